From an optimization exercise on the open Yosys and OpenROAD flow, aimed at small area, a short achievable clock period and few clock cycles per item; shortcuts taken in it are not production practice. RTL that was checked went through simulation tests only; none was proved equivalent to the original. The runs stand in the order in which they began. Some may have run side by side, so a run need not build on the results above it, and the first need not be the original design. Not every run is shown, and edits may drop behaviour that the tests do not exercise. No functional check of the RTL was part of runs 3 to 5, 8, 16 and 18 to 20.

$ cat flow/run.sh
#!/bin/bash
# synth_recipe.tcl (not shown) runs the flow's synth.tcl, then flattens the netlist and writes it again
# the make line also repeats each setting of config.mk as NAME=value (left out here)
make -C /OpenROAD-flow-scripts/flow DESIGN_CONFIG=/design/flow/config.mk WORK_HOME=/design/flow/orfs CLKGATE_MAP_FILE= SYNTH_SCRIPT=/design/flow/synth_recipe.tcl finish
$ cat flow/config.mk
export PLATFORM = sky130hd
export DESIGN_NAME = consistent_hash_ring_lookup
export DESIGN_NICKNAME = consistent_hash_ring_lookup
export VERILOG_FILES = /design/flow/design.v
export SDC_FILE = /design/flow/constraint.sdc
export NUM_CORES = 4
export LEC_CHECK = 0
export CAP_MARGIN = 20
export CORE_MARGIN = 2
export CORE_UTILIZATION = 40
export SLEW_MARGIN = 20
$ cat flow/constraint.sdc
create_clock -name core_clock -period 6.0 [get_ports {clk_i}]
set_input_delay 1.2000 -clock core_clock [delete_from_list [all_inputs] [get_ports {clk_i}]]
set_output_delay 1.2000 -clock core_clock [all_outputs]
set_load 0.01 [all_outputs]
$ cat flow/design.v
`default_nettype none
package chrl_pkg;
  localparam int unsigned MAX_NODES_DEF = 16;
  localparam int unsigned HASH_BITS_DEF = 64;
  localparam int unsigned TAG_BITS_DEF  = 8;
  localparam int unsigned IN_HASH_W = 64;
  localparam int unsigned IN_TAG_W  = 8;
  localparam int unsigned IN_DATA_W = IN_HASH_W + IN_TAG_W;
  localparam int unsigned IN_USER_W = 1;
  localparam int unsigned OUT_STATUS_W = 2;
  localparam int unsigned OUT_OWNER_W  = 8;
  localparam int unsigned OUT_COUNT_W  = 5;
  localparam int unsigned OUT_USED_W   = OUT_STATUS_W + OUT_OWNER_W + OUT_COUNT_W;
  localparam int unsigned OUT_DATA_W   = ((OUT_USED_W + 7) / 8) * 8;
  localparam int unsigned OUT_OWNER_LO = OUT_STATUS_W;
  localparam int unsigned OUT_COUNT_LO = OUT_STATUS_W + OUT_OWNER_W;
  localparam logic OP_JOIN   = 1'b0;
  localparam logic OP_LOOKUP = 1'b1;
  localparam logic [OUT_STATUS_W-1:0] STAT_OK    = 2'd0;
  localparam logic [OUT_STATUS_W-1:0] STAT_EMPTY = 2'd1;
  localparam logic [OUT_STATUS_W-1:0] STAT_FULL  = 2'd2;
  typedef enum logic [1:0] {
    ST_IDLE,
    ST_LOOK,
    ST_JOIN,
    ST_FIN
  } chrl_state_e;
endpackage
`default_nettype wire
`default_nettype none
module chrl_ram #(
  parameter int unsigned WIDTH = 8,
  parameter int unsigned DEPTH = 16
) (
  input  logic                     clk_i,
  input  logic                     we_i,
  input  logic [$clog2(DEPTH)-1:0] waddr_i,
  input  logic [WIDTH-1:0]         wdata_i,
  input  logic [$clog2(DEPTH)-1:0] raddr_i,
  output logic [WIDTH-1:0]         rdata_o
);
  logic [WIDTH-1:0] mem_q [DEPTH];
  logic [WIDTH-1:0] rdata_q;
  always_ff @(posedge clk_i) begin
    if (we_i) begin
      mem_q[waddr_i] <= wdata_i;
    end
    rdata_q <= mem_q[raddr_i];
  end
  assign rdata_o = rdata_q;
endmodule
`default_nettype wire
`default_nettype none
import chrl_pkg::*;
module consistent_hash_ring_lookup #(
  parameter int unsigned MAX_NODES = chrl_pkg::MAX_NODES_DEF,
  parameter int unsigned HASH_BITS = chrl_pkg::HASH_BITS_DEF,
  parameter int unsigned TAG_BITS  = chrl_pkg::TAG_BITS_DEF
) (
  input  logic                             clk_i,
  input  logic                             rst_ni,
  input  logic                             s_axis_tvalid,
  output logic                             s_axis_tready,
  input  logic [chrl_pkg::IN_DATA_W-1:0]   s_axis_tdata,
  input  logic [chrl_pkg::IN_USER_W-1:0]   s_axis_tuser,
  output logic                             m_axis_tvalid,
  input  logic                             m_axis_tready,
  output logic [chrl_pkg::OUT_DATA_W-1:0]  m_axis_tdata
);
  localparam int unsigned IDX_W  = $clog2(MAX_NODES);
  localparam int unsigned CNT_W  = $clog2(MAX_NODES + 1);
  localparam int unsigned WORD_W = HASH_BITS + TAG_BITS;
  localparam logic [CNT_W-1:0] CNT_MAX = CNT_W'(MAX_NODES);
  localparam logic [CNT_W-1:0] CNT_ONE = CNT_W'(1);
  chrl_pkg::chrl_state_e state_q, state_d;
  logic [CNT_W-1:0]        count_q, count_d;     
  logic [CNT_W-1:0]        idx_q, idx_d;         
  logic                    pend_q, pend_d;       
  logic [TAG_BITS-1:0]     wrap_q, wrap_d;       
  logic [OUT_STATUS_W-1:0] res_status_q, res_status_d;
  logic [TAG_BITS-1:0]     res_owner_q, res_owner_d;
  logic [HASH_BITS-1:0]    hash_q;
  logic [TAG_BITS-1:0]     tag_q;
  logic                    out_valid_q, out_valid_d;
  logic [OUT_STATUS_W-1:0] out_status_q, out_status_d;
  logic [OUT_OWNER_W-1:0]  out_owner_q, out_owner_d;
  logic [OUT_COUNT_W-1:0]  out_count_q, out_count_d;
  logic                    ram_we;
  logic [IDX_W-1:0]        ram_waddr;
  logic [WORD_W-1:0]       ram_wdata;
  logic [IDX_W-1:0]        ram_raddr;
  logic [WORD_W-1:0]       ram_rdata;
  logic [HASH_BITS-1:0]    rd_hash;
  logic [TAG_BITS-1:0]     rd_tag;
  logic                    rd_hit;
  logic                    in_accept;
  assign rd_hash   = ram_rdata[HASH_BITS-1:0];
  assign rd_tag    = ram_rdata[WORD_W-1:HASH_BITS];
  assign rd_hit    = (rd_hash >= hash_q);
  assign in_accept = s_axis_tvalid && s_axis_tready;
  chrl_ram #(
    .WIDTH (WORD_W),
    .DEPTH (MAX_NODES)
  ) u_ram (
    .clk_i   (clk_i),
    .we_i    (ram_we),
    .waddr_i (ram_waddr),
    .wdata_i (ram_wdata),
    .raddr_i (ram_raddr),
    .rdata_o (ram_rdata)
  );
  always_comb begin
    state_d      = state_q;
    count_d      = count_q;
    idx_d        = idx_q;
    pend_d       = pend_q;
    wrap_d       = wrap_q;
    res_status_d = res_status_q;
    res_owner_d  = res_owner_q;
    out_status_d = out_status_q;
    out_owner_d  = out_owner_q;
    out_count_d  = out_count_q;
    out_valid_d  = out_valid_q && !m_axis_tready;
    ram_we       = 1'b0;
    ram_waddr    = idx_q[IDX_W-1:0];
    ram_wdata    = {tag_q, hash_q};
    ram_raddr    = idx_q[IDX_W-1:0];
    s_axis_tready = (state_q == ST_IDLE);
    unique case (state_q)
      ST_IDLE: begin
        if (s_axis_tvalid) begin
          pend_d       = 1'b0;
          res_owner_d  = '0;
          res_status_d = STAT_OK;
          if (s_axis_tuser[0] == OP_JOIN) begin
            if (count_q == CNT_MAX) begin
              res_status_d = STAT_FULL;
              state_d      = ST_FIN;
            end else begin
              idx_d   = count_q;
              state_d = ST_JOIN;
            end
          end else begin
            if (count_q == '0) begin
              res_status_d = STAT_EMPTY;
              state_d      = ST_FIN;
            end else begin
              idx_d   = '0;
              state_d = ST_LOOK;
            end
          end
        end
      end
      ST_LOOK: begin
        if (pend_q && rd_hit) begin
          res_owner_d = rd_tag;
          pend_d      = 1'b0;
          state_d     = ST_FIN;
        end else if (pend_q && (idx_q == count_q)) begin
          res_owner_d = (idx_q == CNT_ONE) ? rd_tag : wrap_q;
          pend_d      = 1'b0;
          state_d     = ST_FIN;
        end else begin
          ram_raddr = idx_q[IDX_W-1:0];
          idx_d     = idx_q + CNT_ONE;
          pend_d    = 1'b1;
        end
        if (pend_q && (idx_q == CNT_ONE)) begin
          wrap_d = rd_tag;
        end
      end
      ST_JOIN: begin
        if (!pend_q) begin
          if (idx_q == '0) begin
            ram_we    = 1'b1;
            count_d   = count_q + CNT_ONE;
            state_d   = ST_FIN;
          end else begin
            ram_raddr = IDX_W'(idx_q - CNT_ONE);
            pend_d    = 1'b1;
          end
        end else if (rd_hit) begin
          ram_we    = 1'b1;
          ram_wdata = ram_rdata;
          idx_d     = idx_q - CNT_ONE;
          if (idx_q > CNT_ONE) begin
            ram_raddr = IDX_W'(idx_q - CNT_W'(2));
            pend_d    = 1'b1;
          end else begin
            pend_d = 1'b0;
          end
        end else begin
          ram_we  = 1'b1;
          pend_d  = 1'b0;
          count_d = count_q + CNT_ONE;
          state_d = ST_FIN;
        end
      end
      ST_FIN: begin
        if (!out_valid_q || m_axis_tready) begin
          out_valid_d  = 1'b1;
          out_status_d = res_status_q;
          out_owner_d  = OUT_OWNER_W'(res_owner_q);
          out_count_d  = OUT_COUNT_W'(count_q);
          state_d      = ST_IDLE;
        end
      end
    endcase
  end
  always_ff @(posedge clk_i or negedge rst_ni) begin
    if (!rst_ni) begin
      state_q     <= ST_IDLE;
      count_q     <= '0;
      idx_q       <= '0;
      pend_q      <= 1'b0;
      out_valid_q <= 1'b0;
    end else begin
      state_q     <= state_d;
      count_q     <= count_d;
      idx_q       <= idx_d;
      pend_q      <= pend_d;
      out_valid_q <= out_valid_d;
    end
  end
  always_ff @(posedge clk_i) begin
    if (in_accept) begin
      hash_q <= s_axis_tdata[HASH_BITS-1:0];
      tag_q  <= TAG_BITS'(s_axis_tdata[IN_HASH_W +: IN_TAG_W]);
    end
    wrap_q       <= wrap_d;
    res_status_q <= res_status_d;
    res_owner_q  <= res_owner_d;
    out_status_q <= out_status_d;
    out_owner_q  <= out_owner_d;
    out_count_q  <= out_count_d;
  end
  assign m_axis_tvalid = out_valid_q;
  assign m_axis_tdata  = OUT_DATA_W'({out_count_q, out_owner_q, out_status_q});
endmodule
`default_nettype wire
==> results of run 1 <==
-- layer usage --
layer,up-vias,routed length [um],track usage (%)
met2,920,60000,30.8
met4,0,3030,5.85
li1,11078,-,-
met3,208,8370,3.70
met1,13718,51700,25.3
met5,-,0,0
-- kinds of logic (layout without fill, tap and decap cells) --
group | Yosys count | after routing | share of synthesized area (%)
flops | 1343 | 1343 | 76.4
compound gates | 234 | 234 | 2.93
xor+xnor | 16 | 16 | 0.271
buf+inv | 214 | 561 | 1.86
mux | 308 | 308 | 12.9
simple gates | 405 | 405 | 3.73
other cells | 1 | 1 | 0.00724
fa+ha+maj | 79 | 79 | 1.91
-- placed cells by master (no fill, tap or decap), types with 8 or more instances in the layout --
master              n
xnor2_1             8
mux2i_1            10
a21oi_1            37
a22oi_1            72
inv_1              78
nand2_1            98
edfxtp_1         1257
clkbuf_8            9
nor2_4             16
nand3_1           226
clkdlybuf4s50_1    93
clkbuf_16         141
buf_4             104
dfxtp_1            72
o21ai_0            76
nand4_1            10
mux4_2            288
clkinv_2           15
clkbuf_1           57
nor2_1             24
clkinv_1           15
dfrtp_1            14
inv_6               8
mux2_2             10
ha_1               79
buf_12             24
-- worst max-delay path by stage --
stage                          endpoint  slack, ns       start
finish              u_ram.mem_q[11][66]       1.03  hash_q[46]
global route          u_ram.rdata_q[50]       0.86  hash_q[46]
CTS                   u_ram.rdata_q[50]       1.02  hash_q[46]
detailed placement    u_ram.rdata_q[50]       1.07  hash_q[46]
global placement      u_ram.rdata_q[50]       0.71  hash_q[61]
floorplan            u_ram.mem_q[12][0]       0.99  state_q[0]
-- registers in the layout, summed over array words and instances, names as in the netlist --
signal         cells
count_q            5
hash_q            64
idx_q              5
out_count_q        5
out_owner_q        8
out_status_q       2
out_valid_q        1
pend_q             1
res_owner_q        8
res_status_q       2
state_q            2
tag_q              8
u_ram.mem_q     1152
u_ram.rdata_q     72
wrap_q             8
-- stage by stage --
step	utilization, %	area (sq um)	hold WS [ns]	worst slack (ns)
2_1_floorplan	-	51800	0.400	0.988
3_3_place_gp	43.1	55600	0.408	0.713
3_5_place_dp	43.1	55600	0.409	1.07
4_1_cts	46.5	60000	0.423	1.02
5_1_grt	46.5	60000	0.440	0.860
6_report	46.5	60000	0.419	1.03
-- cell usage after synthesis, types with 11 or more instances --
cell      number  share of area, %
a21oi_1       37              0.36
a22oi_1       72               1.0
buf_1         12             0.087
buf_2         17              0.16
buf_4         15              0.22
buf_6         11              0.24
clkbuf_1      80              0.58
dfrtp_1       14              0.68
dfxtp_1       72               2.8
edfxtp_1    1257                73
ha_1          79               1.9
inv_1         78              0.57
mux4_2       288                13
nand2_1       98              0.71
nand3_1      226               2.2
nor2_1        40              0.29
o21ai_0       80              0.77
-- final cells by class --
type                    instances  area (sq um)  area share (%)
flip-flops and latches       1343         39500            65.9
multi-input cells            1043         11400            19.1
clock buffers                 207          3870            6.44
repair buffers                221          2190            3.65
well taps                    1742          2180            3.63
clock inverters                54           499           0.832
inverters                      79           297           0.494
==> summary.md, run 1 <==
| Metric | Value |
|---|---|
| Status | `no timing/DRC/antenna violations` |
| R2R depth | `11` |
| Clock sink total | `1343` |
| Setup_tns | `0 ns` |
| Via Count | `25924` |
| Worst Clk Skew | `0.0259 ns` |
| Required @ worst endpoint | `6.45 ns` |
| Total CTS buffers | `140` |
| Data arrival, critical path | `5.43 ns` |
| Vert. Die Dim | `364 um` |
| Antenna diodes | `0` |
| Hold Path Cell Cnt | `0` |
| Initial DRC count | `2494` |
| GRT overflow | `0` |
| Pins Over Slew Limit | `0` |
| Layout cell share with drive strength beyond 1 | `22.0%` |
| FF+latch count, synth | `1343` |
| CTS clock-pin slew for the worst setup and hold paths | `0.06 ns` |
| Post-synth EDFFs | `1257` |
| Clk root buf | `clkbuf_16` |
| GRT Overall Usage | `18.8%` |
| Sequential fraction of the synthesis area | `76.4%` |
| Post-CTS setup buffers | `0` |
| Unrepaired setup endpoints after global routing | `false` |
| Reg2reg end | `u_ram.mem_q[11][66]` |
| First-pass GRT wire length | `180 mm` |
| Placer's final routability congestion estimate | `0.805` |
| Final ANT Viol Nets | `0` |
| Synthesized instance count | `2600` |
| Fin crit period | `4.97 ns` |
| CP bufs+invs | `2` |
| DR WL/cell | `26.3 um` |
| Min-Delay Endpoint | `out_status_q[1]` |
| Core area | `129000 sq um` |
| Netlist cell types | `64` |
| Critical path depth | `11` |
| Slew headroom | `31.8%` |
| Critical Path End Type | `flop` |
| Clock Latency Late Sink | `0.77 ns` |
| # rows | `132` |
| Starting Density | `40.1%` |
| Crit path launch type | `flop` |
| Final WL | `123 mm` |
| Max incr delay on CP | `0.77 ns` |
| Area grow syn2layout | `15.9%` |
| CP Max Fanout | `23` |
| DRC | `0` |
| Die X | `364 um` |
| Largest net degree at the start of global routing | `124` |
| Period Utilization, post-route | `82.9%` |
| Post-DR vias/cell | `5.53` |
| CP delay by family, top | `simple AND/OR/NAND/NOR gates` |
| Slowest CP cell | `nor3_2` |
| Post-synthesis net count | `2756` |
| Crit path cell chain | `inv_1 > ha_1 > nand4_1 > nor3_2 > nand2_2 > o41ai_1 > a211oi_2 > a21boi_1 > and2_4 > buf_4 > mux2_2` |
| CTS tree | `built` |
| R2R setup slack | `1.03 ns` |
| Nets | `2984` |
| Post-Layout Cell Count | `4689` |
| Final Hold Viols | `0` |
| I/O pin count | `95` |
| Clock buffer depth | `3` |
| Fmax | `0.201 GHz` |
| Syn_area_per_cell | `19.9 sq um` |
| Worst min-delay path startpoint | `res_status_q[1]` |
| Placed Instances | `4427` |
| Synthesized area | `51800 sq um` |
| Prevailing post-synth register cell | `edfxtp_1` |
| Reg2reg start | `hash_q[46]` |
| Synthesis Warnings | `2` |
| Vias in the first global route | `26833` |
| Final setup violation count | `0` |
| CTS hold repair buffers | `0` |
| Max-cap viol count | `0` |
| CTS resizes | `0` |
| Drt pass-1 iters | `8` |
| HP Class | `reg -> reg` |
| Fill cells | `10678` |
| Port Buffer Count | `93` |
| H-Tree Depth | `4` |
| Die ar. | `132000 sq um` |
| DP HPWL | `62.2 mm` |
| Initial antenna violation count | `0` |
| Worst-margin pin slew | `1.01 ns` |
| FFs w/ async S/R, synth | `1.04%` |
| Worst Setup Path Type | `reg -> reg` |
Testbench counts, summed over its fixed seeds: cycles 314,619, items 32,000.
Power of run 1 is not shown: the default activity estimate is doubtful for this run.
==> run 2: changes to the inputs <==
==> flow/design.v (replaced) <==
`default_nettype none
package chrl_pkg;
  localparam int unsigned MAX_NODES_DEF = 16;
  localparam int unsigned HASH_BITS_DEF = 64;
  localparam int unsigned TAG_BITS_DEF  = 8;
  localparam int unsigned IN_HASH_W = 64;
  localparam int unsigned IN_TAG_W  = 8;
  localparam int unsigned IN_DATA_W = IN_HASH_W + IN_TAG_W;
  localparam int unsigned IN_USER_W = 1;
  localparam int unsigned OUT_STATUS_W = 2;
  localparam int unsigned OUT_OWNER_W  = 8;
  localparam int unsigned OUT_COUNT_W  = 5;
  localparam int unsigned OUT_USED_W   = OUT_STATUS_W + OUT_OWNER_W + OUT_COUNT_W;
  localparam int unsigned OUT_DATA_W   = ((OUT_USED_W + 7) / 8) * 8;
  localparam int unsigned OUT_OWNER_LO = OUT_STATUS_W;
  localparam int unsigned OUT_COUNT_LO = OUT_STATUS_W + OUT_OWNER_W;
  localparam logic OP_JOIN   = 1'b0;
  localparam logic OP_LOOKUP = 1'b1;
  localparam logic [OUT_STATUS_W-1:0] STAT_OK    = 2'd0;
  localparam logic [OUT_STATUS_W-1:0] STAT_EMPTY = 2'd1;
  localparam logic [OUT_STATUS_W-1:0] STAT_FULL  = 2'd2;
  typedef enum logic [1:0] {
    ST_IDLE,
    ST_LOOK,
    ST_JOIN,
    ST_FIN
  } chrl_state_e;
endpackage
`default_nettype wire
`default_nettype none
module chrl_ram #(
  parameter int unsigned WIDTH = 8,
  parameter int unsigned DEPTH = 16
) (
  input  logic                   clk_i,
  input  logic [DEPTH-1:0]       we_i,      
  input  logic [WIDTH-1:0]       wdata_i,
  output logic [DEPTH*WIDTH-1:0] data_o     
);
  logic [DEPTH*WIDTH-1:0] mem_q;
  always_ff @(posedge clk_i) begin
    for (int i = 0; i < DEPTH; i++) begin
      if (we_i[i]) begin
        mem_q[i*WIDTH +: WIDTH] <= wdata_i;
      end
    end
  end
  assign data_o = mem_q;
endmodule
`default_nettype wire
`default_nettype none
import chrl_pkg::*;
module consistent_hash_ring_lookup #(
  parameter int unsigned MAX_NODES = chrl_pkg::MAX_NODES_DEF,
  parameter int unsigned HASH_BITS = chrl_pkg::HASH_BITS_DEF,
  parameter int unsigned TAG_BITS  = chrl_pkg::TAG_BITS_DEF
) (
  input  logic                             clk_i,
  input  logic                             rst_ni,
  input  logic                             s_axis_tvalid,
  output logic                             s_axis_tready,
  input  logic [chrl_pkg::IN_DATA_W-1:0]   s_axis_tdata,
  input  logic [chrl_pkg::IN_USER_W-1:0]   s_axis_tuser,
  output logic                             m_axis_tvalid,
  input  logic                             m_axis_tready,
  output logic [chrl_pkg::OUT_DATA_W-1:0]  m_axis_tdata
);
  localparam int unsigned N      = MAX_NODES;
  localparam int unsigned CNT_W  = $clog2(MAX_NODES + 1);
  localparam int unsigned WORD_W = HASH_BITS + TAG_BITS;
  localparam int unsigned RES_W  = OUT_USED_W;
  localparam int unsigned OBUF   = 4;   
  logic                 r_valid_q;
  logic                 r_op_q;
  logic [HASH_BITS-1:0] r_hash_q;
  logic [TAG_BITS-1:0]  r_tag_q;
  logic                 ready_q;
  logic                 in_accept;
  assign s_axis_tready = ready_q;
  assign in_accept     = s_axis_tvalid && ready_q;
  always_ff @(posedge clk_i) begin
    r_op_q   <= s_axis_tuser[0];
    r_hash_q <= s_axis_tdata[HASH_BITS-1:0];
    r_tag_q  <= TAG_BITS'(s_axis_tdata[IN_HASH_W +: IN_TAG_W]);
  end
  logic [N-1:0]         vld_q;       
  logic [CNT_W-1:0]     count_q;
  logic [N-1:0]         wsel;        
  logic                 a_join, a_lookup, a_full, a_empty, a_ins;
  logic [N-1:0]         ram_we;
  logic [N*WORD_W-1:0]  ram_data;
  logic [N-1:0]         ge;          
  assign a_join   = r_valid_q && (r_op_q == OP_JOIN);
  assign a_lookup = r_valid_q && (r_op_q == OP_LOOKUP);
  assign a_full   = vld_q[N-1];
  assign a_empty  = !vld_q[0];
  assign a_ins    = a_join && !a_full;
  always_comb begin
    for (int i = 0; i < N; i++) begin
      wsel[i] = !vld_q[i] && ((i == 0) ? 1'b1 : vld_q[i-1]);
    end
  end
  assign ram_we = a_ins ? wsel : '0;
  chrl_ram #(
    .WIDTH (WORD_W),
    .DEPTH (N)
  ) u_ram (
    .clk_i   (clk_i),
    .we_i    (ram_we),
    .wdata_i ({r_tag_q, r_hash_q}),
    .data_o  (ram_data)
  );
  always_comb begin
    for (int i = 0; i < N; i++) begin
      ge[i] = (ram_data[i*WORD_W +: HASH_BITS] >= r_hash_q);
    end
  end
  logic                    b_valid_q;
  logic                    b_ins_q;       
  logic                    b_look_q;      
  logic [N-1:0]            b_ge_q;
  logic [N-1:0]            b_vld_q;       
  logic [N-1:0]            b_wsel_q;      
  logic [TAG_BITS-1:0]     b_tag_q;
  logic [OUT_STATUS_W-1:0] b_status_q;
  logic [CNT_W-1:0]        b_count_q;     
  always_ff @(posedge clk_i) begin
    b_ins_q    <= a_ins;
    b_look_q   <= a_lookup && !a_empty;
    b_ge_q     <= ge;
    b_vld_q    <= vld_q;
    b_wsel_q   <= wsel;
    b_tag_q    <= r_tag_q;
    b_status_q <= (a_join && a_full)    ? STAT_FULL  :
                  (!a_join && a_empty)  ? STAT_EMPTY : STAT_OK;
    b_count_q  <= a_ins ? count_q + CNT_W'(1) : count_q;
  end
  logic [N-1:0]        prec_q [N];    
  logic [TAG_BITS-1:0] head_tag_q;    
  logic [N-1:0]        gm;
  logic [N-1:0]        sel;
  logic                any_ge;
  logic                new_head;
  logic [TAG_BITS-1:0] owner;
  assign gm     = b_ge_q & b_vld_q;
  assign any_ge = |gm;
  always_comb begin
    for (int i = 0; i < N; i++) begin
      sel[i] = gm[i];
      for (int j = 0; j < N; j++) begin
        if (j < i) begin
          if (gm[j] && !prec_q[i][j]) sel[i] = 1'b0;
        end else if (j > i) begin
          if (gm[j] && prec_q[j][i]) sel[i] = 1'b0;
        end
      end
    end
  end
  always_comb begin
    owner = '0;
    for (int i = 0; i < N; i++) begin
      owner |= sel[i] ? ram_data[i*WORD_W + HASH_BITS +: TAG_BITS] : '0;
    end
    if (!any_ge) owner = head_tag_q;
  end
  assign new_head = &(b_ge_q | ~b_vld_q);
  always_ff @(posedge clk_i) begin
    for (int j = 0; j < N; j++) begin
      if (b_valid_q && b_ins_q && b_wsel_q[j]) begin
        prec_q[j] <= b_ge_q;
      end
    end
    if (b_valid_q && b_ins_q && new_head) begin
      head_tag_q <= b_tag_q;
    end
  end
  logic [RES_W-1:0] b_result;
  assign b_result = {OUT_COUNT_W'(b_count_q), (b_look_q ? owner : TAG_BITS'(0)), b_status_q};
  logic [RES_W-1:0] ob_data_q [OBUF];
  logic [OBUF-1:0]  ob_vld_q;         
  logic             ob_pop;
  logic [OBUF-1:0]  ob_vld_pop;       
  assign ob_pop     = ob_vld_q[0] && m_axis_tready;
  assign ob_vld_pop = ob_pop ? (ob_vld_q >> 1) : ob_vld_q;
  always_ff @(posedge clk_i) begin
    for (int i = 0; i < OBUF; i++) begin
      if (b_valid_q && !ob_vld_pop[i] && ((i == 0) ? 1'b1 : ob_vld_pop[i-1])) begin
        ob_data_q[i] <= b_result;
      end else if (ob_pop && (i < OBUF - 1)) begin
        ob_data_q[i] <= ob_data_q[(i < OBUF - 1) ? i + 1 : i];
      end
    end
  end
  logic [2:0] inflight_d;
  always_comb begin
    inflight_d = 3'(in_accept) + 3'(r_valid_q);
    for (int i = 0; i < OBUF; i++) begin
      inflight_d += 3'(ob_vld_pop[i]);
    end
    inflight_d += 3'(b_valid_q);
  end
  always_ff @(posedge clk_i or negedge rst_ni) begin
    if (!rst_ni) begin
      r_valid_q <= 1'b0;
      b_valid_q <= 1'b0;
      ob_vld_q  <= '0;
      ready_q   <= 1'b0;
      vld_q     <= '0;
      count_q   <= '0;
    end else begin
      r_valid_q <= in_accept;
      b_valid_q <= r_valid_q;
      ob_vld_q  <= b_valid_q ? {ob_vld_pop[OBUF-2:0], 1'b1} : ob_vld_pop;
      ready_q   <= (inflight_d < 3'(OBUF));
      if (a_ins) begin
        vld_q   <= {vld_q[N-2:0], 1'b1};
        count_q <= count_q + CNT_W'(1);
      end
    end
  end
  assign m_axis_tvalid = ob_vld_q[0];
  assign m_axis_tdata  = OUT_DATA_W'(ob_data_q[0]);
endmodule
`default_nettype wire
==> run 2 against run 1 <==
Still clean on timing, DRC and antenna. Die area is 34% higher. Worst setup slack got worse by 0.17 ns. Clock skew grew 0.0024 ns. Final area grew 33%. Final cell count grew 62%. Sequential share of layout area fell by 11 points.
==> summary.md, run 2 <==
| Metric | Value |
|---|---|
| CTS resizes | `0` |
| Post-synthesis net count | `5880` |
| Worst-margin pin slew | `1.19 ns` |
| Final Hold Viols | `0` |
| CTS tree | `built` |
| Final setup violation count | `0` |
| Biggest register | `u_ram.mem_q` |
| Port Buffer Count | `93` |
| Nets | `6242` |
| Pins Over Slew Limit | `0` |
| GRT overflow | `0` |
| Post-synth top cells | `edfxtp_1, ha_1, a21oi_1` |
| Synthesized area | `69800 sq um` |
| First-pass GRT wire length | `288 mm` |
| GRT Overall Usage | `21.8%` |
| Sequential fraction of the synthesis area | `62.6%` |
| CTS clock-pin slew for the worst setup and hold paths | `0.06 ns` |
| Prevailing post-synth register cell | `edfxtp_1` |
| Synth top area share | `57.6%` |
| Area grow syn2layout | `14.5%` |
| H-Tree Depth | `4` |
| DRC | `0` |
| DR WL met3 | `12.8 mm` |
| Slew headroom | `20.0%` |
| Initial antenna violation count | `4` |
| Clock sink total | `1505` |
| Reg area | `43700 sq um` |
| Largest area contributor in the netlist | `edfxtp_1` |
| Fill cells | `15215` |
| Fmax | `0.195 GHz` |
| Highest metal used | `met5` |
| DR WL/cell | `25.8 um` |
| Post-Layout Cell Count | `7600` |
| Initial DRC count | `4385` |
| Worst Setup Path Type | `reg -> reg` |
| Setup_tns | `0 ns` |
| FFs w/ async S/R, synth | `1.86%` |
| Commonest non-fill, non-tap cell in the layout | `edfxtp_1` |
| Placer's final routability congestion estimate | `0.933` |
| Clock buffer depth | `3` |
| CTS hold repair buffers | `0` |
| Via Count | `43498` |
| Crit path launch type | `flop` |
| Biggest regs | `u_ram.mem_q (1152), prec_q (120), r_hash_q (64)` |
| Starting Density | `40.2%` |
| Wire length on met1 | `87.5 mm` |
| Final ANT Viol Nets | `0` |
| Status | `no timing/DRC/antenna violations` |
| Vias in the first global route | `43433` |
| I/O pin count | `95` |
| Unrepaired setup endpoints after global routing | `false` |
| Final WL | `196 mm` |
| Clock Latency Late Sink | `0.79 ns` |
| Post-synth EDFFs | `1340` |
| Post-DR vias/cell | `5.72` |
| Required @ worst endpoint | `6.58 ns` |
| Total CTS buffers | `164` |
| Synthesis Warnings | `4` |
| Core area | `174000 sq um` |
| Clk root buf | `clkbuf_16` |
| FF+latch count, synth | `1505` |
| Synthesized instance count | `4774` |
| Period Utilization, post-route | `85.6%` |
| Syn_area_per_cell | `14.6 sq um` |
| DP HPWL | `131 mm` |
| Post-CTS setup buffers | `0` |
| HP Class | `reg -> reg` |
| CP Max Fanout | `17` |
| Placed Instances | `7294` |
| Max reg flops | `1152` |
| Die X | `422 um` |
| Layout cell share with drive strength beyond 1 | `9.58%` |
| Dominant cells by area after synthesis | `edfxtp_1, ha_1, dfxtp_1` |
| # rows | `153` |
| Netlist cell types | `66` |
| Critical Path End Type | `flop` |
| Vert. Die Dim | `422 um` |
| Max-cap viol count | `0` |
| Area taken by multi-input logic gates | `25700 sq um` |
| Count leader, synth | `edfxtp_1` |
| Most frequent cells in the layout | `edfxtp_1, ha_1, a21oi_1` |
| Data arrival, critical path | `5.71 ns` |
| Fin crit period | `5.14 ns` |
| Drt pass-1 iters | `8` |
| Routed length on met2 | `90.0 mm` |
| Die ar. | `178000 sq um` |
| Largest net degree at the start of global routing | `62` |
| Worst Clk Skew | `0.0283 ns` |
[run 2: final cells by class]
type	count	area share [%]
diodes	1	0.00313
clock buffers	241	5.92
clock inverters	63	0.641
inverters	105	0.493
multi-input cells	3117	32.1
flip-flops and latches	1505	54.6
well taps	2325	3.64
repair buffers	243	2.60
[run 2: path summary, 6_finish.rpt]
| check | from | endpoint | slack [ns] | cells after the start |
|---|---|---|---|---|
| worst min-delay path | b_tag_q[4] | head_tag_q[4] | 0.40 | 0 |
| worst max-delay path | r_hash_q[10] | b_ge_q[5] | 0.86 | 10 |
| worst max register to register | r_hash_q[10] | b_ge_q[5] | 0.86 | 10 |
| min in group asynchronous | rst_ni | ob_vld_q[1] | 0.81 | 2 |
| max in group asynchronous | rst_ni | vld_q[14] | 4.91 | 2 |
| worst min register to register | b_tag_q[4] | head_tag_q[4] | 0.40 | 0 |
[run 2: layer usage]
layer  vias to the layer above  track usage [%]
li1                      19825                -
met4                         2             6.91
met5                         -                0
met2                      1527             34.6
met3                       327             3.28
met1                     21817             30.7
[run 2: per-stage QoR]
stage          hold WS, ns  setup slack (ns)  instance area [sq um]  utilization [%]
6_report             0.404             0.861                  80000             46.1
5_1_grt              0.408             0.743                  80000             46.1
4_1_cts              0.403             0.621                  79900             46.0
3_5_place_dp         0.390             0.684                  74700             43.0
3_3_place_gp         0.387             0.582                  74700             43.0
2_1_floorplan        0.381              1.41                  69800                -
[run 2: cells by family after synthesis]
group,Yosys count,synth area share [%]
compound gates,997,9.39
mux,48,0.769
buf+inv,152,0.887
other cells,1,0.00537
fa+ha+maj,1029,18.5
simple gates,1038,7.88
flops,1505,62.6
xor+xnor,4,0.0502
[run 2: critical path: stages, from the launching register on]
cell       delay, ns
dfxtp_1         0.75
inv_1           0.56
ha_1            0.37
a21oi_1         0.13
o21ai_0         0.26
a2111oi_0       0.67
o21ai_0         0.28
a21oi_1         0.34
o22ai_1         0.22
a211oi_1        0.98
o21ai_0         0.37
Testbench counts for the RTL of run 2, summed over its fixed seeds: cycles 32,024, items 32,000.
Power of run 2 is not shown: the default activity estimate is doubtful for this run.
==> run 3: changes to the inputs <==
--- a/flow/design.v
+++ b/flow/design.v
@@ -84,4 +84,16 @@
     r_tag_q  <= TAG_BITS'(s_axis_tdata[IN_HASH_W +: IN_TAG_W]);
   end
+  function automatic logic hash_ge(input logic [HASH_BITS-1:0] a, input logic [HASH_BITS-1:0] b);
+    logic [HASH_BITS-1:0] g, p;
+    g = a & ~b;
+    p = a | ~b;
+    for (int w = 1; w < HASH_BITS; w = w * 2) begin
+      for (int k = 0; k + w < HASH_BITS; k = k + 2 * w) begin
+        p[k] = g[k + w] | (p[k + w] & p[k]);
+        g[k] = g[k + w] | (p[k + w] & g[k]);
+      end
+    end
+    hash_ge = p[0];
+  endfunction
   logic [N-1:0]         vld_q;       
   logic [CNT_W-1:0]     count_q;
@@ -113,26 +125,17 @@
   always_comb begin
     for (int i = 0; i < N; i++) begin
-      ge[i] = (ram_data[i*WORD_W +: HASH_BITS] >= r_hash_q);
+      ge[i] = hash_ge(ram_data[i*WORD_W +: HASH_BITS], r_hash_q);
     end
   end
   logic                    b_valid_q;
+  logic                    b_join_q;
   logic                    b_ins_q;       
-  logic                    b_look_q;      
   logic [N-1:0]            b_ge_q;
-  logic [N-1:0]            b_vld_q;       
-  logic [N-1:0]            b_wsel_q;      
   logic [TAG_BITS-1:0]     b_tag_q;
-  logic [OUT_STATUS_W-1:0] b_status_q;
-  logic [CNT_W-1:0]        b_count_q;     
-  always_ff @(posedge clk_i) begin
-    b_ins_q    <= a_ins;
-    b_look_q   <= a_lookup && !a_empty;
-    b_ge_q     <= ge;
-    b_vld_q    <= vld_q;
-    b_wsel_q   <= wsel;
-    b_tag_q    <= r_tag_q;
-    b_status_q <= (a_join && a_full)    ? STAT_FULL  :
-                  (!a_join && a_empty)  ? STAT_EMPTY : STAT_OK;
-    b_count_q  <= a_ins ? count_q + CNT_W'(1) : count_q;
+  always_ff @(posedge clk_i) begin
+    b_join_q <= (r_op_q == OP_JOIN);
+    b_ins_q  <= a_ins;
+    b_ge_q   <= ge;
+    b_tag_q  <= r_tag_q;
   end
   logic [N-1:0]        prec_q [N];    
@@ -140,9 +143,14 @@
   logic [N-1:0]        gm;
   logic [N-1:0]        sel;
+  logic [N-1:0]        b_wsel;        
+  logic [N-1:0]        b_vld_old;     
   logic                any_ge;
   logic                new_head;
   logic [TAG_BITS-1:0] owner;
-  assign gm     = b_ge_q & b_vld_q;
-  assign any_ge = |gm;
+  logic [OUT_STATUS_W-1:0] b_status;
+  assign gm        = b_ge_q & vld_q;    
+  assign any_ge    = |gm;
+  assign b_vld_old = vld_q >> 1;
+  assign b_wsel    = vld_q & ~b_vld_old;
   always_comb begin
     for (int i = 0; i < N; i++) begin
@@ -164,8 +172,8 @@
     if (!any_ge) owner = head_tag_q;
   end
-  assign new_head = &(b_ge_q | ~b_vld_q);
+  assign new_head = &(b_ge_q | ~b_vld_old);
   always_ff @(posedge clk_i) begin
     for (int j = 0; j < N; j++) begin
-      if (b_valid_q && b_ins_q && b_wsel_q[j]) begin
+      if (b_valid_q && b_ins_q && b_wsel[j]) begin
         prec_q[j] <= b_ge_q;
       end
@@ -175,6 +183,12 @@
     end
   end
+  always_comb begin
+    if (b_join_q) b_status = b_ins_q ? STAT_OK : STAT_FULL;
+    else          b_status = vld_q[0] ? STAT_OK : STAT_EMPTY;
+  end
   logic [RES_W-1:0] b_result;
-  assign b_result = {OUT_COUNT_W'(b_count_q), (b_look_q ? owner : TAG_BITS'(0)), b_status_q};
+  assign b_result = {OUT_COUNT_W'(count_q),
+                     ((!b_join_q && vld_q[0]) ? owner : TAG_BITS'(0)),
+                     b_status};
   logic [RES_W-1:0] ob_data_q [OBUF];
   logic [OBUF-1:0]  ob_vld_q;         
--- a/flow/config.mk
+++ b/flow/config.mk
@@ -8,4 +8,5 @@
 export CAP_MARGIN = 20
 export CORE_MARGIN = 2
-export CORE_UTILIZATION = 40
+export CORE_UTILIZATION = 55
+export SETUP_SLACK_MARGIN = 3.3
 export SLEW_MARGIN = 20
==> run 3 against run 2 <==
Still clean. Non-clock buffer count increased by 218. Worst setup slack improved by 2.0 ns. Sequential share of layout area decreased by 1.9 points. Final area increased by 2.1%. Worst hold slack got worse by 0.0015 ns. Flip-flop and latch count decreased by 38. Final cell count decreased by 4.2%. Clock skew decreased by 0.0054 ns. Global-route usage increased by 9.0 points. Synthesized area decreased by 3.4%. Critical endpoint is now b_ge_q[12].
==> summary.md, run 3 <==
| Metric | Value |
|---|---|
| Port Buffer Count | `93` |
| Final setup violation count | `0` |
| Initial antenna violation count | `7` |
| HP Class | `reg -> reg` |
| Clk root buf | `clkbuf_16` |
| CP Max Fanout | `2` |
| Setup crit start | `r_hash_q[7]` |
| Dominant cells by area after synthesis | `edfxtp_1, maj3_1, nand2b_1` |
| Die X | `354 um` |
| CP bufs+invs | `1` |
| I/O pin count | `95` |
| Biggest register | `u_ram.mem_q` |
| Layout cell share with drive strength beyond 1 | `19.6%` |
| Vert. Die Dim | `354 um` |
| Post-synthesis net count | `5187` |
| Fin crit period | `3.16 ns` |
| Synth top area share | `59.6%` |
| Max incr delay on CP | `0.79 ns` |
| Biggest regs | `u_ram.mem_q (1152), prec_q (120), r_hash_q (64)` |
| Crit path launch type | `flop` |
| DP HPWL | `123 mm` |
| Clock sink total | `1467` |
| # rows | `128` |
| Reg2reg start | `r_hash_q[7]` |
| Critical Path End Type | `flop` |
| Final WL | `196 mm` |
| Die ar. | `125000 sq um` |
| Synthesized instance count | `5105` |
| Slew headroom | `26.5%` |
| H-Tree Depth | `4` |
| Core area | `122000 sq um` |
| GRT Overall Usage | `30.8%` |
| Unrepaired setup endpoints after global routing | `true` |
| Placer's final routability congestion estimate | `0.958` |
| CTS hold repair buffers | `0` |
| FFs w/ async S/R, synth | `1.91%` |
| Initial DRC count | `4264` |
| DRC | `0` |
| Count leader, synth | `edfxtp_1` |
| Synthesis Warnings | `4` |
| Required @ worst endpoint | `6.73 ns` |
| Prevailing post-synth register cell | `edfxtp_1` |
| Vias in the first global route | `43588` |
| R2R setup slack | `2.84 ns` |
| Setup_tns | `0 ns` |
| Sequential fraction of the synthesis area | `63.6%` |
| Synthesized area | `67500 sq um` |
| Starting Density | `55.4%` |
| Post-synth top cells | `edfxtp_1, maj3_1, nand2b_1` |
| FF+latch count, synth | `1467` |
| Post-synth EDFFs | `1340` |
| Nets | `5600` |
| Reg2reg end | `b_ge_q[12]` |
| Data arrival, critical path | `3.89 ns` |
| Max reg flops | `1152` |
| Crit path cell chain | `buf_12 > nor2b_4 > maj3_2 > maj3_2 > maj3_2 > a211oi_2 > a21o_1 > a41oi_4 > o211ai_1 > a21o_1` |
| Critical path depth | `10` |
| Clock Latency Late Sink | `0.79 ns` |
| R2R depth | `10` |
| Clock buffer depth | `3` |
| Status | `no timing/DRC/antenna violations` |
| Largest net degree at the start of global routing | `65` |
| Post-DR vias/cell | `6.12` |
| Final ANT Viol Nets | `0` |
| Finished Core Util | `67.1%` |
| Largest area contributor in the netlist | `edfxtp_1` |
| Most frequent cells in the layout | `edfxtp_1, maj3_1, nand2b_1` |
| Worst Clk Skew | `0.0229 ns` |
| Final Hold Viols | `0` |
| Via Count | `44510` |
| DR WL/cell | `26.9 um` |
| Area grow syn2layout | `21.0%` |
| CP delay by family, top | `compound AO/OA/AOI/OAI gates` |
| Slowest CP cell | `o211ai_1` |
| Syn_area_per_cell | `13.2 sq um` |
| Cell seen most often among critical-path stages | `maj3_2` |
| GRT overflow | `0` |
| Fmax | `0.316 GHz` |
| Drt pass-1 iters | `8` |
| Pins Over Slew Limit | `0` |
| First-pass GRT wire length | `284 mm` |
| Max-cap viol count | `0` |
| Worst-margin pin slew | `1.10 ns` |
| Worst Setup Path Type | `reg -> reg` |
| CTS tree | `built` |
| Total CTS buffers | `157` |
| Period Utilization, post-route | `52.7%` |
| Commonest non-fill, non-tap cell in the layout | `edfxtp_1` |
| Fill cells | `8657` |
| CP Capture Point | `b_ge_q[12]` |
| Netlist cell types | `88` |
| CTS clock-pin slew for the worst setup and hold paths | `0.06 ns` |
==> run 3: cell count changes after synthesis, moves of 178 or more <==
cell	delta
nand4_1	-178
maj3_1	+884
ha_1	-1024
a21o_1	-182
nor2b_1	+220
nand2b_1	+337
==> run 3: cells by family (layout without fill, tap and decap cells) <==
family                     count (synthesis)  in the layout  synth area share (%)
other                                      1              2               0.00556
buffers and inverters                    454            998                  2.66
muxes                                     27             27                 0.445
AOI/OAI and AO/OA                        988            988                  9.56
DFF                                     1467           1467                  63.6
adders and majority gates                904            904                  13.5
xor gates and xnor gates                   4              4                0.0519
and+or+nand+nor                         1260           1263                  10.2
==> run 3: per-layer routing <==
| layer | GRT usage (%) | up-vias | part of all wire (%) |
|---|---|---|---|
| li1 | - | 20184 | - |
| met1 | 39.8 | 22345 | 40 |
| met2 | 52.0 | 1549 | 49 |
| met3 | 4.61 | 424 | 5.9 |
| met4 | 13.2 | 8 | 4.8 |
| met5 | 0 | - | 0.028 |
==> run 3: metrics by stage <==
stage	hold WS, ns	setup slack [ns]	std cells	instance area, sq um
final	0.402	2.84	7278	81700
after global routing	0.408	2.79	7278	81700
after CTS	0.402	2.82	7217	80600
after detailed placement	0.389	1.48	6761	71000
after global placement	0.386	1.48	6760	70900
after floorplan	0.386	2.75	5105	67500
==> run 3: how the worst min path moves through the flow <==
stage / from / end / slack, ns / depth (start not counted)
6_report: b_tag_q[4] / head_tag_q[4] / 0.40 / 0
5_1_grt: b_tag_q[3] / head_tag_q[3] / 0.41 / 0
4_1_cts: b_tag_q[4] / head_tag_q[4] / 0.40 / 0
3_5_place_dp: b_tag_q[4] / head_tag_q[4] / 0.39 / 0
3_3_place_gp: b_tag_q[0] / head_tag_q[0] / 0.39 / 0
2_1_floorplan: b_tag_q[0] / head_tag_q[0] / 0.39 / 0
==> run 3: area by class of cell <==
class                           count  area (sq um)  area share, %
Timing Repair inverter              6          36.3         0.0444
Tap cell                         1625          2030           2.49
Clock buffer                      219          4580           5.60
Antenna cell                        1          2.50        0.00306
Inverter                          238          1070           1.32
Multi-Input combinational cell   3187         24600           30.2
Timing Repair Buffer              461          5370           6.57
Sequential cell                  1467         43100           52.7
Clock inverter                     74           858           1.05
==> run 3: repair_timing <==
item                       CTS  global route
gates resized for setup    653           145
setup buffers              128            55
gates cloned                35             5
setup endpoints to repair  637           237
pin swaps                  127            92
Power of run 3 is not shown: the default activity estimate is doubtful for this run.
==> run 4: changes to the inputs <==
--- a/flow/design.v
+++ b/flow/design.v
@@ -70,18 +70,17 @@
   localparam int unsigned WORD_W = HASH_BITS + TAG_BITS;
   localparam int unsigned RES_W  = OUT_USED_W;
-  localparam int unsigned OBUF   = 4;   
+  localparam int unsigned OBUF   = 3;   
+  logic                 ready_q;
+  logic                 in_accept;
   logic                 r_valid_q;
   logic                 r_op_q;
   logic [HASH_BITS-1:0] r_hash_q;
   logic [TAG_BITS-1:0]  r_tag_q;
-  logic                 ready_q;
-  logic                 in_accept;
   assign s_axis_tready = ready_q;
   assign in_accept     = s_axis_tvalid && ready_q;
-  always_ff @(posedge clk_i) begin
-    r_op_q   <= s_axis_tuser[0];
-    r_hash_q <= s_axis_tdata[HASH_BITS-1:0];
-    r_tag_q  <= TAG_BITS'(s_axis_tdata[IN_HASH_W +: IN_TAG_W]);
-  end
+  assign r_valid_q     = in_accept;
+  assign r_op_q        = s_axis_tuser[0];
+  assign r_hash_q      = s_axis_tdata[HASH_BITS-1:0];
+  assign r_tag_q       = TAG_BITS'(s_axis_tdata[IN_HASH_W +: IN_TAG_W]);
   function automatic logic hash_ge(input logic [HASH_BITS-1:0] a, input logic [HASH_BITS-1:0] b);
     logic [HASH_BITS-1:0] g, p;
@@ -208,5 +207,5 @@
   logic [2:0] inflight_d;
   always_comb begin
-    inflight_d = 3'(in_accept) + 3'(r_valid_q);
+    inflight_d = 3'(in_accept);
     for (int i = 0; i < OBUF; i++) begin
       inflight_d += 3'(ob_vld_pop[i]);
@@ -216,5 +215,4 @@
   always_ff @(posedge clk_i or negedge rst_ni) begin
     if (!rst_ni) begin
-      r_valid_q <= 1'b0;
       b_valid_q <= 1'b0;
       ob_vld_q  <= '0;
@@ -223,6 +221,5 @@
       count_q   <= '0;
     end else begin
-      r_valid_q <= in_accept;
-      b_valid_q <= r_valid_q;
+      b_valid_q <= in_accept;
       ob_vld_q  <= b_valid_q ? {ob_vld_pop[OBUF-2:0], 1'b1} : ob_vld_pop;
       ready_q   <= (inflight_d < 3'(OBUF));
--- a/flow/config.mk
+++ b/flow/config.mk
@@ -9,4 +9,6 @@
 export CORE_MARGIN = 2
 export CORE_UTILIZATION = 55
+export CTS_BUF_LIST = sky130_fd_sc_hd__clkbuf_8
+export CTS_CLUSTER_SIZE = 24
 export SETUP_SLACK_MARGIN = 3.3
 export SLEW_MARGIN = 20
==> run 4 against run 3 <==
First-iteration DRC count is 18% higher. Clock-buffer cell count grew 19. Utilization up 0.60 points. Via count grew 0.59%. Global-route usage is 1.4 points higher. Worst hold slack better by 0.0030 ns. Final area shrank 2.4%. Die area shrank 3.3%. Sequential share of layout area decreased by 1.3 points.
==> summary.md, run 4 <==
| Metric | Value |
|---|---|
| R2R setup slack | `2.98 ns` |
| Data arrival, critical path | `4.00 ns` |
| Fmax | `0.319 GHz` |
| CTS clock-pin slew for the worst setup and hold paths | `0.06 ns` |
| Status | `no timing/DRC/antenna violations` |
| Required @ worst endpoint | `6.86 ns` |
| Clock Latency Late Sink | `0.96 ns` |
| DR WL/cell | `27.9 um` |
| Final WL | `202 mm` |
| Placer's final routability congestion estimate | `0.925` |
| Final setup violation count | `0` |
| Setup crit start | `s_axis_tdata[0]` |
| Drt pass-1 iters | `6` |
| DP HPWL | `122 mm` |
| Slew headroom | `27.1%` |
| Sequential fraction of the synthesis area | `62.8%` |
| Mux cell area share after synthesis | `0.533%` |
| Clk root buf | `clkbuf_8` |
| FF+latch count, synth | `1377` |
| Clock sink total | `1377` |
| Vias in the first global route | `43012` |
| Post-layout instance area | `79700 sq um` |
| Reg2reg end | `b_ge_q[12]` |
| Biggest register | `u_ram.mem_q` |
| Synth top area share | `61.0%` |
| Hold Path Cell Cnt | `0` |
| HP Class | `reg -> reg` |
| Final Hold Viols | `0` |
| Vert. Die Dim | `348 um` |
| FFs w/ async S/R, synth | `1.89%` |
| I/O pin count | `95` |
| Worst Setup Path Type | `in -> reg` |
| R2R depth | `9` |
| CTS hold repair buffers | `0` |
| Reg2reg start | `u_ram.mem_q[888]` |
| Largest net degree at the start of global routing | `73` |
| Synthesized area | `65200 sq um` |
| Worst Clk Skew | `0.0397 ns` |
| Initial DRC count | `5021` |
| DRC | `0` |
| Biggest regs | `u_ram.mem_q (1152), prec_q (120), ob_data_q (45)` |
| Synthesized instance count | `4966` |
| Post-synthesis net count | `5047` |
| CP Capture Point | `b_ge_q[12]` |
| Max-cap viol count | `0` |
| Unrepaired setup endpoints after global routing | `true` |
| Count leader, synth | `edfxtp_1` |
| Compound-Gate Fraction of Synth Area | `9.23%` |
| Die X | `348 um` |
| First-pass GRT wire length | `285 mm` |
| Period Utilization, post-route | `52.3%` |
| Post-synthesis simple-gate area fraction | `10.7%` |
| Most frequent cells in the layout | `edfxtp_1, maj3_1, nand2b_1` |
| Initial antenna violation count | `3` |
| Total CTS buffers | `226` |
| Synthesis Warnings | `4` |
| Placed Instances | `6553` |
| Die ar. | `121000 sq um` |
| Area grow syn2layout | `22.2%` |
| Max reg flops | `1152` |
| Setup_tns | `0 ns` |
| Port Buffer Count | `93` |
| Dominant cells by area after synthesis | `edfxtp_1, maj3_1, nand2b_1` |
| CP Max Fanout | `4` |
| Largest area contributor in the netlist | `edfxtp_1` |
| Syn_area_per_cell | `13.1 sq um` |
| Via Count | `44772` |
| Post-synthesis xor/xnor area fraction | `0.0537%` |
| H-Tree Depth | `4` |
| Post-synth EDFFs | `1325` |
| Layout cell share with drive strength beyond 1 | `25.7%` |
| Post-DR vias/cell | `6.18` |
| GRT Overall Usage | `32.2%` |
| Starting Density | `55.4%` |
| Adder-Cell Fraction of Synth Area | `14.2%` |
| Post-synth top cells | `edfxtp_1, maj3_1, nand2b_1` |
| CTS tree | `built` |
| Clock buffer depth | `3` |
| Crit path launch type | `input pin` |
| # rows | `126` |
| Final ANT Viol Nets | `0` |
| GRT overflow | `0` |
| Worst-margin pin slew | `1.09 ns` |
| Netlist cell types | `89` |
| Nets | `5594` |
| Fin crit period | `3.14 ns` |
| Post-Layout Cell Count | `7240` |
| Prevailing post-synth register cell | `edfxtp_1` |
| Core area | `118000 sq um` |
| Commonest non-fill, non-tap cell in the layout | `edfxtp_1` |
| Area post-placement | `69500 sq um` |
| Pins Over Slew Limit | `0` |
| Critical Path End Type | `flop` |
| Largest family of logic cells by synthesized area | `adder cells` |
==> run 4: changes by cell type in the layout (fill, tap and decap cells not counted), sizes merged, moves of 16 or more <==
cell           before  now
buf               339  434
inv               217  297
dfxtp              99   26
clkdlybuf4s50      74   16
o21ai             254  204
clkbuf            223  269
clkinv             54   80
o221ai             37   18
a221oi             42   25
maj3              899  915
==> run 4: critical path, cell delays in order <==
cell and delay, ns:
buf_12 0.11, buf_6 0.13, nor2b_2 0.15, maj3_2 0.31
o211ai_1 0.34, a221oi_2 0.09, o211ai_1 0.48, a31oi_2 0.26
o211ai_1 0.48, a22oi_2 0.27, a21oi_1 0.18
==> run 4: per-stage QoR <==
stage	hold slack, ns	setup WS [ns]	utilization (%)
3_3_place_gp	0.386	0.684	59.0
5_1_grt	0.409	2.94	67.7
2_1_floorplan	0.386	2.62	-
3_5_place_dp	0.389	0.663	59.0
6_report	0.405	2.86	67.7
4_1_cts	0.405	2.82	65.7
==> run 4: what timing repair did <==
item / in CTS / in global routing
endpoints found under the setup margin: 570 / 568
cloned: 31 / 19
resized for setup: 756 / 303
setup buffers: 107 / 111
endpoints found under the hold margin: 0 / 0
pin swaps: 114 / 142
==> run 4: worst min-delay path by stage <==
stage | start | to | slack [ns]
finish | b_tag_q[2] | head_tag_q[2] | 0.41
global route | b_tag_q[3] | head_tag_q[3] | 0.41
CTS | b_tag_q[7] | head_tag_q[7] | 0.41
detailed placement | b_tag_q[5] | head_tag_q[5] | 0.39
global placement | b_tag_q[4] | head_tag_q[4] | 0.39
floorplan | b_tag_q[0] | head_tag_q[0] | 0.39
==> run 4: cell type report <==
type | count | area [sq um]
multi-input combinational | 3167 | 25500
clock inverter | 179 | 1000
antenna | 2 | 5.00
inverter | 218 | 1090
timing repair buffer | 513 | 5810
sequential | 1377 | 41000
tap | 1536 | 1920
timing repair inverter | 10 | 70.1
fill | 8542 | 38000
clock buffer | 238 | 3280
==> run 4: routing by layer <==
metal / wire length, um / track usage, %
met5: 13 / 0
met4: 5980 / 9.53
met3: 16600 / 5.29
met2: 93000 / 51.2
met1: 86100 / 45.8
==> run 4: cell families (layout without fill, tap and decap cells) <==
kind of cell | Yosys count | count (layout)
mux | 31 | 31
simple gates | 1285 | 1291
xor+xnor | 4 | 4
flops | 1377 | 1377
buf+inv | 428 | 1158
fa+ha+maj | 919 | 919
compound gates | 921 | 921
other cells | 1 | 3
Power of run 4 is not shown: the default activity estimate is doubtful for this run.
==> run 5: changes to the inputs <==
==> flow/design.v (replaced) <==
`default_nettype none
package chrl_pkg;
  localparam int unsigned MAX_NODES_DEF = 16;
  localparam int unsigned HASH_BITS_DEF = 64;
  localparam int unsigned TAG_BITS_DEF  = 8;
  localparam int unsigned IN_HASH_W = 64;
  localparam int unsigned IN_TAG_W  = 8;
  localparam int unsigned IN_DATA_W = IN_HASH_W + IN_TAG_W;
  localparam int unsigned IN_USER_W = 1;
  localparam int unsigned OUT_STATUS_W = 2;
  localparam int unsigned OUT_OWNER_W  = 8;
  localparam int unsigned OUT_COUNT_W  = 5;
  localparam int unsigned OUT_USED_W   = OUT_STATUS_W + OUT_OWNER_W + OUT_COUNT_W;
  localparam int unsigned OUT_DATA_W   = ((OUT_USED_W + 7) / 8) * 8;
  localparam int unsigned OUT_OWNER_LO = OUT_STATUS_W;
  localparam int unsigned OUT_COUNT_LO = OUT_STATUS_W + OUT_OWNER_W;
  localparam logic OP_JOIN   = 1'b0;
  localparam logic OP_LOOKUP = 1'b1;
  localparam logic [OUT_STATUS_W-1:0] STAT_OK    = 2'd0;
  localparam logic [OUT_STATUS_W-1:0] STAT_EMPTY = 2'd1;
  localparam logic [OUT_STATUS_W-1:0] STAT_FULL  = 2'd2;
  typedef enum logic [1:0] {
    ST_IDLE,
    ST_LOOK,
    ST_JOIN,
    ST_FIN
  } chrl_state_e;
endpackage
`default_nettype wire
`default_nettype none
module chrl_ram #(
  parameter int unsigned WIDTH = 8,
  parameter int unsigned DEPTH = 16
) (
  input  logic                   clk_i,
  input  logic                   we_i,
  input  logic [WIDTH-1:0]       wdata_i,
  output logic [DEPTH*WIDTH-1:0] data_o     
);
  logic [DEPTH*WIDTH-1:0] mem_q;
  always_ff @(posedge clk_i) begin
    mem_q <= {mem_q[(DEPTH-1)*WIDTH-1:0],
              we_i ? wdata_i : mem_q[(DEPTH-1)*WIDTH +: WIDTH]};
  end
  assign data_o = mem_q;
endmodule
`default_nettype wire
`default_nettype none
import chrl_pkg::*;
module consistent_hash_ring_lookup #(
  parameter int unsigned MAX_NODES = chrl_pkg::MAX_NODES_DEF,
  parameter int unsigned HASH_BITS = chrl_pkg::HASH_BITS_DEF,
  parameter int unsigned TAG_BITS  = chrl_pkg::TAG_BITS_DEF
) (
  input  logic                             clk_i,
  input  logic                             rst_ni,
  input  logic                             s_axis_tvalid,
  output logic                             s_axis_tready,
  input  logic [chrl_pkg::IN_DATA_W-1:0]   s_axis_tdata,
  input  logic [chrl_pkg::IN_USER_W-1:0]   s_axis_tuser,
  output logic                             m_axis_tvalid,
  input  logic                             m_axis_tready,
  output logic [chrl_pkg::OUT_DATA_W-1:0]  m_axis_tdata
);
  localparam int unsigned N      = MAX_NODES;
  localparam int unsigned CNT_W  = $clog2(MAX_NODES + 1);
  localparam int unsigned WORD_W = HASH_BITS + TAG_BITS;
  localparam int unsigned RES_W  = OUT_USED_W;
  localparam int unsigned OBUF   = 3;   
  localparam logic [CNT_W-1:0] CNT_MAX = CNT_W'(MAX_NODES);
  localparam int unsigned HALF_W = HASH_BITS / 2;
  function automatic logic [1:0] half_cmp(input logic [HALF_W-1:0] a, input logic [HALF_W-1:0] b);
    logic [HALF_W-1:0] g, p;
    g = a & ~b;
    p = a | ~b;
    for (int w = 1; w < HALF_W; w = w * 2) begin
      for (int k = 0; k + w < HALF_W; k = k + 2 * w) begin
        p[k] = g[k + w] | (p[k + w] & p[k]);
        g[k] = g[k + w] | (p[k + w] & g[k]);
      end
    end
    half_cmp = {g[0], p[0]};
  endfunction
  logic                 ready_q;
  logic                 in_accept;
  logic                 in_join;
  logic [HASH_BITS-1:0] in_hash;
  logic [TAG_BITS-1:0]  in_tag;
  assign s_axis_tready = ready_q;
  assign in_accept     = s_axis_tvalid && ready_q;
  assign in_join       = (s_axis_tuser[0] == OP_JOIN);
  assign in_hash       = s_axis_tdata[HASH_BITS-1:0];
  assign in_tag        = TAG_BITS'(s_axis_tdata[IN_HASH_W +: IN_TAG_W]);
  logic [N-1:0]         vld_q;       
  logic [CNT_W-1:0]     count_q;
  logic                 full;
  logic                 a_ins;       
  logic [N*WORD_W-1:0]  ram_data;
  logic [N-1:0]         gt_hi;
  logic [N-1:0]         ge_rest;
  assign full  = (count_q == CNT_MAX);
  assign a_ins = in_accept && in_join && !full;
  chrl_ram #(
    .WIDTH (WORD_W),
    .DEPTH (N)
  ) u_ram (
    .clk_i   (clk_i),
    .we_i    (a_ins),
    .wdata_i ({in_tag, in_hash}),
    .data_o  (ram_data)
  );
  always_comb begin
    for (int p = 0; p < N; p++) begin
      logic [1:0] hi, lo;
      hi = half_cmp(ram_data[p*WORD_W + HALF_W +: HALF_W], in_hash[HALF_W +: HALF_W]);
      lo = half_cmp(ram_data[p*WORD_W +: HALF_W], in_hash[0 +: HALF_W]);
      gt_hi[p]   = hi[1];
      ge_rest[p] = hi[0] & lo[0];
    end
  end
  logic                 b_valid_q;
  logic                 b_join_q;
  logic                 b_ins_q;       
  logic [N-1:0]         b_gt_hi_q;
  logic [N-1:0]         b_ge_rest_q;
  logic [N-1:0]         b_ge;
  logic [TAG_BITS-1:0]  b_tag_q;
  always_ff @(posedge clk_i) begin
    b_join_q <= in_join;
    b_ins_q  <= a_ins;
    b_gt_hi_q   <= gt_hi;
    b_ge_rest_q <= ge_rest;
    b_tag_q  <= in_tag;
  end
  logic [N-1:0]        prec_q [N];    
  logic [N-1:0]        prec_d [N];
  logic [TAG_BITS-1:0] head_tag_q;    
  logic [N-1:0]        bge;           
  logic [N-1:0]        gm;
  logic [N-1:0]        sel;
  logic [N-1:0]        vld_old;       
  logic                any_ge;
  logic                new_head;
  logic [TAG_BITS-1:0] owner;
  logic [OUT_STATUS_W-1:0] b_status;
  assign b_ge    = b_gt_hi_q | b_ge_rest_q;
  assign bge     = {b_ge[N-2:0], b_ge[N-1]};
  assign gm      = bge & vld_q;               
  assign any_ge  = |gm;
  assign vld_old = {vld_q[N-1:1], 1'b0};      
  always_comb begin
    for (int p = 0; p < N; p++) begin
      sel[p] = gm[p];
      for (int q = 0; q < N; q++) begin
        if (q < p) begin
          if (gm[q] && prec_q[q][p]) sel[p] = 1'b0;
        end else if (q > p) begin
          if (gm[q] && !prec_q[p][q]) sel[p] = 1'b0;
        end
      end
    end
  end
  always_comb begin
    owner = '0;
    for (int p = 0; p < N; p++) begin
      owner |= sel[p] ? ram_data[p*WORD_W + HASH_BITS +: TAG_BITS] : '0;
    end
    if (!any_ge) owner = head_tag_q;
  end
  assign new_head = &(bge | ~vld_old);
  always_comb begin
    for (int p = 0; p < N; p++) prec_d[p] = '0;
    for (int p = 0; p < N - 1; p++) begin
      for (int q = p + 1; q < N - 1; q++) begin
        prec_d[p+1][q+1] = prec_q[p][q];
      end
      prec_d[0][p+1] = !prec_q[p][N-1];
    end
    if (b_valid_q && b_ins_q) begin
      for (int q = 1; q < N - 1; q++) begin
        prec_d[1][q+1] = bge[q];
      end
      prec_d[0][1] = !bge[N-1];
    end
  end
  always_ff @(posedge clk_i) begin
    for (int p = 0; p < N; p++) begin
      for (int q = p + 1; q < N; q++) begin
        prec_q[p][q] <= prec_d[p][q];
      end
    end
    if (b_valid_q && b_ins_q && new_head) begin
      head_tag_q <= b_tag_q;
    end
  end
  always_comb begin
    if (b_join_q) b_status = b_ins_q ? STAT_OK : STAT_FULL;
    else          b_status = (count_q != '0) ? STAT_OK : STAT_EMPTY;
  end
  logic [RES_W-1:0] b_result;
  assign b_result = {OUT_COUNT_W'(count_q),
                     ((!b_join_q && (count_q != '0)) ? owner : TAG_BITS'(0)),
                     b_status};
  logic [RES_W-1:0] ob_data_q [OBUF];
  logic [OBUF-1:0]  ob_vld_q;         
  logic             ob_pop;
  logic [OBUF-1:0]  ob_vld_pop;       
  assign ob_pop     = ob_vld_q[0] && m_axis_tready;
  assign ob_vld_pop = ob_pop ? (ob_vld_q >> 1) : ob_vld_q;
  always_ff @(posedge clk_i) begin
    for (int i = 0; i < OBUF; i++) begin
      if (b_valid_q && !ob_vld_pop[i] && ((i == 0) ? 1'b1 : ob_vld_pop[i-1])) begin
        ob_data_q[i] <= b_result;
      end else if (ob_pop && (i < OBUF - 1)) begin
        ob_data_q[i] <= ob_data_q[(i < OBUF - 1) ? i + 1 : i];
      end
    end
  end
  logic [2:0] inflight_d;
  logic       room_d;
  logic [N-1:0] vld_d;
  logic [CNT_W-1:0] count_d;
  logic       go_d;
  always_comb begin
    inflight_d = 3'(in_accept) + 3'(b_valid_q) + 3'(ob_vld_pop[0]) + 3'(ob_vld_pop[1]) + 3'(ob_vld_pop[2]);
    room_d     = (inflight_d < 3'(OBUF));
    vld_d      = {vld_q[N-2:0], a_ins ? 1'b1 : vld_q[N-1]};
    count_d    = a_ins ? count_q + CNT_W'(1) : count_q;
    go_d       = (count_d == CNT_MAX) || !vld_d[N-1] ||
                 (s_axis_tvalid && !in_accept && (s_axis_tuser[0] == OP_LOOKUP));
  end
  always_ff @(posedge clk_i or negedge rst_ni) begin
    if (!rst_ni) begin
      b_valid_q <= 1'b0;
      ob_vld_q  <= '0;
      ready_q   <= 1'b0;
      vld_q     <= '0;
      count_q   <= '0;
    end else begin
      b_valid_q <= in_accept;
      ob_vld_q  <= b_valid_q ? {ob_vld_pop[OBUF-2:0], 1'b1} : ob_vld_pop;
      ready_q   <= room_d && go_d;
      vld_q     <= vld_d;
      count_q   <= count_d;
    end
  end
  assign m_axis_tvalid = ob_vld_q[0];
  assign m_axis_tdata  = OUT_DATA_W'(ob_data_q[0]);
endmodule
`default_nettype wire
--- a/flow/config.mk
+++ b/flow/config.mk
@@ -8,7 +8,5 @@
 export CAP_MARGIN = 20
 export CORE_MARGIN = 2
-export CORE_UTILIZATION = 55
-export CTS_BUF_LIST = sky130_fd_sc_hd__clkbuf_8
-export CTS_CLUSTER_SIZE = 24
+export CORE_UTILIZATION = 50
 export SETUP_SLACK_MARGIN = 3.3
 export SLEW_MARGIN = 20
==> run 5 against run 4 <==
Worst setup slack gained 0.020 ns. Routed wire length shrank 21%. First-iteration DRC count shrank 26%. Clock-buffer cell count shrank 20. Synthesized area shrank 18%. Critical path depth shrank 1. Worst hold slack lost 0.059 ns. Register-to-register slack gained 0.12 ns. Flip-flop and latch count grew 16. Final area shrank 16%. Synthesized cell count grew 0.85%. Critical endpoint is now b_ge_rest_q[0].
==> summary.md, run 5 <==
| Metric | Value |
|---|---|
| Status | `no timing/DRC/antenna violations` |
| Die X | `331 um` |
| Post-synth top cells | `dfxtp_1, maj3_1, nand2b_1` |
| Synth top area share | `49.3%` |
| Layout cell share with drive strength beyond 1 | `24.1%` |
| DR WL/cell | `23.1 um` |
| CP Max Fanout | `14` |
| HP Class | `reg -> reg` |
| Area taken by multi-input logic gates | `25600 sq um` |
| Placed Instances | `6364` |
| Initial antenna violation count | `6` |
| Required @ worst endpoint | `6.66 ns` |
| Vert. Die Dim | `331 um` |
| Clock sink total | `1393` |
| R2R setup slack | `3.10 ns` |
| H-Tree Depth | `4` |
| DP HPWL | `109 mm` |
| Biggest register | `u_ram.mem_q` |
| DRC | `0` |
| Dominant cells by area after synthesis | `dfxtp_1, maj3_1, nand2b_1` |
| Most frequent cells in the layout | `dfxtp_1, maj3_1, nand2b_1` |
| GRT Overall Usage | `28.7%` |
| Unrepaired setup endpoints after global routing | `true` |
| Core area | `106000 sq um` |
| Reg2reg start | `u_ram.mem_q[52]` |
| CTS clock-pin slew for the worst setup and hold paths | `0.07 ns` |
| Final Hold Viols | `0` |
| Total CTS buffers | `146` |
| Starting Density | `50.5%` |
| Final setup violation count | `0` |
| Die ar. | `109000 sq um` |
| Area grow syn2layout | `25.3%` |
| Count leader, synth | `dfxtp_1` |
| Antenna diodes | `0` |
| CP bufs+invs | `2` |
| Final ANT Viol Nets | `0` |
| Port Buffer Count | `93` |
| Syn_area_per_cell | `10.7 sq um` |
| Clk root buf | `clkbuf_16` |
| Final WL | `159 mm` |
| Nets | `5491` |
| Max incr delay on CP | `0.41 ns` |
| R2R depth | `10` |
| CP delay by family, top | `adder cells` |
| Post-Layout Cell Count | `6918` |
| Post-synthesis net count | `5090` |
| FFs w/ async S/R, synth | `1.87%` |
| Via Count | `39126` |
| Pins Over Slew Limit | `0` |
| Critical Path End Type | `flop` |
| GRT overflow | `0` |
| Reg2reg end | `b_ge_rest_q[0]` |
| Crit path cell chain | `buf_8 > bufbuf_16 > nand2b_1 > maj3_1 > maj3_1 > maj3_1 > a21oi_2 > o21ai_2 > a221o_1 > and3_1` |
| First-pass GRT wire length | `238 mm` |
| Slowest CP cell | `a221o_1` |
| Post-DR vias/cell | `5.66` |
| Max reg flops | `1152` |
| Worst-margin pin slew | `1.00 ns` |
| Post-synth EDFFs | `53` |
| Synthesis Warnings | `5` |
| Worst min-delay path startpoint | `u_ram.mem_q[640]` |
| Sequential fraction of the synthesis area | `53.5%` |
| Cell seen most often among critical-path stages | `maj3_1` |
| Hold Path Cell Cnt | `0` |
| Clock Latency Late Sink | `0.77 ns` |
| Fill cells | `8458` |
| Worst Clk Skew | `0.0183 ns` |
| Synthesized instance count | `5008` |
| Netlist cell types | `87` |
| Fin crit period | `3.12 ns` |
| Biggest regs | `u_ram.mem_q (1152), prec_q (120), ob_data_q (45)` |
| FF+latch count, synth | `1393` |
| Largest area contributor in the netlist | `dfxtp_1` |
| Initial DRC count | `3730` |
| I/O pin count | `95` |
| Clock buffer depth | `3` |
| Min-Delay Endpoint | `u_ram.mem_q[712]` |
| CTS hold repair buffers | `0` |
| # rows | `119` |
| Crit path launch type | `input pin` |
| Synthesized area | `53300 sq um` |
| Period Utilization, post-route | `52.0%` |
| Placer's final routability congestion estimate | `0.932` |
| Reg area | `28600 sq um` |
| Worst Setup Path Type | `in -> reg` |
| Vias in the first global route | `38514` |
| Max-cap viol count | `0` |
| Largest net degree at the start of global routing | `65` |
| Prevailing post-synth register cell | `dfxtp_1` |
| Setup_tns | `0 ns` |
| CTS tree | `built` |
| Fmax | `0.321 GHz` |
| Slew headroom | `32.2%` |
| Drt pass-1 iters | `6` |
| Data arrival, critical path | `3.78 ns` |
| Commonest non-fill, non-tap cell in the layout | `dfxtp_1` |
run 5: metal layers:
| metal | track usage [%] | vias to the layer above | wire length (um) |
|---|---|---|---|
| met5 | 0 | - | 47 |
| met4 | 9.68 | 8 | 5250 |
| met3 | 4.67 | 320 | 9200 |
| met2 | 46.9 | 1165 | 74000 |
| met1 | 38.7 | 19030 | 70900 |
| li1 | - | 18603 | - |
run 5: cells by family (layout without fill, tap and decap cells):
| logic type | Yosys count | in the layout | synth area share, % |
|---|---|---|---|
| AOI/OAI and AO/OA | 1003 | 1003 | 12.3 |
| xor gates and xnor gates | 4 | 4 | 0.0657 |
| adders and majority gates | 915 | 915 | 17.3 |
| buffers and inverters | 433 | 950 | 3.15 |
| DFF | 1393 | 1393 | 53.5 |
| muxes | 81 | 81 | 1.71 |
| other | 1 | 1 | 0.00703 |
| and+or+nand+nor | 1178 | 1180 | 12.0 |
run 5: per-stage QoR:
stage | instance area (sq um) | setup WS [ns] | utilization [%] | hold slack, ns
2_1_floorplan | 53800 | 2.61 | - | 0.323
3_3_place_gp | 56100 | 0.957 | 53.1 | 0.328
3_5_place_dp | 56100 | 0.896 | 53.1 | 0.327
4_1_cts | 65400 | 2.84 | 62.0 | 0.337
5_1_grt | 66800 | 2.81 | 63.3 | 0.345
6_report | 66800 | 2.88 | 63.3 | 0.346
run 5: how the worst max path moves through the flow:
| stage | startpoint | cells past startpoint | endpoint |
|---|---|---|---|
| 2_1_floorplan | s_axis_tdata[53] | 11 | b_ge_rest_q[0] |
| 3_3_place_gp | s_axis_tdata[51] | 10 | b_ge_rest_q[4] |
| 3_5_place_dp | s_axis_tdata[48] | 10 | b_ge_rest_q[9] |
| 4_1_cts | s_axis_tdata[52] | 12 | b_ge_rest_q[0] |
| 5_1_grt | s_axis_tdata[52] | 14 | b_gt_hi_q[1] |
| 6_report | s_axis_tdata[32] | 10 | b_ge_rest_q[0] |
run 5: cell type report:
cell class / count / share of cell area (%)
Timing Repair Buffer: 456 / 6.87
Clock inverter: 48 / 1.00
Clock buffer: 218 / 6.58
Sequential cell: 1393 / 42.8
Timing Repair inverter: 7 / 0.0749
Inverter: 221 / 1.72
Tap cell: 1391 / 2.60
Multi-Input combinational cell: 3184 / 38.3
run 5: what timing repair did:
item,4_1_cts,5_1_grt
setup buffers,200,71
resized for setup,886,224
pin swaps,192,150
endpoints found under the setup margin,134,55
gates cloned,16,1
Power of run 5 is not shown: the default activity estimate is doubtful for this run.
==> run 6: changes to the inputs <==
--- a/flow/design.v
+++ b/flow/design.v
@@ -115,6 +115,6 @@
       hi = half_cmp(ram_data[p*WORD_W + HALF_W +: HALF_W], in_hash[HALF_W +: HALF_W]);
       lo = half_cmp(ram_data[p*WORD_W +: HALF_W], in_hash[0 +: HALF_W]);
-      gt_hi[p]   = hi[1];
-      ge_rest[p] = hi[0] & lo[0];
+      gt_hi[p]   = hi[1] & vld_q[p];
+      ge_rest[p] = hi[0] & lo[0] & vld_q[p];
     end
   end
@@ -146,5 +146,5 @@
   assign b_ge    = b_gt_hi_q | b_ge_rest_q;
   assign bge     = {b_ge[N-2:0], b_ge[N-1]};
-  assign gm      = bge & vld_q;               
+  assign gm      = bge;
   assign any_ge  = |gm;
   assign vld_old = {vld_q[N-1:1], 1'b0};      
==> run 6 against run 5 <==
Still clean on timing, DRC and antenna. Fmax up 2.3%. Register-to-register slack about the same. Critical path depth stayed put. Clock-buffer cell count grew 7. Synthesized cell count up 2.7%.
==> summary.md, run 6 <==
| Metric | Value |
|---|---|
| Post-synthesis net count | `5224` |
| Post-synth top cells | `dfxtp_1, maj3_1, nand2b_1` |
| Crit path launch type | `input pin` |
| Biggest regs | `u_ram.mem_q (1152), prec_q (120), ob_data_q (45)` |
| Drt pass-1 iters | `5` |
| Most frequent cells in the layout | `dfxtp_1, maj3_1, nand2b_1` |
| Required @ worst endpoint | `6.63 ns` |
| Mux cell area share after synthesis | `1.48%` |
| Slowest CP cell | `a221oi_4` |
| Nets | `5589` |
| Post-layout instance area | `67400 sq um` |
| FFs w/ async S/R, synth | `1.87%` |
| Min-Delay Endpoint | `u_ram.mem_q[360]` |
| Critical Path End Type | `flop` |
| Reg2reg start | `u_ram.mem_q[736]` |
| Synthesized area | `54000 sq um` |
| Synthesized instance count | `5142` |
| Syn_area_per_cell | `10.5 sq um` |
| Area grow syn2layout | `24.9%` |
| DP HPWL | `112 mm` |
| H-Tree Depth | `4` |
| R2R setup slack | `3.10 ns` |
| Slew headroom | `42.8%` |
| Data arrival, critical path | `3.68 ns` |
| Finished Core Util | `63.0%` |
| Largest family of logic cells by synthesized area | `adder cells` |
| # rows | `120` |
| Worst Clk Skew | `0.0265 ns` |
| Count leader, synth | `dfxtp_1` |
| Total CTS buffers | `147` |
| Port Buffer Count | `93` |
| Fin crit period | `3.05 ns` |
| Reg2reg end | `b_ge_rest_q[10]` |
| Setup WS pre-CTS | `0.927 ns` |
| Largest net degree at the start of global routing | `34` |
| DR WL/cell | `23.2 um` |
| FF+latch count, synth | `1393` |
| Commonest non-fill, non-tap cell in the layout | `dfxtp_1` |
| Post-synth EDFFs | `53` |
| Synthesis Warnings | `5` |
| Setup_tns | `0 ns` |
| Adder-Cell Fraction of Synth Area | `17.5%` |
| Die ar. | `111000 sq um` |
| Max reg flops | `1152` |
| Placer's final routability congestion estimate | `0.931` |
| GRT Overall Usage | `28.9%` |
| Dominant cells by area after synthesis | `dfxtp_1, maj3_1, nand2b_1` |
| Max-cap viol count | `0` |
| I/O pin count | `95` |
| Unrepaired setup endpoints after global routing | `true` |
| Initial DRC count | `2885` |
| Worst-margin pin slew | `0.854 ns` |
| Clock Latency Late Sink | `0.76 ns` |
| Max incr delay on CP | `0.46 ns` |
| Vias in the first global route | `39562` |
| Status | `no timing/DRC/antenna violations` |
| CTS clock-pin slew for the worst setup and hold paths | `0.06 ns` |
| Via Count | `39642` |
| Post-synthesis xor/xnor area fraction | `0.0649%` |
| Initial antenna violation count | `8` |
| Area post-placement | `57300 sq um` |
| Pins Over Slew Limit | `0` |
| Compound-Gate Fraction of Synth Area | `12.7%` |
| CTS tree | `built` |
| Hold Path Cell Cnt | `0` |
| Starting Density | `50.4%` |
| Period Utilization, post-route | `50.8%` |
| R2R depth | `9` |
| Die X | `333 um` |
| Synth top area share | `48.7%` |
| Post-synthesis simple-gate area fraction | `12.2%` |
| Core area | `107000 sq um` |
| Clock sink total | `1393` |
| Worst Setup Path Type | `in -> reg` |
| Largest area contributor in the netlist | `dfxtp_1` |
| Biggest register | `u_ram.mem_q` |
| Final ANT Viol Nets | `0` |
| Clk root buf | `clkbuf_16` |
| Fmax | `0.328 GHz` |
| Final Hold Viols | `0` |
| HP Class | `reg -> reg` |
| Worst min-delay path startpoint | `u_ram.mem_q[288]` |
| CP Max Fanout | `9` |
| Netlist cell types | `81` |
| Final setup violation count | `0` |
| DRC | `0` |
| Setup WS post-layout | `2.95 ns` |
| Crit path cell chain | `buf_12 > inv_16 > maj3_2 > maj3_2 > maj3_2 > maj3_2 > maj3_2 > maj3_2 > a221oi_4 > a211oi_2` |
| Post-DR vias/cell | `5.64` |
| Sequential fraction of the synthesis area | `52.9%` |
| Clock buffer depth | `3` |
| Final WL | `163 mm` |
| Vert. Die Dim | `333 um` |
| First-pass GRT wire length | `245 mm` |
| Prevailing post-synth register cell | `dfxtp_1` |
| Fill cells | `8631` |
| Layout cell share with drive strength beyond 1 | `25.1%` |
| GRT overflow | `0` |
| Cell seen most often among critical-path stages | `maj3_2` |
## run 6: cell types whose count changed after synthesis, moves of 18 or more
cell and change:
a22oi_1 -18, clkbuf_1 +24, inv_1 +18, o21ai_0 +80, o2111ai_1 +25, maj3_2 +22
o21bai_1 +46, o22ai_1 -53
## run 6: per-stage QoR
stage	hold slack, ns	cells
2_1_floorplan	0.323	5142
3_3_place_gp	0.326	6506
3_5_place_dp	0.327	6506
4_1_cts	0.341	6951
5_1_grt	0.350	7030
6_report	0.341	7032
## run 6: logic make-up after synthesis
logic type / count (synthesis)
buf+inv: 457
mux: 71
flops: 1393
fa+ha+maj: 938
simple gates: 1214
compound gates: 1064
xor+xnor: 4
other cells: 1
## run 6: worst max-delay path, delay by kind of cell
kind            cells  cell delay [ns]
fa+ha+maj           6             1.82
compound gates      2             0.52
buf+inv             2             0.14
## run 6: area by class of cell
cell class	instances	area, sq um	share of cell area, %
inverter	227	1170	1.74
tap	1403	1760	2.60
antenna	4	10.0	0.0148
clock buffer	225	4490	6.66
sequential	1393	28600	42.5
multi-input combinational	3294	26500	39.3
timing repair inverter	14	105	0.156
clock inverter	42	462	0.685
timing repair buffer	430	4320	6.41
## run 6: repair_timing
item                       CTS  global route
setup endpoints to repair  116            68
gates resized for setup    813           255
cloned                      22             6
setup buffers              156            71
pin swaps                  128           124
hold buffers                 0             0
## run 6: metal layers
layer  wire [um]  track usage [%]  up-vias
met5          33                0        -
met4        4710             8.47        4
met3        9020             4.79      293
met2       75100             47.1     1112
met1       74500             39.6    19255
li1            -                -    18978
## run 6: how the worst max path moves through the flow
| stage | from | to | slack [ns] | cells past startpoint |
|---|---|---|---|---|
| 6_report | s_axis_tdata[17] | b_ge_rest_q[10] | 2.95 | 10 |
| 5_1_grt | s_axis_tdata[16] | b_ge_rest_q[10] | 2.94 | 10 |
| 4_1_cts | s_axis_tdata[16] | b_ge_rest_q[10] | 3.01 | 10 |
| 3_5_place_dp | s_axis_tdata[0] | b_ge_rest_q[9] | 0.93 | 10 |
| 3_3_place_gp | s_axis_tdata[0] | b_ge_rest_q[9] | 0.60 | 10 |
| 2_1_floorplan | s_axis_tdata[16] | b_ge_rest_q[10] | 2.65 | 9 |
Testbench counts for the RTL of run 6, summed over its fixed seeds: cycles 32,567, items 32,000.
Power of run 6 is not shown: the default activity estimate is doubtful for this run.
==> run 7: changes to the inputs <==
--- a/flow/config.mk
+++ b/flow/config.mk
@@ -9,4 +9,4 @@
 export CORE_MARGIN = 2
 export CORE_UTILIZATION = 50
-export SETUP_SLACK_MARGIN = 3.3
+export SETUP_SLACK_MARGIN = 2.9
 export SLEW_MARGIN = 20
==> run 7 against run 6 <==
Final cell count fell by 1.9%. Largest cell class unchanged. Still clean. Critical endpoint is now b_ge_rest_q[12]. Clock-buffer cell count fell by 3. Flip-flop and latch count did not move.
==> summary.md, run 7 <==
| Metric | Value |
|---|---|
| CTS tree | `built` |
| Synthesized instance count | `5142` |
| Clock sink total | `1393` |
| Antenna diodes | `0` |
| Crit path launch type | `input pin` |
| Biggest regs | `u_ram.mem_q (1152), prec_q (120), ob_data_q (45)` |
| DRC | `0` |
| Post-synth EDFFs | `53` |
| Starting Density | `50.4%` |
| Min-Delay Endpoint | `u_ram.mem_q[167]` |
| # rows | `120` |
| Commonest non-fill, non-tap cell in the layout | `dfxtp_1` |
| Max-cap viol count | `0` |
| Worst Clk Skew | `0.0332 ns` |
| Count leader, synth | `dfxtp_1` |
| Post-synthesis net count | `5224` |
| Unrepaired setup endpoints after global routing | `true` |
| Period Utilization, post-route | `51.6%` |
| Critical Path End Type | `flop` |
| Fmax | `0.323 GHz` |
| Worst Setup Path Type | `in -> reg` |
| Syn_area_per_cell | `10.5 sq um` |
| Total CTS buffers | `148` |
| Vias in the first global route | `38692` |
| Post-DR vias/cell | `5.62` |
| HP Class | `reg -> reg` |
| Reg2reg end | `ob_data_q[0][3]` |
| Largest area contributor in the netlist | `dfxtp_1` |
| Clock buffer depth | `3` |
| Fin crit period | `3.10 ns` |
| Area grow syn2layout | `18.6%` |
| Reg2reg start | `b_ge_rest_q[12]` |
| Final ANT Viol Nets | `0` |
| Drt pass-1 iters | `6` |
| DP HPWL | `110 mm` |
| Fill cells | `9050` |
| Biggest register | `u_ram.mem_q` |
| Worst-margin pin slew | `0.781 ns` |
| Netlist cell types | `81` |
| Clock Latency Late Sink | `0.77 ns` |
| CP Max Fanout | `18` |
| Die ar. | `111000 sq um` |
| GRT Overall Usage | `27.3%` |
| Hold Path Cell Cnt | `0` |
| Via Count | `38775` |
| Die X | `333 um` |
| DR WL/cell | `22.3 um` |
| Pins Over Slew Limit | `0` |
| Setup WS post-layout | `2.90 ns` |
| First-pass GRT wire length | `233 mm` |
| Final WL | `154 mm` |
| Synthesized area | `54000 sq um` |
| Synth top area share | `48.7%` |
| Vert. Die Dim | `333 um` |
| I/O pin count | `95` |
| Placer's final routability congestion estimate | `0.919` |
| R2R setup slack | `2.93 ns` |
| Setup WS pre-CTS | `0.847 ns` |
| GRT overflow | `0` |
| Final Hold Viols | `0` |
| Prevailing post-synth register cell | `dfxtp_1` |
| Final setup violation count | `0` |
| Data arrival, critical path | `3.76 ns` |
| Sequential fraction of the synthesis area | `52.9%` |
| Status | `no timing/DRC/antenna violations` |
| Setup_tns | `0 ns` |
| CTS clock-pin slew for the worst setup and hold paths | `0.07 ns` |
| Largest net degree at the start of global routing | `43` |
| Max reg flops | `1152` |
| Worst min-delay path startpoint | `u_ram.mem_q[95]` |
| FFs w/ async S/R, synth | `1.87%` |
| Synthesis Warnings | `5` |
| H-Tree Depth | `4` |
| Core area | `107000 sq um` |
| Post-synth top cells | `dfxtp_1, maj3_1, nand2b_1` |
| Initial DRC count | `2750` |
| FF+latch count, synth | `1393` |
| Dominant cells by area after synthesis | `dfxtp_1, maj3_1, nand2b_1` |
| Layout cell share with drive strength beyond 1 | `16.9%` |
| Most frequent cells in the layout | `dfxtp_1, maj3_1, nand2b_1` |
| Required @ worst endpoint | `6.66 ns` |
| Clk root buf | `clkbuf_16` |
| CTS hold repair buffers | `0` |
| Port Buffer Count | `93` |
| R2R depth | `11` |
| Nets | `5464` |
| Slew headroom | `47.9%` |
| Initial antenna violation count | `3` |
[run 7: worst max-delay path by stage]
stage	cells after the start	to	slack [ns]	startpoint
2_1_floorplan	9	b_ge_rest_q[10]	2.64	s_axis_tdata[16]
3_3_place_gp	10	b_ge_rest_q[9]	0.08	s_axis_tdata[0]
3_5_place_dp	9	b_ge_rest_q[12]	0.85	s_axis_tdata[50]
4_1_cts	10	b_ge_rest_q[12]	2.81	s_axis_tdata[55]
5_1_grt	14	b_ge_rest_q[12]	2.84	s_axis_tdata[27]
6_report	12	b_ge_rest_q[12]	2.90	s_axis_tdata[55]
[run 7: kinds of logic after synthesis]
| group | after synthesis | share of synthesized area (%) |
|---|---|---|
| other cells | 1 | 0.00695 |
| compound gates | 1064 | 12.7 |
| mux | 71 | 1.48 |
| flops | 1393 | 52.9 |
| fa+ha+maj | 938 | 17.5 |
| simple gates | 1214 | 12.2 |
| buf+inv | 457 | 3.21 |
| xor+xnor | 4 | 0.0649 |
[run 7: cell type report]
| type | count | area [sq um] | area share [%] |
|---|---|---|---|
| timing repair buffer | 307 | 2810 | 4.39 |
| timing repair inverter | 13 | 78.8 | 0.123 |
| tap | 1403 | 1760 | 2.74 |
| inverter | 227 | 1060 | 1.65 |
| multi-input combinational | 3292 | 25000 | 39.0 |
| sequential | 1393 | 28600 | 44.6 |
| clock inverter | 40 | 382 | 0.596 |
| clock buffer | 222 | 4450 | 6.95 |
[run 7: worst max-delay path, cell delays in order]
cell	delay, ns
clkdlybuf4s50_1	0.45
buf_8	0.18
nor2b_4	0.18
o31ai_4	0.08
or3_4	0.40
nor2_2	0.19
o21a_1	0.21
a2111oi_4	0.04
buf_4	0.17
o21ai_4	0.28
a211oi_4	0.16
a211oi_1	0.19
[run 7: metal layers]
metal / vias to the layer above / track usage (%) / part of all wire, %
li1: 18701 / - / -
met1: 18846 / 36.3 / 45
met2: 966 / 45.9 / 47
met3: 256 / 3.91 / 4.7
met4: 6 / 8.68 / 2.7
met5: - / 0 / 0.022
[run 7: timing repair]
item                                    in CTS  in global routing
pin swaps                                   39                 64
setup buffers                               73                 40
resized for setup                          377                195
gates cloned                                14                  4
hold endpoints to repair                     0                  0
endpoints found under the setup margin      56                 50
[run 7: through the flow]
| stage | util [%] | instances | hold slack [ns] | cell area, sq um |
|---|---|---|---|---|
| 6_report | 59.8 | 6897 | 0.333 | 64100 |
| 5_1_grt | 59.8 | 6897 | 0.341 | 64100 |
| 4_1_cts | 59.1 | 6853 | 0.328 | 63200 |
| 3_3_place_gp | 53.1 | 6503 | 0.326 | 56800 |
| 3_5_place_dp | 53.1 | 6504 | 0.331 | 56800 |
| 2_1_floorplan | - | 5142 | 0.323 | 54400 |
Power of run 7 is not shown: the default activity estimate is doubtful for this run.
==> run 8: changes to the inputs <==
--- a/flow/design.v
+++ b/flow/design.v
@@ -71,14 +71,16 @@
   localparam int unsigned HALF_W = HASH_BITS / 2;
   function automatic logic [1:0] half_cmp(input logic [HALF_W-1:0] a, input logic [HALF_W-1:0] b);
-    logic [HALF_W-1:0] g, p;
-    g = a & ~b;
-    p = a | ~b;
-    for (int w = 1; w < HALF_W; w = w * 2) begin
-      for (int k = 0; k + w < HALF_W; k = k + 2 * w) begin
-        p[k] = g[k + w] | (p[k + w] & p[k]);
-        g[k] = g[k + w] | (p[k + w] & g[k]);
-      end
-    end
-    half_cmp = {g[0], p[0]};
+    logic [HALF_W/8-1:0] gt, eq;
+    logic g, e;
+    for (int k = 0; k < HALF_W/8; k++) begin
+      gt[k] = a[8*k +: 8] > b[8*k +: 8];
+      eq[k] = a[8*k +: 8] == b[8*k +: 8];
+    end
+    g = 1'b0; e = 1'b1;
+    for (int k = HALF_W/8 - 1; k >= 0; k--) begin
+      g = g | (e & gt[k]);
+      e = e & eq[k];
+    end
+    half_cmp = {g, g | e};
   endfunction
   logic                 ready_q;
==> run 8 against run 7 <==
Final cell count grew 1.0%. Worst hold slack gained 0.011 ns. Worst setup slack lost 0.020 ns. Utilization grew 0.27 points. Clock skew shrank 0.0090 ns. Register-to-register slack is essentially flat. Fmax shrank 0.65%. Still clean. Critical path depth shrank 2.
==> summary.md, run 8 <==
| Metric | Value |
|---|---|
| Status | `no timing/DRC/antenna violations` |
| Sequential fraction of the synthesis area | `50.6%` |
| Placer's final routability congestion estimate | `0.939` |
| Die X | `340 um` |
| Initial antenna violation count | `7` |
| FF+latch count, synth | `1393` |
| First-pass GRT wire length | `234 mm` |
| Largest net degree at the start of global routing | `46` |
| Clock Latency Late Sink | `0.75 ns` |
| CTS tree | `built` |
| Slew headroom | `32.8%` |
| Starting Density | `50.2%` |
| Final WL | `155 mm` |
| Pins Over Slew Limit | `0` |
| Core area | `112000 sq um` |
| Required @ worst endpoint | `6.60 ns` |
| DRC | `0` |
| Die ar. | `115000 sq um` |
| Post-DR vias/cell | `5.57` |
| Final Hold Viols | `0` |
| Data arrival, critical path | `3.72 ns` |
| GRT overflow | `0` |
| DP HPWL | `111 mm` |
| Nets | `6453` |
| Max incr delay on CP | `0.54 ns` |
| Vias in the first global route | `39198` |
| Netlist cell types | `75` |
| Port Buffer Count | `93` |
| Count leader, synth | `dfxtp_1` |
| I/O pin count | `95` |
| Post-synthesis net count | `5995` |
| FFs w/ async S/R, synth | `1.87%` |
| Synthesis Warnings | `5` |
| Period Utilization, post-route | `52.0%` |
| Biggest regs | `u_ram.mem_q (1152), prec_q (120), ob_data_q (45)` |
| H-Tree Depth | `4` |
| Max reg flops | `1152` |
| Vert. Die Dim | `340 um` |
| Dominant cells by area after synthesis | `dfxtp_1, ha_1, o21ai_0` |
| Slowest CP cell | `clkdlybuf4s50_1` |
| Synthesized area | `56400 sq um` |
| Setup_tns | `0 ns` |
| Crit path launch type | `input pin` |
| Max-cap viol count | `0` |
| Critical Path End Type | `flop` |
| Final setup violation count | `0` |
| GRT Overall Usage | `26.5%` |
| Unrepaired setup endpoints after global routing | `true` |
| Syn_area_per_cell | `11.5 sq um` |
| Worst-margin pin slew | `1.00 ns` |
| Synth top area share | `46.7%` |
| Largest area contributor in the netlist | `dfxtp_1` |
| CP bufs+invs | `3` |
| Most frequent cells in the layout | `dfxtp_1, ha_1, o21ai_0` |
| Initial DRC count | `2431` |
| CP Max Fanout | `7` |
| Area grow syn2layout | `19.6%` |
| DR WL/cell | `22.3 um` |
| Fill cells | `9243` |
| Fmax | `0.321 GHz` |
| HP Class | `reg -> reg` |
| Fin crit period | `3.12 ns` |
| Biggest register | `u_ram.mem_q` |
| Worst Clk Skew | `0.0242 ns` |
| Final ANT Viol Nets | `0` |
| Crit path cell chain | `clkdlybuf4s50_1 > clkinvlp_4 > buf_12 > ha_1 > nand4_1 > nor2_2 > o21ai_1 > or3_1 > o31ai_1 > a211oi_1` |
| CP delay by family, top | `simple AND/OR/NAND/NOR gates` |
| Total CTS buffers | `147` |
| Prevailing post-synth register cell | `dfxtp_1` |
| Synthesized instance count | `4889` |
| Clock sink total | `1393` |
| Layout cell share with drive strength beyond 1 | `15.2%` |
| Clock buffer depth | `3` |
| Drt pass-1 iters | `5` |
| Post-synth top cells | `dfxtp_1, ha_1, o21ai_0` |
| # rows | `123` |
| Via Count | `38842` |
| Worst Setup Path Type | `in -> reg` |
| CTS clock-pin slew for the worst setup and hold paths | `0.06 ns` |
| Clk root buf | `clkbuf_16` |
| Commonest non-fill, non-tap cell in the layout | `dfxtp_1` |
| Post-synth EDFFs | `53` |
==> run 8: path summary, 6_finish.rpt <==
check	slack, ns	from	cells past startpoint	end
min in group asynchronous	0.84	rst_ni	2	ready_q
max	2.88	s_axis_tdata[47]	10	b_ge_rest_q[10]
min reg2reg	0.34	u_ram.mem_q[718]	0	u_ram.mem_q[790]
max in group asynchronous	4.87	rst_ni	2	vld_q[4]
min	0.34	u_ram.mem_q[718]	0	u_ram.mem_q[790]
max reg2reg	2.94	b_ge_rest_q[9]	10	ob_data_q[1][9]
==> run 8: area by class of cell <==
class	count	area, sq um	area share [%]
antenna	3	7.51	0.0111
clock buffer	224	4380	6.50
clock inverter	44	482	0.714
inverter	244	1090	1.61
multi-input combinational	3201	27700	41.1
sequential	1393	28600	42.4
tap	1500	1880	2.78
timing repair buffer	360	3340	4.95
==> run 8: routing by layer <==
layer | part of all wire (%) | track usage (%) | up-vias
met5 | 0.017 | 0 | -
met4 | 3.2 | 9.12 | 4
met3 | 5.2 | 4.28 | 278
met2 | 46 | 43.2 | 979
met1 | 46 | 35.7 | 18538
li1 | - | - | 19043
==> run 8: through the flow <==
| step | hold slack, ns | area, sq um | utilization [%] | setup WS (ns) | instances |
|---|---|---|---|---|---|
| floorplan | 0.330 | 56500 | - | 2.77 | 4889 |
| global placement | 0.333 | 59500 | 53.0 | 0.606 | 6480 |
| detailed placement | 0.336 | 59500 | 53.0 | 0.649 | 6480 |
| CTS | 0.345 | 67100 | 59.8 | 2.85 | 6938 |
| global route | 0.345 | 67400 | 60.1 | 2.80 | 6969 |
| finish | 0.344 | 67400 | 60.1 | 2.88 | 6969 |
==> run 8: cell families after synthesis <==
kind of cell	count (synthesis)	synth area share (%)
fa+ha+maj	1029	22.9
mux	84	1.68
other cells	1	0.00665
xor+xnor	4	0.0621
compound gates	1210	13.9
flops	1393	50.6
buf+inv	297	2.06
simple gates	871	8.79
==> run 8: what timing repair did <==
item	CTS	global route
endpoints found under the setup margin	92	91
cloned	0	2
gates resized for setup	266	68
setup buffers	190	26
hold buffers	0	0
pin swaps	59	32
Power of run 8 is not shown: the default activity estimate is doubtful for this run.
==> run 9: changes to the inputs <==
--- a/flow/design.v
+++ b/flow/design.v
@@ -71,16 +71,14 @@
   localparam int unsigned HALF_W = HASH_BITS / 2;
   function automatic logic [1:0] half_cmp(input logic [HALF_W-1:0] a, input logic [HALF_W-1:0] b);
-    logic [HALF_W/8-1:0] gt, eq;
-    logic g, e;
-    for (int k = 0; k < HALF_W/8; k++) begin
-      gt[k] = a[8*k +: 8] > b[8*k +: 8];
-      eq[k] = a[8*k +: 8] == b[8*k +: 8];
-    end
-    g = 1'b0; e = 1'b1;
-    for (int k = HALF_W/8 - 1; k >= 0; k--) begin
-      g = g | (e & gt[k]);
-      e = e & eq[k];
-    end
-    half_cmp = {g, g | e};
+    logic [HALF_W-1:0] g, p;
+    g = a & ~b;
+    p = a | ~b;
+    for (int w = 1; w < HALF_W; w = w * 2) begin
+      for (int k = 0; k + w < HALF_W; k = k + 2 * w) begin
+        p[k] = g[k + w] | (p[k + w] & p[k]);
+        g[k] = g[k + w] | (p[k + w] & g[k]);
+      end
+    end
+    half_cmp = {g[0], p[0]};
   endfunction
   logic                 ready_q;
--- a/flow/config.mk
+++ b/flow/config.mk
@@ -8,5 +8,5 @@
 export CAP_MARGIN = 20
 export CORE_MARGIN = 2
-export CORE_UTILIZATION = 50
+export CORE_UTILIZATION = 62
 export SETUP_SLACK_MARGIN = 2.9
 export SLEW_MARGIN = 20
==> run 9 against run 8 <==
Clock-buffer cell count fell by 8. Critical path type unchanged. Non-clock buffer count fell by 58. Final cell count fell by 4.7%. Fmax fell by 3.0%. Synthesized cell count rose by 5.2%. First-iteration DRC count rose by 28%. Largest cell class unchanged. Routed wire length fell by 2.4%. Worst setup slack got worse by 0.095 ns. Clock skew fell by 0.0039 ns. Synthesized area fell by 4.2%. Still clean on timing, DRC and antenna. Register-to-register slack got worse by 0.03 ns. Die area fell by 22%. Critical endpoint unchanged.
==> summary.md, run 9 <==
| Metric | Value |
|---|---|
| Commonest non-fill, non-tap cell in the layout | `dfxtp_1` |
| CTS clock-pin slew for the worst setup and hold paths | `0.06 ns` |
| Final setup violation count | `0` |
| Pins Over Slew Limit | `0` |
| Crit path cell chain | `buf_8 > buf_12 > nor2b_4 > maj3_2 > maj3_2 > maj3_2 > maj3_2 > maj3_2 > maj3_2 > a221oi_4 > a211oi_2` |
| GRT overflow | `0` |
| Max-cap viol count | `0` |
| Syn_area_per_cell | `10.5 sq um` |
| CTS tree | `built` |
| Final WL | `152 mm` |
| Max incr delay on CP | `0.45 ns` |
| Clk root buf | `clkbuf_16` |
| Count leader, synth | `dfxtp_1` |
| Status | `no timing/DRC/antenna violations` |
| Data arrival, critical path | `3.84 ns` |
| CTS hold repair buffers | `0` |
| Netlist cell types | `81` |
| # rows | `108` |
| Sequential fraction of the synthesis area | `52.9%` |
| Starting Density | `62.4%` |
| Prevailing post-synth register cell | `dfxtp_1` |
| Post-DR vias/cell | `5.93` |
| FF+latch count, synth | `1393` |
| Placer's final routability congestion estimate | `0.957` |
| Min Hold Slack | `0.338 ns` |
| Total CTS buffers | `143` |
| Highest metal used | `met5` |
| DRC | `0` |
| Drt pass-1 iters | `6` |
| Synthesis Warnings | `5` |
| Fmax | `0.311 GHz` |
| Clock Latency Late Sink | `0.76 ns` |
| Synthesized area | `54000 sq um` |
| Clock sink total | `1393` |
| Initial antenna violation count | `2` |
| Post-synthesis net count | `5224` |
| Largest net degree at the start of global routing | `70` |
| Slowest CP cell | `a221oi_4` |
| Crit path launch type | `input pin` |
| HP Class | `reg -> reg` |
| Synth top area share | `48.7%` |
| Worst Clk Skew | `0.0203 ns` |
| Largest area contributor in the netlist | `dfxtp_1` |
| Reg area | `28600 sq um` |
| Worst Setup Path Type | `in -> reg` |
| Synthesized instance count | `5142` |
| Unrepaired setup endpoints after global routing | `true` |
| Post-synth EDFFs | `53` |
| Vias in the first global route | `39225` |
| Layout cell share with drive strength beyond 1 | `16.4%` |
| Wire length on met1 | `68.0 mm` |
| Nets | `5455` |
| Routed length on met2 | `69.0 mm` |
| Biggest register | `u_ram.mem_q` |
| Antenna diodes | `0` |
| Setup_tns | `0 ns` |
| Die ar. | `89500 sq um` |
| Period Utilization, post-route | `53.6%` |
| I/O pin count | `95` |
| Most frequent cells in the layout | `dfxtp_1, maj3_1, nand2b_1` |
| FFs w/ async S/R, synth | `1.87%` |
| Via Count | `39408` |
| DR WL/cell | `22.8 um` |
| Required @ worst endpoint | `6.62 ns` |
| Final Hold Viols | `0` |
| Biggest regs | `u_ram.mem_q (1152), prec_q (120), ob_data_q (45)` |
| H-Tree Depth | `4` |
| Fin crit period | `3.21 ns` |
| Area grow syn2layout | `18.1%` |
| Slew headroom | `42.0%` |
| Final ANT Viol Nets | `0` |
| Port Buffer Count | `93` |
| Worst-margin pin slew | `0.866 ns` |
| Dominant cells by area after synthesis | `dfxtp_1, maj3_1, nand2b_1` |
| Die X | `299 um` |
| Core area | `86500 sq um` |
| Post-synth top cells | `dfxtp_1, maj3_1, nand2b_1` |
| Area taken by multi-input logic gates | `24900 sq um` |
| Max reg flops | `1152` |
| Initial DRC count | `3106` |
| Vert. Die Dim | `299 um` |
| Critical Path End Type | `flop` |
| Clock buffer depth | `3` |
| Cell seen most often among critical-path stages | `maj3_2` |
| GRT Overall Usage | `33.4%` |
| Fill cells | `6197` |
| First-pass GRT wire length | `231 mm` |
| CP Max Fanout | `4` |
| DR WL met3 | `9.05 mm` |
| DP HPWL | `105 mm` |
run 9: path summary, 6_finish.rpt:
path / slack (ns) / depth (start not counted) / startpoint / endpoint
max: 2.79 / 11 / s_axis_tdata[16] / b_ge_rest_q[10]
min: 0.34 / 0 / u_ram.mem_q[426] / u_ram.mem_q[498]
max reg2reg: 2.91 / 11 / b_gt_hi_q[10] / ob_data_q[1][3]
min reg2reg: 0.34 / 0 / u_ram.mem_q[426] / u_ram.mem_q[498]
max in group asynchronous: 4.86 / 2 / rst_ni / vld_q[11]
min in group asynchronous: 0.84 / 2 / rst_ni / ob_vld_q[1]
run 9: area by class of cell:
cell class / count / share of cell area [%]
sequential: 1393 / 44.8
multi-input combinational: 3292 / 39.0
clock buffer: 216 / 6.56
timing repair buffer: 302 / 4.73
tap: 1155 / 2.27
inverter: 227 / 1.66
clock inverter: 45 / 0.867
timing repair inverter: 14 / 0.129
run 9: critical path, delay by kind of cell:
kind / cells / cell delay [ns]
fa+ha+maj: 6 / 1.90
buf+inv: 2 / 0.18
compound gates: 2 / 0.51
simple gates: 1 / 0.03
run 9: kinds of logic (layout without fill, tap and decap cells):
kind of cell / count (synthesis) / count (layout) / synth area share [%]
compound gates: 1064 / 1064 / 12.7
xor+xnor: 4 / 4 / 0.0649
buf+inv: 457 / 804 / 3.21
fa+ha+maj: 938 / 938 / 17.5
simple gates: 1214 / 1214 / 12.2
other cells: 1 / 1 / 0.00695
flops: 1393 / 1393 / 52.9
mux: 71 / 71 / 1.48
run 9: through the flow:
stage	worst slack [ns]	std cells	util [%]	instance area (sq um)
4_1_cts	2.79	6617	73.0	63200
2_1_floorplan	2.64	5142	-	54400
3_5_place_dp	0.452	6248	65.3	56500
5_1_grt	2.77	6644	73.8	63800
3_3_place_gp	0.436	6248	65.3	56500
6_report	2.79	6644	73.8	63800
run 9: layer usage:
layer | global-route usage (%) | up-vias
met2 | 53.5 | 1232
li1 | - | 18703
met3 | 5.92 | 328
met1 | 45.2 | 19141
met5 | 0 | -
met4 | 12.7 | 4
run 9: repair_timing:
action,in CTS,in global routing
setup buffers,87,23
setup endpoints to repair,55,44
pin swaps,41,47
gates resized for setup,402,145
gates cloned,21,4
Testbench counts for the RTL of run 9, summed over its fixed seeds: cycles 32,567, items 32,000.
Power of run 9 is not shown: the default activity estimate is doubtful for this run.
==> run 10: changes to the inputs <==
--- a/flow/design.v
+++ b/flow/design.v
@@ -97,6 +97,5 @@
   logic                 a_ins;       
   logic [N*WORD_W-1:0]  ram_data;
-  logic [N-1:0]         gt_hi;
-  logic [N-1:0]         ge_rest;
+  logic [N-1:0]         ge;          
   assign full  = (count_q == CNT_MAX);
   assign a_ins = in_accept && in_join && !full;
@@ -115,6 +114,5 @@
       hi = half_cmp(ram_data[p*WORD_W + HALF_W +: HALF_W], in_hash[HALF_W +: HALF_W]);
       lo = half_cmp(ram_data[p*WORD_W +: HALF_W], in_hash[0 +: HALF_W]);
-      gt_hi[p]   = hi[1] & vld_q[p];
-      ge_rest[p] = hi[0] & lo[0] & vld_q[p];
+      ge[p] = (hi[1] | (hi[0] & lo[0])) & vld_q[p];
     end
   end
@@ -122,13 +120,10 @@
   logic                 b_join_q;
   logic                 b_ins_q;       
-  logic [N-1:0]         b_gt_hi_q;
-  logic [N-1:0]         b_ge_rest_q;
-  logic [N-1:0]         b_ge;
+  logic [N-1:0]         b_ge_q;
   logic [TAG_BITS-1:0]  b_tag_q;
   always_ff @(posedge clk_i) begin
     b_join_q <= in_join;
     b_ins_q  <= a_ins;
-    b_gt_hi_q   <= gt_hi;
-    b_ge_rest_q <= ge_rest;
+    b_ge_q   <= ge;
     b_tag_q  <= in_tag;
   end
@@ -144,6 +139,5 @@
   logic [TAG_BITS-1:0] owner;
   logic [OUT_STATUS_W-1:0] b_status;
-  assign b_ge    = b_gt_hi_q | b_ge_rest_q;
-  assign bge     = {b_ge[N-2:0], b_ge[N-1]};
+  assign bge     = {b_ge_q[N-2:0], b_ge_q[N-1]};
   assign gm      = bge;
   assign any_ge  = |gm;
==> flow/flow/run.sh (new file) <==
#!/bin/bash
# The standard layout, except that the buffers the standard flow's flow puts on every
# input and output port are buf_4 cells instead of the slow delay buffers
# buffer_ports picks by default.
set -euo pipefail
export BUFFER_PORTS_ARGS="-buffer_cell sky130_fd_sc_hd__buf_4"
bash standard.sh > standard.log 2>&1
==> flow/standard.sh (new file) <==
#!/bin/bash
# synth_recipe.tcl (not shown) runs the flow's synth.tcl, then flattens the netlist and writes it again
# the make line also repeats each setting of config.mk as NAME=value (left out here)
make -C /OpenROAD-flow-scripts/flow DESIGN_CONFIG=/design/flow/config.mk WORK_HOME=/design/flow/orfs CLKGATE_MAP_FILE= SYNTH_SCRIPT=/design/flow/synth_recipe.tcl "${@:-finish}"
--- a/flow/config.mk
+++ b/flow/config.mk
@@ -8,5 +8,5 @@
 export CAP_MARGIN = 20
 export CORE_MARGIN = 2
-export CORE_UTILIZATION = 62
+export CORE_UTILIZATION = 50
 export SETUP_SLACK_MARGIN = 2.9
 export SLEW_MARGIN = 20
removed: flow/run.sh
==> run 10 against run 9 <==
Synthesized area shrank 1.9%. Worst hold slack lost 0.0043 ns. Clock-buffer cell count shrank 4. Final cell count grew 1.6%. Sequential share of layout area grew 0.85 points. Synthesized cell count shrank 0.68%.
==> summary.md, run 10 <==
| Metric | Value |
|---|---|
| Syn_area_per_cell | `10.4 sq um` |
| Fmax | `0.317 GHz` |
| I/O pin count | `95` |
| Area grow syn2layout | `16.9%` |
| Cell seen most often among critical-path stages | `maj3_1` |
| Vias in the first global route | `36976` |
| Final Hold Viols | `0` |
| Biggest register | `u_ram.mem_q` |
| Required @ worst endpoint | `6.63 ns` |
| Most frequent cells in the layout | `dfxtp_1, maj3_1, nand2b_1` |
| Synthesis Warnings | `5` |
| Crit path launch type | `input pin` |
| Total CTS buffers | `148` |
| Biggest regs | `u_ram.mem_q (1152), prec_q (120), ob_data_q (45)` |
| Final WL | `155 mm` |
| Port Buffer Count | `93` |
| GRT overflow | `0` |
| Die X | `329 um` |
| Final ANT Viol Nets | `0` |
| Drt pass-1 iters | `6` |
| Largest net degree at the start of global routing | `56` |
| Slowest CP cell | `maj3_1` |
| Core area | `105000 sq um` |
| Slew headroom | `16.0%` |
| Worst Clk Skew | `0.0263 ns` |
| Fin crit period | `3.16 ns` |
| Nets | `5317` |
| H-Tree Depth | `4` |
| Layout cell share with drive strength beyond 1 | `15.8%` |
| Post-synthesis net count | `5189` |
| Starting Density | `50.4%` |
| Max-cap viol count | `0` |
| Synthesized instance count | `5107` |
| Netlist cell types | `80` |
| Synthesized area | `52900 sq um` |
| Antenna diodes | `0` |
| Post-synth top cells | `dfxtp_1, maj3_1, nand2b_1` |
| Placer's final routability congestion estimate | `0.929` |
| Clock sink total | `1377` |
| Largest area contributor in the netlist | `dfxtp_1` |
| Commonest non-fill, non-tap cell in the layout | `dfxtp_1` |
| # rows | `119` |
| Clock Latency Late Sink | `0.76 ns` |
| Worst Setup Path Type | `in -> reg` |
| Initial DRC count | `3358` |
| DRC | `0` |
| First-pass GRT wire length | `230 mm` |
| Crit path cell chain | `buf_4 > clkinvlp_4 > buf_12 > maj3_1 > maj3_1 > maj3_1 > o211a_4 > a21boi_0 > buf_4 > a21oi_2 > o21ai_1` |
| Via Count | `38641` |
| Post-DR vias/cell | `5.73` |
| DR WL/cell | `22.9 um` |
| FFs w/ async S/R, synth | `1.89%` |
| Status | `no timing/DRC/antenna violations` |
| Critical Path End Type | `flop` |
| Vert. Die Dim | `329 um` |
| Period Utilization, post-route | `52.6%` |
| Dominant cells by area after synthesis | `dfxtp_1, maj3_1, nand2b_1` |
| Placed Instances | `6392` |
| Unrepaired setup endpoints after global routing | `true` |
| Sequential fraction of the synthesis area | `53.3%` |
| Worst min-delay path startpoint | `u_ram.mem_q[977]` |
| Clock buffer depth | `3` |
| Die ar. | `109000 sq um` |
| Setup crit start | `s_axis_tdata[53]` |
| HP Class | `reg -> reg` |
| FF+latch count, synth | `1377` |
| Final setup violation count | `0` |
| Data arrival, critical path | `3.79 ns` |
| Worst-margin pin slew | `1.25 ns` |
| Post-synth EDFFs | `53` |
| Count leader, synth | `dfxtp_1` |
| Finished Core Util | `58.9%` |
| Synth top area share | `49.1%` |
| DP HPWL | `110 mm` |
| Post-Layout Cell Count | `6749` |
| CTS clock-pin slew for the worst setup and hold paths | `0.06 ns` |
| Setup_tns | `0 ns` |
| Reg2reg start | `b_ge_q[13]` |
| Prevailing post-synth register cell | `dfxtp_1` |
| Initial antenna violation count | `7` |
| Clk root buf | `clkbuf_16` |
| Pins Over Slew Limit | `0` |
| CP Max Fanout | `4` |
| CTS tree | `built` |
| GRT Overall Usage | `28.1%` |
| Max incr delay on CP | `0.40 ns` |
| Max reg flops | `1152` |
[run 10: path summary, 6_finish.rpt]
| check | to | slack (ns) | cells after the start |
|---|---|---|---|
| worst max-delay path | b_ge_q[8] | 2.84 | 11 |
| worst min-delay path | u_ram.mem_q[1049] | 0.33 | 0 |
| worst max register to register | ob_data_q[0][5] | 2.94 | 10 |
| worst min register to register | u_ram.mem_q[1049] | 0.33 | 0 |
| max in group asynchronous | count_q[0] | 5.25 | 1 |
| min in group asynchronous | vld_q[13] | 0.40 | 1 |
[run 10: layout make-up]
| class | count | area, sq um |
|---|---|---|
| Fill cell | 8920 | 43200 |
| Sequential cell | 1377 | 28300 |
| Multi-Input combinational cell | 3250 | 23900 |
| Clock buffer | 212 | 4390 |
| Timing Repair Buffer | 200 | 1800 |
| Tap cell | 1391 | 1740 |
| Inverter | 250 | 1140 |
| Clock inverter | 61 | 671 |
| Timing Repair inverter | 8 | 47.5 |
[run 10: critical path: cells and delay by family]
kind,cells,cell delay [ns]
AOI/OAI and AO/OA,4,0.80
adders and majority gates,3,1.10
buffers and inverters,4,0.67
[run 10: kinds of logic after synthesis]
logic type                 share of synthesized area, %
buffers and inverters                              3.43
adders and majority gates                          16.2
muxes                                              1.29
xor gates and xnor gates                         0.0662
AOI/OAI and AO/OA                                  13.0
other                                           0.00708
DFF                                                53.3
and+or+nand+nor                                    12.7
[run 10: repair_timing]
| action | in CTS | in global routing |
|---|---|---|
| resized for setup | 147 | 120 |
| hold buffers | 0 | 0 |
| setup endpoints to repair | 48 | 54 |
| cloned | 8 | 3 |
| setup buffers | 34 | 39 |
| pin swaps | 24 | 36 |
| endpoints found under the hold margin | 0 | 0 |
[run 10: metrics by stage]
stage	instance area (sq um)	setup WS, ns	hold slack (ns)
2_1_floorplan	53800	2.41	0.323
3_3_place_gp	55100	0.677	0.326
3_5_place_dp	55200	1.25	0.327
4_1_cts	61100	2.88	0.339
5_1_grt	61900	2.80	0.348
6_report	61900	2.84	0.334
[run 10: layer usage]
metal  vias to the layer above  share of wire, %  track usage [%]
li1                      18414                 -                -
met1                     18723                46             39.8
met2                      1229                44             43.0
met5                         -             0.036                0
met4                         8               2.7             9.01
met3                       267               6.8             5.46
Testbench counts for the RTL of run 10, summed over its fixed seeds: cycles 32,567, items 32,000.
Power of run 10 is not shown: the default activity estimate is doubtful for this run.
==> run 11: changes to the inputs <==
==> flow/flow/run.sh (replaced) <==
#!/bin/bash
# The standard layout with two changes:
#  - synthesis maps the logic with flow/abc_map.script (see flow/abc_override.tcl);
#    the synthesis script is otherwise the standard flow's synth_recipe.tcl, unchanged;
#  - the buffers on every input and output port are buf_4 cells instead of the
#    slow delay buffers buffer_ports picks by default.
# Each tool's output goes to a log here: synthesis and the rest of the flow
# write standard.log, and ORFS keeps its per-step logs under orfs/logs.
set -euo pipefail
here=$(pwd)
export FLOW_ABC_SCRIPT="$here/flow/abc_map.script"
export BUFFER_PORTS_ARGS="-buffer_cell sky130_fd_sc_hd__buf_4"
{ head -n 1 synth_recipe.tcl; cat flow/abc_override.tcl; tail -n +2 synth_recipe.tcl; } > my_synth.tcl
sed "s#SYNTH_SCRIPT=[^ ]*synth_recipe.tcl#SYNTH_SCRIPT=$here/my_synth.tcl#" standard.sh > my_standard.sh
grep -q "SYNTH_SCRIPT=$here/my_synth.tcl" my_standard.sh
bash my_standard.sh > standard.log 2>&1
==> flow/flow/abc_map.script (new file) <==
strash
ifraig
dch -f
map -D 1200
topo
buffer -c
upsize -c -D 1200
dnsize -c -D 1200
==> flow/flow/abc_override.tcl (new file) <==
# Map the logic with flow/abc_map.script instead of ORFS's abc_speed.script:
# ORFS hands abc a clock period it reads as 6 ps, and its script then builds
# the 64-bit comparators as long maj3 chains. abc_map.script maps with a
# real delay target and recovers area under it. Everything else about the
# synthesis (registers, flattening, names) is the standard flow's.
proc abc {args} {
  set out {}
  set skip 0
  foreach a $args {
    if {$skip == 1} { lappend out $::env(FLOW_ABC_SCRIPT); set skip 0; continue }
    if {$skip == 2} { set skip 0; continue }
    if {$a eq "-script"} { lappend out $a; set skip 1; continue }
    if {$a eq "-D"} { set skip 2; continue }
    lappend out $a
  }
  yosys abc {*}$out
}
--- a/flow/config.mk
+++ b/flow/config.mk
@@ -8,5 +8,6 @@
 export CAP_MARGIN = 20
 export CORE_MARGIN = 2
-export CORE_UTILIZATION = 50
+export CORE_UTILIZATION = 60
+export GPL_TIMING_DRIVEN = 1
 export SETUP_SLACK_MARGIN = 2.9
 export SLEW_MARGIN = 20
==> run 11 against run 10 <==
Still clean. Clock skew decreased by 0.013 ns. Critical path depth decreased by 2. Fmax increased by 2.2%. Register-to-register slack improved by 0.04 ns. Routed wire length decreased by 3.9%. Synthesized area decreased by 0.13%. Global-route usage increased by 4.1 points. Worst hold slack improved by 0.0074 ns. Critical endpoint is now b_ge_q[2]. Largest cell class unchanged.
==> summary.md, run 11 <==
| Metric | Value |
|---|---|
| Status | `no timing/DRC/antenna violations` |
| Prevailing post-synth register cell | `dfxtp_1` |
| Reg2reg end | `ob_data_q[0][8]` |
| Final setup violation count | `0` |
| Synthesized area | `52900 sq um` |
| Initial antenna violation count | `8` |
| Most frequent cells in the layout | `dfxtp_1, nand2_1, nor2_1` |
| Biggest register | `u_ram.mem_q` |
| FFs w/ async S/R, synth | `1.89%` |
| Largest net degree at the start of global routing | `83` |
| CP Max Fanout | `21` |
| Core area | `87000 sq um` |
| Post-CTS setup buffers | `0` |
| Via Count | `44689` |
| Clock Latency Late Sink | `0.75 ns` |
| Post-synthesis xor/xnor area fraction | `0.0662%` |
| Post-layout instance area | `58700 sq um` |
| FF+latch count, synth | `1377` |
| Die X | `301 um` |
| GRT Overall Usage | `32.2%` |
| Die ar. | `90500 sq um` |
| First-pass GRT wire length | `226 mm` |
| Crit path cell chain | `buf_4 > clkinvlp_4 > o31ai_1 > o31ai_1 > a21oi_1 > nor2_1 > o21a_1 > o21ai_1 > a21boi_1` |
| Crit path launch type | `input pin` |
| DP HPWL | `106 mm` |
| DRC | `0` |
| Compound-Gate Fraction of Synth Area | `23.3%` |
| CTS tree | `built` |
| Final ANT Viol Nets | `0` |
| Slew headroom | `29.6%` |
| Max-cap viol count | `0` |
| Clock buffer depth | `3` |
| Slowest CP cell | `o31ai_1` |
| Fmax | `0.323 GHz` |
| Commonest non-fill, non-tap cell in the layout | `dfxtp_1` |
| Worst Clk Skew | `0.0132 ns` |
| Setup crit start | `s_axis_tdata[54]` |
| Final WL | `149 mm` |
| CTS hold repair buffers | `0` |
| Fill cells | `7028` |
| Syn_area_per_cell | `8.28 sq um` |
| Critical Path End Type | `flop` |
| Total CTS buffers | `140` |
| Starting Density | `60.8%` |
| Post-synthesis simple-gate area fraction | `15.4%` |
| Max incr delay on CP | `0.46 ns` |
| Mux cell area share after synthesis | `0%` |
| Drt pass-1 iters | `8` |
| R2R setup slack | `2.98 ns` |
| Vert. Die Dim | `301 um` |
| Fin crit period | `3.09 ns` |
| CTS clock-pin slew for the worst setup and hold paths | `0.06 ns` |
| # rows | `108` |
| Period Utilization, post-route | `51.5%` |
| Data arrival, critical path | `3.69 ns` |
| Netlist cell types | `81` |
| Port Buffer Count | `93` |
| I/O pin count | `95` |
| Area grow syn2layout | `11.1%` |
| H-Tree Depth | `4` |
| Pins Over Slew Limit | `0` |
| Vias in the first global route | `41176` |
| Synthesized instance count | `6389` |
| Post-synth EDFFs | `53` |
| HP Class | `reg -> reg` |
| Critical path depth | `9` |
| CP delay by family, top | `compound AO/OA/AOI/OAI gates` |
| Post-DR vias/cell | `5.85` |
| Required @ worst endpoint | `6.60 ns` |
| Final Hold Viols | `0` |
| Unrepaired setup endpoints after global routing | `true` |
| Reg2reg start | `b_ge_q[12]` |
| Post-synth top cells | `dfxtp_1, nand2_1, nor2_1` |
| CP bufs+invs | `2` |
| Worst-margin pin slew | `1.05 ns` |
| Placer's final routability congestion estimate | `0.927` |
| Reg area | `28200 sq um` |
| R2R depth | `10` |
| Clk root buf | `clkbuf_16` |
| Area post-placement | `53700 sq um` |
| Largest family of logic cells by synthesized area | `compound AO/OA/AOI/OAI gates` |
| Biggest regs | `u_ram.mem_q (1152), prec_q (120), ob_data_q (45)` |
| Max reg flops | `1152` |
| Synthesis Warnings | `5` |
| Largest area contributor in the netlist | `dfxtp_1` |
| Dominant cells by area after synthesis | `dfxtp_1, nand2_1, o21ai_0` |
| Worst Setup Path Type | `in -> reg` |
| Clock sink total | `1377` |
| GRT overflow | `0` |
| Nets | `6455` |
| Cell seen most often among critical-path stages | `o31ai_1` |
| Initial DRC count | `4690` |
| Setup_tns | `0 ns` |
| CP Capture Point | `b_ge_q[2]` |
| Area taken by multi-input logic gates | `20600 sq um` |
| Sequential fraction of the synthesis area | `53.4%` |
| DR WL/cell | `19.5 um` |
| Adder-Cell Fraction of Synth Area | `0.147%` |
| Layout cell share with drive strength beyond 1 | `7.93%` |
| Post-synthesis net count | `6471` |
| Synth top area share | `49.1%` |
| Count leader, synth | `dfxtp_1` |
-- run 11: cell types whose count changed in the layout (fill, tap and decap cells not counted), moves of 139 or more --
| cell | previous run | this run |
|---|---|---|
| nor2b_1 | 253 | 2 |
| o22ai_1 | 71 | 213 |
| o21ai_0 | 245 | 529 |
| a21oi_1 | 222 | 421 |
| nand2b_1 | 340 | 2 |
| inv_1 | 191 | 643 |
| maj3_2 | 139 | 0 |
| nand2_1 | 287 | 1022 |
| nor2_1 | 159 | 672 |
| maj3_1 | 709 | 0 |
-- run 11: cells by family after synthesis --
logic type      Yosys count
simple gates           2019
compound gates         2000
flops                  1377
buf+inv                 983
fa+ha+maj                 5
xor+xnor                  4
other cells               1
-- run 11: metal layers --
metal | vias to the layer above | wire (um) | GRT usage, %
li1 | 21815 | - | -
met1 | 20950 | 64900 | 43.2
met2 | 1577 | 67000 | 50.9
met3 | 339 | 10400 | 5.55
met4 | 8 | 6380 | 14.6
met5 | - | 50 | 0
-- run 11: area by class of cell --
| class | instances | area share, % |
|---|---|---|
| flip-flops and latches | 1377 | 48.1 |
| multi-input cells | 4029 | 35.1 |
| clock buffers | 216 | 7.48 |
| inverters | 721 | 4.70 |
| well taps | 1155 | 2.46 |
| repair buffers | 103 | 1.37 |
| clock inverters | 37 | 0.799 |
| diodes | 3 | 0.0128 |
| repair inverters | 1 | 0.00852 |
-- run 11: worst register-to-register path, stage by stage, from the launching register on --
cell and delay (ns):
dfxtp_1 0.57, inv_2 0.29, o22ai_1 0.24, a221oi_1 0.10, and3_1 0.42, nand2_1 0.15
nand4_1 0.10, a211oi_1 0.38, nand4_1 0.29, nand2_2 0.15, o21ai_1 0.07
-- run 11: how the worst min path moves through the flow --
stage                     startpoint                to  slack, ns  cells past startpoint
finish              u_ram.mem_q[292]  u_ram.mem_q[364]       0.34                      0
global route        u_ram.mem_q[822]  u_ram.mem_q[894]       0.35                      0
CTS                 u_ram.mem_q[638]  u_ram.mem_q[710]       0.34                      0
detailed placement  u_ram.mem_q[600]  u_ram.mem_q[672]       0.33                      0
global placement    u_ram.mem_q[138]  u_ram.mem_q[210]       0.33                      0
floorplan              prec_q[9][10]    prec_q[10][11]       0.33                      0
-- run 11: stage by stage --
step	std cells	setup slack [ns]	hold WS, ns	utilization (%)
after floorplan	6389	2.94	0.331	-
after global placement	7384	1.79	0.332	61.7
after detailed placement	7384	1.86	0.335	61.7
after CTS	7637	2.80	0.343	67.4
after global routing	7642	2.74	0.347	67.5
final	7642	2.91	0.341	67.5
-- run 11: what timing repair did --
| action | 4_1_cts | 5_1_grt |
|---|---|---|
| endpoints found under the setup margin | 24 | 49 |
| pin swaps | 0 | 0 |
| cloned | 0 | 1 |
| gates resized for setup | 11 | 30 |
Power of run 11 is not shown: the default activity estimate is doubtful for this run.
==> run 12: changes to the inputs <==
--- a/flow/config.mk
+++ b/flow/config.mk
@@ -8,6 +8,5 @@
 export CAP_MARGIN = 20
 export CORE_MARGIN = 2
-export CORE_UTILIZATION = 60
-export GPL_TIMING_DRIVEN = 1
+export CORE_UTILIZATION = 50
 export SETUP_SLACK_MARGIN = 2.9
 export SLEW_MARGIN = 20
==> run 12 against run 11 <==
Synthesized area did not move. Still clean on timing, DRC and antenna. Largest cell class unchanged. Flip-flop and latch count did not move. Global-route usage fell by 4.5 points. Utilization fell by 11 points. Final area rose by 0.49%. Final cell count rose by 3.2%. Via count fell by 1.1%. Sequential share of layout area fell by 0.25 points. Non-clock buffer count rose by 3. Routed wire length rose by 3.0%. Worst hold slack improved by 0.0027 ns.
==> summary.md, run 12 <==
| Metric | Value |
|---|---|
| Status | `no timing/DRC/antenna violations` |
| DR WL/cell | `19.4 um` |
| Nets | `6464` |
| Max-cap viol count | `0` |
| Initial DRC count | `3898` |
| Post-CTS setup buffers | `0` |
| Largest area contributor in the netlist | `dfxtp_1` |
| Layout cell share with drive strength beyond 1 | `7.95%` |
| Setup_tns | `0 ns` |
| Fmax | `0.321 GHz` |
| Commonest non-fill, non-tap cell in the layout | `dfxtp_1` |
| Total CTS buffers | `145` |
| Biggest regs | `u_ram.mem_q (1152), prec_q (120), ob_data_q (45)` |
| Clock Latency Late Sink | `0.77 ns` |
| Worst Setup Path Type | `in -> reg` |
| CP Max Fanout | `29` |
| Clock sink total | `1377` |
| Syn_area_per_cell | `8.28 sq um` |
| Worst Clk Skew | `0.0172 ns` |
| Core area | `105000 sq um` |
| First-pass GRT wire length | `231 mm` |
| Sequential fraction of the synthesis area | `53.4%` |
| Vert. Die Dim | `329 um` |
| GRT overflow | `0` |
| DRC | `0` |
| Biggest register | `u_ram.mem_q` |
| Placer's final routability congestion estimate | `0.910` |
| Period Utilization, post-route | `51.9%` |
| Slowest CP cell | `o311ai_2` |
| Prevailing post-synth register cell | `dfxtp_1` |
| Most frequent cells in the layout | `dfxtp_1, nand2_1, nor2_1` |
| Final ANT Viol Nets | `0` |
| Netlist cell types | `81` |
| Critical Path End Type | `flop` |
| Data arrival, critical path | `3.80 ns` |
| FF+latch count, synth | `1377` |
| Synthesized instance count | `6389` |
| DP HPWL | `111 mm` |
| Post-synthesis net count | `6471` |
| Count leader, synth | `dfxtp_1` |
| Clock buffer depth | `3` |
| Fin crit period | `3.11 ns` |
| Slew headroom | `37.9%` |
| Largest net degree at the start of global routing | `81` |
| Die X | `329 um` |
| Die ar. | `108000 sq um` |
| Initial antenna violation count | `10` |
| Max incr delay on CP | `0.41 ns` |
| Post-synth EDFFs | `53` |
| Final Hold Viols | `0` |
| Port Buffer Count | `93` |
| Drt pass-1 iters | `8` |
| Synthesis Warnings | `5` |
| Dominant cells by area after synthesis | `dfxtp_1, nand2_1, o21ai_0` |
| # rows | `119` |
| Area grow syn2layout | `11.6%` |
| CTS tree | `built` |
| Post-synth top cells | `dfxtp_1, nand2_1, nor2_1` |
| Synth top area share | `49.1%` |
| Final setup violation count | `0` |
| Crit path cell chain | `buf_4 > clkinv_2 > nand2_1 > nand3_1 > nand2_1 > o311ai_2 > a21oi_1 > o21ai_1 > a21boi_4 > o21ai_1 > a21boi_1` |
| Pins Over Slew Limit | `0` |
| GRT Overall Usage | `27.7%` |
| Required @ worst endpoint | `6.69 ns` |
| Vias in the first global route | `40747` |
| Unrepaired setup endpoints after global routing | `true` |
| CTS clock-pin slew for the worst setup and hold paths | `0.06 ns` |
| FFs w/ async S/R, synth | `1.89%` |
| H-Tree Depth | `4` |
| HP Class | `reg -> reg` |
| Synthesized area | `52900 sq um` |
| Crit path launch type | `input pin` |
| Starting Density | `50.3%` |
| Clk root buf | `clkbuf_16` |
| Post-DR vias/cell | `5.60` |
| Via Count | `44188` |
| Max reg flops | `1152` |
| Worst-margin pin slew | `0.931 ns` |
| Final WL | `153 mm` |
| I/O pin count | `95` |
## run 12: cell counts after synthesis
Identical to the previous run, type by type.
## run 12: worst paths after layout
kind                             startpoint  cells past startpoint               end  slack, ns
max                        s_axis_tdata[55]                     11         b_ge_q[3]       2.89
min                        u_ram.mem_q[670]                      0  u_ram.mem_q[742]       0.34
max reg2reg                       b_ge_q[2]                      8   ob_data_q[0][6]       2.98
min reg2reg                u_ram.mem_q[670]                      0  u_ram.mem_q[742]       0.34
max in group asynchronous            rst_ni                      1          vld_q[3]       5.30
min in group asynchronous            rst_ni                      1        count_q[4]       0.37
## run 12: area by class of cell
class,count,area (sq um)
Clock inverter,44,639
Antenna cell,4,10.0
Clock buffer,213,4160
Timing Repair Buffer,106,800
Tap cell,1391,1740
Sequential cell,1377,28200
Timing Repair inverter,2,10.0
Multi-Input combinational cell,4029,20700
Inverter,721,2770
Fill cell,9610,46100
## run 12: metal layers
layer	wire (um)	share of wire, %	GRT usage, %	vias up
met4	5520	3.6	11.5	2
li1	-	-	-	21820
met3	8470	5.5	3.99	272
met5	10	0.0065	0	-
met2	70800	46	45.0	1286
met1	68500	45	37.0	20808
## run 12: cells by family (layout without fill, tap and decap cells)
kind of cell    after synthesis  count (layout)  share of synthesized area (%)
flops                      1377            1377                           53.4
simple gates               2019            2019                           15.4
buf+inv                     983            1086                           7.71
xor+xnor                      4               4                         0.0662
compound gates             2000            2000                           23.3
other cells                   1               5                        0.00709
fa+ha+maj                     5               5                          0.147
## run 12: worst max-delay path, delay by kind of cell
kind	cells	cell delay, ns
AO/OA/AOI/OAI	6	1.83
buffers and inverters	2	0.42
AND/OR/NAND/NOR	3	0.33
## run 12: timing repair
item	CTS	global route
hold buffers	0	0
gates cloned	0	2
setup endpoints to repair	25	52
hold endpoints to repair	0	0
resized for setup	15	37
## run 12: metrics by stage
step	instance area, sq um	instances	hold WS [ns]	utilization (%)	worst slack [ns]
5_1_grt	59000	7887	0.349	56.2	2.78
2_1_floorplan	52900	6389	0.331	-	2.94
3_5_place_dp	54100	7624	0.335	51.4	1.19
4_1_cts	58900	7881	0.339	56.0	2.77
6_report	59000	7887	0.344	56.2	2.89
3_3_place_gp	54100	7624	0.332	51.4	1.19
Power of run 12 is not shown: the default activity estimate is doubtful for this run.
==> run 13: changes to the inputs <==
--- a/flow/design.v
+++ b/flow/design.v
@@ -106,5 +106,5 @@
     .clk_i   (clk_i),
     .we_i    (a_ins),
-    .wdata_i ({in_tag, in_hash}),
+    .wdata_i ({in_tag, ~in_hash}),    
     .data_o  (ram_data)
   );
@@ -112,6 +112,6 @@
     for (int p = 0; p < N; p++) begin
       logic [1:0] hi, lo;
-      hi = half_cmp(ram_data[p*WORD_W + HALF_W +: HALF_W], in_hash[HALF_W +: HALF_W]);
-      lo = half_cmp(ram_data[p*WORD_W +: HALF_W], in_hash[0 +: HALF_W]);
+      hi = half_cmp(~ram_data[p*WORD_W + HALF_W +: HALF_W], in_hash[HALF_W +: HALF_W]);
+      lo = half_cmp(~ram_data[p*WORD_W +: HALF_W], in_hash[0 +: HALF_W]);
       ge[p] = (hi[1] | (hi[0] & lo[0])) & vld_q[p];
     end
==> flow/flow/abc_map.script (replaced) <==
strash
ifraig
scorr
dc2
dch -f
map -D 1200
topo
buffer -c
upsize -c -D 1200
dnsize -c -D 1200
--- a/flow/config.mk
+++ b/flow/config.mk
@@ -9,4 +9,6 @@
 export CORE_MARGIN = 2
 export CORE_UTILIZATION = 50
+export CTS_CLUSTER_DIAMETER = 120
+export CTS_CLUSTER_SIZE = 30
 export SETUP_SLACK_MARGIN = 2.9
 export SLEW_MARGIN = 20
==> run 13 against run 12 <==
Fmax rose by 1.6%. Via count fell by 8.0%. Global-route usage fell by 1.4 points. Flip-flop and latch count did not move. Synthesized area fell by 4.1%. Final area fell by 9.3%. Non-clock buffer count did not move. First-iteration DRC count fell by 15%. Critical path type is now reg -> reg.
==> summary.md, run 13 <==
| Metric | Value |
|---|---|
| Area grow syn2layout | `5.63%` |
| Port Buffer Count | `93` |
| Clock Latency Late Sink | `0.72 ns` |
| DP HPWL | `101 mm` |
| DR WL met3 | `6.08 mm` |
| Post-synthesis net count | `6032` |
| Initial antenna violation count | `4` |
| Final WL | `140 mm` |
| Vert. Die Dim | `322 um` |
| First-pass GRT wire length | `212 mm` |
| FFs w/ async S/R, synth | `1.89%` |
| CP Max Fanout | `14` |
| Required @ worst endpoint | `6.59 ns` |
| Worst-margin pin slew | `1.05 ns` |
| Data arrival, critical path | `3.65 ns` |
| Placed Instances | `7143` |
| Worst Clk Skew | `0.0274 ns` |
| Fmax | `0.326 GHz` |
| Most frequent cells in the layout | `dfxtp_1, nand2_1, nor2_1` |
| Final setup violation count | `0` |
| Count leader, synth | `dfxtp_1` |
| Post-Layout Cell Count | `7219` |
| Max reg flops | `1152` |
| R2R setup slack | `2.94 ns` |
| Prevailing post-synth register cell | `dfxtp_1` |
| Critical Path End Type | `flop` |
| Final Hold Viols | `0` |
| Nets | `5928` |
| Die X | `322 um` |
| Worst min-delay path startpoint | `u_ram.mem_q[807]` |
| Core area | `100000 sq um` |
| Dominant cells by area after synthesis | `dfxtp_1, nand2_1, o21ai_0` |
| Period Utilization, post-route | `51.1%` |
| Sequential fraction of the synthesis area | `55.7%` |
| Largest area contributor in the netlist | `dfxtp_1` |
| I/O pin count | `95` |
| Setup_tns | `0 ns` |
| Slew headroom | `30.0%` |
| Via Count | `40640` |
| GRT Overall Usage | `26.2%` |
| Die ar. | `104000 sq um` |
| Pins Over Slew Limit | `0` |
| Total CTS buffers | `51` |
| Initial DRC count | `3321` |
| Clk root buf | `clkbuf_16` |
| Final ANT Viol Nets | `0` |
| Placer's final routability congestion estimate | `0.913` |
| Wire length on met1 | `62.5 mm` |
| Layout cell share with drive strength beyond 1 | `4.90%` |
| # rows | `116` |
| Crit path launch type | `flop` |
| Synthesized area | `50700 sq um` |
| Synthesis Warnings | `5` |
| HP Class | `reg -> reg` |
| Syn_area_per_cell | `8.52 sq um` |
| Min-Delay Endpoint | `u_ram.mem_q[879]` |
| CTS tree | `built` |
| Post-DR vias/cell | `5.63` |
| Routed length on met2 | `65.6 mm` |
| Reg2reg end | `ob_data_q[0][7]` |
| GRT overflow | `0` |
| Highest metal used | `met5` |
| Post-synth top cells | `dfxtp_1, nand2_1, nor2_1` |
| Largest net degree at the start of global routing | `84` |
| Fin crit period | `3.06 ns` |
| DRC | `0` |
| Biggest regs | `u_ram.mem_q (1152), prec_q (120), ob_data_q (45)` |
| CTS clock-pin slew for the worst setup and hold paths | `0.12 ns` |
| Drt pass-1 iters | `6` |
| H-Tree Depth | `2` |
| Post-synth EDFFs | `53` |
| Synthesized instance count | `5950` |
| Starting Density | `50.6%` |
| Synth top area share | `51.2%` |
| Reg2reg start | `b_ge_q[8]` |
| Max-cap viol count | `0` |
| Commonest non-fill, non-tap cell in the layout | `dfxtp_1` |
| R2R depth | `10` |
| Clock sink total | `1377` |
| Vias in the first global route | `37569` |
| Finished Core Util | `53.4%` |
| Unrepaired setup endpoints after global routing | `true` |
| Biggest register | `u_ram.mem_q` |
| Worst Setup Path Type | `reg -> reg` |
| FF+latch count, synth | `1377` |
| Clock buffer depth | `3` |
| DR WL/cell | `19.3 um` |
| Hold Path Cell Cnt | `0` |
| Netlist cell types | `68` |
| Status | `no timing/DRC/antenna violations` |
[run 13: cell types whose count changed after synthesis, moves of 49 or more]
| cell | before | now |
|---|---|---|
| nor3_1 | 134 | 62 |
| buf_2 | 126 | 40 |
| a21oi_1 | 422 | 325 |
| o22ai_1 | 213 | 158 |
| inv_1 | 653 | 470 |
| o21ai_0 | 530 | 626 |
| a31oi_1 | 121 | 183 |
| o21ai_1 | 85 | 18 |
| nand2_1 | 1022 | 973 |
| clkbuf_1 | 85 | 169 |
[run 13: worst max path at each step]
| stage | from | to | slack (ns) | cells after the start |
|---|---|---|---|---|
| after floorplan | m_axis_tready | ready_q | 2.92 | 10 |
| after global placement | s_axis_tdata[1] | b_ge_q[0] | 1.67 | 13 |
| after detailed placement | s_axis_tdata[1] | b_ge_q[0] | 1.67 | 13 |
| after CTS | b_ge_q[0] | ob_data_q[0][9] | 2.91 | 11 |
| after global routing | s_axis_tdata[3] | b_ge_q[3] | 2.81 | 14 |
| final | b_ge_q[8] | ob_data_q[0][7] | 2.94 | 10 |
[run 13: final cells by class]
| cell class | count | area [sq um] |
|---|---|---|
| clock inverters | 4 | 57.6 |
| well taps | 1357 | 1700 |
| repair inverters | 1 | 5.00 |
| flip-flops and latches | 1377 | 28200 |
| repair buffers | 106 | 803 |
| fillers | 9411 | 46700 |
| diodes | 4 | 10.0 |
| inverters | 496 | 1900 |
| clock buffers | 61 | 1310 |
| multi-input cells | 3813 | 19500 |
[run 13: critical path, stage by stage (launching register included)]
cell and delay [ns]:
dfxtp_1 0.49, inv_2 0.35, o22ai_1 0.13, nor4_1 0.38, nand2_1 0.13, nor2_2 0.59, a22oi_1 0.19, o2111a_1 0.17
a41oi_2 0.31, nand2_1 0.10, nand2_1 0.08
[run 13: cell families after synthesis]
logic type      share of synthesized area, %
flops                                   55.7
buf+inv                                 6.10
compound gates                          23.1
simple gates                            14.9
xor+xnor                              0.0691
fa+ha+maj                              0.153
other cells                          0.00740
[run 13: per-stage QoR]
step                hold slack, ns  cell area (sq um)  setup slack (ns)
floorplan                    0.326              50700              2.92
global placement             0.332              51900              1.67
detailed placement           0.336              51900              1.67
CTS                          0.348              53400              2.91
global route                 0.358              53600              2.81
finish                       0.339              53600              2.94
[run 13: metal layers]
layer | vias to the layer above | global-route usage [%]
li1 | 20229 | -
met1 | 19195 | 34.7
met2 | 978 | 44.3
met3 | 236 | 2.61
met4 | 2 | 10.2
met5 | - | 0
[run 13: what timing repair did]
item	CTS	global route
pin swaps	1	5
gates cloned	0	1
setup buffers	5	1
endpoints found under the setup margin	31	35
hold buffers	0	0
gates resized for setup	23	26
Testbench counts for the RTL of run 13, summed over its fixed seeds: cycles 32,567, items 32,000.
Power of run 13 is not shown: the default activity estimate is doubtful for this run.
==> run 14: changes to the inputs <==
--- a/flow/config.mk
+++ b/flow/config.mk
@@ -9,6 +9,4 @@
 export CORE_MARGIN = 2
 export CORE_UTILIZATION = 50
-export CTS_CLUSTER_DIAMETER = 120
-export CTS_CLUSTER_SIZE = 30
 export SETUP_SLACK_MARGIN = 2.9
 export SLEW_MARGIN = 20
==> run 14 against run 13 <==
Global-route usage up 0.65 points. Still clean. Worst hold slack worse by 0.0023 ns. Via count up 1.9%. Clock-buffer cell count up 146. Synthesized area unchanged. Non-clock buffer count unchanged. Critical endpoint is now b_ge_q[3].
==> summary.md, run 14 <==
| Metric | Value |
|---|---|
| CTS hold repair buffers | `0` |
| Syn_area_per_cell | `8.52 sq um` |
| Slew headroom | `31.3%` |
| Netlist cell types | `68` |
| Fin crit period | `3.08 ns` |
| Starting Density | `50.6%` |
| Max incr delay on CP | `0.55 ns` |
| Post-synthesis net count | `6032` |
| Port Buffer Count | `93` |
| FF+latch count, synth | `1377` |
| Initial antenna violation count | `4` |
| Die ar. | `104000 sq um` |
| DRC | `0` |
| HP Class | `reg -> reg` |
| Die X | `322 um` |
| Vias in the first global route | `38774` |
| Setup_tns | `0 ns` |
| Biggest regs | `u_ram.mem_q (1152), prec_q (120), ob_data_q (45)` |
| Post-synth top cells | `dfxtp_1, nand2_1, nor2_1` |
| DR WL/cell | `19.2 um` |
| Area grow syn2layout | `12.5%` |
| Pins Over Slew Limit | `0` |
| Final ANT Viol Nets | `0` |
| Most frequent cells in the layout | `dfxtp_1, nand2_1, nor2_1` |
| Synthesized instance count | `5950` |
| Worst Clk Skew | `0.0224 ns` |
| GR Util met1 | `34.7%` |
| Layout cell share with drive strength beyond 1 | `7.57%` |
| GRT overflow | `0` |
| Crit path cell chain | `buf_4 > clkinvlp_4 > nor2_1 > a31oi_1 > a32oi_1 > a21boi_0 > o21bai_1 > a211oi_1 > a21oi_1` |
| Largest area contributor in the netlist | `dfxtp_1` |
| Data arrival, critical path | `3.68 ns` |
| Via Count | `41394` |
| Met3 usage in global routing | `4.15%` |
| DP HPWL | `101 mm` |
| Vert. Die Dim | `322 um` |
| Period Utilization, post-route | `51.3%` |
| Worst-margin pin slew | `1.03 ns` |
| Post-DR vias/cell | `5.59` |
| Clock Latency Late Sink | `0.75 ns` |
| Clock sink total | `1377` |
| FFs w/ async S/R, synth | `1.89%` |
| Total CTS buffers | `143` |
| Clk root buf | `clkbuf_16` |
| Nets | `6020` |
| Required @ worst endpoint | `6.60 ns` |
| Final WL | `142 mm` |
| Largest net degree at the start of global routing | `84` |
| Unrepaired setup endpoints after global routing | `true` |
| # rows | `116` |
| Count leader, synth | `dfxtp_1` |
| Synthesis Warnings | `5` |
| Slowest CP cell | `a211oi_1` |
| Core area | `100000 sq um` |
| GRT Overall Usage | `26.9%` |
| Final setup violation count | `0` |
| Synth top area share | `51.2%` |
| Worst Setup Path Type | `in -> reg` |
| Final Hold Viols | `0` |
| Max-cap viol count | `0` |
| Max reg flops | `1152` |
| Prevailing post-synth register cell | `dfxtp_1` |
| Fmax | `0.325 GHz` |
| Clock buffer depth | `3` |
| Status | `no timing/DRC/antenna violations` |
| CTS clock-pin slew for the worst setup and hold paths | `0.06 ns` |
| Initial DRC count | `3459` |
| Dominant cells by area after synthesis | `dfxtp_1, nand2_1, o21ai_0` |
| Critical Path End Type | `flop` |
| CTS tree | `built` |
| Commonest non-fill, non-tap cell in the layout | `dfxtp_1` |
| H-Tree Depth | `4` |
| CP delay by family, top | `compound AO/OA/AOI/OAI gates` |
| Placer's final routability congestion estimate | `0.913` |
| Synthesized area | `50700 sq um` |
| Sequential fraction of the synthesis area | `55.7%` |
| First-pass GRT wire length | `216 mm` |
| Biggest register | `u_ram.mem_q` |
| Drt pass-1 iters | `8` |
| Post-synth EDFFs | `53` |
| Crit path launch type | `input pin` |
| Met2 usage | `45.0%` |
| CP Max Fanout | `17` |
| Min Hold Slack | `0.337 ns` |
| CP bufs+invs | `2` |
| I/O pin count | `95` |
| GR peak layer | `met2` |
## run 14: cells by family (layout without fill, tap and decap cells)
logic type | after synthesis | count (layout) | synth area share, %
xor gates and xnor gates | 4 | 4 | 0.0691
DFF | 1377 | 1377 | 55.7
and+or+nand+nor | 1908 | 1908 | 14.9
adders and majority gates | 5 | 5 | 0.153
buffers and inverters | 760 | 863 | 6.10
other | 1 | 2 | 0.00740
AOI/OAI and AO/OA | 1895 | 1895 | 23.1
## run 14: timing repair
item                       CTS  global route
gates resized for setup     22            25
cloned                       0             1
setup buffers                5             1
pin swaps                    1             4
setup endpoints to repair   31            35
## run 14: final cells by class
cell class,count,area [sq um]
tap,1357,1700
timing repair buffer,106,807
clock buffer,207,4230
timing repair inverter,1,5.00
antenna,1,2.50
inverter,496,1900
multi-input combinational,3813,19500
clock inverter,53,651
fill,9094,43200
sequential,1377,28200
## run 14: per-stage QoR
step / worst slack [ns] / std cells / utilization, % / cell area [sq um]
final: 2.92 / 7411 / 56.9 / 57100
after global routing: 2.84 / 7411 / 56.9 / 57100
after CTS: 2.87 / 7408 / 56.8 / 56900
after detailed placement: 1.67 / 7143 / 51.8 / 51900
after global placement: 1.67 / 7143 / 51.8 / 51900
after floorplan: 2.92 / 5950 / - / 50700
## run 14: metal layers
| metal | part of all wire, % | up-vias |
|---|---|---|
| met3 | 5.1 | 298 |
| li1 | - | 20545 |
| met4 | 3.9 | 6 |
| met2 | 47 | 1124 |
| met1 | 44 | 19421 |
| met5 | 0.030 | - |
## run 14: worst paths after layout
check / to / cells past startpoint / slack, ns / start
max: b_ge_q[3] / 9 / 2.92 / s_axis_tdata[39]
min: u_ram.mem_q[898] / 0 / 0.34 / u_ram.mem_q[826]
max reg2reg: ob_data_q[1][9] / 10 / 2.94 / b_ge_q[9]
min reg2reg: u_ram.mem_q[898] / 0 / 0.34 / u_ram.mem_q[826]
max in group asynchronous: vld_q[2] / 1 / 5.33 / rst_ni
min in group asynchronous: ob_vld_q[0] / 1 / 0.36 / rst_ni
Power of run 14 is not shown: the default activity estimate is doubtful for this run.
==> run 15: changes to the inputs <==
==> flow/flow/abc_map.script (replaced) <==
strash
ifraig
scorr
dc2
dch -f
map -D 1200
topo
--- a/flow/config.mk
+++ b/flow/config.mk
@@ -9,4 +9,6 @@
 export CORE_MARGIN = 2
 export CORE_UTILIZATION = 50
+export CTS_CLUSTER_DIAMETER = 110
+export CTS_CLUSTER_SIZE = 26
 export SETUP_SLACK_MARGIN = 2.9
 export SLEW_MARGIN = 20
==> run 15 against run 14 <==
Synthesized cell count down 4.4%. Critical path depth up 5. Synthesized area down 2.7%. Highest routed layer unchanged.
==> summary.md, run 15 <==
| Metric | Value |
|---|---|
| Netlist cell types | `48` |
| Final ANT Viol Nets | `0` |
| CTS tree | `built` |
| Post-synthesis net count | `5769` |
| Most frequent cells in the layout | `dfxtp_1, nand2_1, nor2_1` |
| Sequential fraction of the synthesis area | `57.2%` |
| Commonest non-fill, non-tap cell in the layout | `dfxtp_1` |
| Reg2reg start | `b_ge_q[3]` |
| Largest area contributor in the netlist | `dfxtp_1` |
| Starting Density | `50.3%` |
| R2R depth | `12` |
| Required @ worst endpoint | `6.59 ns` |
| Status | `no timing/DRC/antenna violations` |
| HP Class | `reg -> reg` |
| Min-Delay Endpoint | `u_ram.mem_q[309]` |
| Post-synth EDFFs | `53` |
| Synthesis Warnings | `5` |
| CP bufs+invs | `1` |
| Clock sink total | `1377` |
| Largest family of logic cells by synthesized area | `compound AO/OA/AOI/OAI gates` |
| Period Utilization, post-route | `52.0%` |
| Crit path launch type | `input pin` |
| First-pass GRT wire length | `210 mm` |
| Post-synthesis simple-gate area fraction | `15.3%` |
| Via Count | `40696` |
| Initial antenna violation count | `6` |
| Core area | `98100 sq um` |
| Biggest register | `u_ram.mem_q` |
| Placer's final routability congestion estimate | `0.910` |
| Compound-Gate Fraction of Synth Area | `23.5%` |
| Slew headroom | `35.0%` |
| Data arrival, critical path | `3.70 ns` |
| Layout cell share with drive strength beyond 1 | `5.44%` |
| DR WL/cell | `19.0 um` |
| I/O pin count | `95` |
| Critical Path End Type | `flop` |
| Total CTS buffers | `58` |
| Post-DR vias/cell | `5.69` |
| Max reg flops | `1152` |
| Fin crit period | `3.12 ns` |
| Setup_tns | `0 ns` |
| DRC | `0` |
| DP HPWL | `97.8 mm` |
| FF+latch count, synth | `1377` |
| Area grow syn2layout | `8.77%` |
| Drt pass-1 iters | `6` |
| CTS hold repair buffers | `0` |
| Post-synth top cells | `dfxtp_1, nand2_1, nor2_1` |
| Synthesized area | `49300 sq um` |
| Clock buffer depth | `3` |
| Crit path cell chain | `buf_6 > a22oi_1 > nand2_1 > o221ai_1 > nand2_1 > o221ai_1 > a21oi_1 > a211oi_1 > o21ai_0 > a21oi_1 > o21bai_1 > a31oi_2 > o21bai_2 > a21boi_0` |
| Final setup violation count | `0` |
| GRT Overall Usage | `26.1%` |
| Die ar. | `101000 sq um` |
| Vias in the first global route | `37587` |
| Post-synthesis xor/xnor area fraction | `0.0710%` |
| Initial DRC count | `3454` |
| Die X | `318 um` |
| Slowest CP cell | `o21ai_0` |
| Worst min-delay path startpoint | `u_ram.mem_q[237]` |
| Clk root buf | `clkbuf_16` |
| CP Max Fanout | `33` |
| Reg2reg end | `ob_data_q[0][6]` |
| Pins Over Slew Limit | `0` |
| Biggest regs | `u_ram.mem_q (1152), prec_q (120), ob_data_q (45)` |
| Dominant cells by area after synthesis | `dfxtp_1, nand2_1, o21ai_0` |
| Max incr delay on CP | `0.33 ns` |
| CTS clock-pin slew for the worst setup and hold paths | `0.10 ns` |
| Max-cap viol count | `0` |
| R2R setup slack | `3.01 ns` |
| Worst Clk Skew | `0.0272 ns` |
| Final WL | `136 mm` |
| Final Hold Viols | `0` |
| Clock Latency Late Sink | `0.71 ns` |
| Synthesized instance count | `5687` |
| Vert. Die Dim | `318 um` |
| H-Tree Depth | `2` |
| Syn_area_per_cell | `8.68 sq um` |
| Hold Path Cell Cnt | `0` |
| Adder-Cell Fraction of Synth Area | `0.157%` |
| FFs w/ async S/R, synth | `1.89%` |
| Mux cell area share after synthesis | `0%` |
| Count leader, synth | `dfxtp_1` |
| Nets | `5935` |
| Unrepaired setup endpoints after global routing | `false` |
| Prevailing post-synth register cell | `dfxtp_1` |
| CP delay by family, top | `compound AO/OA/AOI/OAI gates` |
| Worst-margin pin slew | `0.975 ns` |
| Port Buffer Count | `93` |
| GRT overflow | `0` |
| Worst Setup Path Type | `in -> reg` |
| Synth top area share | `52.7%` |
| Largest net degree at the start of global routing | `91` |
| Min Hold Slack | `0.345 ns` |
| # rows | `115` |
| Fmax | `0.321 GHz` |
| Fill cells | `9028` |
## run 15: changes by cell type in the layout (fill, tap and decap cells not counted), moves of 26 or more
cell and delta:
clkbuf_16 -92, clkbuf_8 -26, clkinv_1 +456, inv_1 -466
## run 15: layout make-up
| class | instances | area [sq um] | area share (%) |
|---|---|---|---|
| tap | 1287 | 1610 | 3.00 |
| clock buffer | 71 | 1500 | 2.79 |
| timing repair buffer | 107 | 831 | 1.55 |
| clock inverter | 3 | 33.8 | 0.0629 |
| inverter | 496 | 1960 | 3.65 |
| antenna | 3 | 7.51 | 0.0140 |
| multi-input combinational | 3813 | 19500 | 36.3 |
| sequential | 1377 | 28200 | 52.6 |
## run 15: worst register-to-register path, delay by kind of cell (launching register included)
kind            cells  cell delay (ns)
simple gates        4             0.52
flops               1             0.36
compound gates      5             1.13
buf+inv             3             0.77
## run 15: cell families after synthesis
family                     after synthesis
other                                    1
buffers and inverters                  497
AOI/OAI and AO/OA                     1895
and+or+nand+nor                       1908
xor gates and xnor gates                 4
adders and majority gates                5
DFF                                   1377
## run 15: worst max-delay path by stage
| stage | endpoint | depth (start not counted) | start |
|---|---|---|---|
| 3_3_place_gp | b_ge_q[2] | 12 | s_axis_tdata[1] |
| 2_1_floorplan | ready_q | 10 | m_axis_tready |
| 6_report | b_ge_q[5] | 14 | s_axis_tdata[2] |
| 3_5_place_dp | b_ge_q[2] | 12 | s_axis_tdata[2] |
| 4_1_cts | b_ge_q[2] | 12 | s_axis_tdata[1] |
| 5_1_grt | b_ge_q[2] | 12 | s_axis_tdata[9] |
## run 15: what timing repair did
action / in CTS / in global routing
setup buffers: 0 / 3
hold endpoints to repair: 0 / 0
pin swaps: 5 / 6
resized for setup: 50 / 46
cloned: 0 / 0
setup endpoints to repair: 37 / 54
## run 15: metrics by stage
step / cell area, sq um / utilization, % / instances / worst slack (ns)
floorplan: 49400 / - / 5687 / 2.87
global placement: 51800 / 52.8 / 7077 / 1.62
detailed placement: 51800 / 52.8 / 7077 / 1.60
CTS: 53500 / 54.5 / 7151 / 2.85
global route: 53700 / 54.7 / 7156 / 2.89
finish: 53700 / 54.7 / 7157 / 2.88
## run 15: metal layers
metal	up-vias	share of wire, %	track usage [%]	wire, um
met4	4	2.9	8.05	3910
li1	20350	-	-	-
met1	19149	46	35.9	62700
met5	-	0.013	0	18
met3	197	5.0	3.03	6840
met2	996	46	43.2	62600
Power of run 15 is not shown: the default activity estimate is doubtful for this run.
==> run 16: changes to the inputs <==
--- a/flow/design.v
+++ b/flow/design.v
@@ -82,11 +82,12 @@
     half_cmp = {g[0], p[0]};
   endfunction
-  logic                 ready_q;
+  logic                 room_q;      
+  logic                 join_ok_q;   
   logic                 in_accept;
   logic                 in_join;
   logic [HASH_BITS-1:0] in_hash;
   logic [TAG_BITS-1:0]  in_tag;
-  assign s_axis_tready = ready_q;
-  assign in_accept     = s_axis_tvalid && ready_q;
+  assign s_axis_tready = room_q && (join_ok_q || (s_axis_tuser[0] == OP_LOOKUP));
+  assign in_accept     = s_axis_tvalid && s_axis_tready;
   assign in_join       = (s_axis_tuser[0] == OP_JOIN);
   assign in_hash       = s_axis_tdata[HASH_BITS-1:0];
@@ -215,5 +216,4 @@
   logic [N-1:0] vld_d;
   logic [CNT_W-1:0] count_d;
-  logic       go_d;
   always_comb begin
     inflight_d = 3'(in_accept) + 3'(b_valid_q) + 3'(ob_vld_pop[0]) + 3'(ob_vld_pop[1]) + 3'(ob_vld_pop[2]);
@@ -221,6 +221,4 @@
     vld_d      = {vld_q[N-2:0], a_ins ? 1'b1 : vld_q[N-1]};
     count_d    = a_ins ? count_q + CNT_W'(1) : count_q;
-    go_d       = (count_d == CNT_MAX) || !vld_d[N-1] ||
-                 (s_axis_tvalid && !in_accept && (s_axis_tuser[0] == OP_LOOKUP));
   end
   always_ff @(posedge clk_i or negedge rst_ni) begin
@@ -228,5 +226,6 @@
       b_valid_q <= 1'b0;
       ob_vld_q  <= '0;
-      ready_q   <= 1'b0;
+      room_q    <= 1'b0;
+      join_ok_q <= 1'b0;
       vld_q     <= '0;
       count_q   <= '0;
@@ -234,5 +233,6 @@
       b_valid_q <= in_accept;
       ob_vld_q  <= b_valid_q ? {ob_vld_pop[OBUF-2:0], 1'b1} : ob_vld_pop;
-      ready_q   <= room_d && go_d;
+      room_q    <= room_d;
+      join_ok_q <= (count_d == CNT_MAX) || !vld_d[N-1];
       vld_q     <= vld_d;
       count_q   <= count_d;
==> flow/flow/abc_map.script (replaced) <==
strash
ifraig
scorr
dc2
dch -f
map -D 1200
topo
buffer -c
upsize -c -D 1200
dnsize -c -D 1200
--- a/flow/config.mk
+++ b/flow/config.mk
@@ -9,6 +9,6 @@
 export CORE_MARGIN = 2
 export CORE_UTILIZATION = 50
-export CTS_CLUSTER_DIAMETER = 110
-export CTS_CLUSTER_SIZE = 26
+export CTS_CLUSTER_DIAMETER = 120
+export CTS_CLUSTER_SIZE = 30
 export SETUP_SLACK_MARGIN = 2.9
 export SLEW_MARGIN = 20
==> run 16 against run 15 <==
Clock-buffer cell count fell by 9. Sequential share of layout area decreased by 0.084 points. Flip-flop and latch count rose by 1. Synthesized area up 2.3%. Fmax about the same. Via count up 0.74%. Routed wire length up 3.3%. Utilization down 0.97 points. Register-to-register slack lost 0.06 ns. Critical path type unchanged. Highest routed layer unchanged.
==> summary.md, run 16 <==
| Metric | Value |
|---|---|
| Largest area contributor in the netlist | `dfxtp_1` |
| FFs w/ async S/R, synth | `1.96%` |
| Largest net degree at the start of global routing | `66` |
| Total CTS buffers | `51` |
| Post-synthesis net count | `6007` |
| Crit path cell chain | `buf_4 > clkinvlp_4 > o31ai_1 > o21ai_0 > a2111oi_2 > o21ai_0 > o21ai_1 > o21bai_2 > a21boi_1` |
| CTS hold repair buffers | `0` |
| Drt pass-1 iters | `6` |
| Core area | `100000 sq um` |
| Biggest regs | `u_ram.mem_q (1152), prec_q (120), ob_data_q (45)` |
| Commonest non-fill, non-tap cell in the layout | `dfxtp_1` |
| Initial DRC count | `3769` |
| Die ar. | `104000 sq um` |
| Sequential fraction of the synthesis area | `55.9%` |
| Clock sink total | `1378` |
| Unrepaired setup endpoints after global routing | `true` |
| Setup_tns | `0 ns` |
| CTS tree | `built` |
| Clock buffer depth | `3` |
| Critical Path End Type | `flop` |
| Area grow syn2layout | `6.55%` |
| Max incr delay on CP | `0.52 ns` |
| Synthesized area | `50500 sq um` |
| GRT overflow | `0` |
| Syn_area_per_cell | `8.52 sq um` |
| # rows | `116` |
| Starting Density | `50.4%` |
| Placer's final routability congestion estimate | `0.920` |
| Period Utilization, post-route | `52.0%` |
| Post-DR vias/cell | `5.73` |
| Layout cell share with drive strength beyond 1 | `5.57%` |
| Final setup violation count | `0` |
| Vias in the first global route | `36867` |
| Count leader, synth | `dfxtp_1` |
| Final WL | `141 mm` |
| Worst Setup Path Type | `in -> reg` |
| Netlist cell types | `72` |
| Post-synth top cells | `dfxtp_1, nand2_1, nor2_1` |
| Required @ worst endpoint | `6.57 ns` |
| Fin crit period | `3.12 ns` |
| Max-cap viol count | `0` |
| CTS clock-pin slew for the worst setup and hold paths | `0.11 ns` |
| Clk root buf | `clkbuf_16` |
| DRC | `0` |
| I/O pin count | `95` |
| CP Max Fanout | `13` |
| Vert. Die Dim | `322 um` |
| Dominant cells by area after synthesis | `dfxtp_1, nand2_1, o21ai_0` |
| Synthesized instance count | `5925` |
| Synthesis Warnings | `5` |
| FF+latch count, synth | `1378` |
| Final ANT Viol Nets | `0` |
| H-Tree Depth | `2` |
| Synth top area share | `51.5%` |
| Clock Latency Late Sink | `0.70 ns` |
| Nets | `5925` |
| Slew headroom | `33.3%` |
| Crit path launch type | `input pin` |
| DP HPWL | `101 mm` |
| First-pass GRT wire length | `214 mm` |
| Final Hold Viols | `0` |
| DR WL/cell | `19.6 um` |
| Via Count | `40996` |
| Die X | `322 um` |
| Cell seen most often among critical-path stages | `o21ai_0` |
| Biggest register | `u_ram.mem_q` |
| GRT Overall Usage | `26.5%` |
| Worst-margin pin slew | `0.989 ns` |
| Prevailing post-synth register cell | `dfxtp_1` |
| Max reg flops | `1152` |
| Port Buffer Count | `93` |
| Post-synth EDFFs | `53` |
| HP Class | `reg -> reg` |
| Most frequent cells in the layout | `dfxtp_1, nand2_1, nor2_1` |
| Slowest CP cell | `a2111oi_2` |
| Initial antenna violation count | `4` |
| Fmax | `0.320 GHz` |
| Data arrival, critical path | `3.69 ns` |
| Worst Clk Skew | `0.0216 ns` |
| Status | `no timing/DRC/antenna violations` |
| Pins Over Slew Limit | `0` |
[run 16: critical path, delay by kind of cell]
kind | cells | cell delay [ns]
AOI/OAI and AO/OA | 7 | 2.05
buffers and inverters | 2 | 0.44
[run 16: stage by stage]
stage / cells / utilization (%) / cell area, sq um / hold slack (ns) / setup slack [ns]
3_5_place_dp: 7055 / 51.7 / 51800 / 0.335 / 1.71
4_1_cts: 7125 / 53.3 / 53400 / 0.340 / 2.78
5_1_grt: 7152 / 53.7 / 53800 / 0.352 / 2.81
3_3_place_gp: 7055 / 51.7 / 51800 / 0.334 / 1.72
2_1_floorplan: 5925 / - / 50500 / 0.327 / 3.01
6_report: 7154 / 53.7 / 53800 / 0.344 / 2.88
[run 16: what timing repair did]
action / 4_1_cts / 5_1_grt
gates resized for setup: 30 / 57
endpoints found under the setup margin: 14 / 28
pin swaps: 12 / 22
gates cloned: 2 / 1
setup buffers: 4 / 26
[run 16: routing by layer]
layer	vias up	GRT usage (%)	share of wire, %	wire length, um
met1	19464	36.7	45	63900
met2	1111	43.4	46	65100
met5	-	0	0.021	29
met4	4	8.19	2.9	4010
li1	20230	-	-	-
met3	187	3.00	5.3	7400
[run 16: path summary, 6_finish.rpt]
path	startpoint	to	slack, ns	cells after the start
max	s_axis_tdata[58]	b_ge_q[9]	2.88	9
min	u_ram.mem_q[397]	u_ram.mem_q[469]	0.34	0
max reg2reg	b_ge_q[9]	ob_data_q[0][6]	2.95	11
min reg2reg	u_ram.mem_q[397]	u_ram.mem_q[469]	0.34	0
max in group asynchronous	rst_ni	vld_q[1]	5.27	1
min in group asynchronous	rst_ni	join_ok_q	0.41	1
[run 16: kinds of logic (layout without fill, tap and decap cells)]
kind of cell,count (synthesis),after routing,share of synthesized area (%)
buffers and inverters,743,672,5.79
AO/OA/AOI/OAI,1888,1888,23.1
XOR/XNOR,4,4,0.0694
flip-flops,1378,1378,55.9
adder cells (fa/ha/maj),5,5,0.154
AND/OR/NAND/NOR,1906,1906,14.9
other,1,3,0.00743
[run 16: cell type report]
| cell class | count | area (sq um) |
|---|---|---|
| Fill cell | 9224 | 46300 |
| Sequential cell | 1378 | 28300 |
| Multi-Input combinational cell | 3804 | 19600 |
| Inverter | 475 | 1830 |
| Tap cell | 1298 | 1620 |
| Clock buffer | 62 | 1350 |
| Timing Repair Buffer | 132 | 1110 |
| Clock inverter | 2 | 25.0 |
| Timing Repair inverter | 1 | 5.00 |
| Antenna cell | 2 | 5.00 |
Power of run 16 is not shown: the default activity estimate is doubtful for this run.
==> run 17: changes to the inputs <==
--- a/flow/design.v
+++ b/flow/design.v
@@ -122,10 +122,8 @@
   logic                 b_ins_q;       
   logic [N-1:0]         b_ge_q;
-  logic [TAG_BITS-1:0]  b_tag_q;
   always_ff @(posedge clk_i) begin
     b_join_q <= in_join;
     b_ins_q  <= a_ins;
     b_ge_q   <= ge;
-    b_tag_q  <= in_tag;
   end
   logic [N-1:0]        prec_q [N];    
@@ -186,5 +184,5 @@
     end
     if (b_valid_q && b_ins_q && new_head) begin
-      head_tag_q <= b_tag_q;
+      head_tag_q <= ram_data[HASH_BITS +: TAG_BITS];
     end
   end
--- a/flow/config.mk
+++ b/flow/config.mk
@@ -9,6 +9,6 @@
 export CORE_MARGIN = 2
 export CORE_UTILIZATION = 50
-export CTS_CLUSTER_DIAMETER = 120
-export CTS_CLUSTER_SIZE = 30
+export CTS_CLUSTER_DIAMETER = 110
+export CTS_CLUSTER_SIZE = 26
 export SETUP_SLACK_MARGIN = 2.9
 export SLEW_MARGIN = 20
==> run 17 against run 16 <==
Still clean on timing, DRC and antenna. Final area shrank 0.43%. Routed wire length increased by 0.21%. Via count hardly changed. Final cell count is 0.14% lower. Utilization is 0.16 points lower. Critical path depth rose by 3. Non-clock buffer count shrank 9. Critical path type unchanged.
==> summary.md, run 17 <==
| Metric | Value |
|---|---|
| Setup_tns | `0 ns` |
| Prevailing post-synth register cell | `dfxtp_1` |
| Hold Path Cell Cnt | `0` |
| Count leader, synth | `dfxtp_1` |
| First-pass GRT wire length | `216 mm` |
| H-Tree Depth | `2` |
| DP HPWL | `102 mm` |
| Max reg flops | `1152` |
| Post-DR vias/cell | `5.74` |
| Clock sink total | `1370` |
| Min-Delay Endpoint | `u_ram.mem_q[602]` |
| I/O pin count | `95` |
| Post-synthesis net count | `5999` |
| Synth top area share | `51.3%` |
| Post-synth EDFFs | `53` |
| Worst min-delay path startpoint | `u_ram.mem_q[530]` |
| Max-cap viol count | `0` |
| Biggest regs | `u_ram.mem_q (1152), prec_q (120), ob_data_q (45)` |
| # rows | `116` |
| Clock buffer depth | `3` |
| Status | `no timing/DRC/antenna violations` |
| FF+latch count, synth | `1370` |
| Post-synth top cells | `dfxtp_1, nand2_1, nor2_1` |
| Clk root buf | `clkbuf_16` |
| Area grow syn2layout | `6.42%` |
| Worst Clk Skew | `0.0213 ns` |
| Layout cell share with drive strength beyond 1 | `5.31%` |
| Routed length on met2 | `60.6 mm` |
| Reg2reg start | `b_ge_q[10]` |
| Vias in the first global route | `36740` |
| R2R setup slack | `3.09 ns` |
| CTS hold repair buffers | `0` |
| Clock Latency Late Sink | `0.73 ns` |
| GRT Overall Usage | `26.6%` |
| Biggest register | `u_ram.mem_q` |
| Commonest non-fill, non-tap cell in the layout | `dfxtp_1` |
| Placer's final routability congestion estimate | `0.937` |
| Max incr delay on CP | `0.34 ns` |
| HP Class | `reg -> reg` |
| Via Count | `40984` |
| Largest net degree at the start of global routing | `74` |
| Initial antenna violation count | `3` |
| Die X | `321 um` |
| DRC | `0` |
| Port Buffer Count | `93` |
| Period Utilization, post-route | `51.3%` |
| Worst Setup Path Type | `in -> reg` |
| Netlist cell types | `72` |
| Final WL | `141 mm` |
| Pins Over Slew Limit | `0` |
| Drt pass-1 iters | `7` |
| Syn_area_per_cell | `8.51 sq um` |
| GRT overflow | `0` |
| Min Hold Slack | `0.337 ns` |
| Core area | `100000 sq um` |
| Die ar. | `103000 sq um` |
| CTS clock-pin slew for the worst setup and hold paths | `0.11 ns` |
| Fmax | `0.325 GHz` |
| Total CTS buffers | `58` |
| CTS tree | `built` |
| Synthesis Warnings | `5` |
| Sequential fraction of the synthesis area | `55.8%` |
| DR WL/cell | `19.7 um` |
| Synthesized instance count | `5917` |
| Crit path launch type | `input pin` |
| Largest area contributor in the netlist | `dfxtp_1` |
| Nets | `5914` |
| Fin crit period | `3.08 ns` |
| Initial DRC count | `4084` |
| Vert. Die Dim | `321 um` |
| Slew headroom | `46.6%` |
| Worst-margin pin slew | `0.802 ns` |
| Reg2reg end | `ob_data_q[0][6]` |
| Highest metal used | `met5` |
| Wire length on met1 | `67.6 mm` |
| R2R depth | `12` |
| Starting Density | `50.3%` |
| CP Max Fanout | `18` |
| Final ANT Viol Nets | `0` |
| Slowest CP cell | `a311oi_2` |
| Required @ worst endpoint | `6.61 ns` |
| Crit path cell chain | `buf_4 > clkinvlp_4 > nor2_1 > nor3_1 > a311oi_2 > a21oi_2 > o21ai_1 > o211ai_1 > a21oi_1 > nor2_1 > o21ai_2 > a21boi_1` |
| Final Hold Viols | `0` |
| Synthesized area | `50300 sq um` |
| FFs w/ async S/R, synth | `1.97%` |
| Critical Path End Type | `flop` |
| Dominant cells by area after synthesis | `dfxtp_1, nand2_1, o21ai_0` |
| Setup WS pre-CTS | `1.63 ns` |
| Setup WS post-layout | `2.92 ns` |
| Data arrival, critical path | `3.68 ns` |
| Final setup violation count | `0` |
| Unrepaired setup endpoints after global routing | `true` |
| Cell seen most often among critical-path stages | `nor2_1` |
| Most frequent cells in the layout | `dfxtp_1, nand2_1, nor2_1` |
| DR WL met3 | `9.50 mm` |
-- run 17: cell count changes after synthesis --
cell     before   now
dfxtp_1    1298  1290
-- run 17: per-stage QoR --
stage	instance area [sq um]	cells	utilization (%)
finish	53600	7144	53.6
detailed placement	51600	7049	51.6
global route	53600	7143	53.6
floorplan	50300	5917	-
CTS	53300	7122	53.3
global placement	51600	7049	51.6
-- run 17: final cells by class --
cell class                      instances  area [sq um]
Fill cell                            9230         46400
Sequential cell                      1370         28100
Multi-Input combinational cell       3804         19500
Inverter                              475          1810
Tap cell                             1298          1620
Clock buffer                           67          1490
Timing Repair Buffer                  123           947
Clock inverter                          4          65.1
Antenna cell                            3          7.51
-- run 17: worst max path at each step --
stage,from,endpoint,slack (ns),cells past startpoint
CTS,s_axis_tdata[39],b_ge_q[14],2.74,12
detailed placement,s_axis_tdata[39],b_ge_q[14],1.63,12
global placement,s_axis_tdata[39],b_ge_q[14],1.55,12
finish,s_axis_tdata[39],b_ge_q[14],2.92,12
global route,s_axis_tdata[46],b_ge_q[2],2.83,11
floorplan,s_axis_tuser[0],room_q,3.01,8
-- run 17: cell families (layout without fill, tap and decap cells) --
kind of cell | Yosys count | in the layout | synth area share, %
flip-flops | 1370 | 1370 | 55.8
buffers and inverters | 743 | 669 | 5.81
other | 1 | 4 | 0.00745
AND/OR/NAND/NOR | 1906 | 1906 | 15.0
AO/OA/AOI/OAI | 1888 | 1888 | 23.2
XOR/XNOR | 4 | 4 | 0.0696
adder cells (fa/ha/maj) | 5 | 5 | 0.154
-- run 17: timing repair --
action | CTS | global route
cloned | 0 | 0
setup endpoints to repair | 19 | 29
setup buffers | 2 | 19
pin swaps | 2 | 5
resized for setup | 26 | 40
-- run 17: critical path: cells and delay by family --
kind | cells | cell delay, ns
compound gates | 7 | 1.60
buf+inv | 2 | 0.47
simple gates | 3 | 0.40
-- run 17: per-layer routing --
layer | global-route usage [%] | vias up
li1 | - | 20167
met1 | 40.2 | 19300
met2 | 40.6 | 1341
met3 | 3.47 | 174
met4 | 5.61 | 2
met5 | 0 | -
Testbench counts for the RTL of run 17, summed over its fixed seeds: cycles 32,213, items 32,000.
Power of run 17 is not shown: the default activity estimate is doubtful for this run.
==> run 18: changes to the inputs <==
--- a/flow/design.v
+++ b/flow/design.v
@@ -67,5 +67,5 @@
   localparam int unsigned WORD_W = HASH_BITS + TAG_BITS;
   localparam int unsigned RES_W  = OUT_USED_W;
-  localparam int unsigned OBUF   = 3;   
+  localparam int unsigned OBUF   = 2;   
   localparam logic [CNT_W-1:0] CNT_MAX = CNT_W'(MAX_NODES);
   localparam int unsigned HALF_W = HASH_BITS / 2;
@@ -82,5 +82,5 @@
     half_cmp = {g[0], p[0]};
   endfunction
-  logic                 room_q;      
+  logic                 room;        
   logic                 join_ok_q;   
   logic                 in_accept;
@@ -88,5 +88,5 @@
   logic [HASH_BITS-1:0] in_hash;
   logic [TAG_BITS-1:0]  in_tag;
-  assign s_axis_tready = room_q && (join_ok_q || (s_axis_tuser[0] == OP_LOOKUP));
+  assign s_axis_tready = room && (join_ok_q || (s_axis_tuser[0] == OP_LOOKUP));
   assign in_accept     = s_axis_tvalid && s_axis_tready;
   assign in_join       = (s_axis_tuser[0] == OP_JOIN);
@@ -210,11 +210,8 @@
     end
   end
-  logic [2:0] inflight_d;
-  logic       room_d;
+  assign room = (32'(b_valid_q) + 32'($countones(ob_vld_pop))) < OBUF;
   logic [N-1:0] vld_d;
   logic [CNT_W-1:0] count_d;
   always_comb begin
-    inflight_d = 3'(in_accept) + 3'(b_valid_q) + 3'(ob_vld_pop[0]) + 3'(ob_vld_pop[1]) + 3'(ob_vld_pop[2]);
-    room_d     = (inflight_d < 3'(OBUF));
     vld_d      = {vld_q[N-2:0], a_ins ? 1'b1 : vld_q[N-1]};
     count_d    = a_ins ? count_q + CNT_W'(1) : count_q;
@@ -224,5 +221,4 @@
       b_valid_q <= 1'b0;
       ob_vld_q  <= '0;
-      room_q    <= 1'b0;
       join_ok_q <= 1'b0;
       vld_q     <= '0;
@@ -231,5 +227,4 @@
       b_valid_q <= in_accept;
       ob_vld_q  <= b_valid_q ? {ob_vld_pop[OBUF-2:0], 1'b1} : ob_vld_pop;
-      room_q    <= room_d;
       join_ok_q <= (count_d == CNT_MAX) || !vld_d[N-1];
       vld_q     <= vld_d;
==> run 18 against run 17 <==
Utilization about the same. Synthesized area decreased by 1.1%. Register-to-register slack got worse by 0.08 ns. Via count decreased by 1.8%. Worst hold slack improved by 0.0016 ns. Die area decreased by 1.1%. Non-clock buffer count decreased by 13. Clock skew increased by 0.012 ns. Flip-flop and latch count decreased by 17. Critical path type is now in -> out. Critical endpoint is now s_axis_tready. Highest routed layer unchanged.
==> summary.md, run 18 <==
| Metric | Value |
|---|---|
| Vert. Die Dim | `320 um` |
| Critical Path End Type | `primary output` |
| Unrepaired setup endpoints after global routing | `true` |
| Initial antenna violation count | `4` |
| HP Class | `reg -> reg` |
| Dominant cells by area after synthesis | `dfxtp_1, nand2_1, o21ai_0` |
| Clock Latency Late Sink | `0.71 ns` |
| Drt pass-1 iters | `6` |
| Synth top area share | `51.9%` |
| Clock sink total | `1353` |
| Placer's final routability congestion estimate | `0.907` |
| DR WL/cell | `19.7 um` |
| Post-synth top cells | `dfxtp_1, nand2_1, nor2_1` |
| Final ANT Viol Nets | `0` |
| Min Hold Slack | `0.339 ns` |
| CP Max Fanout | `3` |
| Worst Setup Path Type | `in -> out` |
| Pins Over Slew Limit | `0` |
| Starting Density | `50.5%` |
| CTS tree | `built` |
| CP bufs+invs | `3` |
| DP HPWL | `99.3 mm` |
| Synthesized instance count | `5838` |
| Post-DR vias/cell | `5.70` |
| Syn_area_per_cell | `8.53 sq um` |
| Data arrival, critical path | `2.05 ns` |
| Final setup violation count | `0` |
| Sequential fraction of the synthesis area | `55.4%` |
| Biggest register | `u_ram.mem_q` |
| Max incr delay on CP | `0.26 ns` |
| FFs w/ async S/R, synth | `1.85%` |
| DRC | `0` |
| Final WL | `139 mm` |
| Synthesis Warnings | `5` |
| Post-synthesis net count | `5919` |
| Count leader, synth | `dfxtp_1` |
| # rows | `115` |
| Clock buffer depth | `3` |
| Crit path cell chain | `buf_8 > a21oi_4 > inv_2 > ha_4 > nor2_2 > nor3_2 > buf_4` |
| FF+latch count, synth | `1353` |
| Slew headroom | `44.8%` |
| Layout cell share with drive strength beyond 1 | `4.94%` |
| Fmax | `0.307 GHz` |
| Fin crit period | `3.25 ns` |
| GRT Overall Usage | `26.3%` |
| Biggest regs | `u_ram.mem_q (1152), prec_q (120), ob_data_q (30)` |
| CTS hold repair buffers | `0` |
| R2R setup slack | `3.01 ns` |
| Largest area contributor in the netlist | `dfxtp_1` |
| Die ar. | `102000 sq um` |
| First-pass GRT wire length | `212 mm` |
| CP delay by family, top | `buffers and inverters` |
| Worst-margin pin slew | `0.819 ns` |
| Max reg flops | `1152` |
| Status | `no timing/DRC/antenna violations` |
| Synthesized area | `49800 sq um` |
| Required @ worst endpoint | `4.80 ns` |
| Post-Layout Cell Count | `7058` |
| Port Buffer Count | `93` |
| Total CTS buffers | `58` |
| Prevailing post-synth register cell | `dfxtp_1` |
| I/O pin count | `95` |
| Commonest non-fill, non-tap cell in the layout | `dfxtp_1` |
| Core area | `98600 sq um` |
| Netlist cell types | `77` |
| Initial DRC count | `3814` |
| Die X | `320 um` |
| Crit path launch type | `input pin` |
| Clk root buf | `clkbuf_16` |
| GRT overflow | `0` |
| Post-synth EDFFs | `38` |
| Worst Clk Skew | `0.0335 ns` |
| Placed Instances | `6966` |
| Vias in the first global route | `36495` |
| Final Hold Viols | `0` |
| Area grow syn2layout | `6.01%` |
| H-Tree Depth | `2` |
| CTS clock-pin slew for the worst setup and hold paths | `0.10 ns` |
| Most frequent cells in the layout | `dfxtp_1, nand2_1, nor2_1` |
| Slowest CP cell | `ha_4` |
| Setup_tns | `0 ns` |
| Nets | `5832` |
| Max-cap viol count | `0` |
| Via Count | `40262` |
| Period Utilization, post-route | `54.2%` |
| Largest net degree at the start of global routing | `101` |
run 18: changes by cell type after synthesis, sizes merged, moves of 17 or more:
cell    delta
clkbuf    -26
nor2      +35
buf       +17
nand2     -69
o21ai     -38
run 18: worst paths after layout:
check                                       from                to  depth (start not counted)
min in group asynchronous                 rst_ni       ob_vld_q[0]                          1
worst min-delay path            u_ram.mem_q[597]  u_ram.mem_q[669]                          0
max in group asynchronous                 rst_ni          vld_q[0]                          1
worst max-delay path               m_axis_tready     s_axis_tready                          7
worst max register to register         b_ge_q[9]   ob_data_q[0][7]                          9
worst min register to register  u_ram.mem_q[597]  u_ram.mem_q[669]                          0
run 18: worst register-to-register path, delay by kind of cell, from the launching register on:
| family | cells | cell delay, ns |
|---|---|---|
| AO/OA/AOI/OAI | 4 | 1.14 |
| AND/OR/NAND/NOR | 3 | 0.24 |
| flip-flops | 1 | 0.64 |
| buffers and inverters | 2 | 0.76 |
run 18: metal layers:
| layer | up-vias | share of wire (%) | GRT usage (%) |
|---|---|---|---|
| met5 | - | 0.021 | 0 |
| met4 | 4 | 2.5 | 6.71 |
| met3 | 172 | 6.1 | 3.19 |
| met2 | 1139 | 44 | 41.7 |
| met1 | 19043 | 47 | 38.1 |
| li1 | 19904 | - | - |
run 18: cell type report:
type                    instances  area [sq um]
clock inverters                 4          63.8
clock buffers                  74          1510
inverters                     487          1870
repair buffers                110           856
flip-flops and latches       1353         27600
multi-input cells            3739         19300
diodes                          2          5.00
well taps                    1287          1610
repair inverters                2          10.0
fillers                      9101         45800
run 18: through the flow:
stage / cell area (sq um) / worst slack, ns / util (%)
after floorplan: 49800 / 2.90 / -
after global routing: 52800 / 2.71 / 53.5
after CTS: 52500 / 2.76 / 53.3
after detailed placement: 50900 / 1.75 / 51.6
final: 52800 / 2.75 / 53.5
after global placement: 50900 / 1.78 / 51.6
run 18: timing repair:
action / CTS / global route
endpoints found under the hold margin: 0 / 0
setup buffers: 1 / 8
resized for setup: 18 / 36
setup endpoints to repair: 19 / 25
pin swaps: 2 / 11
cloned: 0 / 3
run 18: cells by family after synthesis:
kind of cell | share of synthesized area, %
other | 0.00753
AND/OR/NAND/NOR | 14.7
flip-flops | 55.4
buffers and inverters | 6.26
AO/OA/AOI/OAI | 23.5
XOR/XNOR | 0.0704
adder cells (fa/ha/maj) | 0.101
Power of run 18 is not shown: the default activity estimate is doubtful for this run.
==> run 19: changes to the inputs <==
--- a/flow/design.v
+++ b/flow/design.v
@@ -210,8 +210,11 @@
     end
   end
-  assign room = (32'(b_valid_q) + 32'($countones(ob_vld_pop))) < OBUF;
+  logic room_q, room_pop_q;
+  assign room = room_q || (m_axis_tready && room_pop_q);
   logic [N-1:0] vld_d;
   logic [CNT_W-1:0] count_d;
-  always_comb begin
+  logic [OBUF-1:0] ob_vld_d;
+  always_comb begin
+    ob_vld_d   = b_valid_q ? {ob_vld_pop[OBUF-2:0], 1'b1} : ob_vld_pop;
     vld_d      = {vld_q[N-2:0], a_ins ? 1'b1 : vld_q[N-1]};
     count_d    = a_ins ? count_q + CNT_W'(1) : count_q;
@@ -221,4 +224,6 @@
       b_valid_q <= 1'b0;
       ob_vld_q  <= '0;
+      room_q    <= 1'b0;
+      room_pop_q <= 1'b0;
       join_ok_q <= 1'b0;
       vld_q     <= '0;
@@ -226,5 +231,7 @@
     end else begin
       b_valid_q <= in_accept;
-      ob_vld_q  <= b_valid_q ? {ob_vld_pop[OBUF-2:0], 1'b1} : ob_vld_pop;
+      ob_vld_q  <= ob_vld_d;
+      room_q    <= (32'(in_accept) + 32'($countones(ob_vld_d))) < OBUF;
+      room_pop_q <= ob_vld_d[0] && ((32'(in_accept) + 32'($countones(ob_vld_d >> 1))) < OBUF);
       join_ok_q <= (count_d == CNT_MAX) || !vld_d[N-1];
       vld_q     <= vld_d;
==> run 19 against run 18 <==
Non-clock buffer count is 14 higher. Utilization is 0.11 points higher. Synthesized area is 0.49% lower. Register-to-register slack worse by 0.11 ns. Flip-flop and latch count is 2 higher. Critical endpoint is now ob_data_q[0][2].
==> summary.md, run 19 <==
| Metric | Value |
|---|---|
| Status | `no timing/DRC/antenna violations` |
| Post-synthesis net count | `5897` |
| Area post-placement | `50800 sq um` |
| HP Class | `reg -> reg` |
| CTS clock-pin slew for the worst setup and hold paths | `0.11 ns` |
| Slew headroom | `41.6%` |
| Clock buffer depth | `3` |
| Placer's final routability congestion estimate | `0.915` |
| Prevailing post-synth register cell | `dfxtp_1` |
| Synthesized area | `49500 sq um` |
| Drt pass-1 iters | `6` |
| Post-DR vias/cell | `5.70` |
| Required @ worst endpoint | `6.56 ns` |
| Starting Density | `50.4%` |
| CTS tree | `built` |
| Biggest register | `u_ram.mem_q` |
| FFs w/ async S/R, synth | `1.99%` |
| Count leader, synth | `dfxtp_1` |
| Met2 usage | `45.6%` |
| Sequential fraction of the synthesis area | `55.8%` |
| Layout cell share with drive strength beyond 1 | `4.78%` |
| Final setup violation count | `0` |
| Commonest non-fill, non-tap cell in the layout | `dfxtp_1` |
| Dominant cells by area after synthesis | `dfxtp_1, nand2_1, o21ai_0` |
| FF+latch count, synth | `1355` |
| Min Hold Slack | `0.339 ns` |
| Final ANT Viol Nets | `0` |
| Crit path launch type | `flop` |
| Syn_area_per_cell | `8.52 sq um` |
| Biggest regs | `u_ram.mem_q (1152), prec_q (120), ob_data_q (30)` |
| Max-cap viol count | `0` |
| Max reg flops | `1152` |
| Nets | `5819` |
| GR Util met1 | `34.5%` |
| Initial DRC count | `3247` |
| First-pass GRT wire length | `214 mm` |
| Post-synth EDFFs | `38` |
| Worst-margin pin slew | `0.876 ns` |
| Period Utilization, post-route | `51.7%` |
| Post-layout instance area | `52700 sq um` |
| Clk root buf | `clkbuf_16` |
| Netlist cell types | `64` |
| Unrepaired setup endpoints after global routing | `true` |
| Most frequent cells in the layout | `dfxtp_1, nand2_1, nor2_1` |
| Setup WS post-layout | `2.90 ns` |
| CTS hold repair buffers | `0` |
| Largest area contributor in the netlist | `dfxtp_1` |
| Core area | `98300 sq um` |
| Post-synth top cells | `dfxtp_1, nand2_1, nor2_1` |
| I/O pin count | `95` |
| Fin crit period | `3.10 ns` |
| Fill cells | `9131` |
| Area grow syn2layout | `6.45%` |
| Setup_tns | `0 ns` |
| Die X | `319 um` |
| Vias in the first global route | `37285` |
| Clock sink total | `1355` |
| Pins Over Slew Limit | `0` |
| Fmax | `0.322 GHz` |
| H-Tree Depth | `2` |
| Synthesized instance count | `5817` |
| DP HPWL | `103 mm` |
| Vert. Die Dim | `319 um` |
| Synth top area share | `52.1%` |
| DRC | `0` |
| # rows | `115` |
| Final Hold Viols | `0` |
| GRT Overall Usage | `26.9%` |
| GR peak layer | `met2` |
| Via Count | `40140` |
| Total CTS buffers | `58` |
| Largest net degree at the start of global routing | `71` |
| CP Max Fanout | `14` |
| Synthesis Warnings | `5` |
| Initial antenna violation count | `10` |
| Clock Latency Late Sink | `0.70 ns` |
| Setup WS pre-CTS | `1.50 ns` |
| Met3 usage in global routing | `3.37%` |
| DR WL/cell | `20.1 um` |
| Data arrival, critical path | `3.66 ns` |
| Worst Clk Skew | `0.0384 ns` |
| Final WL | `141 mm` |
| Die ar. | `102000 sq um` |
| Port Buffer Count | `93` |
| Critical Path End Type | `flop` |
| GRT overflow | `0` |
| Worst Setup Path Type | `reg -> reg` |
## run 19: cell types whose count changed after synthesis, sizes merged, moves of 6 or more
| cell | previous run | this run |
|---|---|---|
| a211oi | 51 | 64 |
| a21oi | 319 | 305 |
| a221oi | 41 | 49 |
| a22oi | 150 | 141 |
| buf | 97 | 88 |
| clkbuf | 162 | 176 |
| clkinv | 5 | 11 |
| inv | 482 | 465 |
| nor2 | 741 | 731 |
| o211ai | 72 | 81 |
| o21a | 35 | 41 |
| o21ai | 592 | 607 |
| o22ai | 175 | 160 |
## run 19: layout make-up
class	count	area (sq um)	area share [%]
Inverter	476	1830	3.46
Antenna cell	5	12.5	0.0237
Sequential cell	1355	27700	52.4
Tap cell	1287	1610	3.05
Clock inverter	1	30.0	0.0569
Multi-Input combinational cell	3722	19100	36.2
Clock buffer	72	1570	2.97
Timing Repair Buffer	124	942	1.79
Timing Repair inverter	2	12.5	0.0237
## run 19: what timing repair did
action | CTS | global route
setup endpoints to repair | 15 | 25
pin swaps | 0 | 1
cloned | 0 | 2
resized for setup | 25 | 27
setup buffers | 12 | 11
## run 19: critical path, stage by stage (launching register included)
cell and delay (ns):
dfxtp_4 0.44, inv_1 0.27, o22ai_1 0.20, a221oi_1 0.34, nand3_1 0.38, inv_1 0.45, a22o_1 0.20, a221oi_1 0.05
a41oi_1 0.45, nand2_1 0.09, nand2_1 0.08
## run 19: worst paths after layout
path	startpoint	to	slack, ns	cells after the start
worst max-delay path	b_ge_q[1]	ob_data_q[0][2]	2.90	10
min in group asynchronous	rst_ni	count_q[3]	0.44	1
max in group asynchronous	rst_ni	vld_q[3]	5.22	1
worst max register to register	b_ge_q[1]	ob_data_q[0][2]	2.90	10
worst min-delay path	u_ram.mem_q[678]	u_ram.mem_q[750]	0.34	0
worst min register to register	u_ram.mem_q[678]	u_ram.mem_q[750]	0.34	0
## run 19: cell families (layout without fill, tap and decap cells)
| kind of cell | Yosys count | after routing | synth area share, % |
|---|---|---|---|
| AND/OR/NAND/NOR | 1823 | 1823 | 14.4 |
| AO/OA/AOI/OAI | 1891 | 1891 | 23.8 |
| adder cells (fa/ha/maj) | 3 | 3 | 0.0758 |
| XOR/XNOR | 4 | 4 | 0.0707 |
| buffers and inverters | 740 | 675 | 5.88 |
| flip-flops | 1355 | 1355 | 55.8 |
| other | 1 | 6 | 0.00757 |
## run 19: metal layers
metal	part of all wire, %	wire (um)
met1	43	61100
met2	47	66100
met3	5.3	7520
met5	0.025	35
met4	4.6	6560
## run 19: stage by stage
| step | cells | util (%) |
|---|---|---|
| 3_3_place_gp | 6941 | 51.7 |
| 4_1_cts | 7026 | 53.5 |
| 3_5_place_dp | 6941 | 51.7 |
| 6_report | 7044 | 53.7 |
| 2_1_floorplan | 5817 | - |
| 5_1_grt | 7041 | 53.7 |
Power of run 19 is not shown: the default activity estimate is doubtful for this run.
==> run 20: changes to the inputs <==
--- a/flow/design.v
+++ b/flow/design.v
@@ -98,5 +98,6 @@
   logic                 a_ins;       
   logic [N*WORD_W-1:0]  ram_data;
-  logic [N-1:0]         ge;          
+  logic [N-1:0]         gt_hi;       
+  logic [N-1:0]         ge_rest;     
   assign full  = (count_q == CNT_MAX);
   assign a_ins = in_accept && in_join && !full;
@@ -115,5 +116,6 @@
       hi = half_cmp(~ram_data[p*WORD_W + HALF_W +: HALF_W], in_hash[HALF_W +: HALF_W]);
       lo = half_cmp(~ram_data[p*WORD_W +: HALF_W], in_hash[0 +: HALF_W]);
-      ge[p] = (hi[1] | (hi[0] & lo[0])) & vld_q[p];
+      gt_hi[p]   = hi[1] & vld_q[p];
+      ge_rest[p] = hi[0] & lo[0] & vld_q[p];
     end
   end
@@ -121,9 +123,12 @@
   logic                 b_join_q;
   logic                 b_ins_q;       
-  logic [N-1:0]         b_ge_q;
+  logic [N-1:0]         b_gt_hi_q;
+  logic [N-1:0]         b_ge_rest_q;
+  logic [N-1:0]         b_ge;
   always_ff @(posedge clk_i) begin
     b_join_q <= in_join;
     b_ins_q  <= a_ins;
-    b_ge_q   <= ge;
+    b_gt_hi_q   <= gt_hi;
+    b_ge_rest_q <= ge_rest;
   end
   logic [N-1:0]        prec_q [N];    
@@ -138,5 +143,6 @@
   logic [TAG_BITS-1:0] owner;
   logic [OUT_STATUS_W-1:0] b_status;
-  assign bge     = {b_ge_q[N-2:0], b_ge_q[N-1]};
+  assign b_ge    = b_gt_hi_q | b_ge_rest_q;
+  assign bge     = {b_ge[N-2:0], b_ge[N-1]};
   assign gm      = bge;
   assign any_ge  = |gm;
--- a/flow/config.mk
+++ b/flow/config.mk
@@ -11,4 +11,4 @@
 export CTS_CLUSTER_DIAMETER = 110
 export CTS_CLUSTER_SIZE = 26
-export SETUP_SLACK_MARGIN = 2.9
+export SETUP_SLACK_MARGIN = 3.0
 export SLEW_MARGIN = 20
==> run 20 against run 19 <==
Flip-flop and latch count increased by 16. Global-route usage decreased by 0.41 points. Register-to-register slack gained 0.17 ns. Critical path depth decreased by 6. Sequential share of layout area down 0.37 points. Final cell count is 1.4% higher. Clock skew down 0.012 ns. Highest routed layer unchanged. Synthesized cell count up 1.6%. Fmax rose by 3.9%. Worst setup slack better by 0.12 ns. Synthesized area grew 1.4%.
==> summary.md, run 20 <==
| Metric | Value |
|---|---|
| Max-cap viol count | `0` |
| CTS tree | `built` |
| Min-Delay Endpoint | `u_ram.mem_q[863]` |
| Sequential fraction of the synthesis area | `55.7%` |
| Die X | `321 um` |
| Post-synth top cells | `dfxtp_1, nand2_1, nor2_1` |
| Core area | `99900 sq um` |
| Slew headroom | `26.8%` |
| Die ar. | `103000 sq um` |
| Vert. Die Dim | `321 um` |
| Count leader, synth | `dfxtp_1` |
| DP HPWL | `99.6 mm` |
| Biggest register | `u_ram.mem_q` |
| I/O pin count | `95` |
| Syn_area_per_cell | `8.50 sq um` |
| H-Tree Depth | `2` |
| GRT Overall Usage | `26.5%` |
| Final WL | `140 mm` |
| Total CTS buffers | `58` |
| Crit path launch type | `input pin` |
| Final setup violation count | `0` |
| Via Count | `40796` |
| Starting Density | `50.3%` |
| Vias in the first global route | `37949` |
| Clock buffer depth | `3` |
| Reg2reg start | `b_ge_rest_q[6]` |
| Cell seen most often among critical-path stages | `buf_4` |
| Slowest CP cell | `a21oi_1` |
| Status | `no timing/DRC/antenna violations` |
| Worst Setup Path Type | `in -> out` |
| Initial antenna violation count | `3` |
| Synthesis Warnings | `5` |
| Synthesized instance count | `5909` |
| R2R setup slack | `3.07 ns` |
| Crit path cell chain | `buf_4 > a21oi_1 > nor2_1 > buf_4` |
| Largest area contributor in the netlist | `dfxtp_1` |
| Max reg flops | `1152` |
| DRC | `0` |
| Layout cell share with drive strength beyond 1 | `5.65%` |
| Fill cells | `9185` |
| Post-synth EDFFs | `38` |
| Area grow syn2layout | `6.89%` |
| Hold Path Cell Cnt | `0` |
| Post-synthesis net count | `5989` |
| Fmax | `0.335 GHz` |
| Commonest non-fill, non-tap cell in the layout | `dfxtp_1` |
| Placer's final routability congestion estimate | `0.944` |
| Nets | `5909` |
| First-pass GRT wire length | `214 mm` |
| HP Class | `reg -> reg` |
| Post-DR vias/cell | `5.71` |
| Pins Over Slew Limit | `0` |
| Synth top area share | `52.1%` |
| Dominant cells by area after synthesis | `dfxtp_1, nand2_1, o21ai_0` |
| Largest net degree at the start of global routing | `75` |
| Reg2reg end | `ob_data_q[0][7]` |
| Setup_tns | `0 ns` |
| Synthesized area | `50200 sq um` |
| FFs w/ async S/R, synth | `1.97%` |
| DR WL/cell | `19.5 um` |
| Unrepaired setup endpoints after global routing | `true` |
| Setup WS pre-CTS | `1.99 ns` |
| # rows | `116` |
| Port Buffer Count | `93` |
| Clk root buf | `clkbuf_16` |
| Prevailing post-synth register cell | `dfxtp_1` |
| R2R depth | `11` |
| Required @ worst endpoint | `4.80 ns` |
| Clock sink total | `1371` |
| Clock Latency Late Sink | `0.71 ns` |
| Worst-margin pin slew | `1.10 ns` |
| CTS clock-pin slew for the worst setup and hold paths | `0.10 ns` |
| Period Utilization, post-route | `49.8%` |
| Fin crit period | `2.99 ns` |
| Worst min-delay path startpoint | `u_ram.mem_q[791]` |
| Final ANT Viol Nets | `0` |
| Netlist cell types | `74` |
| Drt pass-1 iters | `6` |
| Final Hold Viols | `0` |
| GRT overflow | `0` |
| Max incr delay on CP | `0.25 ns` |
| Worst Clk Skew | `0.0264 ns` |
| Finished Core Util | `53.8%` |
| Most frequent cells in the layout | `dfxtp_1, nand2_1, nor2_1` |
| FF+latch count, synth | `1371` |
| Initial DRC count | `3368` |
| Biggest regs | `u_ram.mem_q (1152), prec_q (120), ob_data_q (30)` |
| Data arrival, critical path | `1.79 ns` |
| Setup WS post-layout | `3.01 ns` |
| Critical Path End Type | `primary output` |
| CP Max Fanout | `4` |
| Min Hold Slack | `0.344 ns` |
## run 20: changes by cell type after synthesis, sizes merged, moves of 11 or more
cell    previous run  this run
nand2            922       974
clkbuf           176       216
a211oi            64        30
buf               88        56
o22ai            160       184
a31oi            174       197
or2               26        43
dfxtp           1290      1306
a22o              26        13
nand3             70        83
a221oi            49        37
o21ai            607       595
a22oi            141       152
## run 20: layer usage
| layer | GRT usage (%) | wire length (um) |
|---|---|---|
| met2 | 44.9 | 66300 |
| met1 | 34.4 | 60100 |
| met5 | 0 | 26 |
| met4 | 10.8 | 5640 |
| met3 | 3.02 | 7590 |
## run 20: worst max path at each step
stage	from	endpoint	slack (ns)
after floorplan	m_axis_tready	ob_data_q[1][0]	3.09
after global placement	s_axis_tdata[55]	b_ge_rest_q[4]	1.97
after detailed placement	s_axis_tdata[55]	b_ge_rest_q[4]	1.99
after CTS	b_ge_rest_q[4]	ob_data_q[0][7]	3.02
after global routing	b_gt_hi_q[13]	ob_data_q[0][7]	2.92
final	m_axis_tready	s_axis_tready	3.01
## run 20: cell type report
type / count / area (sq um) / share of cell area (%)
Sequential cell: 1371 / 28000 / 52.1
Inverter: 473 / 1820 / 3.39
Clock inverter: 3 / 41.3 / 0.0769
Tap cell: 1298 / 1620 / 3.02
Antenna cell: 3 / 7.51 / 0.0140
Timing Repair inverter: 3 / 15.0 / 0.0280
Clock buffer: 70 / 1520 / 2.83
Multi-Input combinational cell: 3794 / 19700 / 36.6
Timing Repair Buffer: 128 / 1050 / 1.96
## run 20: kinds of logic after synthesis
| kind of cell | Yosys count | share of synthesized area (%) |
|---|---|---|
| simple gates | 1907 | 15.2 |
| compound gates | 1879 | 23.3 |
| flops | 1371 | 55.7 |
| buf+inv | 745 | 5.71 |
| xor+xnor | 3 | 0.0523 |
| fa+ha+maj | 3 | 0.0747 |
| other cells | 1 | 0.00747 |
## run 20: timing repair
item	in CTS	in global routing
setup buffers	7	18
cloned	1	3
endpoints found under the setup margin	24	34
pin swaps	3	10
resized for setup	26	41
hold buffers	0	0
## run 20: stage by stage
| step | cell area, sq um | instances |
|---|---|---|
| 6_report | 53700 | 7143 |
| 5_1_grt | 53700 | 7141 |
| 4_1_cts | 53300 | 7119 |
| 3_5_place_dp | 51500 | 7038 |
| 3_3_place_gp | 51500 | 7038 |
| 2_1_floorplan | 50200 | 5909 |
## run 20: worst max-delay path, delay by kind of cell
family          cells  cell delay, ns
simple gates        1            0.07
buf+inv             2            0.27
compound gates      1            0.25
Power of run 20 is not shown: the default activity estimate is doubtful for this run.
==> run 21: changes to the inputs <==
--- a/flow/design.v
+++ b/flow/design.v
@@ -221,6 +221,12 @@
   logic [CNT_W-1:0] count_d;
   logic [OBUF-1:0] ob_vld_d;
+  logic [2:0]      fill_d;         
+  logic            room_d, room_pop_d;
   always_comb begin
     ob_vld_d   = b_valid_q ? {ob_vld_pop[OBUF-2:0], 1'b1} : ob_vld_pop;
+    fill_d     = 3'(in_accept);
+    for (int i = 0; i < OBUF; i++) fill_d += 3'(ob_vld_d[i]);
+    room_d     = fill_d < 3'(OBUF);
+    room_pop_d = ob_vld_d[0] && (fill_d < 3'(OBUF + 1));
     vld_d      = {vld_q[N-2:0], a_ins ? 1'b1 : vld_q[N-1]};
     count_d    = a_ins ? count_q + CNT_W'(1) : count_q;
@@ -238,6 +244,6 @@
       b_valid_q <= in_accept;
       ob_vld_q  <= ob_vld_d;
-      room_q    <= (32'(in_accept) + 32'($countones(ob_vld_d))) < OBUF;
-      room_pop_q <= ob_vld_d[0] && ((32'(in_accept) + 32'($countones(ob_vld_d >> 1))) < OBUF);
+      room_q    <= room_d;
+      room_pop_q <= room_pop_d;
       join_ok_q <= (count_d == CNT_MAX) || !vld_d[N-1];
       vld_q     <= vld_d;
==> run 21 against run 20 <==
Critical endpoint is now ob_data_q[0][6]. Worst setup slack improved by 0.0038 ns. Final area increased by 0.78%. Fmax is 0.13% higher. Critical path type is now reg -> reg. Highest routed layer is now met4. Synthesized cell count up 2.7%. Non-clock buffer count fell by 7. First-iteration DRC count is 13% higher. Sequential share of layout area is 0.40 points lower.
==> summary.md, run 21 <==
| Metric | Value |
|---|---|
| Status | `no timing/DRC/antenna violations` |
| Synthesized instance count | `6071` |
| Setup_tns | `0 ns` |
| Dominant cells by area after synthesis | `dfxtp_1, nand2_1, nor2_1` |
| HP Class | `reg -> reg` |
| Starting Density | `50.6%` |
| R2R depth | `11` |
| Max incr delay on CP | `0.50 ns` |
| Syn_area_per_cell | `8.37 sq um` |
| Biggest register | `u_ram.mem_q` |
| Count leader, synth | `dfxtp_1` |
| Port Buffer Count | `93` |
| Fmax | `0.335 GHz` |
| Synthesized area | `50800 sq um` |
| Initial DRC count | `3793` |
| Crit path cell chain | `or2_1 > nand2_1 > o21ai_0 > a221oi_1 > and3_1 > nand2_1 > o221ai_1 > a2111oi_0 > a31oi_2 > nand2_1 > nand2_1` |
| Reg2reg start | `b_gt_hi_q[4]` |
| Core area | `100000 sq um` |
| CTS hold repair buffers | `0` |
| FFs w/ async S/R, synth | `1.97%` |
| CP Capture Point | `ob_data_q[0][6]` |
| Setup crit start | `b_gt_hi_q[4]` |
| Sequential fraction of the synthesis area | `55.0%` |
| Total CTS buffers | `58` |
| Clk root buf | `clkbuf_16` |
| CTS clock-pin slew for the worst setup and hold paths | `0.10 ns` |
| Clock Latency Late Sink | `0.71 ns` |
| I/O pin count | `95` |
| Commonest non-fill, non-tap cell in the layout | `dfxtp_1` |
| CP delay by family, top | `simple AND/OR/NAND/NOR gates` |
| Vias in the first global route | `37512` |
| Worst Setup Path Type | `reg -> reg` |
| Largest net degree at the start of global routing | `89` |
| Slowest CP cell | `or2_1` |
| GR peak layer | `met2` |
| Placer's final routability congestion estimate | `0.940` |
| # rows | `116` |
| GR Util met1 | `36.9%` |
| Post-synth top cells | `dfxtp_1, nand2_1, nor2_1` |
| Area grow syn2layout | `6.50%` |
| Met3 usage in global routing | `3.29%` |
| Crit path launch type | `flop` |
| Critical path depth | `11` |
| FF+latch count, synth | `1371` |
| Initial antenna violation count | `0` |
| Cell seen most often among critical-path stages | `nand2_1` |
| Worst Clk Skew | `0.0273 ns` |
| DRC | `0` |
| Clock buffer depth | `3` |
| Max reg flops | `1152` |
| Synthesis Warnings | `5` |
| Drt pass-1 iters | `6` |
| Required @ worst endpoint | `6.47 ns` |
| Post-synthesis net count | `6151` |
| First-pass GRT wire length | `214 mm` |
| Most frequent cells in the layout | `dfxtp_1, nand2_1, nor2_1` |
| Post-DR vias/cell | `5.60` |
| H-Tree Depth | `2` |
| GRT Overall Usage | `26.3%` |
| CP bufs+invs | `0` |
| Die ar. | `104000 sq um` |
| Clock sink total | `1371` |
| Via Count | `41203` |
| Die X | `323 um` |
| Pins Over Slew Limit | `0` |
| Vert. Die Dim | `323 um` |
| Post-synth EDFFs | `38` |
| R2R setup slack | `3.01 ns` |
| Prevailing post-synth register cell | `dfxtp_1` |
| DR WL/cell | `19.1 um` |
| Synth top area share | `51.5%` |
| Max-cap viol count | `0` |
| Largest area contributor in the netlist | `dfxtp_1` |
| Biggest regs | `u_ram.mem_q (1152), prec_q (120), ob_data_q (30)` |
| GRT overflow | `0` |
| Worst-margin pin slew | `0.991 ns` |
| Nets | `6067` |
| CP Max Fanout | `10` |
| Slew headroom | `33.9%` |
| Netlist cell types | `75` |
| Period Utilization, post-route | `49.8%` |
| CTS tree | `built` |
| Final ANT Viol Nets | `0` |
| Layout cell share with drive strength beyond 1 | `4.98%` |
| Final Hold Viols | `0` |
| Data arrival, critical path | `3.45 ns` |
| Final setup violation count | `0` |
| Met2 usage | `43.0%` |
| Reg2reg end | `ob_data_q[0][6]` |
| Fin crit period | `2.99 ns` |
| DP HPWL | `101 mm` |
| Final WL | `140 mm` |
| Critical Path End Type | `flop` |
| Unrepaired setup endpoints after global routing | `true` |
run 21: how the worst min path moves through the flow:
| stage | startpoint | end | slack [ns] | cells past startpoint |
|---|---|---|---|---|
| floorplan | u_ram.mem_q[356] | u_ram.mem_q[428] | 0.33 | 0 |
| global placement | u_ram.mem_q[928] | u_ram.mem_q[1000] | 0.33 | 0 |
| detailed placement | u_ram.mem_q[292] | u_ram.mem_q[364] | 0.33 | 0 |
| CTS | u_ram.mem_q[867] | u_ram.mem_q[939] | 0.34 | 0 |
| global route | u_ram.mem_q[174] | u_ram.mem_q[246] | 0.35 | 0 |
| finish | u_ram.mem_q[867] | u_ram.mem_q[939] | 0.34 | 0 |
run 21: cell families (layout without fill, tap and decap cells):
kind of cell	Yosys count	after routing	share of synthesized area [%]
AND/OR/NAND/NOR	1983	1983	15.6
AO/OA/AOI/OAI	1880	1880	23.0
other	1	2	0.00738
flip-flops	1371	1371	55.0
buffers and inverters	829	758	6.24
XOR/XNOR	4	4	0.0689
adder cells (fa/ha/maj)	3	3	0.0886
run 21: area by class of cell:
type	instances	area, sq um
Fill cell	9444	46300
Sequential cell	1371	28000
Multi-Input combinational cell	3871	19800
Inverter	559	2150
Tap cell	1357	1700
Clock buffer	69	1490
Timing Repair Buffer	121	932
Clock inverter	4	42.5
Timing Repair inverter	5	30.0
Antenna cell	1	2.50
run 21: stage by stage:
| stage | std cells | hold WS (ns) | util, % | worst slack [ns] | cell area (sq um) |
|---|---|---|---|---|---|
| global placement | 7268 | 0.333 | 52.0 | 1.43 | 52300 |
| finish | 7358 | 0.341 | 53.9 | 3.01 | 54100 |
| CTS | 7350 | 0.344 | 53.7 | 3.00 | 53900 |
| global route | 7357 | 0.351 | 53.9 | 2.83 | 54100 |
| detailed placement | 7268 | 0.335 | 52.0 | 1.73 | 52300 |
| floorplan | 6071 | 0.327 | - | 3.22 | 50800 |
run 21: what timing repair did:
| item | 4_1_cts | 5_1_grt |
|---|---|---|
| gates cloned | 1 | 4 |
| pin swaps | 3 | 3 |
| resized for setup | 18 | 35 |
| hold endpoints to repair | 0 | 0 |
| setup buffers | 8 | 3 |
| setup endpoints to repair | 29 | 27 |
run 21: layer usage:
layer / share of wire [%] / vias up / wire [um]
met5: 0 / - / 0
li1: - / 20565 / -
met4: 2.4 / 0 / 3430
met3: 5.5 / 189 / 7730
met2: 46 / 1138 / 64200
met1: 46 / 19311 / 64800
Testbench counts for the RTL of run 21, summed over its fixed seeds: cycles 32,213, items 32,000.
Power of run 21 is not shown: the default activity estimate is doubtful for this run.
==> run 22: changes to the inputs <==
--- a/flow/config.mk
+++ b/flow/config.mk
@@ -11,4 +11,4 @@
 export CTS_CLUSTER_DIAMETER = 110
 export CTS_CLUSTER_SIZE = 26
-export SETUP_SLACK_MARGIN = 3.0
+export SETUP_SLACK_MARGIN = 3.15
 export SLEW_MARGIN = 20
==> run 22 against run 21 <==
Synthesized cell count is the same. Fmax grew 4.5%. Register-to-register slack gained 0.20 ns. Largest cell class unchanged.
==> summary.md, run 22 <==
| Metric | Value |
|---|---|
| Status | `no timing/DRC/antenna violations` |
| CP delay by family, top | `compound AO/OA/AOI/OAI gates` |
| Port Buffer Count | `93` |
| Fmax | `0.350 GHz` |
| CP Max Fanout | `14` |
| Slowest CP cell | `o21ai_1` |
| Synthesized instance count | `6071` |
| Die X | `323 um` |
| Critical Path End Type | `flop` |
| Max-cap viol count | `0` |
| # rows | `116` |
| Synthesized area | `50800 sq um` |
| Unrepaired setup endpoints after global routing | `true` |
| FF+latch count, synth | `1371` |
| I/O pin count | `95` |
| Layout cell share with drive strength beyond 1 | `6.21%` |
| FFs w/ async S/R, synth | `1.97%` |
| Prevailing post-synth register cell | `dfxtp_1` |
| Wire length on met1 | `65.1 mm` |
| Count leader, synth | `dfxtp_1` |
| GRT Overall Usage | `26.3%` |
| Crit path launch type | `input pin` |
| Period Utilization, post-route | `47.6%` |
| Starting Density | `50.6%` |
| Via Count | `41494` |
| CP bufs+invs | `3` |
| Dominant cells by area after synthesis | `dfxtp_1, nand2_1, nor2_1` |
| Syn_area_per_cell | `8.37 sq um` |
| DR WL/cell | `19.0 um` |
| Data arrival, critical path | `3.45 ns` |
| Largest area contributor in the netlist | `dfxtp_1` |
| Post-synthesis net count | `6151` |
| First-pass GRT wire length | `214 mm` |
| Pins Over Slew Limit | `0` |
| Biggest register | `u_ram.mem_q` |
| Highest metal used | `met4` |
| Drt pass-1 iters | `6` |
| DP HPWL | `101 mm` |
| H-Tree Depth | `2` |
| DR WL met3 | `7.59 mm` |
| Total CTS buffers | `58` |
| Clock Latency Late Sink | `0.71 ns` |
| CTS hold repair buffers | `0` |
| Worst-margin pin slew | `0.989 ns` |
| Largest net degree at the start of global routing | `89` |
| Most frequent cells in the layout | `dfxtp_1, nand2_1, nor2_1` |
| Post-DR vias/cell | `5.61` |
| Setup_tns | `0 ns` |
| Nets | `6108` |
| Netlist cell types | `75` |
| Slew headroom | `34.0%` |
| CTS clock-pin slew for the worst setup and hold paths | `0.10 ns` |
| Final setup violation count | `0` |
| Clock buffer depth | `3` |
| Synthesis Warnings | `5` |
| Post-synth top cells | `dfxtp_1, nand2_1, nor2_1` |
| Sequential fraction of the synthesis area | `55.0%` |
| Max reg flops | `1152` |
| Required @ worst endpoint | `6.59 ns` |
| Vert. Die Dim | `323 um` |
| Biggest regs | `u_ram.mem_q (1152), prec_q (120), ob_data_q (30)` |
| Initial DRC count | `3727` |
| Die ar. | `104000 sq um` |
| GRT overflow | `0` |
| Worst Clk Skew | `0.0258 ns` |
| CTS tree | `built` |
| Commonest non-fill, non-tap cell in the layout | `dfxtp_1` |
| Crit path cell chain | `buf_4 > clkinvlp_4 > nor2_1 > a31oi_1 > a32oi_1 > inv_1 > a21oi_1 > nor2_1 > o21ai_0 > nand2_1 > o21ai_1 > a21oi_1` |
| Clock sink total | `1371` |
| Fin crit period | `2.86 ns` |
| Worst Setup Path Type | `in -> reg` |
| Final ANT Viol Nets | `0` |
| Final Hold Viols | `0` |
| Initial antenna violation count | `1` |
| Placer's final routability congestion estimate | `0.940` |
| Core area | `100000 sq um` |
| Max incr delay on CP | `0.35 ns` |
| Post-synth EDFFs | `38` |
| DRC | `0` |
| Vias in the first global route | `37545` |
| Clk root buf | `clkbuf_16` |
| Final WL | `141 mm` |
| Area grow syn2layout | `7.55%` |
| Routed length on met2 | `64.8 mm` |
| HP Class | `reg -> reg` |
| Synth top area share | `51.5%` |
[run 22: cell types whose count changed in the layout (fill, tap and decap cells not counted), moves of 3 or more]
cell and delta:
inv_1 -4, a21oi_1 -5, nor2_1 -4, o21ai_0 -7, o21bai_1 -3, buf_6 +3
buf_12 +3, buf_4 +33, a21oi_2 +4, clkinv_2 +3, o21ai_1 +6
[run 22: logic make-up after synthesis]
group / after synthesis / share of synthesized area, %
flops: 1371 / 55.0
compound gates: 1880 / 23.0
buf+inv: 829 / 6.24
other cells: 1 / 0.00738
simple gates: 1983 / 15.6
fa+ha+maj: 3 / 0.0886
xor+xnor: 4 / 0.0689
[run 22: final cells by class]
type	instances	area, sq um
fillers	9411	45800
flip-flops and latches	1371	28000
multi-input cells	3871	20000
inverters	559	2160
well taps	1357	1700
clock buffers	69	1490
repair buffers	162	1300
clock inverters	4	42.5
repair inverters	5	30.0
diodes	1	2.50
[run 22: through the flow]
step           utilization [%]  worst slack [ns]  instance area [sq um]  hold slack (ns)  std cells
2_1_floorplan                -              3.22                  50800            0.327       6071
3_3_place_gp              52.0              1.43                  52300            0.333       7268
3_5_place_dp              52.0              1.73                  52300            0.335       7268
4_1_cts                   53.8              3.00                  54000            0.344       7354
5_1_grt                   54.4              3.11                  54600            0.351       7398
6_report                  54.4              3.14                  54600            0.336       7399
[run 22: final timing paths]
kind | to | slack, ns | cells after the start | from
max | b_ge_rest_q[6] | 3.14 | 12 | s_axis_tdata[55]
min | u_ram.mem_q[939] | 0.34 | 0 | u_ram.mem_q[867]
max reg2reg | ob_data_q[0][6] | 3.21 | 9 | b_gt_hi_q[12]
min reg2reg | u_ram.mem_q[939] | 0.34 | 0 | u_ram.mem_q[867]
max in group asynchronous | vld_q[0] | 5.24 | 1 | rst_ni
min in group asynchronous | count_q[0] | 0.44 | 1 | rst_ni
[run 22: repair_timing]
item / in CTS / in global routing
setup buffers: 12 / 40
pin swaps: 7 / 13
cloned: 1 / 4
gates resized for setup: 42 / 68
endpoints found under the setup margin: 40 / 39
[run 22: layer usage]
metal,vias to the layer above,GRT usage [%]
met5,-,0
met4,0,6.36
met3,187,3.30
met2,1101,43.0
met1,19562,36.9
li1,20644,-
Power of run 22 is not shown: the default activity estimate is doubtful for this run.
==> run 23: changes to the inputs <==
--- a/flow/config.mk
+++ b/flow/config.mk
@@ -11,4 +11,5 @@
 export CTS_CLUSTER_DIAMETER = 110
 export CTS_CLUSTER_SIZE = 26
+export PLACE_DENSITY = 0.8
 export SETUP_SLACK_MARGIN = 3.15
 export SLEW_MARGIN = 20
==> run 23 against run 22 <==
Still clean. Clock skew up 0.035 ns. Flip-flop and latch count unchanged. Routed wire length decreased by 2.7%. Utilization is 0.093 points lower. Die area did not move. Sequential share of layout area rose by 0.088 points. Largest cell class unchanged.
==> summary.md, run 23 <==
| Metric | Value |
|---|---|
| Status | `no timing/DRC/antenna violations` |
| Die X | `323 um` |
| Post-synth EDFFs | `38` |
| Layout cell share with drive strength beyond 1 | `5.77%` |
| Reg area | `28000 sq um` |
| Fill cells | `8903` |
| Biggest regs | `u_ram.mem_q (1152), prec_q (120), ob_data_q (30)` |
| Count leader, synth | `dfxtp_1` |
| Max reg flops | `1152` |
| Via Count | `42816` |
| Area grow syn2layout | `7.36%` |
| Setup_tns | `0 ns` |
| Post-synthesis xor/xnor area fraction | `0.0690%` |
| Crit path cell chain | `nor2_2 > clkinvlp_4 > buf_4 > o21ai_0 > nor3_1 > nand3_1 > inv_1 > a22oi_1 > o221ai_1 > nor2_1 > a41oi_2 > buf_4` |
| I/O pin count | `95` |
| Post-synthesis net count | `6151` |
| Largest net degree at the start of global routing | `89` |
| Nets | `6096` |
| Syn_area_per_cell | `8.37 sq um` |
| Placer's final routability congestion estimate | `0.984` |
| Post-layout instance area | `54500 sq um` |
| Crit path launch type | `flop` |
| Port Buffer Count | `93` |
| Compound-Gate Fraction of Synth Area | `23.0%` |
| Max-cap viol count | `0` |
| Fin crit period | `2.86 ns` |
| Max incr delay on CP | `0.37 ns` |
| Vias in the first global route | `38858` |
| Clk root buf | `clkbuf_16` |
| Vert. Die Dim | `323 um` |
| Largest area contributor in the netlist | `dfxtp_1` |
| Post-DR vias/cell | `5.79` |
| Period Utilization, post-route | `47.7%` |
| Pins Over Slew Limit | `0` |
| Unrepaired setup endpoints after global routing | `true` |
| Area post-placement | `52200 sq um` |
| Synthesized area | `50800 sq um` |
| Post-synthesis simple-gate area fraction | `15.6%` |
| Final setup violation count | `0` |
| Biggest register | `u_ram.mem_q` |
| Required @ worst endpoint | `6.46 ns` |
| Final ANT Viol Nets | `0` |
| DRC | `0` |
| GRT overflow | `0` |
| CTS tree | `built` |
| Dominant cells by area after synthesis | `dfxtp_1, nand2_1, nor2_1` |
| Data arrival, critical path | `3.32 ns` |
| # rows | `116` |
| Prevailing post-synth register cell | `dfxtp_1` |
| DR WL/cell | `18.6 um` |
| GRT Overall Usage | `25.2%` |
| Total CTS buffers | `59` |
| Slew headroom | `30.5%` |
| Synth top area share | `51.5%` |
| Drt pass-1 iters | `9` |
| Core area | `100000 sq um` |
| Adder-Cell Fraction of Synth Area | `0.0887%` |
| Clock sink total | `1371` |
| CTS hold repair buffers | `0` |
| FFs w/ async S/R, synth | `1.97%` |
| Final Hold Viols | `0` |
| Commonest non-fill, non-tap cell in the layout | `dfxtp_1` |
| Critical Path End Type | `flop` |
| HP Class | `reg -> reg` |
| Largest family of logic cells by synthesized area | `compound AO/OA/AOI/OAI gates` |
| CP delay by family, top | `buffers and inverters` |
| Die ar. | `104000 sq um` |
| Clock Latency Late Sink | `0.73 ns` |
| Post-Layout Cell Count | `7389` |
| Worst Setup Path Type | `reg -> reg` |
| Clock buffer depth | `3` |
| Initial antenna violation count | `4` |
| Placed Instances | `7262` |
| Starting Density | `50.6%` |
| CP bufs+invs | `4` |
| Min Hold Slack | `0.314 ns` |
| DP HPWL | `96.4 mm` |
| H-Tree Depth | `2` |
| Final WL | `137 mm` |
| Synthesized instance count | `6071` |
| CP Max Fanout | `8` |
| CTS clock-pin slew for the worst setup and hold paths | `0.11 ns` |
| Cell seen most often among critical-path stages | `buf_4` |
| FF+latch count, synth | `1371` |
| Worst-margin pin slew | `1.04 ns` |
| Synthesis Warnings | `5` |
| Post-synth top cells | `dfxtp_1, nand2_1, nor2_1` |
| Area taken by multi-input logic gates | `19900 sq um` |
| Sequential fraction of the synthesis area | `55.0%` |
| Worst Clk Skew | `0.0604 ns` |
| First-pass GRT wire length | `209 mm` |
| Fmax | `0.349 GHz` |
| Initial DRC count | `4579` |
| Slowest CP cell | `dfxtp_1` |
| R2R setup slack | `3.14 ns` |
| Mux cell area share after synthesis | `0%` |
| Netlist cell types | `75` |
| Most frequent cells in the layout | `dfxtp_1, nand2_1, nor2_1` |
-- run 23: cell types whose count changed in the layout (fill, tap and decap cells not counted), sizes merged --
cell / delta
clkinv: -3
inv: +6
buf: -14
diode: +1
and3: +2
clkbuf: +1
clkinvlp: -3
-- run 23: final timing paths --
path,start,to,cells after the start
min in group asynchronous,rst_ni,vld_q[10],1
min reg2reg,u_ram.mem_q[1008],u_ram.mem_q[1080],0
max reg2reg,b_ge_rest_q[15],ob_data_q[1][2],12
max,b_ge_rest_q[15],ob_data_q[1][2],12
max in group asynchronous,rst_ni,ob_vld_q[1],1
min,u_ram.mem_q[1008],u_ram.mem_q[1080],0
-- run 23: what timing repair did --
action | in CTS | in global routing
cloned | 3 | 4
gates resized for setup | 32 | 60
pin swaps | 7 | 14
endpoints found under the setup margin | 82 | 39
setup buffers | 13 | 30
-- run 23: final cells by class --
| cell class | count | area share, % |
|---|---|---|
| clock inverter | 4 | 0.103 |
| sequential | 1371 | 51.3 |
| inverter | 559 | 3.95 |
| clock buffer | 71 | 2.89 |
| multi-input combinational | 3873 | 36.5 |
| tap | 1357 | 3.11 |
| antenna | 2 | 0.00917 |
| timing repair inverter | 5 | 0.0550 |
| timing repair buffer | 147 | 2.15 |
-- run 23: cell families after synthesis --
logic type,count (synthesis)
and+or+nand+nor,1983
AOI/OAI and AO/OA,1880
DFF,1371
buffers and inverters,829
xor gates and xnor gates,4
adders and majority gates,3
other,1
-- run 23: stage by stage --
stage / setup slack (ns) / util (%)
after detailed placement: 1.96 / 52.0
after global routing: 3.12 / 54.3
after floorplan: 3.22 / -
final: 3.14 / 54.3
after CTS: 3.04 / 53.8
after global placement: 2.01 / 52.0
-- run 23: layer usage --
layer	GRT usage, %	up-vias	routed length, um
met5	0	-	12
met4	10.4	2	5850
met3	3.75	326	10600
met2	40.6	1716	62100
met1	33.9	20132	58600
li1	-	20640	-
Power of run 23 is not shown: the default activity estimate is doubtful for this run.
==> run 24: changes to the inputs <==
--- a/flow/config.mk
+++ b/flow/config.mk
@@ -12,4 +12,4 @@
 export CTS_CLUSTER_SIZE = 26
 export PLACE_DENSITY = 0.8
-export SETUP_SLACK_MARGIN = 3.15
+export SETUP_SLACK_MARGIN = 3.3
 export SLEW_MARGIN = 20
==> run 24 against run 23 <==
Still clean. Final cell count rose by 0.39%. Worst hold slack better by 0.018 ns. Synthesized area stayed put. Global-route usage increased by 0.25 points. Worst setup slack better by 0.039 ns. Critical path depth fell by 8. Clock-buffer cell count unchanged.
==> summary.md, run 24 <==
| Metric | Value |
|---|---|
| Via Count | `42707` |
| Die X | `323 um` |
| Sequential fraction of the synthesis area | `55.0%` |
| Worst-margin pin slew | `0.817 ns` |
| First-pass GRT wire length | `211 mm` |
| Drt pass-1 iters | `8` |
| Final ANT Viol Nets | `0` |
| Required @ worst endpoint | `4.80 ns` |
| Crit path cell chain | `buf_8 > a21oi_4 > nor2_4 > buf_6` |
| Crit path launch type | `input pin` |
| Data arrival, critical path | `1.62 ns` |
| DR WL/cell | `18.5 um` |
| Slowest CP cell | `a21oi_4` |
| Final setup violation count | `0` |
| Max incr delay on CP | `0.14 ns` |
| # rows | `116` |
| Unrepaired setup endpoints after global routing | `true` |
| Final Hold Viols | `0` |
| Vias in the first global route | `38855` |
| Layout cell share with drive strength beyond 1 | `7.00%` |
| Dominant cells by area after synthesis | `dfxtp_1, nand2_1, nor2_1` |
| Hold Path Cell Cnt | `0` |
| Initial antenna violation count | `1` |
| Worst Clk Skew | `0.0391 ns` |
| Die ar. | `104000 sq um` |
| CTS hold repair buffers | `0` |
| Synthesized instance count | `6071` |
| Synthesis Warnings | `5` |
| CP delay by family, top | `buffers and inverters` |
| Initial DRC count | `4456` |
| CP Max Fanout | `2` |
| Critical Path End Type | `primary output` |
| Min Hold Slack | `0.332 ns` |
| Biggest register | `u_ram.mem_q` |
| Pins Over Slew Limit | `0` |
| Fmax | `0.354 GHz` |
| Largest area contributor in the netlist | `dfxtp_1` |
| Final WL | `138 mm` |
| CTS tree | `built` |
| R2R setup slack | `3.36 ns` |
| Post-synth top cells | `dfxtp_1, nand2_1, nor2_1` |
| Largest net degree at the start of global routing | `76` |
| CP bufs+invs | `2` |
| Post-synth EDFFs | `38` |
| Clock sink total | `1371` |
| Setup WS pre-CTS | `1.92 ns` |
| Area grow syn2layout | `8.22%` |
| Slew headroom | `45.5%` |
| Max reg flops | `1152` |
| Fill cells | `8851` |
| R2R depth | `14` |
| Syn_area_per_cell | `8.37 sq um` |
| Post-DR vias/cell | `5.76` |
| Most frequent cells in the layout | `dfxtp_1, nand2_1, nor2_1` |
| I/O pin count | `95` |
| GRT overflow | `0` |
| Fin crit period | `2.82 ns` |
| Commonest non-fill, non-tap cell in the layout | `dfxtp_1` |
| Placer's final routability congestion estimate | `0.930` |
| FF+latch count, synth | `1371` |
| Status | `no timing/DRC/antenna violations` |
| Port Buffer Count | `93` |
| Synth top area share | `51.5%` |
| Netlist cell types | `75` |
| Setup WS post-layout | `3.18 ns` |
| Setup_tns | `0 ns` |
| Critical path depth | `4` |
| Post-Layout Cell Count | `7418` |
| Period Utilization, post-route | `47.0%` |
| Biggest regs | `u_ram.mem_q (1152), prec_q (120), ob_data_q (30)` |
| Worst Setup Path Type | `in -> out` |
| FFs w/ async S/R, synth | `1.97%` |
| Synthesized area | `50800 sq um` |
| Placed Instances | `7265` |
| DP HPWL | `96.7 mm` |
| Prevailing post-synth register cell | `dfxtp_1` |
| CTS clock-pin slew for the worst setup and hold paths | `0.11 ns` |
| Max-cap viol count | `0` |
| Vert. Die Dim | `323 um` |
| Post-synthesis net count | `6151` |
| Core area | `100000 sq um` |
| Starting Density | `50.6%` |
| DRC | `0` |
| Clk root buf | `clkbuf_16` |
| GRT Overall Usage | `25.4%` |
| H-Tree Depth | `2` |
| Total CTS buffers | `59` |
| Clock Latency Late Sink | `0.69 ns` |
| Nets | `6121` |
| Clock buffer depth | `3` |
| HP Class | `reg -> reg` |
| Count leader, synth | `dfxtp_1` |
run 24: cell counts after synthesis:
No cell type changed its count.
run 24: per-layer routing:
metal / track usage, % / vias to the layer above / routed length, um
met5: 0 / - / 0
met4: 8.74 / 0 / 4770
met3: 3.33 / 251 / 10500
met2: 40.6 / 1648 / 62200
met1: 35.5 / 20137 / 60100
li1: - / 20671 / -
run 24: area by class of cell:
| type | count | area [sq um] | area share [%] |
|---|---|---|---|
| diodes | 6 | 15.0 | 0.0273 |
| clock buffers | 71 | 1520 | 2.77 |
| clock inverters | 4 | 52.6 | 0.0956 |
| inverters | 559 | 2180 | 3.97 |
| multi-input cells | 3871 | 20100 | 36.5 |
| flip-flops and latches | 1371 | 28000 | 50.9 |
| well taps | 1357 | 1700 | 3.09 |
| repair buffers | 170 | 1410 | 2.56 |
| repair inverters | 9 | 62.6 | 0.114 |
run 24: what timing repair did:
item / CTS / global route
setup endpoints to repair: 60 / 57
gates resized for setup: 73 / 111
setup buffers: 36 / 27
pin swaps: 13 / 22
gates cloned: 5 / 4
run 24: worst paths after layout:
kind                             startpoint               end
min                        u_ram.mem_q[174]  u_ram.mem_q[246]
min in group asynchronous            rst_ni         vld_q[11]
max reg2reg                   b_gt_hi_q[15]   ob_data_q[0][4]
max in group asynchronous            rst_ni         vld_q[14]
max                           m_axis_tready     s_axis_tready
min reg2reg                u_ram.mem_q[174]  u_ram.mem_q[246]
run 24: cell families after synthesis:
kind of cell    share of synthesized area, %
fa+ha+maj                             0.0886
simple gates                            15.6
buf+inv                                 6.24
other cells                          0.00738
xor+xnor                              0.0689
compound gates                          23.0
flops                                   55.0
run 24: per-stage QoR:
stage	instance area [sq um]	utilization (%)
finish	55000	54.7
global route	55000	54.7
CTS	54400	54.2
detailed placement	52200	52.0
global placement	52200	52.0
floorplan	50800	-
Power of run 24 is not shown: the default activity estimate is doubtful for this run.

## port drivers added, routing unchanged
How much do the figures lean on ideal ports? The routed layouts below were timed once more, with nothing changed but the port constraints. Step 1 (the two cells are an assumption about what drives the block):
set clk [get_ports {clk_i}]
set_driving_cell -lib_cell sky130_fd_sc_hd__clkbuf_16 $clk
set_driving_cell -lib_cell sky130_fd_sc_hd__buf_2 [delete_from_list [all_inputs] $clk]
Step 2 times the ports against the registers' clock, not the clock port: input delays grow and output delays shrink by t, the midpoint of the rising clock arrivals with the driver on. Three values: ideal ports, drivers, drivers and shift; two values: the first two.
run | t, ns | setup slack, ns | hold slack, ns | worst register clock-pin slew, ns
run 1 | 0.829 | 1.028 / 1.028 / 1.028 | 0.419 / 0.419 / 0.419 | 0.06 / 0.06
run 2 | 0.861 | 0.861 / 0.861 / 0.861 | 0.404 / 0.404 / 0.404 | 0.07 / 0.07
run 3 | 0.857 | 2.837 / 2.837 / 2.653 | 0.402 / 0.402 / 0.402 | 0.07 / 0.07
run 4 | 1.012 | 2.861 / 2.827 / 1.815 | 0.405 / 0.405 / 0.405 | 0.07 / 0.07
run 5 | 0.835 | 2.881 / 2.841 / 2.007 | 0.346 / 0.346 / 0.346 | 0.07 / 0.07
run 6 | 0.824 | 2.951 / 2.921 / 2.097 | 0.341 / 0.341 / 0.341 | 0.07 / 0.07
run 7 | 0.824 | 2.901 / 2.926 / 2.102 | 0.333 / 0.333 / 0.333 | 0.07 / 0.07
run 8 | 0.816 | 2.881 / 2.934 / 2.118 | 0.344 / 0.344 / 0.344 | 0.06 / 0.06
run 9 | 0.815 | 2.786 / 2.794 / 1.980 | 0.338 / 0.338 / 0.338 | 0.07 / 0.07
run 10 | 0.824 | 2.841 / 2.797 / 1.973 | 0.334 / 0.334 / 0.334 | 0.06 / 0.06
run 11 | 0.809 | 2.908 / 2.865 / 2.056 | 0.341 / 0.341 / 0.341 | 0.07 / 0.07
run 12 | 0.832 | 2.888 / 2.877 / 2.045 | 0.344 / 0.327 / 0.344 | 0.06 / 0.06
run 13 | 0.770 | 2.935 / 2.935 / 2.218 | 0.339 / 0.339 / 0.339 | 0.12 / 0.12
run 14 | 0.806 | 2.924 / 2.945 / 2.156 | 0.337 / 0.321 / 0.337 | 0.07 / 0.07
run 15 | 0.766 | 2.882 / 2.912 / 2.145 | 0.345 / 0.339 / 0.345 | 0.11 / 0.11
run 16 | 0.754 | 2.879 / 2.880 / 2.126 | 0.344 / 0.344 / 0.344 | 0.12 / 0.12
run 17 | 0.780 | 2.924 / 2.934 / 2.154 | 0.337 / 0.337 / 0.337 | 0.11 / 0.11
run 18 | 0.768 | 2.746 / 2.706 / 2.247 | 0.339 / 0.338 / 0.339 | 0.11 / 0.11
run 19 | 0.749 | 2.895 / 2.895 / 2.176 | 0.339 / 0.339 / 0.339 | 0.11 / 0.11
run 20 | 0.773 | 3.011 / 2.985 / 2.350 | 0.344 / 0.344 / 0.344 | 0.12 / 0.12
run 21 | 0.774 | 3.014 / 3.014 / 2.325 | 0.341 / 0.341 / 0.341 | 0.11 / 0.11
run 22 | 0.775 | 3.143 / 3.123 / 2.420 | 0.336 / 0.336 / 0.336 | 0.11 / 0.11
run 23 | 0.764 | 3.138 / 3.116 / 2.481 | 0.314 / 0.314 / 0.314 | 0.11 / 0.11
run 24 | 0.747 | 3.177 / 3.117 / 2.533 | 0.332 / 0.332 / 0.332 | 0.11 / 0.11
After both steps setup and hold are still met in every run listed. For run 4, which loses most, drivers alone change the setup slack by -0.034 ns; drivers and shift together by -1.046 ns.
